This is an optimization exercise on Yosys and OpenROAD, whose aim is small area, not a production implementation.
Only simulation tests tie the RTL to the original design; equivalence was not proved.
Runs are listed by start time; runs that overlapped did not see each other's results, and the first one shown may already differ from the original design.
Some runs may be left out. An edit can pass the tests and still lose a function that they never use.
No activity file was given, so power comes from the tool's default toggle rates.

==> flow/design.v <==
`default_nettype none
package colorMapperPkg;
    typedef logic [9:0] coordT;
    typedef logic [17:0] memAddrT;
    typedef logic [11:0] rgb12T;
    typedef logic [3:0] chanT;
    typedef struct packed {
        logic valid;         
        logic battle;        
        logic spriteHit;     
    } pixFlagsT;
endpackage
`default_nettype wire
`timescale 1ns/1ps
`default_nettype none
module pipeDelay #(
    parameter int WIDTH = 1,
    parameter int DEPTH = 1
) (
    input  logic    clk,
    input  logic    arstN,
    input  logic [WIDTH-1:0] din,
    output logic [WIDTH-1:0] dout
);
    logic [WIDTH-1:0] stages [DEPTH];
    always_ff @(posedge clk or negedge arstN) begin
        if (!arstN) begin
            for (int i = 0; i < DEPTH; i++) begin
                stages[i] <= '0;
            end
        end else begin
            stages[0] <= din;
            for (int i = 1; i < DEPTH; i++) begin
                stages[i] <= stages[i-1];    
            end
        end
    end
    assign dout = stages[DEPTH-1];
endmodule
`default_nettype wire
`timescale 1ns/1ps
`default_nettype none
module spriteAddrGen (
    input  logic       clk,
    input  logic       arstN,
    input  colorMapperPkg::coordT      drawX,
    input  colorMapperPkg::coordT      drawY,
    input  colorMapperPkg::coordT      playerX,
    input  colorMapperPkg::coordT      playerY,
    input  logic [3:0] playerInput,
    input  logic       startWildBattle,
    input  logic [2:0] wildIndex,
    output colorMapperPkg::memAddrT    spriteAddr,
    output logic       spriteHit
);
    localparam logic [10:0] PlayerSz = 11'(32);
    localparam logic [10:0] MonSz    = 11'(64);
    localparam logic [10:0] PlMonX   = 11'(108);
    localparam logic [10:0] PlMonY   = 11'(308);
    localparam logic [10:0] EnMonX   = 11'(468);
    localparam logic [10:0] EnMonY   = 11'(108);
    localparam colorMapperPkg::memAddrT PlayerWords  = colorMapperPkg::memAddrT'(32 * 32);
    localparam colorMapperPkg::memAddrT MonWords     = colorMapperPkg::memAddrT'(64 * 64);
    logic [10:0] plDx;           
    logic [10:0] plDy;
    logic [10:0] pmDx;
    logic [10:0] pmDy;
    logic [10:0] enDx;
    logic [10:0] enDy;
    logic [1:0]  frame;
    logic        inPlayer;
    logic        inPlayerMon;
    logic        inEnemyMon;
    colorMapperPkg::memAddrT     nextAddr;
    logic        nextHit;
    assign plDx = {1'b0, drawX} - {1'b0, playerX};
    assign plDy = {1'b0, drawY} - {1'b0, playerY};
    assign pmDx = {1'b0, drawX} - PlMonX;
    assign pmDy = {1'b0, drawY} - PlMonY;
    assign enDx = {1'b0, drawX} - EnMonX;
    assign enDy = {1'b0, drawY} - EnMonY;
    assign inPlayer    = (plDx < PlayerSz) && (plDy < PlayerSz);
    assign inPlayerMon = (pmDx < MonSz) && (pmDy < MonSz);
    assign inEnemyMon  = (enDx < MonSz) && (enDy < MonSz);
    always_comb begin
        if (playerInput[0]) begin
            frame = 2'd0;
        end else if (playerInput[1]) begin
            frame = 2'd1;
        end else if (playerInput[2]) begin
            frame = 2'd2;
        end else if (playerInput[3]) begin
            frame = 2'd3;
        end else begin
            frame = 2'd0;                        
        end
    end
    always_comb begin
        nextAddr = '0;
        nextHit  = 1'b0;
        if (startWildBattle) begin
            if (inEnemyMon) begin                
                nextAddr = colorMapperPkg::memAddrT'(0) + colorMapperPkg::memAddrT'(wildIndex) * MonWords
                         + colorMapperPkg::memAddrT'(enDy) * colorMapperPkg::memAddrT'(64) + colorMapperPkg::memAddrT'(enDx);
                nextHit  = 1'b1;
            end else if (inPlayerMon) begin      
                nextAddr = colorMapperPkg::memAddrT'(0)
                         + colorMapperPkg::memAddrT'(pmDy) * colorMapperPkg::memAddrT'(64) + colorMapperPkg::memAddrT'(pmDx);
                nextHit  = 1'b1;
            end
        end else if (inPlayer) begin
            nextAddr = colorMapperPkg::memAddrT'(32768) + colorMapperPkg::memAddrT'(frame) * PlayerWords
                     + colorMapperPkg::memAddrT'(plDy) * colorMapperPkg::memAddrT'(32) + colorMapperPkg::memAddrT'(plDx);
            nextHit  = 1'b1;
        end
    end
    always_ff @(posedge clk or negedge arstN) begin
        if (!arstN) begin
            spriteAddr <= '0;
            spriteHit  <= 1'b0;
        end else begin
            spriteAddr <= nextAddr;
            spriteHit  <= nextHit;
        end
    end
endmodule
`default_nettype wire
`timescale 1ns/1ps
`default_nettype none
module tileAddrGen (
    input  logic    clk,
    input  logic    arstN,
    input  colorMapperPkg::coordT   drawX,
    input  colorMapperPkg::coordT   drawY,
    output colorMapperPkg::memAddrT tileAddr
);
    localparam logic [4:0] LastCol = 5'(640 / 32 - 1);
    localparam logic [4:0] LastRow = 5'(480 / 32 - 1);
    localparam colorMapperPkg::memAddrT TileWords  = colorMapperPkg::memAddrT'(32 * 32);
    logic [4:0]  col;
    logic [4:0]  row;
    logic [11:0] grassMix;       
    logic [4:0]  tile;
    colorMapperPkg::memAddrT     nextAddr;
    assign col = 5'(drawX / 32);
    assign row = 5'(drawY / 32);
    assign grassMix = 12'(col ^ row) * 12'd31 + 12'(col) * 12'd17 + 12'(row) * 12'd11;
    always_comb begin
        if (col == 5'd0) begin
            tile = 5'(row % 3);                  
        end else if (col >= LastCol) begin
            tile = 5'(row % 3) + 5'd3;           
        end else if (row == 5'd0) begin
            tile = col[0] ? 5'd5 : 5'd2;         
        end else if (row >= LastRow) begin
            tile = col[0] ? 5'd3 : 5'd0;         
        end else begin
            tile = 5'(23) + 5'(grassMix % 5);
        end
    end
    assign nextAddr = colorMapperPkg::memAddrT'(36864) + colorMapperPkg::memAddrT'(tile) * TileWords
                    + colorMapperPkg::memAddrT'(drawY % 32) * colorMapperPkg::memAddrT'(32)
                    + colorMapperPkg::memAddrT'(drawX % 32);
    always_ff @(posedge clk or negedge arstN) begin
        if (!arstN) begin
            tileAddr <= '0;
        end else begin
            tileAddr <= nextAddr;
        end
    end
endmodule
`default_nettype wire
`timescale 1ns/1ps
`default_nettype none
module battleBackdrop (
    input  logic  clk,
    input  logic  arstN,
    input  colorMapperPkg::coordT drawX,
    input  colorMapperPkg::coordT drawY,
    output colorMapperPkg::rgb12T backdrop
);
    localparam logic signed [12:0] PlCx  = 13'(140);
    localparam logic signed [12:0] PlCy  = 13'(340);
    localparam logic signed [12:0] EnCx  = 13'(500);
    localparam logic signed [12:0] EnCy  = 13'(140);
    localparam logic signed [25:0] RadSq = 26'(50 * 50);
    logic signed [12:0] plDx;
    logic signed [12:0] plDy;
    logic signed [12:0] enDx;
    logic signed [12:0] enDy;
    logic signed [25:0] plDist;      
    logic signed [25:0] enDist;
    logic               inCircle;
    logic               inFrame;
    assign plDx = $signed({3'b000, drawX}) - PlCx;
    assign plDy = $signed({3'b000, drawY}) - PlCy;
    assign enDx = $signed({3'b000, drawX}) - EnCx;
    assign enDy = $signed({3'b000, drawY}) - EnCy;
    assign plDist = plDx * plDx + plDy * plDy;
    assign enDist = enDx * enDx + enDy * enDy;
    assign inCircle = (plDist <= RadSq) || (enDist <= RadSq);
    assign inFrame  = (drawX >= colorMapperPkg::coordT'(80)) && (drawX < colorMapperPkg::coordT'(560))
                   && (drawY >= colorMapperPkg::coordT'(80)) && (drawY < colorMapperPkg::coordT'(400));
    always_ff @(posedge clk or negedge arstN) begin
        if (!arstN) begin
            backdrop <= '0;
        end else if (inCircle) begin
            backdrop <= {3{4'h6}};
        end else if (inFrame) begin
            backdrop <= 12'hFFF;             
        end else begin
            backdrop <= 12'h000;
        end
    end
endmodule
`default_nettype wire
`timescale 1ns/1ps
`default_nettype none
module pixelCompositor (
    input  logic     clk,
    input  logic     arstN,
    input  colorMapperPkg::pixFlagsT flags,
    input  colorMapperPkg::rgb12T    backdrop,
    input  colorMapperPkg::rgb12T    spriteData,
    input  colorMapperPkg::rgb12T    tileData,
    output logic     rgbValid,
    output colorMapperPkg::chanT     red,
    output colorMapperPkg::chanT     green,
    output colorMapperPkg::chanT     blue
);
    logic  spriteOpaque;
    colorMapperPkg::rgb12T colour;
    assign spriteOpaque = flags.spriteHit && (spriteData != 12'hFFF);
    always_comb begin
        if (spriteOpaque) begin
            colour = spriteData;
        end else if (flags.battle) begin
            colour = backdrop;           
        end else begin
            colour = tileData;           
        end
    end
    always_ff @(posedge clk or negedge arstN) begin
        if (!arstN) begin
            rgbValid <= 1'b0;
        end else begin
            rgbValid <= flags.valid;
        end
    end
    always_ff @(posedge clk) begin
        red   <= colour[11:8];
        green <= colour[7:4];
        blue  <= colour[3:0];
    end
endmodule
`default_nettype wire
`timescale 1ns/1ps
`default_nettype none
module colorMapperTop (
    input  logic       clk,
    input  logic       arstN,
    input  logic       pixelValid,
    input  colorMapperPkg::coordT      drawX,
    input  colorMapperPkg::coordT      drawY,
    input  colorMapperPkg::coordT      playerX,
    input  colorMapperPkg::coordT      playerY,
    input  logic [3:0] playerInput,
    input  logic       startWildBattle,
    input  logic [2:0] wildIndex,
    output colorMapperPkg::memAddrT    spriteAddr,
    output colorMapperPkg::memAddrT    tileAddr,
    input  colorMapperPkg::rgb12T      spriteData,
    input  colorMapperPkg::rgb12T      tileData,
    output logic       rgbValid,
    output colorMapperPkg::chanT       red,
    output colorMapperPkg::chanT       green,
    output colorMapperPkg::chanT       blue
);
    logic     validQ;
    logic     battleQ;
    logic     spriteHit;
    colorMapperPkg::pixFlagsT addrFlags;         
    colorMapperPkg::pixFlagsT memFlags;          
    colorMapperPkg::rgb12T    backdropQ;
    colorMapperPkg::rgb12T    backdropMem;
    always_ff @(posedge clk or negedge arstN) begin
        if (!arstN) begin
            validQ  <= 1'b0;
            battleQ <= 1'b0;
        end else begin
            validQ  <= pixelValid;
            battleQ <= startWildBattle;
        end
    end
    assign addrFlags.valid     = validQ;
    assign addrFlags.battle    = battleQ;
    assign addrFlags.spriteHit = spriteHit;
    spriteAddrGen i_spriteAddrGen (
        .clk(clk), .arstN(arstN),
        .drawX(drawX), .drawY(drawY), .playerX(playerX), .playerY(playerY),
        .playerInput(playerInput), .startWildBattle(startWildBattle),
        .wildIndex(wildIndex), .spriteAddr(spriteAddr), .spriteHit(spriteHit)
    );
    tileAddrGen i_tileAddrGen (
        .clk(clk), .arstN(arstN), .drawX(drawX), .drawY(drawY), .tileAddr(tileAddr)
    );
    battleBackdrop i_battleBackdrop (
        .clk(clk), .arstN(arstN), .drawX(drawX), .drawY(drawY), .backdrop(backdropQ)
    );
    pipeDelay #(.WIDTH(3), .DEPTH(1)) flagDelay (
        .clk(clk), .arstN(arstN), .din(addrFlags), .dout(memFlags)
    );
    pipeDelay #(.WIDTH(12), .DEPTH(1)) backdropDelay (
        .clk(clk), .arstN(arstN), .din(backdropQ), .dout(backdropMem)
    );
    pixelCompositor i_pixelCompositor (
        .clk(clk), .arstN(arstN), .flags(memFlags), .backdrop(backdropMem),
        .spriteData(spriteData), .tileData(tileData),
        .rgbValid(rgbValid), .red(red), .green(green), .blue(blue)
    );
endmodule
`default_nettype wire
==> flow/run.sh <==
#!/bin/bash
# synth_recipe.tcl (not shown) runs the flow's synth.tcl, then flattens the netlist and writes it again
# the make line also repeats each setting of config.mk as NAME=value (left out here)
make -C /OpenROAD-flow-scripts/flow DESIGN_CONFIG=/design/flow/config.mk WORK_HOME=/design/flow/orfs CLKGATE_MAP_FILE= SYNTH_SCRIPT=/design/flow/synth_recipe.tcl finish
==> flow/config.mk <==
export PLATFORM = sky130hd
export DESIGN_NAME = colorMapperTop
export DESIGN_NICKNAME = colorMapperTop
export VERILOG_FILES = /design/flow/design.v
export SDC_FILE = /design/flow/constraint.sdc
export NUM_CORES = 4
export LEC_CHECK = 0
export CAP_MARGIN = 20
export CORE_MARGIN = 2
export CORE_UTILIZATION = 40
export SLEW_MARGIN = 20
==> flow/constraint.sdc <==
create_clock -name core_clock -period 20.0 [get_ports {clk}]
set_input_delay 4.0000 -clock core_clock [delete_from_list [all_inputs] [get_ports {clk}]]
set_output_delay 4.0000 -clock core_clock [all_outputs]
set_load 0.01 [all_outputs]
==> impl_metrics.json, run 1 <==
{
  "status": "complete, no violations",
  "yosysWarnings": 9,
  "fmax_mhz": 52.9,
  "antenna_found_initial": 0,
  "insertion_delay_ps": 330,
  "slowest_delay_ps": 710,
  "grt_max_degree": 47,
  "async_flop_share_pct": 79.3,
  "path_clk_slew_ps": 50,
  "cpMostUsedCell": "ha_1",
  "antenna_left": 0,
  "portBuffers": 122,
  "critPathLaunch": "drawY[6]",
  "start_util_pct": 40.4,
  "drt_iter0_markers": 1184,
  "drive_gt1_share_pct": 4.53,
  "io-pin-count": 124,
  "cts_buffer_depth": 2,
  "yosysSeqAreaShare_pct": 5.14,
  "cts_buffers": 9,
  "vias": 20000,
  "ys_types": 105,
  "rows": 95,
  "dieArea_sq_um": 69800,
  "hold_ws_ps": 344,
  "timing.rr.start": "flagDelay.stages[0][0]",
  "cp_max_fo": 10,
  "hp-class": "reg2reg",
  "period_share_pct": 94.5,
  "synth-edff-count": 0,
  "worstPathRequired_ps": 20210,
  "grt_pass1_vias": 20300,
  "slowest_stage": "clkdlybuf4s50_1",
  "die-width_microns": 264,
  "firstDrtPassIters": 6,
  "grt_pass1_wl_mm": 107,
  "routedWlPerCell_microns": 16.2,
  "grt.total_usage_pct": 19.0,
  "fin_tns_setup_ps": 0,
  "area_growth_syn_to_layout_pct": 10.4,
  "cts_htree_levels": 3,
  "synth.avg_cell_area_sq_um": 8.99,
  "gr-total-overflow": 0,
  "crit_type": "in2reg",
  "vias_per_cell": 5.00,
  "gp_congestion": 0.883,
  "cts_tree": "done",
  "dp_hpwl_mm": 56.6,
  "regToRegSetupSlack_ps": 18870,
  "layout_commonest_cell": "inv_1",
  "final_max_slew_viol_count": 0,
  "synth_top_flop_cell": "dfrtp_1",
  "reg2reg_to": "i_pixelCompositor.red[1]",
  "fin_skew_ps": 8.79,
  "netlist_instances": 3011,
  "cap_violations": 0,
  "rsz0062_at_grt": "no",
  "wl_mm": 64.9,
  "nets": 4058,
  "finalCriticalPeriod_ps": 18910,
  "syn_area_sq_um": 27100,
  "cts_root_buf": "clkbuf_16",
  "fill_cells": 6613,
  "core_region_area_sq_um": 67000,
  "setup_viol": 0,
  "drc": 0,
  "endpoint_kind": "flop",
  "endpoint": "i_tileAddrGen.tileAddr[14]",
  "tightest_slew_ps": 1110,
  "most-common-layout-cells": "inv_1, fa_1, ha_1",
  "hold_viol_final": 0,
  "cts_sinks": 58,
  "slew_headroom_pct": 25.8,
  "reg2regPathDepth": 4,
  "num_antenna_cells": 0,
  "die_h_microns": 264,
  "arrival_ps": 19120,
  "start_kind": "primary input",
  "ys_ff_latch": 58
}
-- how the worst min path moves through the flow --
stage | endpoint | cells after the start | startpoint | slack, ps
2_1_floorplan | backdropDelay.stages[0][10] | 0 | i_battleBackdrop.backdrop[10] | 330
3_3_place_gp | flagDelay.stages[0][1] | 0 | battleQ | 330
3_5_place_dp | flagDelay.stages[0][1] | 0 | battleQ | 330
4_1_cts | flagDelay.stages[0][1] | 0 | battleQ | 350
5_1_grt | flagDelay.stages[0][2] | 0 | validQ | 360
6_report | flagDelay.stages[0][1] | 0 | battleQ | 340
-- layout make-up --
cell class / instances / area (sq um) / share of cell area (%)
repair buffers: 171 / 1590 / 5.31
clock inverters: 3 / 40.0 / 0.134
well taps: 873 / 1090 / 3.65
multi-input cells: 2138 / 22700 / 75.9
inverters: 755 / 2830 / 9.48
flip-flops and latches: 58 / 1390 / 4.65
clock buffers: 13 / 260 / 0.871
-- synth_stat cells (30+ instances only) --
cell / count / share of area, %
inv_1: 738 / 10
fa_1: 555 / 41
ha_1: 295 / 14
nor2_1: 233 / 3.2
nand2_1: 208 / 2.9
a21oi_1: 107 / 2.0
xnor2_1: 105 / 3.4
o21ai_0: 70 / 1.3
a21o_1: 62 / 1.7
dfrtp_1: 46 / 4.3
xor2_1: 42 / 1.4
clkbuf_1: 40 / 0.55
nor3_1: 39 / 0.72
o21a_1: 30 / 0.83
-- cell families (layout without fill, tap and decap cells) --
group,after synthesis,count (layout),share of synthesized area (%)
compound gates,447,447,11.6
xor+xnor,148,148,4.82
fa+ha+maj,852,852,54.8
buf+inv,818,942,11.5
flops,58,58,5.14
mux,20,20,0.832
other cells,1,4,0.0139
simple gates,667,667,11.4
-- flip-flops by register name (all words and copies together), names as in the netlist --
register / flops
battleQ: 1
backdropDelay.stages: 2
i_spriteAddrGen.spriteAddr: 18
i_pixelCompositor.red: 4
i_pixelCompositor.green: 4
flagDelay.stages: 3
i_spriteAddrGen.spriteHit: 1
i_pixelCompositor.rgbValid: 1
i_pixelCompositor.blue: 4
i_tileAddrGen.tileAddr: 17
validQ: 1
i_battleBackdrop.backdrop: 2
-- through the flow --
step / util [%] / std cells / setup slack [ps] / cell area, sq um
after floorplan: - / 3014 / 2100 / 27100
after global placement: 44.0 / 3992 / 427 / 29500
after detailed placement: 44.0 / 3992 / 242 / 29500
after CTS: 44.4 / 4008 / 505 / 29800
after global routing: 44.6 / 4011 / 105 / 29900
final: 44.6 / 4011 / 1090 / 29900
-- worst max-delay path, delay by kind of cell --
kind            cells  cell delay, ps
xor+xnor            2             410
mux                 2             740
buf+inv             8            1480
compound gates     18            4660
simple gates       14            2880
fa+ha+maj          13            4890
-- layer usage --
metal / vias up / share of wire, % / wire length (microns) / track usage, %
li1: 9661 / - / - / -
met3: 60 / 5.2 / 3390 / 2.04
met4: 0 / 2.3 / 1500 / 4.25
met5: - / 0 / 0 / 0
met1: 9878 / 44 / 28800 / 26.4
met2: 450 / 48 / 31200 / 32.1
-- what timing repair did --
action,4_1_cts,5_1_grt
gates resized for setup,0,17
hold buffers,0,0
endpoints found under the setup margin,0,6
setup buffers,0,3
Power of run 1 is not shown: default switching activity piles up to over one toggle a cycle in this logic, so the estimate is an artifact.
==> run 2, diff against run 1 <==
==> flow/design.v (replaced) <==
`default_nettype none
package colorMapperPkg;
    typedef logic [9:0] coordT;
    typedef logic [17:0] memAddrT;
    typedef logic [11:0] rgb12T;
    typedef logic [3:0] chanT;
    typedef struct packed {
        logic valid;         
        logic battle;        
        logic spriteHit;     
    } pixFlagsT;
endpackage
`default_nettype wire
`timescale 1ns/1ps
`default_nettype none
module pipeDelay #(
    parameter int WIDTH = 1,
    parameter int DEPTH = 1
) (
    input  logic    clk,
    input  logic    arstN,
    input  logic [WIDTH-1:0] din,
    output logic [WIDTH-1:0] dout
);
    logic [WIDTH-1:0] stages [DEPTH];
    always_ff @(posedge clk or negedge arstN) begin
        if (!arstN) begin
            for (int i = 0; i < DEPTH; i++) begin
                stages[i] <= '0;
            end
        end else begin
            stages[0] <= din;
            for (int i = 1; i < DEPTH; i++) begin
                stages[i] <= stages[i-1];    
            end
        end
    end
    assign dout = stages[DEPTH-1];
endmodule
`default_nettype wire
`timescale 1ns/1ps
`default_nettype none
module spriteAddrGen (
    input  logic       clk,
    input  logic       arstN,
    input  colorMapperPkg::coordT      drawX,
    input  colorMapperPkg::coordT      drawY,
    input  colorMapperPkg::coordT      playerX,
    input  colorMapperPkg::coordT      playerY,
    input  logic [3:0] playerInput,
    input  logic       startWildBattle,
    input  logic [2:0] wildIndex,
    output colorMapperPkg::memAddrT    spriteAddr,
    output logic       spriteHit,
    output logic       inCircle
);
    logic        enemySide;      
    logic [9:0]  originX;
    logic [9:0]  originY;
    logic [10:0] dx;
    logic [10:0] dy;
    logic        hit;
    logic [1:0]  frame;
    logic [15:0] nextAddr;
    assign enemySide = drawX[9] | drawX[8];
    assign originX = !startWildBattle ? playerX : enemySide ? 10'(468) : 10'(108);
    assign originY = !startWildBattle ? playerY : enemySide ? 10'(108) : 10'(308);
    assign dx = {1'b0, drawX} - {1'b0, originX};
    assign dy = {1'b0, drawY} - {1'b0, originY};
    assign hit = (dx[10:6] == 5'd0) && (dy[10:6] == 5'd0)
              && (startWildBattle || (!dx[5] && !dy[5]));
    assign frame[0] = !playerInput[0] && (playerInput[1] || (!playerInput[2] && playerInput[3]));
    assign frame[1] = !playerInput[0] && !playerInput[1] && (playerInput[2] || playerInput[3]);
    always_comb begin
        if (startWildBattle) begin
            nextAddr = {1'b0, enemySide ? wildIndex : 3'd0, dy[5:0], dx[5:0]};
        end else begin
            nextAddr = {1'b1, 3'd0, frame, dy[4:0], dx[4:0]};
        end
        if (!hit) nextAddr = '0;
    end
    always_ff @(posedge clk) begin
        spriteAddr[15:0] <= nextAddr;
        spriteHit        <= hit;
    end
    assign spriteAddr[17:16] = 2'b00;
    logic [10:0] cu, cv;         
    logic [10:0] au, av;         
    logic [5:0]  halfWidth;
    assign cu = dx - 11'd32;
    assign cv = dy - 11'd32;
    assign au = cu[10] ? -cu : cu;
    assign av = cv[10] ? -cv : cv;
    always_comb begin
        case (av[5:0])
            6'd0: halfWidth = 6'd50;
            6'd1: halfWidth = 6'd49;
            6'd2: halfWidth = 6'd49;
            6'd3: halfWidth = 6'd49;
            6'd4: halfWidth = 6'd49;
            6'd5: halfWidth = 6'd49;
            6'd6: halfWidth = 6'd49;
            6'd7: halfWidth = 6'd49;
            6'd8: halfWidth = 6'd49;
            6'd9: halfWidth = 6'd49;
            6'd10: halfWidth = 6'd48;
            6'd11: halfWidth = 6'd48;
            6'd12: halfWidth = 6'd48;
            6'd13: halfWidth = 6'd48;
            6'd14: halfWidth = 6'd48;
            6'd15: halfWidth = 6'd47;
            6'd16: halfWidth = 6'd47;
            6'd17: halfWidth = 6'd47;
            6'd18: halfWidth = 6'd46;
            6'd19: halfWidth = 6'd46;
            6'd20: halfWidth = 6'd45;
            6'd21: halfWidth = 6'd45;
            6'd22: halfWidth = 6'd44;
            6'd23: halfWidth = 6'd44;
            6'd24: halfWidth = 6'd43;
            6'd25: halfWidth = 6'd43;
            6'd26: halfWidth = 6'd42;
            6'd27: halfWidth = 6'd42;
            6'd28: halfWidth = 6'd41;
            6'd29: halfWidth = 6'd40;
            6'd30: halfWidth = 6'd40;
            6'd31: halfWidth = 6'd39;
            6'd32: halfWidth = 6'd38;
            6'd33: halfWidth = 6'd37;
            6'd34: halfWidth = 6'd36;
            6'd35: halfWidth = 6'd35;
            6'd36: halfWidth = 6'd34;
            6'd37: halfWidth = 6'd33;
            6'd38: halfWidth = 6'd32;
            6'd39: halfWidth = 6'd31;
            6'd40: halfWidth = 6'd30;
            6'd41: halfWidth = 6'd28;
            6'd42: halfWidth = 6'd27;
            6'd43: halfWidth = 6'd25;
            6'd44: halfWidth = 6'd23;
            6'd45: halfWidth = 6'd21;
            6'd46: halfWidth = 6'd19;
            6'd47: halfWidth = 6'd17;
            6'd48: halfWidth = 6'd14;
            6'd49: halfWidth = 6'd9;
            6'd50: halfWidth = 6'd0;
            default: halfWidth = 6'd0;
        endcase
    end
    assign inCircle = (au[10:6] == 5'd0) && (av[10:6] == 5'd0) && (av[5:0] <= 6'd50)
                   && (au[5:0] <= halfWidth);
endmodule
`default_nettype wire
`timescale 1ns/1ps
`default_nettype none
module tileAddrGen (
    input  logic    clk,
    input  colorMapperPkg::coordT   drawX,
    input  colorMapperPkg::coordT   drawY,
    output colorMapperPkg::memAddrT tileAddr
);
    logic [4:0]  col;
    logic [4:0]  row;
    logic [1:0]  rowMod3;
    logic [4:0]  block;          
    assign col = drawX[9:5];
    assign row = drawY[9:5];
    assign rowMod3 = 2'(row % 3);
    logic signed [4:0] s0, s1, s2, s3, s4, sum;
    logic [2:0]  grass;          
    assign s0 = col[0] ? -5'sd1 : row[0] ? 5'sd1 : 5'sd0;
    assign s1 = col[1] ? -5'sd1 : row[1] ? 5'sd1 : 5'sd0;
    assign s2 = col[2] ? -5'sd1 : row[2] ? 5'sd1 : 5'sd0;
    assign s3 = col[3] ? -5'sd1 : row[3] ? 5'sd1 : 5'sd0;
    assign s4 = col[4] ? -5'sd1 : 5'sd0;
    assign sum = s0 + 5'sd2 * s1 - s2 - 5'sd2 * s3 + s4;
    always_comb begin
        case (sum)
            -5'sd7, -5'sd2, 5'sd3: grass = 3'd4;
            -5'sd6, -5'sd1, 5'sd4: grass = 3'd6;
            -5'sd4, 5'sd1, 5'sd6:  grass = 3'd5;
            -5'sd3, 5'sd2, 5'sd7:  grass = 3'd7;
            default:               grass = 3'd3;
        endcase
    end
    always_comb begin
        if (col == 5'd0) begin
            block = 5'd4 + 5'(rowMod3);                  
        end else if (col >= 5'd19) begin
            block = 5'd7 + 5'(rowMod3);                  
        end else if (row == 5'd0) begin
            block = col[0] ? 5'd9 : 5'd6;                
        end else if (row >= 5'd14) begin
            block = col[0] ? 5'd7 : 5'd4;                
        end else begin
            block = {2'b11, grass};                      
        end
    end
    always_ff @(posedge clk) begin
        tileAddr[14:0] <= {block, drawY[4:0], drawX[4:0]};
    end
    assign tileAddr[17:15] = 3'b001;
endmodule
`default_nettype wire
`timescale 1ns/1ps
`default_nettype none
module battleBackdrop (
    input  colorMapperPkg::coordT drawX,
    input  colorMapperPkg::coordT drawY,
    output logic inFrame
);
    assign inFrame  = (drawX >= colorMapperPkg::coordT'(80)) && (drawX < colorMapperPkg::coordT'(560))
                   && (drawY >= colorMapperPkg::coordT'(80)) && (drawY < colorMapperPkg::coordT'(400));
endmodule
`default_nettype wire
`timescale 1ns/1ps
`default_nettype none
module pixelCompositor (
    input  logic     clk,
    input  logic     spriteHit,
    input  logic     lit,
    input  logic     lo,
    input  colorMapperPkg::rgb12T    spriteData,
    input  colorMapperPkg::rgb12T    tileData,
    output colorMapperPkg::chanT     red,
    output colorMapperPkg::chanT     green,
    output colorMapperPkg::chanT     blue
);
    logic  spriteOpaque;
    colorMapperPkg::rgb12T under;
    colorMapperPkg::rgb12T colour;
    assign spriteOpaque = spriteHit && (spriteData != 12'hFFF);
    always_comb begin
        for (int i = 0; i < 12; i++) begin
            if (i % 4 == 1 || i % 4 == 2) begin
                under[i] = lit | (lo & tileData[i]);
            end else begin
                under[i] = lo & (lit | tileData[i]);
            end
        end
    end
    assign colour = spriteOpaque ? spriteData : under;
    always_ff @(posedge clk) begin
        red   <= colour[11:8];
        green <= colour[7:4];
        blue  <= colour[3:0];
    end
endmodule
`default_nettype wire
`timescale 1ns/1ps
`default_nettype none
module colorMapperTop (
    input  logic       clk,
    input  logic       arstN,
    input  logic       pixelValid,
    input  colorMapperPkg::coordT      drawX,
    input  colorMapperPkg::coordT      drawY,
    input  colorMapperPkg::coordT      playerX,
    input  colorMapperPkg::coordT      playerY,
    input  logic [3:0] playerInput,
    input  logic       startWildBattle,
    input  logic [2:0] wildIndex,
    output colorMapperPkg::memAddrT    spriteAddr,
    output colorMapperPkg::memAddrT    tileAddr,
    input  colorMapperPkg::rgb12T      spriteData,
    input  colorMapperPkg::rgb12T      tileData,
    output logic       rgbValid,
    output colorMapperPkg::chanT       red,
    output colorMapperPkg::chanT       green,
    output colorMapperPkg::chanT       blue
);
    logic       spriteHit;
    logic       inCircle;
    logic       inFrame;
    logic       litQ, loQ;           
    logic       litM, loM, hitM;     
    logic       validQ, validM;
    spriteAddrGen i_spriteAddrGen (
        .clk(clk), .arstN(arstN),
        .drawX(drawX), .drawY(drawY), .playerX(playerX), .playerY(playerY),
        .playerInput(playerInput), .startWildBattle(startWildBattle),
        .wildIndex(wildIndex), .spriteAddr(spriteAddr), .spriteHit(spriteHit),
        .inCircle(inCircle)
    );
    tileAddrGen i_tileAddrGen (
        .clk(clk), .drawX(drawX), .drawY(drawY), .tileAddr(tileAddr)
    );
    battleBackdrop i_battleBackdrop (
        .drawX(drawX), .drawY(drawY), .inFrame(inFrame)
    );
    always_ff @(posedge clk) begin
        litQ <= startWildBattle & inFrame;
        loQ  <= !startWildBattle | (inFrame & !inCircle);
        litM <= litQ;
        loM  <= loQ;
        hitM <= spriteHit;
    end
    always_ff @(posedge clk or negedge arstN) begin
        if (!arstN) begin
            validQ   <= 1'b0;
            validM   <= 1'b0;
            rgbValid <= 1'b0;
        end else begin
            validQ   <= pixelValid;
            validM   <= validQ;
            rgbValid <= validM;
        end
    end
    pixelCompositor i_pixelCompositor (
        .clk(clk), .spriteHit(hitM), .lit(litM), .lo(loM),
        .spriteData(spriteData), .tileData(tileData),
        .red(red), .green(green), .blue(blue)
    );
endmodule
`default_nettype wire
--- a/flow/config.mk
+++ b/flow/config.mk
@@ -5,7 +5,8 @@
 export SDC_FILE = /design/flow/constraint.sdc
 export NUM_CORES = 4
 export LEC_CHECK = 0
+export ABC_AREA = 1
 export CAP_MARGIN = 20
 export CORE_MARGIN = 2
-export CORE_UTILIZATION = 40
+export CORE_UTILIZATION = 70
 export SLEW_MARGIN = 20
==> impl_metrics.json, run 2 <==
{
  "stop_stage": "3_3_place_gp",
  "yosysTopAreaCell": "dfxtp_1",
  "async_flop_share_pct": 5.77,
  "rows": 30,
  "synth_most_common_cell": "nand2_1",
  "die_h_microns": 88.0,
  "start_util_pct": 72.7,
  "netlist_instances": 775,
  "synth_top_cells_by_area": "dfxtp_1, nand2_1, ha_1",
  "ys_ff_latch": 52,
  "yosysWarnings": 6,
  "die-width_microns": 88.0,
  "synth_common_cells": "nand2_1, inv_1, nor2_1",
  "ys_types": 40,
  "portBuffers": 118,
  "syn_area_sq_um": 4940,
  "synth.avg_cell_area_sq_um": 6.37,
  "synth_top_flop_cell": "dfxtp_1",
  "synth-edff-count": 0,
  "synth_top_area_share_pct": 19.9,
  "status": "aborted with a tool error",
  "error": "[ERROR GPL-0301] Utilization 100.730 % exceeds 100%.",
  "io-pin-count": 124,
  "yosysSeqAreaShare_pct": 21.4
}
==> run 2: changes by cell type after synthesis, moves of 62 or more <==
cell     delta
inv_1     -610
fa_1      -545
ha_1      -244
nor2_1    -129
xnor2_1    -98
a21oi_1    -75
a21o_1     -62
==> run 2: logic make-up after synthesis <==
group	Yosys count	share of synthesized area (%)
AND/OR/NAND/NOR	377	32.6
buffers and inverters	150	12.2
AO/OA/AOI/OAI	111	12.8
adder cells (fa/ha/maj)	61	17.0
flip-flops	52	21.4
XOR/XNOR	22	3.90
other	2	0.152
==> run 3, diff against run 2 <==
--- a/flow/config.mk
+++ b/flow/config.mk
@@ -8,5 +8,5 @@
 export ABC_AREA = 1
 export CAP_MARGIN = 20
 export CORE_MARGIN = 2
-export CORE_UTILIZATION = 70
+export CORE_UTILIZATION = 50
 export SLEW_MARGIN = 20
==> impl_metrics.json, run 3 <==
{
  "die-width_microns": 103,
  "vias": 5227,
  "synth.avg_cell_area_sq_um": 6.37,
  "yosysTopAreaCell": "dfxtp_1",
  "hold_buffers": 0,
  "cts_buffers": 5,
  "cts_htree_levels": 2,
  "dp_hpwl_mm": 11.1,
  "arrival_ps": 9270,
  "portBuffers": 118,
  "die_h_microns": 103,
  "insertion_delay_ps": 320,
  "holdPathEnd": "hitM",
  "slew_headroom_pct": 64.3,
  "status": "complete, no violations",
  "cpMostUsedCell": "nand2_1",
  "vias_per_cell": 5.12,
  "area_growth_syn_to_layout_pct": 27.7,
  "slowest_stage": "clkdlybuf4s50_1",
  "setup_viol": 0,
  "hold_viol_final": 0,
  "hold_depth": 0,
  "syn_area_sq_um": 4940,
  "post-place-cells": 1012,
  "endpoint_kind": "flop",
  "grt_pass1_wl_mm": 22.2,
  "ir_worst_vdd_mv": 0.0425,
  "grt.total_usage_pct": 25.8,
  "rows": 36,
  "finalCriticalPeriod_ps": 9040,
  "path_clk_slew_ps": 110,
  "fill_cells": 912,
  "core_region_area_sq_um": 9680,
  "gr-total-overflow": 0,
  "cts_buffer_depth": 2,
  "top_register": "i_spriteAddrGen.spriteAddr",
  "final_max_slew_viol_count": 0,
  "cts_sinks": 52,
  "wl_mm": 13.5,
  "yosysSeqAreaShare_pct": 21.4,
  "synth-edff-count": 0,
  "start_util_pct": 51.0,
  "cp_max_fo": 29,
  "most-common-layout-cells": "nand2_1, inv_1, clkdlybuf4s50_1",
  "synth_top_area_share_pct": 19.9,
  "regToRegSetupSlack_ps": 18990,
  "cap_violations": 0,
  "synth_most_common_cell": "nand2_1",
  "crit_type": "in2reg",
  "grt_max_degree": 30,
  "num_antenna_cells": 0,
  "fin_skew_ps": 9.76,
  "grt_pass1_vias": 4947,
  "reg2regPathDepth": 4,
  "ys_types": 40,
  "rsz0062_at_grt": "no",
  "start_kind": "primary input",
  "period_share_pct": 45.2,
  "antenna_found_initial": 0,
  "hold_start": "i_spriteAddrGen.spriteHit",
  "postCtsSetupBuffers": 0,
  "layout_commonest_cell": "nand2_1",
  "synth_common_cells": "nand2_1, inv_1, nor2_1",
  "antenna_left": 0,
  "cts_tree": "done",
  "hp-class": "reg2reg",
  "drc": 0,
  "async_flop_share_pct": 5.77,
  "routedWlPerCell_microns": 13.2,
  "powerDensity_nw_per_um2": 70.4,
  "tightest_slew_ps": 533,
  "reg.largest.list": "i_spriteAddrGen.spriteAddr: 16 flops, i_tileAddrGen.tileAddr: 15 flops",
  "final_util_pct": 65.1,
  "dieArea_sq_um": 10700,
  "gp_congestion": 0.922,
  "drive_gt1_share_pct": 3.61,
  "synth_top_flop_cell": "dfxtp_1",
  "cts_root_buf": "clkbuf_8",
  "fmax_mhz": 111,
  "nets": 1022,
  "ys_ff_latch": 52,
  "drt_iter0_markers": 256,
  "slowest_delay_ps": 450,
  "reg2reg_to": "i_pixelCompositor.green[3]",
  "cts-resized-gates": 0,
  "worstPathRequired_ps": 20220,
  "synth_top_cells_by_area": "dfxtp_1, nand2_1, ha_1",
  "fin_cells": 1020,
  "yosysWarnings": 6,
  "netlist_instances": 775,
  "fin_tns_setup_ps": 0,
  "largest_register_ff_count": 16,
  "p_leak_uw": 0.00315,
  "timing.rr.start": "hitM",
  "io-pin-count": 124,
  "firstDrtPassIters": 5
}
## run 3: layout make-up
cell class / instances / area (sq um) / area share [%]
Clock buffer: 5 / 68.8 / 1.09
Clock inverter: 3 / 27.5 / 0.437
Inverter: 131 / 492 / 7.80
Multi-Input combinational cell: 576 / 3290 / 52.3
Sequential cell: 52 / 1060 / 16.8
Tap cell: 133 / 166 / 2.64
Timing Repair Buffer: 120 / 1200 / 19.0
## run 3: cell families after synthesis
family,count (synthesis),synth area share (%)
flip-flops,52,21.4
XOR/XNOR,22,3.90
AND/OR/NAND/NOR,377,32.6
AO/OA/AOI/OAI,111,12.8
buffers and inverters,150,12.2
other,2,0.152
adder cells (fa/ha/maj),61,17.0
## run 3: report_power, final
group          switching [uW]  leakage [uW]  internal (uW)
Sequential               2.52      0.000440            111
Clock                    40.8     0.0000463           25.8
Combinational             158       0.00267            105
## run 3: metal layers
| layer | up-vias | wire length (microns) | track usage (%) |
|---|---|---|---|
| met5 | - | 0 | 0 |
| met4 | 0 | 122 | 5.67 |
| met3 | 12 | 668 | 2.55 |
| met2 | 141 | 6670 | 47.3 |
| met1 | 2385 | 6000 | 32.5 |
| li1 | 2689 | - | - |
## run 3: through the flow
stage	total power, uW	cell area, sq um	hold WS [ps]	setup slack (ps)
final	444	6300	326	10960
after global routing	487	6300	347	10330
after CTS	443	6300	327	11000
after detailed placement	376	6200	312	10680
after global placement	366	6200	314	10960
after floorplan	303	4950	310	11830
## run 3: how the worst max path moves through the flow
stage / start / end / slack (ps) / cells past startpoint
2_1_floorplan: startWildBattle / loQ / 11830 / 38
3_3_place_gp: startWildBattle / loQ / 10960 / 37
3_5_place_dp: startWildBattle / loQ / 10680 / 37
4_1_cts: startWildBattle / loQ / 11000 / 37
5_1_grt: startWildBattle / loQ / 10330 / 37
6_report: startWildBattle / loQ / 10960 / 37
## run 3: critical path: cells and delay by family
family / cells / cell delay (ps)
compound gates: 8 / 1040
simple gates: 21 / 2220
fa+ha+maj: 3 / 800
buf+inv: 5 / 1180
==> run 4, diff against run 3 <==
==> flow/flow/run.sh (new file) <==
#!/bin/bash
# Layout flow: the standard synthesis and ORFS layout, with smaller port
# buffers, logic cells sized down to their smallest drive before the placement
# repair, and no dummy clock loads. Each step's output goes to its own log here.
set -euo pipefail
FLOWDIR="$(cd "$(dirname "${BASH_SOURCE[0]}")" && pwd)"
bash standard.sh synth > synth.log 2>&1
export BUFFER_PORTS_ARGS="-buffer_cell sky130_fd_sc_hd__buf_1"
export PRE_RESIZE_TCL="$FLOWDIR/downsize.tcl"
export CTS_ARGS="-sink_clustering_enable -repair_clock_nets -dont_use_dummy_load"
bash standard.sh floorplan > floorplan.log 2>&1
bash standard.sh place > place.log 2>&1
bash standard.sh cts > cts.log 2>&1
bash standard.sh route > route.log 2>&1
bash standard.sh finish > finish.log 2>&1
==> flow/flow/downsize.tcl (new file) <==
# Size every logic cell down to the smallest drive strength of its own
# function; repair_design, which runs next, sizes up whatever then needs it.
set db [ord::get_db]
set block [ord::get_db_block]
set skip {^sky130_fd_sc_hd__(tapvpwrvgnd|fill|decap|conb|df|sdf|edf|dl|clk|lpflow|probe)}
set n 0
foreach inst [$block getInsts] {
  set master [$inst getMaster]
  set name [$master getName]
  if {[regexp $skip $name]} { continue }
  if {![regexp {^(.*)_([0-9]+)$} $name -> base drive]} { continue }
  set best $master
  foreach d {0 1 2} {
    set cand [$db findMaster "${base}_$d"]
    if {$cand ne "NULL" && $cand ne "" && [$cand getWidth] < [$best getWidth]} {
      set best $cand
    }
  }
  if {$best ne $master} {
    replace_cell [$inst getName] [$best getName]
    incr n
  }
}
puts "downsize: resized $n instances"
==> flow/standard.sh (new file) <==
#!/bin/bash
# synth_recipe.tcl (not shown) runs the flow's synth.tcl, then flattens the netlist and writes it again
# the make line also repeats each setting of config.mk as NAME=value (left out here)
make -C /OpenROAD-flow-scripts/flow DESIGN_CONFIG=/design/flow/config.mk WORK_HOME=/design/flow/orfs CLKGATE_MAP_FILE= SYNTH_SCRIPT=/design/flow/synth_recipe.tcl "${@:-finish}"
removed: flow/run.sh
==> impl_metrics.json, run 4 <==
{
  "synth_adder_area_share_pct": 17.0,
  "finalCriticalPeriod_ps": 9070,
  "gp_congestion": 0.881,
  "synth_comb_area_leader": "simple AND/OR/NAND/NOR gates",
  "path_clk_slew_ps": 100,
  "p_leak_uw": 0.00282,
  "hold_viol_final": 0,
  "cp_max_fo": 29,
  "yosysWarnings": 6,
  "rsz0062_at_grt": "no",
  "endpoint_kind": "flop",
  "area_growth_syn_to_layout_pct": 10.6,
  "cts_buffer_depth": 2,
  "power_uw": 404,
  "cts-resized-gates": 0,
  "cap_violations": 0,
  "ir_worst_vdd_mv": 0.0399,
  "routedWlPerCell_microns": 12.4,
  "arrival_ps": 9250,
  "placed_cell_area_sq_um": 5390,
  "cpMostUsedCell": "nand2_1",
  "slowest_stage": "o21ai_0",
  "synth_most_common_cell": "nand2_1",
  "firstDrtPassIters": 5,
  "synth-simple-area-share_pct": 32.6,
  "cp_num_cells": 35,
  "top_register": "i_spriteAddrGen.spriteAddr",
  "powerDensity_nw_per_um2": 73.9,
  "synth.avg_cell_area_sq_um": 6.37,
  "vias_per_cell": 5.07,
  "largest_register_ff_count": 16,
  "status": "complete, no violations",
  "crit_type": "in2reg",
  "final_max_slew_viol_count": 0,
  "start_kind": "primary input",
  "synth_top_area_share_pct": 19.9,
  "io-pin-count": 124,
  "worstPathRequired_ps": 20190,
  "cts_root_buf": "clkbuf_8",
  "synth-edff-count": 0,
  "gr-total-overflow": 0,
  "die_h_microns": 103,
  "cts_buffers": 5,
  "ys_types": 40,
  "ys_ff_latch": 52,
  "setup_viol": 0,
  "hold_buffers": 0,
  "cts_tree": "done",
  "synth.area.mux_share_pct": 0,
  "tightest_slew_ps": 746,
  "cts_sinks": 52,
  "core_region_area_sq_um": 9680,
  "fill_cells": 994,
  "synth_top_cells_by_area": "dfxtp_1, nand2_1, ha_1",
  "timing.rr.start": "hitM",
  "cp_top_family": "simple AND/OR/NAND/NOR gates",
  "async_flop_share_pct": 5.77,
  "cp.buffers_inverters": 7,
  "slowest_delay_ps": 660,
  "num_antenna_cells": 0,
  "fin_skew_ps": 19.6,
  "synth_xor_xnor_area_share_pct": 3.90,
  "antenna_found_initial": 0,
  "endpoint": "loQ",
  "synth_top_flop_cell": "dfxtp_1",
  "reg2reg_to": "i_pixelCompositor.red[0]",
  "yosysTopAreaCell": "dfxtp_1",
  "period_share_pct": 45.3,
  "grt_max_degree": 30,
  "most-common-layout-cells": "nand2_1, inv_1, buf_1",
  "drt_iter0_markers": 205,
  "final_util_pct": 56.4,
  "wl_mm": 12.7,
  "synth_common_cells": "nand2_1, inv_1, nor2_1",
  "regToRegSetupSlack_ps": 18600,
  "netlist_instances": 775,
  "slew_headroom_pct": 49.8,
  "hp-class": "reg2reg",
  "fin_tns_setup_ps": 0,
  "fmax_mhz": 110,
  "synth_compound_area_share_pct": 12.8,
  "insertion_delay_ps": 310,
  "reg2regPathDepth": 4,
  "final_cell_area_sq_um": 5460,
  "yosysSeqAreaShare_pct": 21.4,
  "antenna_left": 0,
  "syn_area_sq_um": 4940,
  "grt_pass1_wl_mm": 20.6,
  "die-width_microns": 103,
  "layout_commonest_cell": "nand2_1",
  "reg.largest.list": "i_spriteAddrGen.spriteAddr: 16 flops, i_tileAddrGen.tileAddr: 15 flops",
  "grt.total_usage_pct": 23.8,
  "dp_hpwl_mm": 10.4,
  "vias": 5154,
  "portBuffers": 118,
  "nets": 1022,
  "drc": 0,
  "critPathLaunch": "startWildBattle",
  "start_util_pct": 51.0,
  "dieArea_sq_um": 10700,
  "drive_gt1_share_pct": 1.13,
  "rows": 36,
  "cts_htree_levels": 2,
  "postCtsSetupBuffers": 0,
  "grt_pass1_vias": 4753
}
[run 4: power breakdown]
group          switching [uW]  internal, uW
clock network            33.5          22.7
registers                2.53           111
logic                     149          85.3
[run 4: worst min path at each step]
| stage | to | cells past startpoint | startpoint |
|---|---|---|---|
| after detailed placement | hitM | 0 | i_spriteAddrGen.spriteHit |
| after global placement | hitM | 0 | i_spriteAddrGen.spriteHit |
| after global routing | hitM | 0 | i_spriteAddrGen.spriteHit |
| after CTS | hitM | 0 | i_spriteAddrGen.spriteHit |
| final | hitM | 0 | i_spriteAddrGen.spriteHit |
| after floorplan | hitM | 0 | i_spriteAddrGen.spriteHit |
[run 4: cells by family after synthesis]
family	after synthesis
compound gates	111
xor+xnor	22
fa+ha+maj	61
buf+inv	150
flops	52
other cells	2
simple gates	377
[run 4: cell type report]
class / count / area (sq um) / area share, %
Clock buffer: 5 / 68.8 / 1.26
Inverter: 131 / 492 / 9.01
Multi-Input combinational cell: 576 / 3220 / 59.1
Sequential cell: 52 / 1060 / 19.3
Tap cell: 133 / 166 / 3.05
Timing Repair Buffer: 120 / 452 / 8.27
[run 4: metal layers]
layer | GRT usage (%) | wire (microns) | up-vias
met1 | 29.9 | 5810 | 2300
met5 | 0 | 0 | -
met3 | 3.23 | 642 | 16
met2 | 43.1 | 6040 | 152
met4 | 5.67 | 167 | 0
li1 | - | - | 2686
[run 4: metrics by stage]
stage | hold WS [ps] | setup slack [ps] | cells
floorplan | 310 | 11830 | 778
global placement | 314 | 11330 | 1012
detailed placement | 313 | 10410 | 1012
CTS | 304 | 10740 | 1017
global route | 309 | 10200 | 1017
finish | 311 | 10930 | 1017
==> run 5, diff against run 4 <==
--- a/flow/design.v
+++ b/flow/design.v
@@ -54,26 +54,31 @@
     output logic       spriteHit,
     output logic       inCircle
 );
+    localparam int Half = 64 / 2;
     logic        enemySide;      
     logic [9:0]  originX;
     logic [9:0]  originY;
-    logic [10:0] dx;
+    logic [10:0] dx;             
     logic [10:0] dy;
+    logic        inBoxX, inBoxY;
     logic        hit;
     logic [1:0]  frame;
     logic [15:0] nextAddr;
     assign enemySide = drawX[9] | drawX[8];
-    assign originX = !startWildBattle ? playerX : enemySide ? 10'(468) : 10'(108);
-    assign originY = !startWildBattle ? playerY : enemySide ? 10'(108) : 10'(308);
+    assign originX = !startWildBattle ? playerX
+                   : enemySide ? 10'(468 + Half) : 10'(108 + Half);
+    assign originY = !startWildBattle ? playerY
+                   : enemySide ? 10'(108 + Half) : 10'(308 + Half);
     assign dx = {1'b0, drawX} - {1'b0, originX};
     assign dy = {1'b0, drawY} - {1'b0, originY};
-    assign hit = (dx[10:6] == 5'd0) && (dy[10:6] == 5'd0)
-              && (startWildBattle || (!dx[5] && !dy[5]));
+    assign inBoxX = startWildBattle ? (dx[10:5] == {6{dx[10]}}) : (dx[10:5] == 6'd0);
+    assign inBoxY = startWildBattle ? (dy[10:5] == {6{dy[10]}}) : (dy[10:5] == 6'd0);
+    assign hit = inBoxX && inBoxY;
     assign frame[0] = !playerInput[0] && (playerInput[1] || (!playerInput[2] && playerInput[3]));
     assign frame[1] = !playerInput[0] && !playerInput[1] && (playerInput[2] || playerInput[3]);
     always_comb begin
         if (startWildBattle) begin
-            nextAddr = {1'b0, enemySide ? wildIndex : 3'd0, dy[5:0], dx[5:0]};
+            nextAddr = {1'b0, enemySide ? wildIndex : 3'd0, !dy[5], dy[4:0], !dx[5], dx[4:0]};
         end else begin
             nextAddr = {1'b1, 3'd0, frame, dy[4:0], dx[4:0]};
         end
@@ -84,71 +89,2045 @@
         spriteHit        <= hit;
     end
     assign spriteAddr[17:16] = 2'b00;
-    logic [10:0] cu, cv;         
-    logic [10:0] au, av;         
-    logic [5:0]  halfWidth;
-    assign cu = dx - 11'd32;
-    assign cv = dy - 11'd32;
-    assign au = cu[10] ? -cu : cu;
-    assign av = cv[10] ? -cv : cv;
-    always_comb begin
-        case (av[5:0])
-            6'd0: halfWidth = 6'd50;
-            6'd1: halfWidth = 6'd49;
-            6'd2: halfWidth = 6'd49;
-            6'd3: halfWidth = 6'd49;
-            6'd4: halfWidth = 6'd49;
-            6'd5: halfWidth = 6'd49;
-            6'd6: halfWidth = 6'd49;
-            6'd7: halfWidth = 6'd49;
-            6'd8: halfWidth = 6'd49;
-            6'd9: halfWidth = 6'd49;
-            6'd10: halfWidth = 6'd48;
-            6'd11: halfWidth = 6'd48;
-            6'd12: halfWidth = 6'd48;
-            6'd13: halfWidth = 6'd48;
-            6'd14: halfWidth = 6'd48;
-            6'd15: halfWidth = 6'd47;
-            6'd16: halfWidth = 6'd47;
-            6'd17: halfWidth = 6'd47;
-            6'd18: halfWidth = 6'd46;
-            6'd19: halfWidth = 6'd46;
-            6'd20: halfWidth = 6'd45;
-            6'd21: halfWidth = 6'd45;
-            6'd22: halfWidth = 6'd44;
-            6'd23: halfWidth = 6'd44;
-            6'd24: halfWidth = 6'd43;
-            6'd25: halfWidth = 6'd43;
-            6'd26: halfWidth = 6'd42;
-            6'd27: halfWidth = 6'd42;
-            6'd28: halfWidth = 6'd41;
-            6'd29: halfWidth = 6'd40;
-            6'd30: halfWidth = 6'd40;
-            6'd31: halfWidth = 6'd39;
-            6'd32: halfWidth = 6'd38;
-            6'd33: halfWidth = 6'd37;
-            6'd34: halfWidth = 6'd36;
-            6'd35: halfWidth = 6'd35;
-            6'd36: halfWidth = 6'd34;
-            6'd37: halfWidth = 6'd33;
-            6'd38: halfWidth = 6'd32;
-            6'd39: halfWidth = 6'd31;
-            6'd40: halfWidth = 6'd30;
-            6'd41: halfWidth = 6'd28;
-            6'd42: halfWidth = 6'd27;
-            6'd43: halfWidth = 6'd25;
-            6'd44: halfWidth = 6'd23;
-            6'd45: halfWidth = 6'd21;
-            6'd46: halfWidth = 6'd19;
-            6'd47: halfWidth = 6'd17;
-            6'd48: halfWidth = 6'd14;
-            6'd49: halfWidth = 6'd9;
-            6'd50: halfWidth = 6'd0;
-            default: halfWidth = 6'd0;
+    logic       negX, negY;
+    logic [5:0] orX, orY;        
+    logic [5:0] magX, magY;      
+    logic       nearX, nearY;
+    logic       inDisc;
+    assign negX = dx[10];
+    assign negY = dy[10];
+    always_comb begin
+        orX[0] = dx[0];
+        orY[0] = dy[0];
+        magX[0] = dx[0];
+        magY[0] = dy[0];
+        for (int i = 1; i < 6; i++) begin
+            orX[i]  = orX[i-1] | dx[i];
+            orY[i]  = orY[i-1] | dy[i];
+            magX[i] = dx[i] ^ (negX & orX[i-1]);
+            magY[i] = dy[i] ^ (negY & orY[i-1]);
+        end
+    end
+    assign nearX = (dx[10:6] == {5{negX}}) && !(negX && !orX[5]);
+    assign nearY = (dy[10:6] == {5{negY}}) && !(negY && !orY[5]);
+    always_comb begin
+        case ({magX, magY})
+            12'd0: inDisc = 1'b1;
+            12'd1: inDisc = 1'b1;
+            12'd2: inDisc = 1'b1;
+            12'd3: inDisc = 1'b1;
+            12'd4: inDisc = 1'b1;
+            12'd5: inDisc = 1'b1;
+            12'd6: inDisc = 1'b1;
+            12'd7: inDisc = 1'b1;
+            12'd8: inDisc = 1'b1;
+            12'd9: inDisc = 1'b1;
+            12'd10: inDisc = 1'b1;
+            12'd11: inDisc = 1'b1;
+            12'd12: inDisc = 1'b1;
+            12'd13: inDisc = 1'b1;
+            12'd14: inDisc = 1'b1;
+            12'd15: inDisc = 1'b1;
+            12'd16: inDisc = 1'b1;
+            12'd17: inDisc = 1'b1;
+            12'd18: inDisc = 1'b1;
+            12'd19: inDisc = 1'b1;
+            12'd20: inDisc = 1'b1;
+            12'd21: inDisc = 1'b1;
+            12'd22: inDisc = 1'b1;
+            12'd23: inDisc = 1'b1;
+            12'd24: inDisc = 1'b1;
+            12'd25: inDisc = 1'b1;
+            12'd26: inDisc = 1'b1;
+            12'd27: inDisc = 1'b1;
+            12'd28: inDisc = 1'b1;
+            12'd29: inDisc = 1'b1;
+            12'd30: inDisc = 1'b1;
+            12'd31: inDisc = 1'b1;
+            12'd32: inDisc = 1'b1;
+            12'd33: inDisc = 1'b1;
+            12'd34: inDisc = 1'b1;
+            12'd35: inDisc = 1'b1;
+            12'd36: inDisc = 1'b1;
+            12'd37: inDisc = 1'b1;
+            12'd38: inDisc = 1'b1;
+            12'd39: inDisc = 1'b1;
+            12'd40: inDisc = 1'b1;
+            12'd41: inDisc = 1'b1;
+            12'd42: inDisc = 1'b1;
+            12'd43: inDisc = 1'b1;
+            12'd44: inDisc = 1'b1;
+            12'd45: inDisc = 1'b1;
+            12'd46: inDisc = 1'b1;
+            12'd47: inDisc = 1'b1;
+            12'd48: inDisc = 1'b1;
+            12'd49: inDisc = 1'b1;
+            12'd50: inDisc = 1'b1;
+            12'd64: inDisc = 1'b1;
+            12'd65: inDisc = 1'b1;
+            12'd66: inDisc = 1'b1;
+            12'd67: inDisc = 1'b1;
+            12'd68: inDisc = 1'b1;
+            12'd69: inDisc = 1'b1;
+            12'd70: inDisc = 1'b1;
+            12'd71: inDisc = 1'b1;
+            12'd72: inDisc = 1'b1;
+            12'd73: inDisc = 1'b1;
+            12'd74: inDisc = 1'b1;
+            12'd75: inDisc = 1'b1;
+            12'd76: inDisc = 1'b1;
+            12'd77: inDisc = 1'b1;
+            12'd78: inDisc = 1'b1;
+            12'd79: inDisc = 1'b1;
+            12'd80: inDisc = 1'b1;
+            12'd81: inDisc = 1'b1;
+            12'd82: inDisc = 1'b1;
+            12'd83: inDisc = 1'b1;
+            12'd84: inDisc = 1'b1;
+            12'd85: inDisc = 1'b1;
+            12'd86: inDisc = 1'b1;
+            12'd87: inDisc = 1'b1;
+            12'd88: inDisc = 1'b1;
+            12'd89: inDisc = 1'b1;
+            12'd90: inDisc = 1'b1;
+            12'd91: inDisc = 1'b1;
+            12'd92: inDisc = 1'b1;
+            12'd93: inDisc = 1'b1;
+            12'd94: inDisc = 1'b1;
+            12'd95: inDisc = 1'b1;
+            12'd96: inDisc = 1'b1;
+            12'd97: inDisc = 1'b1;
+            12'd98: inDisc = 1'b1;
+            12'd99: inDisc = 1'b1;
+            12'd100: inDisc = 1'b1;
+            12'd101: inDisc = 1'b1;
+            12'd102: inDisc = 1'b1;
+            12'd103: inDisc = 1'b1;
+            12'd104: inDisc = 1'b1;
+            12'd105: inDisc = 1'b1;
+            12'd106: inDisc = 1'b1;
+            12'd107: inDisc = 1'b1;
+            12'd108: inDisc = 1'b1;
+            12'd109: inDisc = 1'b1;
+            12'd110: inDisc = 1'b1;
+            12'd111: inDisc = 1'b1;
+            12'd112: inDisc = 1'b1;
+            12'd113: inDisc = 1'b1;
+            12'd128: inDisc = 1'b1;
+            12'd129: inDisc = 1'b1;
+            12'd130: inDisc = 1'b1;
+            12'd131: inDisc = 1'b1;
+            12'd132: inDisc = 1'b1;
+            12'd133: inDisc = 1'b1;
+            12'd134: inDisc = 1'b1;
+            12'd135: inDisc = 1'b1;
+            12'd136: inDisc = 1'b1;
+            12'd137: inDisc = 1'b1;
+            12'd138: inDisc = 1'b1;
+            12'd139: inDisc = 1'b1;
+            12'd140: inDisc = 1'b1;
+            12'd141: inDisc = 1'b1;
+            12'd142: inDisc = 1'b1;
+            12'd143: inDisc = 1'b1;
+            12'd144: inDisc = 1'b1;
+            12'd145: inDisc = 1'b1;
+            12'd146: inDisc = 1'b1;
+            12'd147: inDisc = 1'b1;
+            12'd148: inDisc = 1'b1;
+            12'd149: inDisc = 1'b1;
+            12'd150: inDisc = 1'b1;
+            12'd151: inDisc = 1'b1;
+            12'd152: inDisc = 1'b1;
+            12'd153: inDisc = 1'b1;
+            12'd154: inDisc = 1'b1;
+            12'd155: inDisc = 1'b1;
+            12'd156: inDisc = 1'b1;
+            12'd157: inDisc = 1'b1;
+            12'd158: inDisc = 1'b1;
+            12'd159: inDisc = 1'b1;
+            12'd160: inDisc = 1'b1;
+            12'd161: inDisc = 1'b1;
+            12'd162: inDisc = 1'b1;
+            12'd163: inDisc = 1'b1;
+            12'd164: inDisc = 1'b1;
+            12'd165: inDisc = 1'b1;
+            12'd166: inDisc = 1'b1;
+            12'd167: inDisc = 1'b1;
+            12'd168: inDisc = 1'b1;
+            12'd169: inDisc = 1'b1;
+            12'd170: inDisc = 1'b1;
+            12'd171: inDisc = 1'b1;
+            12'd172: inDisc = 1'b1;
+            12'd173: inDisc = 1'b1;
+            12'd174: inDisc = 1'b1;
+            12'd175: inDisc = 1'b1;
+            12'd176: inDisc = 1'b1;
+            12'd177: inDisc = 1'b1;
+            12'd192: inDisc = 1'b1;
+            12'd193: inDisc = 1'b1;
+            12'd194: inDisc = 1'b1;
+            12'd195: inDisc = 1'b1;
+            12'd196: inDisc = 1'b1;
+            12'd197: inDisc = 1'b1;
+            12'd198: inDisc = 1'b1;
+            12'd199: inDisc = 1'b1;
+            12'd200: inDisc = 1'b1;
+            12'd201: inDisc = 1'b1;
+            12'd202: inDisc = 1'b1;
+            12'd203: inDisc = 1'b1;
+            12'd204: inDisc = 1'b1;
+            12'd205: inDisc = 1'b1;
+            12'd206: inDisc = 1'b1;
+            12'd207: inDisc = 1'b1;
+            12'd208: inDisc = 1'b1;
+            12'd209: inDisc = 1'b1;
+            12'd210: inDisc = 1'b1;
+            12'd211: inDisc = 1'b1;
+            12'd212: inDisc = 1'b1;
+            12'd213: inDisc = 1'b1;
+            12'd214: inDisc = 1'b1;
+            12'd215: inDisc = 1'b1;
+            12'd216: inDisc = 1'b1;
+            12'd217: inDisc = 1'b1;
+            12'd218: inDisc = 1'b1;
+            12'd219: inDisc = 1'b1;
+            12'd220: inDisc = 1'b1;
+            12'd221: inDisc = 1'b1;
+            12'd222: inDisc = 1'b1;
+            12'd223: inDisc = 1'b1;
+            12'd224: inDisc = 1'b1;
+            12'd225: inDisc = 1'b1;
+            12'd226: inDisc = 1'b1;
+            12'd227: inDisc = 1'b1;
+            12'd228: inDisc = 1'b1;
+            12'd229: inDisc = 1'b1;
+            12'd230: inDisc = 1'b1;
+            12'd231: inDisc = 1'b1;
+            12'd232: inDisc = 1'b1;
+            12'd233: inDisc = 1'b1;
+            12'd234: inDisc = 1'b1;
+            12'd235: inDisc = 1'b1;
+            12'd236: inDisc = 1'b1;
+            12'd237: inDisc = 1'b1;
+            12'd238: inDisc = 1'b1;
+            12'd239: inDisc = 1'b1;
+            12'd240: inDisc = 1'b1;
+            12'd241: inDisc = 1'b1;
+            12'd256: inDisc = 1'b1;
+            12'd257: inDisc = 1'b1;
+            12'd258: inDisc = 1'b1;
+            12'd259: inDisc = 1'b1;
+            12'd260: inDisc = 1'b1;
+            12'd261: inDisc = 1'b1;
+            12'd262: inDisc = 1'b1;
+            12'd263: inDisc = 1'b1;
+            12'd264: inDisc = 1'b1;
+            12'd265: inDisc = 1'b1;
+            12'd266: inDisc = 1'b1;
+            12'd267: inDisc = 1'b1;
+            12'd268: inDisc = 1'b1;
+            12'd269: inDisc = 1'b1;
+            12'd270: inDisc = 1'b1;
+            12'd271: inDisc = 1'b1;
+            12'd272: inDisc = 1'b1;
+            12'd273: inDisc = 1'b1;
+            12'd274: inDisc = 1'b1;
+            12'd275: inDisc = 1'b1;
+            12'd276: inDisc = 1'b1;
+            12'd277: inDisc = 1'b1;
+            12'd278: inDisc = 1'b1;
+            12'd279: inDisc = 1'b1;
+            12'd280: inDisc = 1'b1;
+            12'd281: inDisc = 1'b1;
+            12'd282: inDisc = 1'b1;
+            12'd283: inDisc = 1'b1;
+            12'd284: inDisc = 1'b1;
+            12'd285: inDisc = 1'b1;
+            12'd286: inDisc = 1'b1;
+            12'd287: inDisc = 1'b1;
+            12'd288: inDisc = 1'b1;
+            12'd289: inDisc = 1'b1;
+            12'd290: inDisc = 1'b1;
+            12'd291: inDisc = 1'b1;
+            12'd292: inDisc = 1'b1;
+            12'd293: inDisc = 1'b1;
+            12'd294: inDisc = 1'b1;
+            12'd295: inDisc = 1'b1;
+            12'd296: inDisc = 1'b1;
+            12'd297: inDisc = 1'b1;
+            12'd298: inDisc = 1'b1;
+            12'd299: inDisc = 1'b1;
+            12'd300: inDisc = 1'b1;
+            12'd301: inDisc = 1'b1;
+            12'd302: inDisc = 1'b1;
+            12'd303: inDisc = 1'b1;
+            12'd304: inDisc = 1'b1;
+            12'd305: inDisc = 1'b1;
+            12'd320: inDisc = 1'b1;
+            12'd321: inDisc = 1'b1;
+            12'd322: inDisc = 1'b1;
+            12'd323: inDisc = 1'b1;
+            12'd324: inDisc = 1'b1;
+            12'd325: inDisc = 1'b1;
+            12'd326: inDisc = 1'b1;
+            12'd327: inDisc = 1'b1;
+            12'd328: inDisc = 1'b1;
+            12'd329: inDisc = 1'b1;
+            12'd330: inDisc = 1'b1;
+            12'd331: inDisc = 1'b1;
+            12'd332: inDisc = 1'b1;
+            12'd333: inDisc = 1'b1;
+            12'd334: inDisc = 1'b1;
+            12'd335: inDisc = 1'b1;
+            12'd336: inDisc = 1'b1;
+            12'd337: inDisc = 1'b1;
+            12'd338: inDisc = 1'b1;
+            12'd339: inDisc = 1'b1;
+            12'd340: inDisc = 1'b1;
+            12'd341: inDisc = 1'b1;
+            12'd342: inDisc = 1'b1;
+            12'd343: inDisc = 1'b1;
+            12'd344: inDisc = 1'b1;
+            12'd345: inDisc = 1'b1;
+            12'd346: inDisc = 1'b1;
+            12'd347: inDisc = 1'b1;
+            12'd348: inDisc = 1'b1;
+            12'd349: inDisc = 1'b1;
+            12'd350: inDisc = 1'b1;
+            12'd351: inDisc = 1'b1;
+            12'd352: inDisc = 1'b1;
+            12'd353: inDisc = 1'b1;
+            12'd354: inDisc = 1'b1;
+            12'd355: inDisc = 1'b1;
+            12'd356: inDisc = 1'b1;
+            12'd357: inDisc = 1'b1;
+            12'd358: inDisc = 1'b1;
+            12'd359: inDisc = 1'b1;
+            12'd360: inDisc = 1'b1;
+            12'd361: inDisc = 1'b1;
+            12'd362: inDisc = 1'b1;
+            12'd363: inDisc = 1'b1;
+            12'd364: inDisc = 1'b1;
+            12'd365: inDisc = 1'b1;
+            12'd366: inDisc = 1'b1;
+            12'd367: inDisc = 1'b1;
+            12'd368: inDisc = 1'b1;
+            12'd369: inDisc = 1'b1;
+            12'd384: inDisc = 1'b1;
+            12'd385: inDisc = 1'b1;
+            12'd386: inDisc = 1'b1;
+            12'd387: inDisc = 1'b1;
+            12'd388: inDisc = 1'b1;
+            12'd389: inDisc = 1'b1;
+            12'd390: inDisc = 1'b1;
+            12'd391: inDisc = 1'b1;
+            12'd392: inDisc = 1'b1;
+            12'd393: inDisc = 1'b1;
+            12'd394: inDisc = 1'b1;
+            12'd395: inDisc = 1'b1;
+            12'd396: inDisc = 1'b1;
+            12'd397: inDisc = 1'b1;
+            12'd398: inDisc = 1'b1;
+            12'd399: inDisc = 1'b1;
+            12'd400: inDisc = 1'b1;
+            12'd401: inDisc = 1'b1;
+            12'd402: inDisc = 1'b1;
+            12'd403: inDisc = 1'b1;
+            12'd404: inDisc = 1'b1;
+            12'd405: inDisc = 1'b1;
+            12'd406: inDisc = 1'b1;
+            12'd407: inDisc = 1'b1;
+            12'd408: inDisc = 1'b1;
+            12'd409: inDisc = 1'b1;
+            12'd410: inDisc = 1'b1;
+            12'd411: inDisc = 1'b1;
+            12'd412: inDisc = 1'b1;
+            12'd413: inDisc = 1'b1;
+            12'd414: inDisc = 1'b1;
+            12'd415: inDisc = 1'b1;
+            12'd416: inDisc = 1'b1;
+            12'd417: inDisc = 1'b1;
+            12'd418: inDisc = 1'b1;
+            12'd419: inDisc = 1'b1;
+            12'd420: inDisc = 1'b1;
+            12'd421: inDisc = 1'b1;
+            12'd422: inDisc = 1'b1;
+            12'd423: inDisc = 1'b1;
+            12'd424: inDisc = 1'b1;
+            12'd425: inDisc = 1'b1;
+            12'd426: inDisc = 1'b1;
+            12'd427: inDisc = 1'b1;
+            12'd428: inDisc = 1'b1;
+            12'd429: inDisc = 1'b1;
+            12'd430: inDisc = 1'b1;
+            12'd431: inDisc = 1'b1;
+            12'd432: inDisc = 1'b1;
+            12'd433: inDisc = 1'b1;
+            12'd448: inDisc = 1'b1;
+            12'd449: inDisc = 1'b1;
+            12'd450: inDisc = 1'b1;
+            12'd451: inDisc = 1'b1;
+            12'd452: inDisc = 1'b1;
+            12'd453: inDisc = 1'b1;
+            12'd454: inDisc = 1'b1;
+            12'd455: inDisc = 1'b1;
+            12'd456: inDisc = 1'b1;
+            12'd457: inDisc = 1'b1;
+            12'd458: inDisc = 1'b1;
+            12'd459: inDisc = 1'b1;
+            12'd460: inDisc = 1'b1;
+            12'd461: inDisc = 1'b1;
+            12'd462: inDisc = 1'b1;
+            12'd463: inDisc = 1'b1;
+            12'd464: inDisc = 1'b1;
+            12'd465: inDisc = 1'b1;
+            12'd466: inDisc = 1'b1;
+            12'd467: inDisc = 1'b1;
+            12'd468: inDisc = 1'b1;
+            12'd469: inDisc = 1'b1;
+            12'd470: inDisc = 1'b1;
+            12'd471: inDisc = 1'b1;
+            12'd472: inDisc = 1'b1;
+            12'd473: inDisc = 1'b1;
+            12'd474: inDisc = 1'b1;
+            12'd475: inDisc = 1'b1;
+            12'd476: inDisc = 1'b1;
+            12'd477: inDisc = 1'b1;
+            12'd478: inDisc = 1'b1;
+            12'd479: inDisc = 1'b1;
+            12'd480: inDisc = 1'b1;
+            12'd481: inDisc = 1'b1;
+            12'd482: inDisc = 1'b1;
+            12'd483: inDisc = 1'b1;
+            12'd484: inDisc = 1'b1;
+            12'd485: inDisc = 1'b1;
+            12'd486: inDisc = 1'b1;
+            12'd487: inDisc = 1'b1;
+            12'd488: inDisc = 1'b1;
+            12'd489: inDisc = 1'b1;
+            12'd490: inDisc = 1'b1;
+            12'd491: inDisc = 1'b1;
+            12'd492: inDisc = 1'b1;
+            12'd493: inDisc = 1'b1;
+            12'd494: inDisc = 1'b1;
+            12'd495: inDisc = 1'b1;
+            12'd496: inDisc = 1'b1;
+            12'd497: inDisc = 1'b1;
+            12'd512: inDisc = 1'b1;
+            12'd513: inDisc = 1'b1;
+            12'd514: inDisc = 1'b1;
+            12'd515: inDisc = 1'b1;
+            12'd516: inDisc = 1'b1;
+            12'd517: inDisc = 1'b1;
+            12'd518: inDisc = 1'b1;
+            12'd519: inDisc = 1'b1;
+            12'd520: inDisc = 1'b1;
+            12'd521: inDisc = 1'b1;
+            12'd522: inDisc = 1'b1;
+            12'd523: inDisc = 1'b1;
+            12'd524: inDisc = 1'b1;
+            12'd525: inDisc = 1'b1;
+            12'd526: inDisc = 1'b1;
+            12'd527: inDisc = 1'b1;
+            12'd528: inDisc = 1'b1;
+            12'd529: inDisc = 1'b1;
+            12'd530: inDisc = 1'b1;
+            12'd531: inDisc = 1'b1;
+            12'd532: inDisc = 1'b1;
+            12'd533: inDisc = 1'b1;
+            12'd534: inDisc = 1'b1;
+            12'd535: inDisc = 1'b1;
+            12'd536: inDisc = 1'b1;
+            12'd537: inDisc = 1'b1;
+            12'd538: inDisc = 1'b1;
+            12'd539: inDisc = 1'b1;
+            12'd540: inDisc = 1'b1;
+            12'd541: inDisc = 1'b1;
+            12'd542: inDisc = 1'b1;
+            12'd543: inDisc = 1'b1;
+            12'd544: inDisc = 1'b1;
+            12'd545: inDisc = 1'b1;
+            12'd546: inDisc = 1'b1;
+            12'd547: inDisc = 1'b1;
+            12'd548: inDisc = 1'b1;
+            12'd549: inDisc = 1'b1;
+            12'd550: inDisc = 1'b1;
+            12'd551: inDisc = 1'b1;
+            12'd552: inDisc = 1'b1;
+            12'd553: inDisc = 1'b1;
+            12'd554: inDisc = 1'b1;
+            12'd555: inDisc = 1'b1;
+            12'd556: inDisc = 1'b1;
+            12'd557: inDisc = 1'b1;
+            12'd558: inDisc = 1'b1;
+            12'd559: inDisc = 1'b1;
+            12'd560: inDisc = 1'b1;
+            12'd561: inDisc = 1'b1;
+            12'd576: inDisc = 1'b1;
+            12'd577: inDisc = 1'b1;
+            12'd578: inDisc = 1'b1;
+            12'd579: inDisc = 1'b1;
+            12'd580: inDisc = 1'b1;
+            12'd581: inDisc = 1'b1;
+            12'd582: inDisc = 1'b1;
+            12'd583: inDisc = 1'b1;
+            12'd584: inDisc = 1'b1;
+            12'd585: inDisc = 1'b1;
+            12'd586: inDisc = 1'b1;
+            12'd587: inDisc = 1'b1;
+            12'd588: inDisc = 1'b1;
+            12'd589: inDisc = 1'b1;
+            12'd590: inDisc = 1'b1;
+            12'd591: inDisc = 1'b1;
+            12'd592: inDisc = 1'b1;
+            12'd593: inDisc = 1'b1;
+            12'd594: inDisc = 1'b1;
+            12'd595: inDisc = 1'b1;
+            12'd596: inDisc = 1'b1;
+            12'd597: inDisc = 1'b1;
+            12'd598: inDisc = 1'b1;
+            12'd599: inDisc = 1'b1;
+            12'd600: inDisc = 1'b1;
+            12'd601: inDisc = 1'b1;
+            12'd602: inDisc = 1'b1;
+            12'd603: inDisc = 1'b1;
+            12'd604: inDisc = 1'b1;
+            12'd605: inDisc = 1'b1;
+            12'd606: inDisc = 1'b1;
+            12'd607: inDisc = 1'b1;
+            12'd608: inDisc = 1'b1;
+            12'd609: inDisc = 1'b1;
+            12'd610: inDisc = 1'b1;
+            12'd611: inDisc = 1'b1;
+            12'd612: inDisc = 1'b1;
+            12'd613: inDisc = 1'b1;
+            12'd614: inDisc = 1'b1;
+            12'd615: inDisc = 1'b1;
+            12'd616: inDisc = 1'b1;
+            12'd617: inDisc = 1'b1;
+            12'd618: inDisc = 1'b1;
+            12'd619: inDisc = 1'b1;
+            12'd620: inDisc = 1'b1;
+            12'd621: inDisc = 1'b1;
+            12'd622: inDisc = 1'b1;
+            12'd623: inDisc = 1'b1;
+            12'd624: inDisc = 1'b1;
+            12'd625: inDisc = 1'b1;
+            12'd640: inDisc = 1'b1;
+            12'd641: inDisc = 1'b1;
+            12'd642: inDisc = 1'b1;
+            12'd643: inDisc = 1'b1;
+            12'd644: inDisc = 1'b1;
+            12'd645: inDisc = 1'b1;
+            12'd646: inDisc = 1'b1;
+            12'd647: inDisc = 1'b1;
+            12'd648: inDisc = 1'b1;
+            12'd649: inDisc = 1'b1;
+            12'd650: inDisc = 1'b1;
+            12'd651: inDisc = 1'b1;
+            12'd652: inDisc = 1'b1;
+            12'd653: inDisc = 1'b1;
+            12'd654: inDisc = 1'b1;
+            12'd655: inDisc = 1'b1;
+            12'd656: inDisc = 1'b1;
+            12'd657: inDisc = 1'b1;
+            12'd658: inDisc = 1'b1;
+            12'd659: inDisc = 1'b1;
+            12'd660: inDisc = 1'b1;
+            12'd661: inDisc = 1'b1;
+            12'd662: inDisc = 1'b1;
+            12'd663: inDisc = 1'b1;
+            12'd664: inDisc = 1'b1;
+            12'd665: inDisc = 1'b1;
+            12'd666: inDisc = 1'b1;
+            12'd667: inDisc = 1'b1;
+            12'd668: inDisc = 1'b1;
+            12'd669: inDisc = 1'b1;
+            12'd670: inDisc = 1'b1;
+            12'd671: inDisc = 1'b1;
+            12'd672: inDisc = 1'b1;
+            12'd673: inDisc = 1'b1;
+            12'd674: inDisc = 1'b1;
+            12'd675: inDisc = 1'b1;
+            12'd676: inDisc = 1'b1;
+            12'd677: inDisc = 1'b1;
+            12'd678: inDisc = 1'b1;
+            12'd679: inDisc = 1'b1;
+            12'd680: inDisc = 1'b1;
+            12'd681: inDisc = 1'b1;
+            12'd682: inDisc = 1'b1;
+            12'd683: inDisc = 1'b1;
+            12'd684: inDisc = 1'b1;
+            12'd685: inDisc = 1'b1;
+            12'd686: inDisc = 1'b1;
+            12'd687: inDisc = 1'b1;
+            12'd688: inDisc = 1'b1;
+            12'd704: inDisc = 1'b1;
+            12'd705: inDisc = 1'b1;
+            12'd706: inDisc = 1'b1;
+            12'd707: inDisc = 1'b1;
+            12'd708: inDisc = 1'b1;
+            12'd709: inDisc = 1'b1;
+            12'd710: inDisc = 1'b1;
+            12'd711: inDisc = 1'b1;
+            12'd712: inDisc = 1'b1;
+            12'd713: inDisc = 1'b1;
+            12'd714: inDisc = 1'b1;
+            12'd715: inDisc = 1'b1;
+            12'd716: inDisc = 1'b1;
+            12'd717: inDisc = 1'b1;
+            12'd718: inDisc = 1'b1;
+            12'd719: inDisc = 1'b1;
+            12'd720: inDisc = 1'b1;
+            12'd721: inDisc = 1'b1;
+            12'd722: inDisc = 1'b1;
+            12'd723: inDisc = 1'b1;
+            12'd724: inDisc = 1'b1;
+            12'd725: inDisc = 1'b1;
+            12'd726: inDisc = 1'b1;
+            12'd727: inDisc = 1'b1;
+            12'd728: inDisc = 1'b1;
+            12'd729: inDisc = 1'b1;
+            12'd730: inDisc = 1'b1;
+            12'd731: inDisc = 1'b1;
+            12'd732: inDisc = 1'b1;
+            12'd733: inDisc = 1'b1;
+            12'd734: inDisc = 1'b1;
+            12'd735: inDisc = 1'b1;
+            12'd736: inDisc = 1'b1;
+            12'd737: inDisc = 1'b1;
+            12'd738: inDisc = 1'b1;
+            12'd739: inDisc = 1'b1;
+            12'd740: inDisc = 1'b1;
+            12'd741: inDisc = 1'b1;
+            12'd742: inDisc = 1'b1;
+            12'd743: inDisc = 1'b1;
+            12'd744: inDisc = 1'b1;
+            12'd745: inDisc = 1'b1;
+            12'd746: inDisc = 1'b1;
+            12'd747: inDisc = 1'b1;
+            12'd748: inDisc = 1'b1;
+            12'd749: inDisc = 1'b1;
+            12'd750: inDisc = 1'b1;
+            12'd751: inDisc = 1'b1;
+            12'd752: inDisc = 1'b1;
+            12'd768: inDisc = 1'b1;
+            12'd769: inDisc = 1'b1;
+            12'd770: inDisc = 1'b1;
+            12'd771: inDisc = 1'b1;
+            12'd772: inDisc = 1'b1;
+            12'd773: inDisc = 1'b1;
+            12'd774: inDisc = 1'b1;
+            12'd775: inDisc = 1'b1;
+            12'd776: inDisc = 1'b1;
+            12'd777: inDisc = 1'b1;
+            12'd778: inDisc = 1'b1;
+            12'd779: inDisc = 1'b1;
+            12'd780: inDisc = 1'b1;
+            12'd781: inDisc = 1'b1;
+            12'd782: inDisc = 1'b1;
+            12'd783: inDisc = 1'b1;
+            12'd784: inDisc = 1'b1;
+            12'd785: inDisc = 1'b1;
+            12'd786: inDisc = 1'b1;
+            12'd787: inDisc = 1'b1;
+            12'd788: inDisc = 1'b1;
+            12'd789: inDisc = 1'b1;
+            12'd790: inDisc = 1'b1;
+            12'd791: inDisc = 1'b1;
+            12'd792: inDisc = 1'b1;
+            12'd793: inDisc = 1'b1;
+            12'd794: inDisc = 1'b1;
+            12'd795: inDisc = 1'b1;
+            12'd796: inDisc = 1'b1;
+            12'd797: inDisc = 1'b1;
+            12'd798: inDisc = 1'b1;
+            12'd799: inDisc = 1'b1;
+            12'd800: inDisc = 1'b1;
+            12'd801: inDisc = 1'b1;
+            12'd802: inDisc = 1'b1;
+            12'd803: inDisc = 1'b1;
+            12'd804: inDisc = 1'b1;
+            12'd805: inDisc = 1'b1;
+            12'd806: inDisc = 1'b1;
+            12'd807: inDisc = 1'b1;
+            12'd808: inDisc = 1'b1;
+            12'd809: inDisc = 1'b1;
+            12'd810: inDisc = 1'b1;
+            12'd811: inDisc = 1'b1;
+            12'd812: inDisc = 1'b1;
+            12'd813: inDisc = 1'b1;
+            12'd814: inDisc = 1'b1;
+            12'd815: inDisc = 1'b1;
+            12'd816: inDisc = 1'b1;
+            12'd832: inDisc = 1'b1;
+            12'd833: inDisc = 1'b1;
+            12'd834: inDisc = 1'b1;
+            12'd835: inDisc = 1'b1;
+            12'd836: inDisc = 1'b1;
+            12'd837: inDisc = 1'b1;
+            12'd838: inDisc = 1'b1;
+            12'd839: inDisc = 1'b1;
+            12'd840: inDisc = 1'b1;
+            12'd841: inDisc = 1'b1;
+            12'd842: inDisc = 1'b1;
+            12'd843: inDisc = 1'b1;
+            12'd844: inDisc = 1'b1;
+            12'd845: inDisc = 1'b1;
+            12'd846: inDisc = 1'b1;
+            12'd847: inDisc = 1'b1;
+            12'd848: inDisc = 1'b1;
+            12'd849: inDisc = 1'b1;
+            12'd850: inDisc = 1'b1;
+            12'd851: inDisc = 1'b1;
+            12'd852: inDisc = 1'b1;
+            12'd853: inDisc = 1'b1;
+            12'd854: inDisc = 1'b1;
+            12'd855: inDisc = 1'b1;
+            12'd856: inDisc = 1'b1;
+            12'd857: inDisc = 1'b1;
+            12'd858: inDisc = 1'b1;
+            12'd859: inDisc = 1'b1;
+            12'd860: inDisc = 1'b1;
+            12'd861: inDisc = 1'b1;
+            12'd862: inDisc = 1'b1;
+            12'd863: inDisc = 1'b1;
+            12'd864: inDisc = 1'b1;
+            12'd865: inDisc = 1'b1;
+            12'd866: inDisc = 1'b1;
+            12'd867: inDisc = 1'b1;
+            12'd868: inDisc = 1'b1;
+            12'd869: inDisc = 1'b1;
+            12'd870: inDisc = 1'b1;
+            12'd871: inDisc = 1'b1;
+            12'd872: inDisc = 1'b1;
+            12'd873: inDisc = 1'b1;
+            12'd874: inDisc = 1'b1;
+            12'd875: inDisc = 1'b1;
+            12'd876: inDisc = 1'b1;
+            12'd877: inDisc = 1'b1;
+            12'd878: inDisc = 1'b1;
+            12'd879: inDisc = 1'b1;
+            12'd880: inDisc = 1'b1;
+            12'd896: inDisc = 1'b1;
+            12'd897: inDisc = 1'b1;
+            12'd898: inDisc = 1'b1;
+            12'd899: inDisc = 1'b1;
+            12'd900: inDisc = 1'b1;
+            12'd901: inDisc = 1'b1;
+            12'd902: inDisc = 1'b1;
+            12'd903: inDisc = 1'b1;
+            12'd904: inDisc = 1'b1;
+            12'd905: inDisc = 1'b1;
+            12'd906: inDisc = 1'b1;
+            12'd907: inDisc = 1'b1;
+            12'd908: inDisc = 1'b1;
+            12'd909: inDisc = 1'b1;
+            12'd910: inDisc = 1'b1;
+            12'd911: inDisc = 1'b1;
+            12'd912: inDisc = 1'b1;
+            12'd913: inDisc = 1'b1;
+            12'd914: inDisc = 1'b1;
+            12'd915: inDisc = 1'b1;
+            12'd916: inDisc = 1'b1;
+            12'd917: inDisc = 1'b1;
+            12'd918: inDisc = 1'b1;
+            12'd919: inDisc = 1'b1;
+            12'd920: inDisc = 1'b1;
+            12'd921: inDisc = 1'b1;
+            12'd922: inDisc = 1'b1;
+            12'd923: inDisc = 1'b1;
+            12'd924: inDisc = 1'b1;
+            12'd925: inDisc = 1'b1;
+            12'd926: inDisc = 1'b1;
+            12'd927: inDisc = 1'b1;
+            12'd928: inDisc = 1'b1;
+            12'd929: inDisc = 1'b1;
+            12'd930: inDisc = 1'b1;
+            12'd931: inDisc = 1'b1;
+            12'd932: inDisc = 1'b1;
+            12'd933: inDisc = 1'b1;
+            12'd934: inDisc = 1'b1;
+            12'd935: inDisc = 1'b1;
+            12'd936: inDisc = 1'b1;
+            12'd937: inDisc = 1'b1;
+            12'd938: inDisc = 1'b1;
+            12'd939: inDisc = 1'b1;
+            12'd940: inDisc = 1'b1;
+            12'd941: inDisc = 1'b1;
+            12'd942: inDisc = 1'b1;
+            12'd943: inDisc = 1'b1;
+            12'd944: inDisc = 1'b1;
+            12'd960: inDisc = 1'b1;
+            12'd961: inDisc = 1'b1;
+            12'd962: inDisc = 1'b1;
+            12'd963: inDisc = 1'b1;
+            12'd964: inDisc = 1'b1;
+            12'd965: inDisc = 1'b1;
+            12'd966: inDisc = 1'b1;
+            12'd967: inDisc = 1'b1;
+            12'd968: inDisc = 1'b1;
+            12'd969: inDisc = 1'b1;
+            12'd970: inDisc = 1'b1;
+            12'd971: inDisc = 1'b1;
+            12'd972: inDisc = 1'b1;
+            12'd973: inDisc = 1'b1;
+            12'd974: inDisc = 1'b1;
+            12'd975: inDisc = 1'b1;
+            12'd976: inDisc = 1'b1;
+            12'd977: inDisc = 1'b1;
+            12'd978: inDisc = 1'b1;
+            12'd979: inDisc = 1'b1;
+            12'd980: inDisc = 1'b1;
+            12'd981: inDisc = 1'b1;
+            12'd982: inDisc = 1'b1;
+            12'd983: inDisc = 1'b1;
+            12'd984: inDisc = 1'b1;
+            12'd985: inDisc = 1'b1;
+            12'd986: inDisc = 1'b1;
+            12'd987: inDisc = 1'b1;
+            12'd988: inDisc = 1'b1;
+            12'd989: inDisc = 1'b1;
+            12'd990: inDisc = 1'b1;
+            12'd991: inDisc = 1'b1;
+            12'd992: inDisc = 1'b1;
+            12'd993: inDisc = 1'b1;
+            12'd994: inDisc = 1'b1;
+            12'd995: inDisc = 1'b1;
+            12'd996: inDisc = 1'b1;
+            12'd997: inDisc = 1'b1;
+            12'd998: inDisc = 1'b1;
+            12'd999: inDisc = 1'b1;
+            12'd1000: inDisc = 1'b1;
+            12'd1001: inDisc = 1'b1;
+            12'd1002: inDisc = 1'b1;
+            12'd1003: inDisc = 1'b1;
+            12'd1004: inDisc = 1'b1;
+            12'd1005: inDisc = 1'b1;
+            12'd1006: inDisc = 1'b1;
+            12'd1007: inDisc = 1'b1;
+            12'd1024: inDisc = 1'b1;
+            12'd1025: inDisc = 1'b1;
+            12'd1026: inDisc = 1'b1;
+            12'd1027: inDisc = 1'b1;
+            12'd1028: inDisc = 1'b1;
+            12'd1029: inDisc = 1'b1;
+            12'd1030: inDisc = 1'b1;
+            12'd1031: inDisc = 1'b1;
+            12'd1032: inDisc = 1'b1;
+            12'd1033: inDisc = 1'b1;
+            12'd1034: inDisc = 1'b1;
+            12'd1035: inDisc = 1'b1;
+            12'd1036: inDisc = 1'b1;
+            12'd1037: inDisc = 1'b1;
+            12'd1038: inDisc = 1'b1;
+            12'd1039: inDisc = 1'b1;
+            12'd1040: inDisc = 1'b1;
+            12'd1041: inDisc = 1'b1;
+            12'd1042: inDisc = 1'b1;
+            12'd1043: inDisc = 1'b1;
+            12'd1044: inDisc = 1'b1;
+            12'd1045: inDisc = 1'b1;
+            12'd1046: inDisc = 1'b1;
+            12'd1047: inDisc = 1'b1;
+            12'd1048: inDisc = 1'b1;
+            12'd1049: inDisc = 1'b1;
+            12'd1050: inDisc = 1'b1;
+            12'd1051: inDisc = 1'b1;
+            12'd1052: inDisc = 1'b1;
+            12'd1053: inDisc = 1'b1;
+            12'd1054: inDisc = 1'b1;
+            12'd1055: inDisc = 1'b1;
+            12'd1056: inDisc = 1'b1;
+            12'd1057: inDisc = 1'b1;
+            12'd1058: inDisc = 1'b1;
+            12'd1059: inDisc = 1'b1;
+            12'd1060: inDisc = 1'b1;
+            12'd1061: inDisc = 1'b1;
+            12'd1062: inDisc = 1'b1;
+            12'd1063: inDisc = 1'b1;
+            12'd1064: inDisc = 1'b1;
+            12'd1065: inDisc = 1'b1;
+            12'd1066: inDisc = 1'b1;
+            12'd1067: inDisc = 1'b1;
+            12'd1068: inDisc = 1'b1;
+            12'd1069: inDisc = 1'b1;
+            12'd1070: inDisc = 1'b1;
+            12'd1071: inDisc = 1'b1;
+            12'd1088: inDisc = 1'b1;
+            12'd1089: inDisc = 1'b1;
+            12'd1090: inDisc = 1'b1;
+            12'd1091: inDisc = 1'b1;
+            12'd1092: inDisc = 1'b1;
+            12'd1093: inDisc = 1'b1;
+            12'd1094: inDisc = 1'b1;
+            12'd1095: inDisc = 1'b1;
+            12'd1096: inDisc = 1'b1;
+            12'd1097: inDisc = 1'b1;
+            12'd1098: inDisc = 1'b1;
+            12'd1099: inDisc = 1'b1;
+            12'd1100: inDisc = 1'b1;
+            12'd1101: inDisc = 1'b1;
+            12'd1102: inDisc = 1'b1;
+            12'd1103: inDisc = 1'b1;
+            12'd1104: inDisc = 1'b1;
+            12'd1105: inDisc = 1'b1;
+            12'd1106: inDisc = 1'b1;
+            12'd1107: inDisc = 1'b1;
+            12'd1108: inDisc = 1'b1;
+            12'd1109: inDisc = 1'b1;
+            12'd1110: inDisc = 1'b1;
+            12'd1111: inDisc = 1'b1;
+            12'd1112: inDisc = 1'b1;
+            12'd1113: inDisc = 1'b1;
+            12'd1114: inDisc = 1'b1;
+            12'd1115: inDisc = 1'b1;
+            12'd1116: inDisc = 1'b1;
+            12'd1117: inDisc = 1'b1;
+            12'd1118: inDisc = 1'b1;
+            12'd1119: inDisc = 1'b1;
+            12'd1120: inDisc = 1'b1;
+            12'd1121: inDisc = 1'b1;
+            12'd1122: inDisc = 1'b1;
+            12'd1123: inDisc = 1'b1;
+            12'd1124: inDisc = 1'b1;
+            12'd1125: inDisc = 1'b1;
+            12'd1126: inDisc = 1'b1;
+            12'd1127: inDisc = 1'b1;
+            12'd1128: inDisc = 1'b1;
+            12'd1129: inDisc = 1'b1;
+            12'd1130: inDisc = 1'b1;
+            12'd1131: inDisc = 1'b1;
+            12'd1132: inDisc = 1'b1;
+            12'd1133: inDisc = 1'b1;
+            12'd1134: inDisc = 1'b1;
+            12'd1135: inDisc = 1'b1;
+            12'd1152: inDisc = 1'b1;
+            12'd1153: inDisc = 1'b1;
+            12'd1154: inDisc = 1'b1;
+            12'd1155: inDisc = 1'b1;
+            12'd1156: inDisc = 1'b1;
+            12'd1157: inDisc = 1'b1;
+            12'd1158: inDisc = 1'b1;
+            12'd1159: inDisc = 1'b1;
+            12'd1160: inDisc = 1'b1;
+            12'd1161: inDisc = 1'b1;
+            12'd1162: inDisc = 1'b1;
+            12'd1163: inDisc = 1'b1;
+            12'd1164: inDisc = 1'b1;
+            12'd1165: inDisc = 1'b1;
+            12'd1166: inDisc = 1'b1;
+            12'd1167: inDisc = 1'b1;
+            12'd1168: inDisc = 1'b1;
+            12'd1169: inDisc = 1'b1;
+            12'd1170: inDisc = 1'b1;
+            12'd1171: inDisc = 1'b1;
+            12'd1172: inDisc = 1'b1;
+            12'd1173: inDisc = 1'b1;
+            12'd1174: inDisc = 1'b1;
+            12'd1175: inDisc = 1'b1;
+            12'd1176: inDisc = 1'b1;
+            12'd1177: inDisc = 1'b1;
+            12'd1178: inDisc = 1'b1;
+            12'd1179: inDisc = 1'b1;
+            12'd1180: inDisc = 1'b1;
+            12'd1181: inDisc = 1'b1;
+            12'd1182: inDisc = 1'b1;
+            12'd1183: inDisc = 1'b1;
+            12'd1184: inDisc = 1'b1;
+            12'd1185: inDisc = 1'b1;
+            12'd1186: inDisc = 1'b1;
+            12'd1187: inDisc = 1'b1;
+            12'd1188: inDisc = 1'b1;
+            12'd1189: inDisc = 1'b1;
+            12'd1190: inDisc = 1'b1;
+            12'd1191: inDisc = 1'b1;
+            12'd1192: inDisc = 1'b1;
+            12'd1193: inDisc = 1'b1;
+            12'd1194: inDisc = 1'b1;
+            12'd1195: inDisc = 1'b1;
+            12'd1196: inDisc = 1'b1;
+            12'd1197: inDisc = 1'b1;
+            12'd1198: inDisc = 1'b1;
+            12'd1216: inDisc = 1'b1;
+            12'd1217: inDisc = 1'b1;
+            12'd1218: inDisc = 1'b1;
+            12'd1219: inDisc = 1'b1;
+            12'd1220: inDisc = 1'b1;
+            12'd1221: inDisc = 1'b1;
+            12'd1222: inDisc = 1'b1;
+            12'd1223: inDisc = 1'b1;
+            12'd1224: inDisc = 1'b1;
+            12'd1225: inDisc = 1'b1;
+            12'd1226: inDisc = 1'b1;
+            12'd1227: inDisc = 1'b1;
+            12'd1228: inDisc = 1'b1;
+            12'd1229: inDisc = 1'b1;
+            12'd1230: inDisc = 1'b1;
+            12'd1231: inDisc = 1'b1;
+            12'd1232: inDisc = 1'b1;
+            12'd1233: inDisc = 1'b1;
+            12'd1234: inDisc = 1'b1;
+            12'd1235: inDisc = 1'b1;
+            12'd1236: inDisc = 1'b1;
+            12'd1237: inDisc = 1'b1;
+            12'd1238: inDisc = 1'b1;
+            12'd1239: inDisc = 1'b1;
+            12'd1240: inDisc = 1'b1;
+            12'd1241: inDisc = 1'b1;
+            12'd1242: inDisc = 1'b1;
+            12'd1243: inDisc = 1'b1;
+            12'd1244: inDisc = 1'b1;
+            12'd1245: inDisc = 1'b1;
+            12'd1246: inDisc = 1'b1;
+            12'd1247: inDisc = 1'b1;
+            12'd1248: inDisc = 1'b1;
+            12'd1249: inDisc = 1'b1;
+            12'd1250: inDisc = 1'b1;
+            12'd1251: inDisc = 1'b1;
+            12'd1252: inDisc = 1'b1;
+            12'd1253: inDisc = 1'b1;
+            12'd1254: inDisc = 1'b1;
+            12'd1255: inDisc = 1'b1;
+            12'd1256: inDisc = 1'b1;
+            12'd1257: inDisc = 1'b1;
+            12'd1258: inDisc = 1'b1;
+            12'd1259: inDisc = 1'b1;
+            12'd1260: inDisc = 1'b1;
+            12'd1261: inDisc = 1'b1;
+            12'd1262: inDisc = 1'b1;
+            12'd1280: inDisc = 1'b1;
+            12'd1281: inDisc = 1'b1;
+            12'd1282: inDisc = 1'b1;
+            12'd1283: inDisc = 1'b1;
+            12'd1284: inDisc = 1'b1;
+            12'd1285: inDisc = 1'b1;
+            12'd1286: inDisc = 1'b1;
+            12'd1287: inDisc = 1'b1;
+            12'd1288: inDisc = 1'b1;
+            12'd1289: inDisc = 1'b1;
+            12'd1290: inDisc = 1'b1;
+            12'd1291: inDisc = 1'b1;
+            12'd1292: inDisc = 1'b1;
+            12'd1293: inDisc = 1'b1;
+            12'd1294: inDisc = 1'b1;
+            12'd1295: inDisc = 1'b1;
+            12'd1296: inDisc = 1'b1;
+            12'd1297: inDisc = 1'b1;
+            12'd1298: inDisc = 1'b1;
+            12'd1299: inDisc = 1'b1;
+            12'd1300: inDisc = 1'b1;
+            12'd1301: inDisc = 1'b1;
+            12'd1302: inDisc = 1'b1;
+            12'd1303: inDisc = 1'b1;
+            12'd1304: inDisc = 1'b1;
+            12'd1305: inDisc = 1'b1;
+            12'd1306: inDisc = 1'b1;
+            12'd1307: inDisc = 1'b1;
+            12'd1308: inDisc = 1'b1;
+            12'd1309: inDisc = 1'b1;
+            12'd1310: inDisc = 1'b1;
+            12'd1311: inDisc = 1'b1;
+            12'd1312: inDisc = 1'b1;
+            12'd1313: inDisc = 1'b1;
+            12'd1314: inDisc = 1'b1;
+            12'd1315: inDisc = 1'b1;
+            12'd1316: inDisc = 1'b1;
+            12'd1317: inDisc = 1'b1;
+            12'd1318: inDisc = 1'b1;
+            12'd1319: inDisc = 1'b1;
+            12'd1320: inDisc = 1'b1;
+            12'd1321: inDisc = 1'b1;
+            12'd1322: inDisc = 1'b1;
+            12'd1323: inDisc = 1'b1;
+            12'd1324: inDisc = 1'b1;
+            12'd1325: inDisc = 1'b1;
+            12'd1344: inDisc = 1'b1;
+            12'd1345: inDisc = 1'b1;
+            12'd1346: inDisc = 1'b1;
+            12'd1347: inDisc = 1'b1;
+            12'd1348: inDisc = 1'b1;
+            12'd1349: inDisc = 1'b1;
+            12'd1350: inDisc = 1'b1;
+            12'd1351: inDisc = 1'b1;
+            12'd1352: inDisc = 1'b1;
+            12'd1353: inDisc = 1'b1;
+            12'd1354: inDisc = 1'b1;
+            12'd1355: inDisc = 1'b1;
+            12'd1356: inDisc = 1'b1;
+            12'd1357: inDisc = 1'b1;
+            12'd1358: inDisc = 1'b1;
+            12'd1359: inDisc = 1'b1;
+            12'd1360: inDisc = 1'b1;
+            12'd1361: inDisc = 1'b1;
+            12'd1362: inDisc = 1'b1;
+            12'd1363: inDisc = 1'b1;
+            12'd1364: inDisc = 1'b1;
+            12'd1365: inDisc = 1'b1;
+            12'd1366: inDisc = 1'b1;
+            12'd1367: inDisc = 1'b1;
+            12'd1368: inDisc = 1'b1;
+            12'd1369: inDisc = 1'b1;
+            12'd1370: inDisc = 1'b1;
+            12'd1371: inDisc = 1'b1;
+            12'd1372: inDisc = 1'b1;
+            12'd1373: inDisc = 1'b1;
+            12'd1374: inDisc = 1'b1;
+            12'd1375: inDisc = 1'b1;
+            12'd1376: inDisc = 1'b1;
+            12'd1377: inDisc = 1'b1;
+            12'd1378: inDisc = 1'b1;
+            12'd1379: inDisc = 1'b1;
+            12'd1380: inDisc = 1'b1;
+            12'd1381: inDisc = 1'b1;
+            12'd1382: inDisc = 1'b1;
+            12'd1383: inDisc = 1'b1;
+            12'd1384: inDisc = 1'b1;
+            12'd1385: inDisc = 1'b1;
+            12'd1386: inDisc = 1'b1;
+            12'd1387: inDisc = 1'b1;
+            12'd1388: inDisc = 1'b1;
+            12'd1389: inDisc = 1'b1;
+            12'd1408: inDisc = 1'b1;
+            12'd1409: inDisc = 1'b1;
+            12'd1410: inDisc = 1'b1;
+            12'd1411: inDisc = 1'b1;
+            12'd1412: inDisc = 1'b1;
+            12'd1413: inDisc = 1'b1;
+            12'd1414: inDisc = 1'b1;
+            12'd1415: inDisc = 1'b1;
+            12'd1416: inDisc = 1'b1;
+            12'd1417: inDisc = 1'b1;
+            12'd1418: inDisc = 1'b1;
+            12'd1419: inDisc = 1'b1;
+            12'd1420: inDisc = 1'b1;
+            12'd1421: inDisc = 1'b1;
+            12'd1422: inDisc = 1'b1;
+            12'd1423: inDisc = 1'b1;
+            12'd1424: inDisc = 1'b1;
+            12'd1425: inDisc = 1'b1;
+            12'd1426: inDisc = 1'b1;
+            12'd1427: inDisc = 1'b1;
+            12'd1428: inDisc = 1'b1;
+            12'd1429: inDisc = 1'b1;
+            12'd1430: inDisc = 1'b1;
+            12'd1431: inDisc = 1'b1;
+            12'd1432: inDisc = 1'b1;
+            12'd1433: inDisc = 1'b1;
+            12'd1434: inDisc = 1'b1;
+            12'd1435: inDisc = 1'b1;
+            12'd1436: inDisc = 1'b1;
+            12'd1437: inDisc = 1'b1;
+            12'd1438: inDisc = 1'b1;
+            12'd1439: inDisc = 1'b1;
+            12'd1440: inDisc = 1'b1;
+            12'd1441: inDisc = 1'b1;
+            12'd1442: inDisc = 1'b1;
+            12'd1443: inDisc = 1'b1;
+            12'd1444: inDisc = 1'b1;
+            12'd1445: inDisc = 1'b1;
+            12'd1446: inDisc = 1'b1;
+            12'd1447: inDisc = 1'b1;
+            12'd1448: inDisc = 1'b1;
+            12'd1449: inDisc = 1'b1;
+            12'd1450: inDisc = 1'b1;
+            12'd1451: inDisc = 1'b1;
+            12'd1452: inDisc = 1'b1;
+            12'd1472: inDisc = 1'b1;
+            12'd1473: inDisc = 1'b1;
+            12'd1474: inDisc = 1'b1;
+            12'd1475: inDisc = 1'b1;
+            12'd1476: inDisc = 1'b1;
+            12'd1477: inDisc = 1'b1;
+            12'd1478: inDisc = 1'b1;
+            12'd1479: inDisc = 1'b1;
+            12'd1480: inDisc = 1'b1;
+            12'd1481: inDisc = 1'b1;
+            12'd1482: inDisc = 1'b1;
+            12'd1483: inDisc = 1'b1;
+            12'd1484: inDisc = 1'b1;
+            12'd1485: inDisc = 1'b1;
+            12'd1486: inDisc = 1'b1;
+            12'd1487: inDisc = 1'b1;
+            12'd1488: inDisc = 1'b1;
+            12'd1489: inDisc = 1'b1;
+            12'd1490: inDisc = 1'b1;
+            12'd1491: inDisc = 1'b1;
+            12'd1492: inDisc = 1'b1;
+            12'd1493: inDisc = 1'b1;
+            12'd1494: inDisc = 1'b1;
+            12'd1495: inDisc = 1'b1;
+            12'd1496: inDisc = 1'b1;
+            12'd1497: inDisc = 1'b1;
+            12'd1498: inDisc = 1'b1;
+            12'd1499: inDisc = 1'b1;
+            12'd1500: inDisc = 1'b1;
+            12'd1501: inDisc = 1'b1;
+            12'd1502: inDisc = 1'b1;
+            12'd1503: inDisc = 1'b1;
+            12'd1504: inDisc = 1'b1;
+            12'd1505: inDisc = 1'b1;
+            12'd1506: inDisc = 1'b1;
+            12'd1507: inDisc = 1'b1;
+            12'd1508: inDisc = 1'b1;
+            12'd1509: inDisc = 1'b1;
+            12'd1510: inDisc = 1'b1;
+            12'd1511: inDisc = 1'b1;
+            12'd1512: inDisc = 1'b1;
+            12'd1513: inDisc = 1'b1;
+            12'd1514: inDisc = 1'b1;
+            12'd1515: inDisc = 1'b1;
+            12'd1516: inDisc = 1'b1;
+            12'd1536: inDisc = 1'b1;
+            12'd1537: inDisc = 1'b1;
+            12'd1538: inDisc = 1'b1;
+            12'd1539: inDisc = 1'b1;
+            12'd1540: inDisc = 1'b1;
+            12'd1541: inDisc = 1'b1;
+            12'd1542: inDisc = 1'b1;
+            12'd1543: inDisc = 1'b1;
+            12'd1544: inDisc = 1'b1;
+            12'd1545: inDisc = 1'b1;
+            12'd1546: inDisc = 1'b1;
+            12'd1547: inDisc = 1'b1;
+            12'd1548: inDisc = 1'b1;
+            12'd1549: inDisc = 1'b1;
+            12'd1550: inDisc = 1'b1;
+            12'd1551: inDisc = 1'b1;
+            12'd1552: inDisc = 1'b1;
+            12'd1553: inDisc = 1'b1;
+            12'd1554: inDisc = 1'b1;
+            12'd1555: inDisc = 1'b1;
+            12'd1556: inDisc = 1'b1;
+            12'd1557: inDisc = 1'b1;
+            12'd1558: inDisc = 1'b1;
+            12'd1559: inDisc = 1'b1;
+            12'd1560: inDisc = 1'b1;
+            12'd1561: inDisc = 1'b1;
+            12'd1562: inDisc = 1'b1;
+            12'd1563: inDisc = 1'b1;
+            12'd1564: inDisc = 1'b1;
+            12'd1565: inDisc = 1'b1;
+            12'd1566: inDisc = 1'b1;
+            12'd1567: inDisc = 1'b1;
+            12'd1568: inDisc = 1'b1;
+            12'd1569: inDisc = 1'b1;
+            12'd1570: inDisc = 1'b1;
+            12'd1571: inDisc = 1'b1;
+            12'd1572: inDisc = 1'b1;
+            12'd1573: inDisc = 1'b1;
+            12'd1574: inDisc = 1'b1;
+            12'd1575: inDisc = 1'b1;
+            12'd1576: inDisc = 1'b1;
+            12'd1577: inDisc = 1'b1;
+            12'd1578: inDisc = 1'b1;
+            12'd1579: inDisc = 1'b1;
+            12'd1600: inDisc = 1'b1;
+            12'd1601: inDisc = 1'b1;
+            12'd1602: inDisc = 1'b1;
+            12'd1603: inDisc = 1'b1;
+            12'd1604: inDisc = 1'b1;
+            12'd1605: inDisc = 1'b1;
+            12'd1606: inDisc = 1'b1;
+            12'd1607: inDisc = 1'b1;
+            12'd1608: inDisc = 1'b1;
+            12'd1609: inDisc = 1'b1;
+            12'd1610: inDisc = 1'b1;
+            12'd1611: inDisc = 1'b1;
+            12'd1612: inDisc = 1'b1;
+            12'd1613: inDisc = 1'b1;
+            12'd1614: inDisc = 1'b1;
+            12'd1615: inDisc = 1'b1;
+            12'd1616: inDisc = 1'b1;
+            12'd1617: inDisc = 1'b1;
+            12'd1618: inDisc = 1'b1;
+            12'd1619: inDisc = 1'b1;
+            12'd1620: inDisc = 1'b1;
+            12'd1621: inDisc = 1'b1;
+            12'd1622: inDisc = 1'b1;
+            12'd1623: inDisc = 1'b1;
+            12'd1624: inDisc = 1'b1;
+            12'd1625: inDisc = 1'b1;
+            12'd1626: inDisc = 1'b1;
+            12'd1627: inDisc = 1'b1;
+            12'd1628: inDisc = 1'b1;
+            12'd1629: inDisc = 1'b1;
+            12'd1630: inDisc = 1'b1;
+            12'd1631: inDisc = 1'b1;
+            12'd1632: inDisc = 1'b1;
+            12'd1633: inDisc = 1'b1;
+            12'd1634: inDisc = 1'b1;
+            12'd1635: inDisc = 1'b1;
+            12'd1636: inDisc = 1'b1;
+            12'd1637: inDisc = 1'b1;
+            12'd1638: inDisc = 1'b1;
+            12'd1639: inDisc = 1'b1;
+            12'd1640: inDisc = 1'b1;
+            12'd1641: inDisc = 1'b1;
+            12'd1642: inDisc = 1'b1;
+            12'd1643: inDisc = 1'b1;
+            12'd1664: inDisc = 1'b1;
+            12'd1665: inDisc = 1'b1;
+            12'd1666: inDisc = 1'b1;
+            12'd1667: inDisc = 1'b1;
+            12'd1668: inDisc = 1'b1;
+            12'd1669: inDisc = 1'b1;
+            12'd1670: inDisc = 1'b1;
+            12'd1671: inDisc = 1'b1;
+            12'd1672: inDisc = 1'b1;
+            12'd1673: inDisc = 1'b1;
+            12'd1674: inDisc = 1'b1;
+            12'd1675: inDisc = 1'b1;
+            12'd1676: inDisc = 1'b1;
+            12'd1677: inDisc = 1'b1;
+            12'd1678: inDisc = 1'b1;
+            12'd1679: inDisc = 1'b1;
+            12'd1680: inDisc = 1'b1;
+            12'd1681: inDisc = 1'b1;
+            12'd1682: inDisc = 1'b1;
+            12'd1683: inDisc = 1'b1;
+            12'd1684: inDisc = 1'b1;
+            12'd1685: inDisc = 1'b1;
+            12'd1686: inDisc = 1'b1;
+            12'd1687: inDisc = 1'b1;
+            12'd1688: inDisc = 1'b1;
+            12'd1689: inDisc = 1'b1;
+            12'd1690: inDisc = 1'b1;
+            12'd1691: inDisc = 1'b1;
+            12'd1692: inDisc = 1'b1;
+            12'd1693: inDisc = 1'b1;
+            12'd1694: inDisc = 1'b1;
+            12'd1695: inDisc = 1'b1;
+            12'd1696: inDisc = 1'b1;
+            12'd1697: inDisc = 1'b1;
+            12'd1698: inDisc = 1'b1;
+            12'd1699: inDisc = 1'b1;
+            12'd1700: inDisc = 1'b1;
+            12'd1701: inDisc = 1'b1;
+            12'd1702: inDisc = 1'b1;
+            12'd1703: inDisc = 1'b1;
+            12'd1704: inDisc = 1'b1;
+            12'd1705: inDisc = 1'b1;
+            12'd1706: inDisc = 1'b1;
+            12'd1728: inDisc = 1'b1;
+            12'd1729: inDisc = 1'b1;
+            12'd1730: inDisc = 1'b1;
+            12'd1731: inDisc = 1'b1;
+            12'd1732: inDisc = 1'b1;
+            12'd1733: inDisc = 1'b1;
+            12'd1734: inDisc = 1'b1;
+            12'd1735: inDisc = 1'b1;
+            12'd1736: inDisc = 1'b1;
+            12'd1737: inDisc = 1'b1;
+            12'd1738: inDisc = 1'b1;
+            12'd1739: inDisc = 1'b1;
+            12'd1740: inDisc = 1'b1;
+            12'd1741: inDisc = 1'b1;
+            12'd1742: inDisc = 1'b1;
+            12'd1743: inDisc = 1'b1;
+            12'd1744: inDisc = 1'b1;
+            12'd1745: inDisc = 1'b1;
+            12'd1746: inDisc = 1'b1;
+            12'd1747: inDisc = 1'b1;
+            12'd1748: inDisc = 1'b1;
+            12'd1749: inDisc = 1'b1;
+            12'd1750: inDisc = 1'b1;
+            12'd1751: inDisc = 1'b1;
+            12'd1752: inDisc = 1'b1;
+            12'd1753: inDisc = 1'b1;
+            12'd1754: inDisc = 1'b1;
+            12'd1755: inDisc = 1'b1;
+            12'd1756: inDisc = 1'b1;
+            12'd1757: inDisc = 1'b1;
+            12'd1758: inDisc = 1'b1;
+            12'd1759: inDisc = 1'b1;
+            12'd1760: inDisc = 1'b1;
+            12'd1761: inDisc = 1'b1;
+            12'd1762: inDisc = 1'b1;
+            12'd1763: inDisc = 1'b1;
+            12'd1764: inDisc = 1'b1;
+            12'd1765: inDisc = 1'b1;
+            12'd1766: inDisc = 1'b1;
+            12'd1767: inDisc = 1'b1;
+            12'd1768: inDisc = 1'b1;
+            12'd1769: inDisc = 1'b1;
+            12'd1770: inDisc = 1'b1;
+            12'd1792: inDisc = 1'b1;
+            12'd1793: inDisc = 1'b1;
+            12'd1794: inDisc = 1'b1;
+            12'd1795: inDisc = 1'b1;
+            12'd1796: inDisc = 1'b1;
+            12'd1797: inDisc = 1'b1;
+            12'd1798: inDisc = 1'b1;
+            12'd1799: inDisc = 1'b1;
+            12'd1800: inDisc = 1'b1;
+            12'd1801: inDisc = 1'b1;
+            12'd1802: inDisc = 1'b1;
+            12'd1803: inDisc = 1'b1;
+            12'd1804: inDisc = 1'b1;
+            12'd1805: inDisc = 1'b1;
+            12'd1806: inDisc = 1'b1;
+            12'd1807: inDisc = 1'b1;
+            12'd1808: inDisc = 1'b1;
+            12'd1809: inDisc = 1'b1;
+            12'd1810: inDisc = 1'b1;
+            12'd1811: inDisc = 1'b1;
+            12'd1812: inDisc = 1'b1;
+            12'd1813: inDisc = 1'b1;
+            12'd1814: inDisc = 1'b1;
+            12'd1815: inDisc = 1'b1;
+            12'd1816: inDisc = 1'b1;
+            12'd1817: inDisc = 1'b1;
+            12'd1818: inDisc = 1'b1;
+            12'd1819: inDisc = 1'b1;
+            12'd1820: inDisc = 1'b1;
+            12'd1821: inDisc = 1'b1;
+            12'd1822: inDisc = 1'b1;
+            12'd1823: inDisc = 1'b1;
+            12'd1824: inDisc = 1'b1;
+            12'd1825: inDisc = 1'b1;
+            12'd1826: inDisc = 1'b1;
+            12'd1827: inDisc = 1'b1;
+            12'd1828: inDisc = 1'b1;
+            12'd1829: inDisc = 1'b1;
+            12'd1830: inDisc = 1'b1;
+            12'd1831: inDisc = 1'b1;
+            12'd1832: inDisc = 1'b1;
+            12'd1833: inDisc = 1'b1;
+            12'd1856: inDisc = 1'b1;
+            12'd1857: inDisc = 1'b1;
+            12'd1858: inDisc = 1'b1;
+            12'd1859: inDisc = 1'b1;
+            12'd1860: inDisc = 1'b1;
+            12'd1861: inDisc = 1'b1;
+            12'd1862: inDisc = 1'b1;
+            12'd1863: inDisc = 1'b1;
+            12'd1864: inDisc = 1'b1;
+            12'd1865: inDisc = 1'b1;
+            12'd1866: inDisc = 1'b1;
+            12'd1867: inDisc = 1'b1;
+            12'd1868: inDisc = 1'b1;
+            12'd1869: inDisc = 1'b1;
+            12'd1870: inDisc = 1'b1;
+            12'd1871: inDisc = 1'b1;
+            12'd1872: inDisc = 1'b1;
+            12'd1873: inDisc = 1'b1;
+            12'd1874: inDisc = 1'b1;
+            12'd1875: inDisc = 1'b1;
+            12'd1876: inDisc = 1'b1;
+            12'd1877: inDisc = 1'b1;
+            12'd1878: inDisc = 1'b1;
+            12'd1879: inDisc = 1'b1;
+            12'd1880: inDisc = 1'b1;
+            12'd1881: inDisc = 1'b1;
+            12'd1882: inDisc = 1'b1;
+            12'd1883: inDisc = 1'b1;
+            12'd1884: inDisc = 1'b1;
+            12'd1885: inDisc = 1'b1;
+            12'd1886: inDisc = 1'b1;
+            12'd1887: inDisc = 1'b1;
+            12'd1888: inDisc = 1'b1;
+            12'd1889: inDisc = 1'b1;
+            12'd1890: inDisc = 1'b1;
+            12'd1891: inDisc = 1'b1;
+            12'd1892: inDisc = 1'b1;
+            12'd1893: inDisc = 1'b1;
+            12'd1894: inDisc = 1'b1;
+            12'd1895: inDisc = 1'b1;
+            12'd1896: inDisc = 1'b1;
+            12'd1920: inDisc = 1'b1;
+            12'd1921: inDisc = 1'b1;
+            12'd1922: inDisc = 1'b1;
+            12'd1923: inDisc = 1'b1;
+            12'd1924: inDisc = 1'b1;
+            12'd1925: inDisc = 1'b1;
+            12'd1926: inDisc = 1'b1;
+            12'd1927: inDisc = 1'b1;
+            12'd1928: inDisc = 1'b1;
+            12'd1929: inDisc = 1'b1;
+            12'd1930: inDisc = 1'b1;
+            12'd1931: inDisc = 1'b1;
+            12'd1932: inDisc = 1'b1;
+            12'd1933: inDisc = 1'b1;
+            12'd1934: inDisc = 1'b1;
+            12'd1935: inDisc = 1'b1;
+            12'd1936: inDisc = 1'b1;
+            12'd1937: inDisc = 1'b1;
+            12'd1938: inDisc = 1'b1;
+            12'd1939: inDisc = 1'b1;
+            12'd1940: inDisc = 1'b1;
+            12'd1941: inDisc = 1'b1;
+            12'd1942: inDisc = 1'b1;
+            12'd1943: inDisc = 1'b1;
+            12'd1944: inDisc = 1'b1;
+            12'd1945: inDisc = 1'b1;
+            12'd1946: inDisc = 1'b1;
+            12'd1947: inDisc = 1'b1;
+            12'd1948: inDisc = 1'b1;
+            12'd1949: inDisc = 1'b1;
+            12'd1950: inDisc = 1'b1;
+            12'd1951: inDisc = 1'b1;
+            12'd1952: inDisc = 1'b1;
+            12'd1953: inDisc = 1'b1;
+            12'd1954: inDisc = 1'b1;
+            12'd1955: inDisc = 1'b1;
+            12'd1956: inDisc = 1'b1;
+            12'd1957: inDisc = 1'b1;
+            12'd1958: inDisc = 1'b1;
+            12'd1959: inDisc = 1'b1;
+            12'd1960: inDisc = 1'b1;
+            12'd1984: inDisc = 1'b1;
+            12'd1985: inDisc = 1'b1;
+            12'd1986: inDisc = 1'b1;
+            12'd1987: inDisc = 1'b1;
+            12'd1988: inDisc = 1'b1;
+            12'd1989: inDisc = 1'b1;
+            12'd1990: inDisc = 1'b1;
+            12'd1991: inDisc = 1'b1;
+            12'd1992: inDisc = 1'b1;
+            12'd1993: inDisc = 1'b1;
+            12'd1994: inDisc = 1'b1;
+            12'd1995: inDisc = 1'b1;
+            12'd1996: inDisc = 1'b1;
+            12'd1997: inDisc = 1'b1;
+            12'd1998: inDisc = 1'b1;
+            12'd1999: inDisc = 1'b1;
+            12'd2000: inDisc = 1'b1;
+            12'd2001: inDisc = 1'b1;
+            12'd2002: inDisc = 1'b1;
+            12'd2003: inDisc = 1'b1;
+            12'd2004: inDisc = 1'b1;
+            12'd2005: inDisc = 1'b1;
+            12'd2006: inDisc = 1'b1;
+            12'd2007: inDisc = 1'b1;
+            12'd2008: inDisc = 1'b1;
+            12'd2009: inDisc = 1'b1;
+            12'd2010: inDisc = 1'b1;
+            12'd2011: inDisc = 1'b1;
+            12'd2012: inDisc = 1'b1;
+            12'd2013: inDisc = 1'b1;
+            12'd2014: inDisc = 1'b1;
+            12'd2015: inDisc = 1'b1;
+            12'd2016: inDisc = 1'b1;
+            12'd2017: inDisc = 1'b1;
+            12'd2018: inDisc = 1'b1;
+            12'd2019: inDisc = 1'b1;
+            12'd2020: inDisc = 1'b1;
+            12'd2021: inDisc = 1'b1;
+            12'd2022: inDisc = 1'b1;
+            12'd2023: inDisc = 1'b1;
+            12'd2048: inDisc = 1'b1;
+            12'd2049: inDisc = 1'b1;
+            12'd2050: inDisc = 1'b1;
+            12'd2051: inDisc = 1'b1;
+            12'd2052: inDisc = 1'b1;
+            12'd2053: inDisc = 1'b1;
+            12'd2054: inDisc = 1'b1;
+            12'd2055: inDisc = 1'b1;
+            12'd2056: inDisc = 1'b1;
+            12'd2057: inDisc = 1'b1;
+            12'd2058: inDisc = 1'b1;
+            12'd2059: inDisc = 1'b1;
+            12'd2060: inDisc = 1'b1;
+            12'd2061: inDisc = 1'b1;
+            12'd2062: inDisc = 1'b1;
+            12'd2063: inDisc = 1'b1;
+            12'd2064: inDisc = 1'b1;
+            12'd2065: inDisc = 1'b1;
+            12'd2066: inDisc = 1'b1;
+            12'd2067: inDisc = 1'b1;
+            12'd2068: inDisc = 1'b1;
+            12'd2069: inDisc = 1'b1;
+            12'd2070: inDisc = 1'b1;
+            12'd2071: inDisc = 1'b1;
+            12'd2072: inDisc = 1'b1;
+            12'd2073: inDisc = 1'b1;
+            12'd2074: inDisc = 1'b1;
+            12'd2075: inDisc = 1'b1;
+            12'd2076: inDisc = 1'b1;
+            12'd2077: inDisc = 1'b1;
+            12'd2078: inDisc = 1'b1;
+            12'd2079: inDisc = 1'b1;
+            12'd2080: inDisc = 1'b1;
+            12'd2081: inDisc = 1'b1;
+            12'd2082: inDisc = 1'b1;
+            12'd2083: inDisc = 1'b1;
+            12'd2084: inDisc = 1'b1;
+            12'd2085: inDisc = 1'b1;
+            12'd2086: inDisc = 1'b1;
+            12'd2112: inDisc = 1'b1;
+            12'd2113: inDisc = 1'b1;
+            12'd2114: inDisc = 1'b1;
+            12'd2115: inDisc = 1'b1;
+            12'd2116: inDisc = 1'b1;
+            12'd2117: inDisc = 1'b1;
+            12'd2118: inDisc = 1'b1;
+            12'd2119: inDisc = 1'b1;
+            12'd2120: inDisc = 1'b1;
+            12'd2121: inDisc = 1'b1;
+            12'd2122: inDisc = 1'b1;
+            12'd2123: inDisc = 1'b1;
+            12'd2124: inDisc = 1'b1;
+            12'd2125: inDisc = 1'b1;
+            12'd2126: inDisc = 1'b1;
+            12'd2127: inDisc = 1'b1;
+            12'd2128: inDisc = 1'b1;
+            12'd2129: inDisc = 1'b1;
+            12'd2130: inDisc = 1'b1;
+            12'd2131: inDisc = 1'b1;
+            12'd2132: inDisc = 1'b1;
+            12'd2133: inDisc = 1'b1;
+            12'd2134: inDisc = 1'b1;
+            12'd2135: inDisc = 1'b1;
+            12'd2136: inDisc = 1'b1;
+            12'd2137: inDisc = 1'b1;
+            12'd2138: inDisc = 1'b1;
+            12'd2139: inDisc = 1'b1;
+            12'd2140: inDisc = 1'b1;
+            12'd2141: inDisc = 1'b1;
+            12'd2142: inDisc = 1'b1;
+            12'd2143: inDisc = 1'b1;
+            12'd2144: inDisc = 1'b1;
+            12'd2145: inDisc = 1'b1;
+            12'd2146: inDisc = 1'b1;
+            12'd2147: inDisc = 1'b1;
+            12'd2148: inDisc = 1'b1;
+            12'd2149: inDisc = 1'b1;
+            12'd2176: inDisc = 1'b1;
+            12'd2177: inDisc = 1'b1;
+            12'd2178: inDisc = 1'b1;
+            12'd2179: inDisc = 1'b1;
+            12'd2180: inDisc = 1'b1;
+            12'd2181: inDisc = 1'b1;
+            12'd2182: inDisc = 1'b1;
+            12'd2183: inDisc = 1'b1;
+            12'd2184: inDisc = 1'b1;
+            12'd2185: inDisc = 1'b1;
+            12'd2186: inDisc = 1'b1;
+            12'd2187: inDisc = 1'b1;
+            12'd2188: inDisc = 1'b1;
+            12'd2189: inDisc = 1'b1;
+            12'd2190: inDisc = 1'b1;
+            12'd2191: inDisc = 1'b1;
+            12'd2192: inDisc = 1'b1;
+            12'd2193: inDisc = 1'b1;
+            12'd2194: inDisc = 1'b1;
+            12'd2195: inDisc = 1'b1;
+            12'd2196: inDisc = 1'b1;
+            12'd2197: inDisc = 1'b1;
+            12'd2198: inDisc = 1'b1;
+            12'd2199: inDisc = 1'b1;
+            12'd2200: inDisc = 1'b1;
+            12'd2201: inDisc = 1'b1;
+            12'd2202: inDisc = 1'b1;
+            12'd2203: inDisc = 1'b1;
+            12'd2204: inDisc = 1'b1;
+            12'd2205: inDisc = 1'b1;
+            12'd2206: inDisc = 1'b1;
+            12'd2207: inDisc = 1'b1;
+            12'd2208: inDisc = 1'b1;
+            12'd2209: inDisc = 1'b1;
+            12'd2210: inDisc = 1'b1;
+            12'd2211: inDisc = 1'b1;
+            12'd2212: inDisc = 1'b1;
+            12'd2240: inDisc = 1'b1;
+            12'd2241: inDisc = 1'b1;
+            12'd2242: inDisc = 1'b1;
+            12'd2243: inDisc = 1'b1;
+            12'd2244: inDisc = 1'b1;
+            12'd2245: inDisc = 1'b1;
+            12'd2246: inDisc = 1'b1;
+            12'd2247: inDisc = 1'b1;
+            12'd2248: inDisc = 1'b1;
+            12'd2249: inDisc = 1'b1;
+            12'd2250: inDisc = 1'b1;
+            12'd2251: inDisc = 1'b1;
+            12'd2252: inDisc = 1'b1;
+            12'd2253: inDisc = 1'b1;
+            12'd2254: inDisc = 1'b1;
+            12'd2255: inDisc = 1'b1;
+            12'd2256: inDisc = 1'b1;
+            12'd2257: inDisc = 1'b1;
+            12'd2258: inDisc = 1'b1;
+            12'd2259: inDisc = 1'b1;
+            12'd2260: inDisc = 1'b1;
+            12'd2261: inDisc = 1'b1;
+            12'd2262: inDisc = 1'b1;
+            12'd2263: inDisc = 1'b1;
+            12'd2264: inDisc = 1'b1;
+            12'd2265: inDisc = 1'b1;
+            12'd2266: inDisc = 1'b1;
+            12'd2267: inDisc = 1'b1;
+            12'd2268: inDisc = 1'b1;
+            12'd2269: inDisc = 1'b1;
+            12'd2270: inDisc = 1'b1;
+            12'd2271: inDisc = 1'b1;
+            12'd2272: inDisc = 1'b1;
+            12'd2273: inDisc = 1'b1;
+            12'd2274: inDisc = 1'b1;
+            12'd2275: inDisc = 1'b1;
+            12'd2304: inDisc = 1'b1;
+            12'd2305: inDisc = 1'b1;
+            12'd2306: inDisc = 1'b1;
+            12'd2307: inDisc = 1'b1;
+            12'd2308: inDisc = 1'b1;
+            12'd2309: inDisc = 1'b1;
+            12'd2310: inDisc = 1'b1;
+            12'd2311: inDisc = 1'b1;
+            12'd2312: inDisc = 1'b1;
+            12'd2313: inDisc = 1'b1;
+            12'd2314: inDisc = 1'b1;
+            12'd2315: inDisc = 1'b1;
+            12'd2316: inDisc = 1'b1;
+            12'd2317: inDisc = 1'b1;
+            12'd2318: inDisc = 1'b1;
+            12'd2319: inDisc = 1'b1;
+            12'd2320: inDisc = 1'b1;
+            12'd2321: inDisc = 1'b1;
+            12'd2322: inDisc = 1'b1;
+            12'd2323: inDisc = 1'b1;
+            12'd2324: inDisc = 1'b1;
+            12'd2325: inDisc = 1'b1;
+            12'd2326: inDisc = 1'b1;
+            12'd2327: inDisc = 1'b1;
+            12'd2328: inDisc = 1'b1;
+            12'd2329: inDisc = 1'b1;
+            12'd2330: inDisc = 1'b1;
+            12'd2331: inDisc = 1'b1;
+            12'd2332: inDisc = 1'b1;
+            12'd2333: inDisc = 1'b1;
+            12'd2334: inDisc = 1'b1;
+            12'd2335: inDisc = 1'b1;
+            12'd2336: inDisc = 1'b1;
+            12'd2337: inDisc = 1'b1;
+            12'd2338: inDisc = 1'b1;
+            12'd2368: inDisc = 1'b1;
+            12'd2369: inDisc = 1'b1;
+            12'd2370: inDisc = 1'b1;
+            12'd2371: inDisc = 1'b1;
+            12'd2372: inDisc = 1'b1;
+            12'd2373: inDisc = 1'b1;
+            12'd2374: inDisc = 1'b1;
+            12'd2375: inDisc = 1'b1;
+            12'd2376: inDisc = 1'b1;
+            12'd2377: inDisc = 1'b1;
+            12'd2378: inDisc = 1'b1;
+            12'd2379: inDisc = 1'b1;
+            12'd2380: inDisc = 1'b1;
+            12'd2381: inDisc = 1'b1;
+            12'd2382: inDisc = 1'b1;
+            12'd2383: inDisc = 1'b1;
+            12'd2384: inDisc = 1'b1;
+            12'd2385: inDisc = 1'b1;
+            12'd2386: inDisc = 1'b1;
+            12'd2387: inDisc = 1'b1;
+            12'd2388: inDisc = 1'b1;
+            12'd2389: inDisc = 1'b1;
+            12'd2390: inDisc = 1'b1;
+            12'd2391: inDisc = 1'b1;
+            12'd2392: inDisc = 1'b1;
+            12'd2393: inDisc = 1'b1;
+            12'd2394: inDisc = 1'b1;
+            12'd2395: inDisc = 1'b1;
+            12'd2396: inDisc = 1'b1;
+            12'd2397: inDisc = 1'b1;
+            12'd2398: inDisc = 1'b1;
+            12'd2399: inDisc = 1'b1;
+            12'd2400: inDisc = 1'b1;
+            12'd2401: inDisc = 1'b1;
+            12'd2432: inDisc = 1'b1;
+            12'd2433: inDisc = 1'b1;
+            12'd2434: inDisc = 1'b1;
+            12'd2435: inDisc = 1'b1;
+            12'd2436: inDisc = 1'b1;
+            12'd2437: inDisc = 1'b1;
+            12'd2438: inDisc = 1'b1;
+            12'd2439: inDisc = 1'b1;
+            12'd2440: inDisc = 1'b1;
+            12'd2441: inDisc = 1'b1;
+            12'd2442: inDisc = 1'b1;
+            12'd2443: inDisc = 1'b1;
+            12'd2444: inDisc = 1'b1;
+            12'd2445: inDisc = 1'b1;
+            12'd2446: inDisc = 1'b1;
+            12'd2447: inDisc = 1'b1;
+            12'd2448: inDisc = 1'b1;
+            12'd2449: inDisc = 1'b1;
+            12'd2450: inDisc = 1'b1;
+            12'd2451: inDisc = 1'b1;
+            12'd2452: inDisc = 1'b1;
+            12'd2453: inDisc = 1'b1;
+            12'd2454: inDisc = 1'b1;
+            12'd2455: inDisc = 1'b1;
+            12'd2456: inDisc = 1'b1;
+            12'd2457: inDisc = 1'b1;
+            12'd2458: inDisc = 1'b1;
+            12'd2459: inDisc = 1'b1;
+            12'd2460: inDisc = 1'b1;
+            12'd2461: inDisc = 1'b1;
+            12'd2462: inDisc = 1'b1;
+            12'd2463: inDisc = 1'b1;
+            12'd2464: inDisc = 1'b1;
+            12'd2496: inDisc = 1'b1;
+            12'd2497: inDisc = 1'b1;
+            12'd2498: inDisc = 1'b1;
+            12'd2499: inDisc = 1'b1;
+            12'd2500: inDisc = 1'b1;
+            12'd2501: inDisc = 1'b1;
+            12'd2502: inDisc = 1'b1;
+            12'd2503: inDisc = 1'b1;
+            12'd2504: inDisc = 1'b1;
+            12'd2505: inDisc = 1'b1;
+            12'd2506: inDisc = 1'b1;
+            12'd2507: inDisc = 1'b1;
+            12'd2508: inDisc = 1'b1;
+            12'd2509: inDisc = 1'b1;
+            12'd2510: inDisc = 1'b1;
+            12'd2511: inDisc = 1'b1;
+            12'd2512: inDisc = 1'b1;
+            12'd2513: inDisc = 1'b1;
+            12'd2514: inDisc = 1'b1;
+            12'd2515: inDisc = 1'b1;
+            12'd2516: inDisc = 1'b1;
+            12'd2517: inDisc = 1'b1;
+            12'd2518: inDisc = 1'b1;
+            12'd2519: inDisc = 1'b1;
+            12'd2520: inDisc = 1'b1;
+            12'd2521: inDisc = 1'b1;
+            12'd2522: inDisc = 1'b1;
+            12'd2523: inDisc = 1'b1;
+            12'd2524: inDisc = 1'b1;
+            12'd2525: inDisc = 1'b1;
+            12'd2526: inDisc = 1'b1;
+            12'd2527: inDisc = 1'b1;
+            12'd2560: inDisc = 1'b1;
+            12'd2561: inDisc = 1'b1;
+            12'd2562: inDisc = 1'b1;
+            12'd2563: inDisc = 1'b1;
+            12'd2564: inDisc = 1'b1;
+            12'd2565: inDisc = 1'b1;
+            12'd2566: inDisc = 1'b1;
+            12'd2567: inDisc = 1'b1;
+            12'd2568: inDisc = 1'b1;
+            12'd2569: inDisc = 1'b1;
+            12'd2570: inDisc = 1'b1;
+            12'd2571: inDisc = 1'b1;
+            12'd2572: inDisc = 1'b1;
+            12'd2573: inDisc = 1'b1;
+            12'd2574: inDisc = 1'b1;
+            12'd2575: inDisc = 1'b1;
+            12'd2576: inDisc = 1'b1;
+            12'd2577: inDisc = 1'b1;
+            12'd2578: inDisc = 1'b1;
+            12'd2579: inDisc = 1'b1;
+            12'd2580: inDisc = 1'b1;
+            12'd2581: inDisc = 1'b1;
+            12'd2582: inDisc = 1'b1;
+            12'd2583: inDisc = 1'b1;
+            12'd2584: inDisc = 1'b1;
+            12'd2585: inDisc = 1'b1;
+            12'd2586: inDisc = 1'b1;
+            12'd2587: inDisc = 1'b1;
+            12'd2588: inDisc = 1'b1;
+            12'd2589: inDisc = 1'b1;
+            12'd2590: inDisc = 1'b1;
+            12'd2624: inDisc = 1'b1;
+            12'd2625: inDisc = 1'b1;
+            12'd2626: inDisc = 1'b1;
+            12'd2627: inDisc = 1'b1;
+            12'd2628: inDisc = 1'b1;
+            12'd2629: inDisc = 1'b1;
+            12'd2630: inDisc = 1'b1;
+            12'd2631: inDisc = 1'b1;
+            12'd2632: inDisc = 1'b1;
+            12'd2633: inDisc = 1'b1;
+            12'd2634: inDisc = 1'b1;
+            12'd2635: inDisc = 1'b1;
+            12'd2636: inDisc = 1'b1;
+            12'd2637: inDisc = 1'b1;
+            12'd2638: inDisc = 1'b1;
+            12'd2639: inDisc = 1'b1;
+            12'd2640: inDisc = 1'b1;
+            12'd2641: inDisc = 1'b1;
+            12'd2642: inDisc = 1'b1;
+            12'd2643: inDisc = 1'b1;
+            12'd2644: inDisc = 1'b1;
+            12'd2645: inDisc = 1'b1;
+            12'd2646: inDisc = 1'b1;
+            12'd2647: inDisc = 1'b1;
+            12'd2648: inDisc = 1'b1;
+            12'd2649: inDisc = 1'b1;
+            12'd2650: inDisc = 1'b1;
+            12'd2651: inDisc = 1'b1;
+            12'd2652: inDisc = 1'b1;
+            12'd2688: inDisc = 1'b1;
+            12'd2689: inDisc = 1'b1;
+            12'd2690: inDisc = 1'b1;
+            12'd2691: inDisc = 1'b1;
+            12'd2692: inDisc = 1'b1;
+            12'd2693: inDisc = 1'b1;
+            12'd2694: inDisc = 1'b1;
+            12'd2695: inDisc = 1'b1;
+            12'd2696: inDisc = 1'b1;
+            12'd2697: inDisc = 1'b1;
+            12'd2698: inDisc = 1'b1;
+            12'd2699: inDisc = 1'b1;
+            12'd2700: inDisc = 1'b1;
+            12'd2701: inDisc = 1'b1;
+            12'd2702: inDisc = 1'b1;
+            12'd2703: inDisc = 1'b1;
+            12'd2704: inDisc = 1'b1;
+            12'd2705: inDisc = 1'b1;
+            12'd2706: inDisc = 1'b1;
+            12'd2707: inDisc = 1'b1;
+            12'd2708: inDisc = 1'b1;
+            12'd2709: inDisc = 1'b1;
+            12'd2710: inDisc = 1'b1;
+            12'd2711: inDisc = 1'b1;
+            12'd2712: inDisc = 1'b1;
+            12'd2713: inDisc = 1'b1;
+            12'd2714: inDisc = 1'b1;
+            12'd2715: inDisc = 1'b1;
+            12'd2752: inDisc = 1'b1;
+            12'd2753: inDisc = 1'b1;
+            12'd2754: inDisc = 1'b1;
+            12'd2755: inDisc = 1'b1;
+            12'd2756: inDisc = 1'b1;
+            12'd2757: inDisc = 1'b1;
+            12'd2758: inDisc = 1'b1;
+            12'd2759: inDisc = 1'b1;
+            12'd2760: inDisc = 1'b1;
+            12'd2761: inDisc = 1'b1;
+            12'd2762: inDisc = 1'b1;
+            12'd2763: inDisc = 1'b1;
+            12'd2764: inDisc = 1'b1;
+            12'd2765: inDisc = 1'b1;
+            12'd2766: inDisc = 1'b1;
+            12'd2767: inDisc = 1'b1;
+            12'd2768: inDisc = 1'b1;
+            12'd2769: inDisc = 1'b1;
+            12'd2770: inDisc = 1'b1;
+            12'd2771: inDisc = 1'b1;
+            12'd2772: inDisc = 1'b1;
+            12'd2773: inDisc = 1'b1;
+            12'd2774: inDisc = 1'b1;
+            12'd2775: inDisc = 1'b1;
+            12'd2776: inDisc = 1'b1;
+            12'd2777: inDisc = 1'b1;
+            12'd2816: inDisc = 1'b1;
+            12'd2817: inDisc = 1'b1;
+            12'd2818: inDisc = 1'b1;
+            12'd2819: inDisc = 1'b1;
+            12'd2820: inDisc = 1'b1;
+            12'd2821: inDisc = 1'b1;
+            12'd2822: inDisc = 1'b1;
+            12'd2823: inDisc = 1'b1;
+            12'd2824: inDisc = 1'b1;
+            12'd2825: inDisc = 1'b1;
+            12'd2826: inDisc = 1'b1;
+            12'd2827: inDisc = 1'b1;
+            12'd2828: inDisc = 1'b1;
+            12'd2829: inDisc = 1'b1;
+            12'd2830: inDisc = 1'b1;
+            12'd2831: inDisc = 1'b1;
+            12'd2832: inDisc = 1'b1;
+            12'd2833: inDisc = 1'b1;
+            12'd2834: inDisc = 1'b1;
+            12'd2835: inDisc = 1'b1;
+            12'd2836: inDisc = 1'b1;
+            12'd2837: inDisc = 1'b1;
+            12'd2838: inDisc = 1'b1;
+            12'd2839: inDisc = 1'b1;
+            12'd2880: inDisc = 1'b1;
+            12'd2881: inDisc = 1'b1;
+            12'd2882: inDisc = 1'b1;
+            12'd2883: inDisc = 1'b1;
+            12'd2884: inDisc = 1'b1;
+            12'd2885: inDisc = 1'b1;
+            12'd2886: inDisc = 1'b1;
+            12'd2887: inDisc = 1'b1;
+            12'd2888: inDisc = 1'b1;
+            12'd2889: inDisc = 1'b1;
+            12'd2890: inDisc = 1'b1;
+            12'd2891: inDisc = 1'b1;
+            12'd2892: inDisc = 1'b1;
+            12'd2893: inDisc = 1'b1;
+            12'd2894: inDisc = 1'b1;
+            12'd2895: inDisc = 1'b1;
+            12'd2896: inDisc = 1'b1;
+            12'd2897: inDisc = 1'b1;
+            12'd2898: inDisc = 1'b1;
+            12'd2899: inDisc = 1'b1;
+            12'd2900: inDisc = 1'b1;
+            12'd2901: inDisc = 1'b1;
+            12'd2944: inDisc = 1'b1;
+            12'd2945: inDisc = 1'b1;
+            12'd2946: inDisc = 1'b1;
+            12'd2947: inDisc = 1'b1;
+            12'd2948: inDisc = 1'b1;
+            12'd2949: inDisc = 1'b1;
+            12'd2950: inDisc = 1'b1;
+            12'd2951: inDisc = 1'b1;
+            12'd2952: inDisc = 1'b1;
+            12'd2953: inDisc = 1'b1;
+            12'd2954: inDisc = 1'b1;
+            12'd2955: inDisc = 1'b1;
+            12'd2956: inDisc = 1'b1;
+            12'd2957: inDisc = 1'b1;
+            12'd2958: inDisc = 1'b1;
+            12'd2959: inDisc = 1'b1;
+            12'd2960: inDisc = 1'b1;
+            12'd2961: inDisc = 1'b1;
+            12'd2962: inDisc = 1'b1;
+            12'd2963: inDisc = 1'b1;
+            12'd3008: inDisc = 1'b1;
+            12'd3009: inDisc = 1'b1;
+            12'd3010: inDisc = 1'b1;
+            12'd3011: inDisc = 1'b1;
+            12'd3012: inDisc = 1'b1;
+            12'd3013: inDisc = 1'b1;
+            12'd3014: inDisc = 1'b1;
+            12'd3015: inDisc = 1'b1;
+            12'd3016: inDisc = 1'b1;
+            12'd3017: inDisc = 1'b1;
+            12'd3018: inDisc = 1'b1;
+            12'd3019: inDisc = 1'b1;
+            12'd3020: inDisc = 1'b1;
+            12'd3021: inDisc = 1'b1;
+            12'd3022: inDisc = 1'b1;
+            12'd3023: inDisc = 1'b1;
+            12'd3024: inDisc = 1'b1;
+            12'd3025: inDisc = 1'b1;
+            12'd3072: inDisc = 1'b1;
+            12'd3073: inDisc = 1'b1;
+            12'd3074: inDisc = 1'b1;
+            12'd3075: inDisc = 1'b1;
+            12'd3076: inDisc = 1'b1;
+            12'd3077: inDisc = 1'b1;
+            12'd3078: inDisc = 1'b1;
+            12'd3079: inDisc = 1'b1;
+            12'd3080: inDisc = 1'b1;
+            12'd3081: inDisc = 1'b1;
+            12'd3082: inDisc = 1'b1;
+            12'd3083: inDisc = 1'b1;
+            12'd3084: inDisc = 1'b1;
+            12'd3085: inDisc = 1'b1;
+            12'd3086: inDisc = 1'b1;
+            12'd3136: inDisc = 1'b1;
+            12'd3137: inDisc = 1'b1;
+            12'd3138: inDisc = 1'b1;
+            12'd3139: inDisc = 1'b1;
+            12'd3140: inDisc = 1'b1;
+            12'd3141: inDisc = 1'b1;
+            12'd3142: inDisc = 1'b1;
+            12'd3143: inDisc = 1'b1;
+            12'd3144: inDisc = 1'b1;
+            12'd3145: inDisc = 1'b1;
+            12'd3200: inDisc = 1'b1;
+            default: inDisc = 1'b0;
         endcase
     end
-    assign inCircle = (au[10:6] == 5'd0) && (av[10:6] == 5'd0) && (av[5:0] <= 6'd50)
-                   && (au[5:0] <= halfWidth);
+    assign inCircle = nearX && nearY && inDisc;
 endmodule
 `default_nettype wire
 `timescale 1ns/1ps
@@ -227,19 +2206,20 @@
     output colorMapperPkg::chanT     blue
 );
     logic  spriteOpaque;
-    colorMapperPkg::rgb12T under;
+    logic  showTile;             
+    logic  showMid;              
+    logic  showAll;              
     colorMapperPkg::rgb12T colour;
     assign spriteOpaque = spriteHit && (spriteData != 12'hFFF);
+    assign showTile = !spriteOpaque && lo && !lit;
+    assign showMid  = !spriteOpaque && lit;
+    assign showAll  = !spriteOpaque && lit && lo;
     always_comb begin
         for (int i = 0; i < 12; i++) begin
-            if (i % 4 == 1 || i % 4 == 2) begin
-                under[i] = lit | (lo & tileData[i]);
-            end else begin
-                under[i] = lo & (lit | tileData[i]);
-            end
+            colour[i] = (spriteOpaque & spriteData[i]) | (showTile & tileData[i])
+                      | ((i % 4 == 1 || i % 4 == 2) ? showMid : showAll);
         end
     end
-    assign colour = spriteOpaque ? spriteData : under;
     always_ff @(posedge clk) begin
         red   <= colour[11:8];
         green <= colour[7:4];
==> flow/flow/run.sh (replaced) <==
#!/bin/bash
# Layout flow: the standard synthesis, then the ORFS layout with
#  - the combinational logic re-mapped for area after floorplanning (restructure),
#  - buf_1 port buffers,
#  - logic cells sized down to their smallest drive before the placement repair,
#  - no dummy clock loads.
# Each step's output goes to its own log in this folder.
set -euo pipefail
WORK="$(pwd)"
FLOWDIR="$(cd "$(dirname "${BASH_SOURCE[0]}")" && pwd)"
bash standard.sh synth > synth.log 2>&1
# The platform library without the cells it marks don't-use, for restructure
python3 "$FLOWDIR/filterlib.py" "$FLOW_HOME/platforms/sky130hd/lib/sky130_fd_sc_hd__tt_025C_1v80.lib" "$WORK/rmp.lib" > filterlib.log 2>&1
mkdir -p "$WORK/rmp"
export RMP_LIB="$WORK/rmp.lib"
export RMP_DIR="$WORK/rmp"
export POST_FLOORPLAN_TCL="$FLOWDIR/restructure.tcl"
export BUFFER_PORTS_ARGS="-buffer_cell sky130_fd_sc_hd__buf_1"
export PRE_RESIZE_TCL="$FLOWDIR/downsize.tcl"
export CTS_ARGS="-sink_clustering_enable -repair_clock_nets -dont_use_dummy_load"
bash standard.sh floorplan > floorplan.log 2>&1
bash standard.sh place > place.log 2>&1
bash standard.sh cts > cts.log 2>&1
bash standard.sh route > route.log 2>&1
bash standard.sh finish > finish.log 2>&1
==> flow/flow/filterlib.py (new file) <==
# Copy a liberty file without the cells the platform marks don't-use
import re, sys
src, dst = sys.argv[1], sys.argv[2]
text = open(src).read()
parts = re.split(r'(?m)^(?=    cell \()', text)
keep = [parts[0]]
for p in parts[1:]:
    m = re.match(r'    cell \("?(\w+)"?\)', p)
    if m and re.search(r'lpflow|probe', m.group(1)):
        # keep the library's closing brace if it sits at the end of this part
        if p.rstrip().endswith('}') and parts[-1] is p:
            keep.append('}\n')
        continue
    keep.append(p)
open(dst, 'w').write(''.join(keep))
==> flow/flow/restructure.tcl (new file) <==
# Re-map the combinational logic for area with ABC (registers are kept)
puts "restructure: area before [sta::format_area [rsz::design_area] 0]"
restructure -target area -liberty_file $::env(RMP_LIB) \
  -tielo_port sky130_fd_sc_hd__conb_1/LO -tiehi_port sky130_fd_sc_hd__conb_1/HI \
  -work_dir $::env(RMP_DIR) -abc_logfile $::env(RMP_DIR)/abc.log
puts "restructure: area after [sta::format_area [rsz::design_area] 0]"
==> impl_metrics.json, run 5 <==
{
  "cpMostUsedCell": "clkinv_1",
  "ys_ff_latch": 52,
  "critPathLaunch": "startWildBattle",
  "regToRegSetupSlack_ps": 18510,
  "timing.rr.start": "hitM",
  "period_share_pct": 45.3,
  "start_kind": "primary input",
  "rsz0062_at_grt": "no",
  "drt_iter0_markers": 180,
  "gr-total-overflow": 0,
  "cts_buffer_depth": 2,
  "cts_root_buf": "clkbuf_8",
  "cts-resized-gates": 0,
  "fin_cells": 735,
  "syn_area_sq_um": 4650,
  "firstDrtPassIters": 5,
  "slowest_stage": "a31oi_1",
  "crit_chain": "buf_1 > buf_2 > clkinv_1 > nand2_1 > clkinv_1 > o22a_1 > o22a_1 > o22ai_1 > a22oi_1 > o22a_1 > nand2b_1 > o2111ai_1 > clkinv_1 > a31oi_1 > clkinv_1 > nor2_1 > nand2_1 > o311ai_0 > a31oi_1 > nor2_1 > o21ai_0 > and3_1 > o21ai_0",
  "worstPathRequired_ps": 20230,
  "cts_tree": "done",
  "die_h_microns": 100,
  "cap_violations": 0,
  "antenna_found_initial": 0,
  "drc": 0,
  "reg2regPathDepth": 3,
  "netlist_instances": 681,
  "gp_congestion": 0.909,
  "powerDensity_nw_per_um2": 66.9,
  "reg.largest.list": "i_spriteAddrGen.spriteAddr: 16 flops, i_tileAddrGen.tileAddr: 15 flops",
  "yosysWarnings": 6,
  "yosysSeqAreaShare_pct": 22.7,
  "final_max_slew_viol_count": 0,
  "async_flop_share_pct": 5.77,
  "die-width_microns": 100,
  "hold_viol_final": 0,
  "cp.buffers_inverters": 6,
  "post-place-cells": 730,
  "core_region_area_sq_um": 9110,
  "ys_types": 54,
  "fin_skew_ps": 9.94,
  "drive_gt1_share_pct": 1.28,
  "layout_commonest_cell": "buf_1",
  "nets": 701,
  "routedWlPerCell_microns": 13.2,
  "synth_most_common_cell": "nand2_1",
  "synth.avg_cell_area_sq_um": 6.83,
  "setup_ws_ps": 10930,
  "io-pin-count": 124,
  "gr-usage-met3_pct": 3.34,
  "slew_headroom_pct": 54.0,
  "num_antenna_cells": 0,
  "postCtsSetupBuffers": 0,
  "wl_mm": 9.72,
  "hold_depth": 0,
  "dp_hpwl_mm": 7.77,
  "synth_top_cells_by_area": "dfxtp_1, nand2_1, ha_1",
  "area_growth_syn_to_layout_pct": -11.5,
  "hold_ws_ps": 337,
  "slowest_delay_ps": 600,
  "most-common-layout-cells": "buf_1, clkinv_1, nor2_1",
  "arrival_ps": 9290,
  "post-place-ws_ps": 10610,
  "grt-busiest-layer": "met2",
  "grt_max_degree": 30,
  "cts_sinks": 52,
  "grt_use_met2_pct": 32.7,
  "reg2reg_to": "i_pixelCompositor.blue[0]",
  "fin_tns_setup_ps": 0,
  "fmax_mhz": 110,
  "hp-class": "reg2reg",
  "hold_start": "i_spriteAddrGen.spriteHit",
  "p_leak_uw": 0.00142,
  "largest_register_ff_count": 16,
  "use_met1_pct": 24.7,
  "rows": 35,
  "insertion_delay_ps": 300,
  "tightest_slew_ps": 682,
  "synth-edff-count": 0,
  "finalCriticalPeriod_ps": 9070,
  "status": "complete, no violations",
  "path_clk_slew_ps": 90,
  "yosysTopAreaCell": "dfxtp_1",
  "crit_type": "in2reg",
  "cts_htree_levels": 2,
  "grt_pass1_wl_mm": 15.7,
  "hold_buffers": 0,
  "cts_buffers": 5,
  "top_register": "i_spriteAddrGen.spriteAddr",
  "grt_pass1_vias": 3525,
  "holdPathEnd": "hitM",
  "portBuffers": 118,
  "cp_top_family": "compound AO/OA/AOI/OAI gates",
  "cp_max_fo": 29,
  "ir_worst_vdd_mv": 0.0248,
  "synth_top_area_share_pct": 21.1,
  "grt.total_usage_pct": 19.2,
  "synth_common_cells": "nand2_1, inv_1, nor2_1",
  "synth_top_flop_cell": "dfxtp_1",
  "dieArea_sq_um": 10100,
  "start_util_pct": 51.0,
  "vias": 3914,
  "endpoint_kind": "flop",
  "setup_viol": 0,
  "vias_per_cell": 5.33,
  "antenna_left": 0
}
run 5: worst max-delay path by stage:
stage / end / slack (ps) / cells after the start
after floorplan: i_tileAddrGen.tileAddr[10] / 12690 / 18
after global placement: i_spriteAddrGen.spriteAddr[13] / 10950 / 23
after detailed placement: i_spriteAddrGen.spriteAddr[14] / 10610 / 23
after CTS: i_spriteAddrGen.spriteAddr[14] / 10950 / 23
after global routing: loQ / 10290 / 23
final: loQ / 10930 / 23
run 5: cells by family (layout without fill, tap and decap cells):
logic type / count (synthesis) / count (layout) / synth area share, %
simple gates: 339 / 157 / 34.1
fa+ha+maj: 48 / 0 / 14.5
mux: 2 / 1 / 0.431
xor+xnor: 27 / 4 / 5.57
other cells: 2 / 10 / 0.162
flops: 52 / 52 / 22.7
compound gates: 90 / 192 / 12.1
buf+inv: 121 / 208 / 10.4
run 5: metal layers:
layer | vias up | wire length [microns]
met5 | - | 0
met4 | 0 | 170
met3 | 17 | 619
met2 | 152 | 4380
met1 | 1695 | 4550
li1 | 2050 | -
run 5: area by class of cell:
type                       instances  area, sq um
tap                              111          139
sequential                        52         1060
timing repair buffer             120          452
fill                             975         5000
multi-input combinational        364         2090
inverter                          83          312
clock buffer                       5         68.8
run 5: power breakdown:
part | leakage (uW) | switching (uW) | total (uW) | internal (uW)
Combinational | 0.000948 | 68.2 | 108 | 39.6
Sequential | 0.000440 | 1.49 | 111 | 110
Clock | 0.0000359 | 33.6 | 56.3 | 22.7
Total | 0.00142 | 103 | 275 | 172
run 5: metrics by stage:
step	power, uW	cell area, sq um	util [%]
after detailed placement	220	4040	44.3
after global routing	297	4110	45.2
after CTS	278	4100	45.1
after global placement	220	4040	44.4
after floorplan	277	4660	-
final	275	4110	45.2
==> run 6, diff against run 5 <==
==> flow/flow/run.sh (replaced) <==
#!/bin/bash
# Layout flow: the standard synthesis, then
#  - the logic between the registers re-optimised for area (reopt.sh; the
#    registers keep their names and cell types),
#  - the ORFS layout with buf_1 port buffers, logic cells sized down to their
#    smallest drive before the placement repair, and no dummy clock loads.
# Each step's output goes to its own log in this folder.
set -euo pipefail
WORK="$(pwd)"
FLOWDIR="$(cd "$(dirname "${BASH_SOURCE[0]}")" && pwd)"
RES="$WORK/orfs/results/$FLOW_PLATFORM/colorMapperTop/base"
bash standard.sh synth > synth.log 2>&1
# The platform library without the cells it marks don't-use
python3 "$FLOWDIR/filterlib.py" "$FLOW_HOME/platforms/sky130hd/lib/sky130_fd_sc_hd__tt_025C_1v80.lib" "$WORK/reopt.lib" > filterlib.log 2>&1
cp "$RES/1_2_yosys.v" "$WORK/1_2_yosys.standard.v"
bash "$FLOWDIR/reopt.sh" "$WORK/1_2_yosys.standard.v" "$WORK/reopt.lib" "$WORK/reopt" > reopt.log 2>&1
cp "$WORK/reopt/best.v" "$RES/1_2_yosys.v"
rm -f "$RES/1_synth.odb" "$RES/1_synth.sdc"
bash standard.sh synth > synth_odb.log 2>&1
export BUFFER_PORTS_ARGS="-buffer_cell sky130_fd_sc_hd__buf_1"
export PRE_RESIZE_TCL="$FLOWDIR/downsize.tcl"
export CTS_ARGS="-sink_clustering_enable -repair_clock_nets -dont_use_dummy_load"
bash standard.sh floorplan > floorplan.log 2>&1
bash standard.sh place > place.log 2>&1
bash standard.sh cts > cts.log 2>&1
bash standard.sh route > route.log 2>&1
bash standard.sh finish > finish.log 2>&1
==> flow/flow/cellmodels.py (new file) <==
# Verilog models of the platform cells a netlist uses, read from the liberty
# file: combinational cells as assigns of their function, sequential cells as
# empty black boxes (so they stay as they are).
import re, sys
lib_path, net_path, comb_out, seq_out = sys.argv[1:5]
lib = open(lib_path).read()
net = open(net_path).read()
used = sorted(set(re.findall(r'^\s*(sky130_fd_sc_hd__\w+)\s', net, re.M)))

def expr(f):
    f = f.replace('!', '~').replace('+', '|').replace('*', '&')
    f = re.sub(r'\)\s*\(', ')&(', f)
    f = re.sub(r'([A-Za-z0-9_\)])\s+(?=[A-Za-z~\(])', r'\1&', f)
    return f

comb, seq = [], []
for c in used:
    key = f'cell ("{c}")'
    i = lib.index(key)
    j = lib.find('\n    cell (', i + 10)
    body = lib[i:j if j > 0 else len(lib)]
    ins, outs, cur = [], [], None
    for line in body.split('\n'):
        m = re.match(r'\s*pin \("(\w+)"\)', line)
        if m:
            cur = [m.group(1), None]
            continue
        m = re.match(r'\s*direction : "(\w+)"', line)
        if m and cur:
            cur[1] = m.group(1)
            if cur[1] == 'input':
                ins.append(cur[0])
            elif cur[1] == 'output':
                outs.append([cur[0], None])
            continue
        m = re.match(r'\s*function : "([^"]*)"', line)
        if m and cur and cur[1] == 'output' and outs and outs[-1][0] == cur[0] and outs[-1][1] is None:
            outs[-1][1] = m.group(1)
    ports = ', '.join([f'input {p}' for p in ins] + [f'output {p}' for p, _ in outs])
    sequential = re.search(r'\b(ff|latch|statetable)\s*\(', body) or not outs or any(f is None for _, f in outs)
    if sequential:
        seq.append(f'(* blackbox *)\nmodule {c}({ports});\nendmodule')
    else:
        assigns = '\n'.join(f'  assign {p} = {expr(f)};' for p, f in outs)
        comb.append(f'module {c}({ports});\n{assigns}\nendmodule')
open(comb_out, 'w').write('\n'.join(comb) + '\n')
open(seq_out, 'w').write('\n'.join(seq) + '\n')
==> flow/flow/reopt.sh (new file) <==
#!/bin/bash
# Re-map the combinational logic of the synthesised netlist for area.
# The registers (and every other sequential cell) are kept as they are, with
# their names and cell types; the logic between them is flattened into gates,
# optimised with ABC (several scripts in parallel) and mapped to the platform's
# cells again. The smallest result replaces the netlist.
# usage: reopt.sh NETLIST LIB OUTDIR
set -euo pipefail
NET=$1; LIB=$2; OUT=$3
FLOWDIR="$(cd "$(dirname "${BASH_SOURCE[0]}")" && pwd)"
YOSYS=${YOSYS_EXE:-$FLOW_HOME/../tools/install/yosys/bin/yosys}
mkdir -p "$OUT"
python3 "$FLOWDIR/cellmodels.py" "$LIB" "$NET" "$OUT/comb_cells.v" "$OUT/seq_cells.v"
scripts=(
  "strash; &get -n; &deepsyn -T 240 -S 1; &put; dch; amap; topo"
  "strash; &get -n; &deepsyn -T 240 -S 2; &put; dch; amap; topo"
  "strash; &get -n; &deepsyn -T 240 -S 3; &put; dch; amap; topo"
  "strash; dc2; dch; amap; topo"
)
pids=()
for k in "${!scripts[@]}"; do
  echo "${scripts[$k]}" > "$OUT/s$k.abc"
  cat > "$OUT/s$k.ys" <<EOT
read_verilog -lib $OUT/seq_cells.v
read_verilog $OUT/comb_cells.v
read_verilog $NET
hierarchy -top $FLOW_TOP
flatten
techmap
opt -fast
opt_clean
abc -script $OUT/s$k.abc -liberty $LIB
opt_clean -purge
hilomap -singleton -hicell sky130_fd_sc_hd__conb_1 HI -locell sky130_fd_sc_hd__conb_1 LO
insbuf -buf sky130_fd_sc_hd__buf_4 A X
splitnets
opt_clean -purge
tee -o $OUT/s$k.stat stat -liberty $LIB
write_verilog -noattr -noexpr -nohex -nodec $OUT/s$k.v
EOT
  "$YOSYS" -s "$OUT/s$k.ys" > "$OUT/s$k.log" 2>&1 &
  pids+=($!)
done
best=""; bestArea=""
for k in "${!scripts[@]}"; do
  if wait "${pids[$k]}"; then
    a=$(grep -o "Chip area for module.*" "$OUT/s$k.stat" | grep -o "[0-9.]*$" | tail -1)
    echo "script $k: area $a"
    if [[ -z "$best" ]] || awk "BEGIN{exit !($a < $bestArea)}"; then best=$k; bestArea=$a; fi
  else
    echo "script $k: failed"
  fi
done
[[ -n "$best" ]] || { echo "no result"; exit 1; }
echo "best: script $best, area $bestArea"
cp "$OUT/s$best.v" "$OUT/best.v"
removed: flow/flow/restructure.tcl
==> impl_metrics.json, run 6 <==
{
  "status": "complete, no violations",
  "top_register": "i_spriteAddrGen.spriteAddr",
  "grt_max_degree": 19,
  "p_leak_uw": 0.00126,
  "powerDensity_nw_per_um2": 67.0,
  "firstDrtPassIters": 5,
  "grt_pass1_wl_mm": 12.9,
  "gr-total-overflow": 0,
  "grt_pass1_vias": 2977,
  "layout_commonest_cell": "buf_1",
  "rsz0062_at_grt": "no",
  "slew_headroom_pct": 37.0,
  "netlist_instances": 434,
  "hold_viol_final": 0,
  "wl_mm": 7.86,
  "cts-resized-gates": 0,
  "antenna_found_initial": 0,
  "area_growth_syn_to_layout_pct": 20.0,
  "dp_hpwl_mm": 6.38,
  "rows": 28,
  "start_util_pct": 50.9,
  "cts_htree_levels": 2,
  "cts_root_buf": "clkbuf_8",
  "nets": 633,
  "die-width_microns": 81.0,
  "finalCriticalPeriod_ps": 9080,
  "cts_tree": "done",
  "arrival_ps": 9310,
  "slowest_delay_ps": 710,
  "slowest_stage": "a2111oi_0",
  "portBuffers": 118,
  "die_h_microns": 81.0,
  "period_share_pct": 45.4,
  "cts_buffer_depth": 2,
  "reg.largest.list": "i_spriteAddrGen.spriteAddr: 16 flops, i_tileAddrGen.tileAddr: 15 flops",
  "hp-class": "reg2reg",
  "ir_worst_vdd_mv": 0.0472,
  "routedWlPerCell_microns": 12.5,
  "post-place-ws_ps": 10600,
  "cap_violations": 0,
  "cts_buffers": 5,
  "final_max_slew_viol_count": 0,
  "fmax_mhz": 110,
  "drive_gt1_share_pct": 1.26,
  "grt.total_usage_pct": 24.7,
  "io-pin-count": 124,
  "endpoint_kind": "flop",
  "setup_viol": 0,
  "setup_ws_ps": 10930,
  "tightest_slew_ps": 936,
  "insertion_delay_ps": 320,
  "worstPathRequired_ps": 20230,
  "most-common-layout-cells": "buf_1, o21ai_0, nor2_1",
  "drt_iter0_markers": 152,
  "synth.avg_cell_area_sq_um": 6.82,
  "cp_max_fo": 14,
  "crit_chain": "buf_1 > clkinv_1 > a21boi_0 > nor2_1 > a21oi_1 > a21oi_1 > o21a_1 > nand2_1 > nand2_1 > nor2_1 > nand2_1 > o21ai_0 > nor2_1 > a21oi_1 > nor3_1 > a2111oi_0 > o21ai_0 > nor2b_1 > clkinv_1 > or3_1 > nor2b_1",
  "regToRegSetupSlack_ps": 18830,
  "cts_sinks": 52,
  "gp_congestion": 1.00,
  "fin_tns_setup_ps": 0,
  "yosysWarnings": 6,
  "core_region_area_sq_um": 5820,
  "path_clk_slew_ps": 100,
  "vias_per_cell": 5.34,
  "vias": 3368,
  "hold_buffers": 0,
  "antenna_left": 0,
  "cp.buffers_inverters": 3,
  "start_kind": "primary input",
  "crit_type": "in2reg",
  "largest_register_ff_count": 16,
  "postCtsSetupBuffers": 0,
  "syn_area_sq_um": 2960,
  "num_antenna_cells": 0,
  "fin_skew_ps": 22.5,
  "drc": 0,
  "dieArea_sq_um": 6550,
  "cp_top_family": "compound AO/OA/AOI/OAI gates"
}
==> run 6: routing by layer <==
metal	share of wire [%]	track usage (%)
met3	7.5	3.33
met5	0	0
met1	46	33.3
met4	1.2	7.63
met2	45	41.1
==> run 6: cell type report <==
| type | instances | area [sq um] |
|---|---|---|
| fill | 589 | 2260 |
| multi-input combinational | 320 | 1660 |
| sequential | 52 | 1060 |
| timing repair buffer | 119 | 448 |
| inverter | 60 | 225 |
| tap | 75 | 93.8 |
| clock buffer | 5 | 68.8 |
==> run 6: path summary, 6_finish.rpt <==
| path | start | endpoint | depth (start not counted) |
|---|---|---|---|
| worst min register to register | litQ | litM | 0 |
| worst max register to register | hitM | i_pixelCompositor.red[1] | 4 |
| worst min-delay path | litQ | litM | 0 |
| worst max-delay path | startWildBattle | i_spriteAddrGen.spriteAddr[14] | 21 |
| max in group asynchronous | arstN | rgbValid | 1 |
| min in group asynchronous | arstN | validQ | 1 |
==> run 6: per-stage QoR <==
step | hold WS (ps) | area (sq um) | total power [uW] | instances | util, %
2_1_floorplan | 310 | 2970 | 164 | 437 | -
3_3_place_gp | 313 | 3480 | 187 | 625 | 59.8
3_5_place_dp | 316 | 3480 | 186 | 626 | 59.9
4_1_cts | 311 | 3550 | 240 | 631 | 61.1
5_1_grt | 316 | 3550 | 256 | 631 | 61.1
6_report | 308 | 3550 | 238 | 631 | 61.1
==> run 6: power by group <==
group	total (uW)	internal, uW	switching [uW]
Sequential	111	110	1.46
Combinational	73.4	25.7	47.6
Clock	53.4	22.6	30.7
==> run 6: worst register-to-register path, stage by stage, from the launching register on <==
cell and delay (ps):
dfxtp_1 320, o41ai_2 80, nand2b_1 350, o21ai_0 170
o21ai_0 120
==> run 7, diff against run 6 <==
--- a/flow/flow/run.sh
+++ b/flow/flow/run.sh
@@ -19,6 +19,8 @@
 bash standard.sh synth > synth_odb.log 2>&1
 export BUFFER_PORTS_ARGS="-buffer_cell sky130_fd_sc_hd__buf_1"
 export PRE_RESIZE_TCL="$FLOWDIR/downsize.tcl"
+# One tie cell for each constant level instead of one per constant output
+export SKIP_REPAIR_TIE_FANOUT=1
 export CTS_ARGS="-sink_clustering_enable -repair_clock_nets -dont_use_dummy_load"
 bash standard.sh floorplan > floorplan.log 2>&1
 bash standard.sh place > place.log 2>&1
--- a/flow/flow/reopt.sh
+++ b/flow/flow/reopt.sh
@@ -12,10 +12,18 @@
 mkdir -p "$OUT"
 python3 "$FLOWDIR/cellmodels.py" "$LIB" "$NET" "$OUT/comb_cells.v" "$OUT/seq_cells.v"
 scripts=(
-  "strash; &get -n; &deepsyn -T 240 -S 1; &put; dch; amap; topo"
-  "strash; &get -n; &deepsyn -T 240 -S 2; &put; dch; amap; topo"
-  "strash; &get -n; &deepsyn -T 240 -S 3; &put; dch; amap; topo"
-  "strash; dc2; dch; amap; topo"
+  "strash; &get -n; &deepsyn -T 200 -S 1; &put; dch -f; amap; topo"
+  "strash; dc2; &get -n; &deepsyn -T 200 -S 2; &put; dch -f; amap; topo"
+  "strash; &get -n; &deepsyn -T 200 -S 3; &put; &get -n; &dch; &nf -a -R 1000; &put; topo"
+  "strash; dc2; &get -n; &deepsyn -T 200 -S 4; &put; dch; amap; topo"
+  "strash; &get -n; &deepsyn -T 200 -S 5; &put; dch -f; amap; topo"
+  "strash; dc2; &get -n; &deepsyn -T 200 -S 6; &put; dch -f; amap; topo"
+  "strash; &get -n; &deepsyn -T 200 -S 7; &put; dch; amap; topo"
+  "strash; dc2; &get -n; &deepsyn -T 200 -S 8; &put; &get -n; &dch; &nf -a -R 1000; &put; topo"
+  "strash; &get -n; &deepsyn -T 200 -S 9; &put; dch -f; amap; topo"
+  "strash; dc2; &get -n; &deepsyn -T 200 -S 10; &put; dch -f; amap; topo"
+  "strash; &get -n; &deepsyn -T 200 -S 11; &put; dch; map -a; topo"
+  "strash; dc2; dch -f; amap; topo"
 )
 pids=()
 for k in "${!scripts[@]}"; do
@@ -40,10 +48,12 @@
 EOT
   "$YOSYS" -s "$OUT/s$k.ys" > "$OUT/s$k.log" 2>&1 &
   pids+=($!)
+  if (( ${#pids[@]} % 4 == 0 )); then wait || true; fi
 done
 best=""; bestArea=""
+wait || true
 for k in "${!scripts[@]}"; do
-  if wait "${pids[$k]}"; then
+  if grep -q "Chip area for module" "$OUT/s$k.stat" 2>/dev/null && [[ -s "$OUT/s$k.v" ]]; then
     a=$(grep -o "Chip area for module.*" "$OUT/s$k.stat" | grep -o "[0-9.]*$" | tail -1)
     echo "script $k: area $a"
     if [[ -z "$best" ]] || awk "BEGIN{exit !($a < $bestArea)}"; then best=$k; bestArea=$a; fi
==> impl_metrics.json, run 7 <==
{
  "status": "complete, no violations",
  "cts-resized-gates": 0,
  "start_kind": "primary input",
  "switching_share_pct": 33.3,
  "dieArea_sq_um": 6440,
  "period_share_pct": 44.7,
  "reg2reg_to": "i_pixelCompositor.red[0]",
  "gr-total-overflow": 0,
  "power_frac_clock_pct": 22.5,
  "die-width_microns": 80.3,
  "timing.rr.start": "hitM",
  "powerDensity_nw_per_um2": 67.2,
  "cts_sinks": 52,
  "antenna_left": 0,
  "wl_mm": 8.20,
  "cts_root_buf": "clkbuf_8",
  "syn_area_sq_um": 2910,
  "rows": 27,
  "top_register": "i_spriteAddrGen.spriteAddr",
  "routedWlPerCell_microns": 13.5,
  "die_h_microns": 80.3,
  "core_region_area_sq_um": 5570,
  "synth.avg_cell_area_sq_um": 6.96,
  "arrival_ps": 9130,
  "slowest_stage": "or4b_1",
  "most-common-layout-cells": "buf_1, nor2_1, clkinv_1",
  "cap_violations": 0,
  "fin_skew_ps": 16.1,
  "insertion_delay_ps": 310,
  "grt_pass1_vias": 2906,
  "fin_tns_setup_ps": 0,
  "internal_power_uw": 156,
  "hold_buffers": 0,
  "layout_commonest_cell": "buf_1",
  "cts_buffers": 5,
  "final_max_slew_viol_count": 0,
  "vias": 3365,
  "crit_chain": "buf_1 > clkinv_1 > a31oi_1 > nor2b_1 > nor2_1 > nand2_1 > o21ai_0 > o21ai_0 > nor2_1 > clkinv_1 > nand2_1 > nor2_1 > clkinv_1 > o21ai_0 > nor2_1 > a21oi_1 > o21ai_0 > a21oi_1 > clkinv_1 > or4_1 > o311a_1 > or4b_1 > o22a_1",
  "tightest_slew_ps": 965,
  "cp.buffers_inverters": 5,
  "firstDrtPassIters": 5,
  "p_seq_share_pct": 47.4,
  "hold_start": "loQ",
  "drt_iter0_markers": 188,
  "p_sw_uw": 77.9,
  "drive_gt1_share_pct": 1.30,
  "postCtsSetupBuffers": 0,
  "rsz0062_at_grt": "no",
  "grt_max_degree": 19,
  "reg.largest.list": "i_spriteAddrGen.spriteAddr: 16 flops, i_tileAddrGen.tileAddr: 15 flops",
  "nets": 614,
  "p_leak_uw": 0.00125,
  "slowest_delay_ps": 480,
  "vias_per_cell": 5.53,
  "gp_congestion": 0.908,
  "finalCriticalPeriod_ps": 8940,
  "endpoint_kind": "flop",
  "largest_register_ff_count": 16,
  "yosysWarnings": 6,
  "dp_hpwl_mm": 6.55,
  "io-pin-count": 124,
  "hp-class": "reg2reg",
  "setup_viol": 0,
  "cts_tree": "done",
  "slew_headroom_pct": 35.0,
  "holdPathEnd": "loM",
  "cts_buffer_depth": 2,
  "netlist_instances": 418,
  "hold_viol_final": 0,
  "cp_top_family": "compound AO/OA/AOI/OAI gates",
  "antenna_found_initial": 0,
  "drc": 0,
  "crit_type": "in2reg",
  "start_util_pct": 52.2,
  "ir_worst_vdd_mv": 0.0309,
  "grt.total_usage_pct": 25.7,
  "worstPathRequired_ps": 20190,
  "path_clk_slew_ps": 100,
  "reg2regPathDepth": 3,
  "regToRegSetupSlack_ps": 18830,
  "portBuffers": 118,
  "hold_depth": 0,
  "num_antenna_cells": 0,
  "grt_pass1_wl_mm": 13.2,
  "fmax_mhz": 112,
  "post-place-ws_ps": 10870,
  "setup_ws_ps": 11060,
  "area_growth_syn_to_layout_pct": 19.8,
  "cts_htree_levels": 2,
  "p_comb_share_pct": 30.1,
  "cp_max_fo": 13
}
[run 7: cell types whose count changed in the layout (fill, tap and decap cells not counted), sizes merged, moves of 5 or more]
cell,delta
nand3,-5
nor2,+8
nand2,-10
o22ai,-7
nor2b,-7
o21ai,-10
nor3,+5
[run 7: layer usage]
layer / vias up / global-route usage [%] / wire, microns
met1: 1478 / 35.7 / 3810
met5: - / 0 / 0
met3: 10 / 4.94 / 661
met2: 157 / 41.1 / 3610
met4: 0 / 6.44 / 113
li1: 1720 / - / -
[run 7: final cells by class]
class / count / area (sq um)
Timing Repair Buffer: 119 / 448
Clock buffer: 5 / 68.8
Fill cell: 557 / 2090
Multi-Input combinational cell: 304 / 1610
Tap cell: 72 / 90.1
Inverter: 57 / 214
Sequential cell: 52 / 1060
[run 7: stage by stage]
step / cells / hold WS, ps / area, sq um / total power, uW / utilization, %
finish: 609 / 313 / 3490 / 234 / 62.5
global route: 609 / 318 / 3490 / 250 / 62.5
CTS: 609 / 313 / 3490 / 235 / 62.5
detailed placement: 604 / 314 / 3420 / 182 / 61.3
global placement: 603 / 311 / 3410 / 182 / 61.2
floorplan: 418 / 310 / 2910 / 160 / -
[run 7: how the worst max path moves through the flow]
stage,slack [ps],from,cells after the start,endpoint
6_report,11060,startWildBattle,23,loQ
2_1_floorplan,11880,playerX[0],24,loQ
3_3_place_gp,11200,startWildBattle,23,loQ
3_5_place_dp,10870,startWildBattle,23,loQ
5_1_grt,10560,drawX[8],28,loQ
4_1_cts,11140,startWildBattle,23,loQ
[run 7: power by group through the flow]
stage | registers [uW] | logic [uW] | clock network (uW)
after global routing | 112 | 79.7 | 58.6
after floorplan | 116 | 43.4 | 0
after detailed placement | 113 | 68.5 | 0
after global placement | 113 | 68.2 | 0
final | 111 | 70.6 | 52.7
after CTS | 111 | 69.2 | 54.7
==> run 8, diff against run 7 <==
--- a/flow/design.v
+++ b/flow/design.v
@@ -2140,41 +2140,43 @@
 );
     logic [4:0]  col;
     logic [4:0]  row;
-    logic [1:0]  rowMod3;
     logic [4:0]  block;          
     assign col = drawX[9:5];
     assign row = drawY[9:5];
+    logic leftCol, rightCol, topRow, bottomRow, sideCol, grassArea;
+    assign leftCol   = col == 5'd0;
+    assign rightCol  = col[4] & (col[3] | col[2] | (col[1] & col[0]));    
+    assign topRow    = row == 5'd0;
+    assign bottomRow = row[4] | (row[3] & row[2] & row[1]);               
+    assign sideCol   = leftCol | rightCol;
+    assign grassArea = !sideCol && !topRow && !bottomRow;
+    logic [1:0] rowMod3, m;
+    logic       k, mNZ;
     assign rowMod3 = 2'(row % 3);
-    logic signed [4:0] s0, s1, s2, s3, s4, sum;
+    assign m   = sideCol ? rowMod3 : (topRow ? 2'd2 : 2'd0);
+    assign k   = sideCol ? rightCol : col[0];
+    assign mNZ = m[1] | m[0];
+    function automatic logic signed [2:0] digit(input logic c, input logic r);
+        digit = c ? -3'sd1 : (r ? 3'sd1 : 3'sd0);
+    endfunction
+    logic signed [4:0] sum;
     logic [2:0]  grass;          
-    assign s0 = col[0] ? -5'sd1 : row[0] ? 5'sd1 : 5'sd0;
-    assign s1 = col[1] ? -5'sd1 : row[1] ? 5'sd1 : 5'sd0;
-    assign s2 = col[2] ? -5'sd1 : row[2] ? 5'sd1 : 5'sd0;
-    assign s3 = col[3] ? -5'sd1 : row[3] ? 5'sd1 : 5'sd0;
-    assign s4 = col[4] ? -5'sd1 : 5'sd0;
-    assign sum = s0 + 5'sd2 * s1 - s2 - 5'sd2 * s3 + s4;
+    assign sum = 5'sd2 * (5'(digit(col[0], row[0])) - 5'(digit(col[2], row[2])) - (col[4] ? 5'sd1 : 5'sd0))
+               + 5'(digit(col[3], row[3])) - 5'(digit(col[1], row[1]));
     always_comb begin
         case (sum)
-            -5'sd7, -5'sd2, 5'sd3: grass = 3'd4;
-            -5'sd6, -5'sd1, 5'sd4: grass = 3'd6;
-            -5'sd4, 5'sd1, 5'sd6:  grass = 3'd5;
-            -5'sd3, 5'sd2, 5'sd7:  grass = 3'd7;
-            default:               grass = 3'd3;
+            -5'sd10, -5'sd5, 5'sd0, 5'sd5:  grass = 3'd3;
+            -5'sd9, -5'sd4, 5'sd1, 5'sd6:   grass = 3'd4;
+            -5'sd8, -5'sd3, 5'sd2:          grass = 3'd5;
+            -5'sd7, -5'sd2, 5'sd3:          grass = 3'd6;
+            default:                        grass = 3'd7;
         endcase
     end
-    always_comb begin
-        if (col == 5'd0) begin
-            block = 5'd4 + 5'(rowMod3);                  
-        end else if (col >= 5'd19) begin
-            block = 5'd7 + 5'(rowMod3);                  
-        end else if (row == 5'd0) begin
-            block = col[0] ? 5'd9 : 5'd6;                
-        end else if (row >= 5'd14) begin
-            block = col[0] ? 5'd7 : 5'd4;                
-        end else begin
-            block = {2'b11, grass};                      
-        end
-    end
+    assign block[4] = grassArea;
+    assign block[3] = grassArea | (k & mNZ);
+    assign block[2] = grassArea ? grass[2] : (!k | !mNZ);
+    assign block[1] = grassArea ? grass[1] : (k ? !mNZ : m[1]);
+    assign block[0] = grassArea ? grass[0] : (k ^ m[0]);
     always_ff @(posedge clk) begin
         tileAddr[14:0] <= {block, drawY[4:0], drawX[4:0]};
     end
--- a/flow/flow/reopt.sh
+++ b/flow/flow/reopt.sh
@@ -20,14 +20,12 @@
   "strash; dc2; &get -n; &deepsyn -T 200 -S 6; &put; dch -f; amap; topo"
   "strash; &get -n; &deepsyn -T 200 -S 7; &put; dch; amap; topo"
   "strash; dc2; &get -n; &deepsyn -T 200 -S 8; &put; &get -n; &dch; &nf -a -R 1000; &put; topo"
-  "strash; &get -n; &deepsyn -T 200 -S 9; &put; dch -f; amap; topo"
-  "strash; dc2; &get -n; &deepsyn -T 200 -S 10; &put; dch -f; amap; topo"
-  "strash; &get -n; &deepsyn -T 200 -S 11; &put; dch; map -a; topo"
-  "strash; dc2; dch -f; amap; topo"
 )
+echo "strash; dch; map -a; topo" > "$OUT/comp.abc"
 pids=()
 for k in "${!scripts[@]}"; do
   echo "${scripts[$k]}" > "$OUT/s$k.abc"
+  echo "strash; &get -n; &deepsyn -T 60 -S $((k + 20)); &put; dch -f; amap; topo" > "$OUT/t$k.abc"
   cat > "$OUT/s$k.ys" <<EOT
 read_verilog -lib $OUT/seq_cells.v
 read_verilog $OUT/comb_cells.v
@@ -37,6 +35,11 @@
 techmap
 opt -fast
 opt_clean
+# The colour stage and the tile index are separate cones: map each on its own
+select -set comp c:*pixelCompositor.red* c:*pixelCompositor.green* c:*pixelCompositor.blue* %ci*:-sky130_fd_sc_hd__dfxtp_1[Q]:-sky130_fd_sc_hd__dfrtp_1[Q] t:sky130_fd_sc_hd__df* %d
+select -set tile c:*tileAddrGen.tileAddr* %ci*:-sky130_fd_sc_hd__dfxtp_1[Q]:-sky130_fd_sc_hd__dfrtp_1[Q] t:sky130_fd_sc_hd__df* %d
+abc -script $OUT/comp.abc -liberty $LIB @comp
+abc -script $OUT/t$k.abc -liberty $LIB @tile
 abc -script $OUT/s$k.abc -liberty $LIB
 opt_clean -purge
 hilomap -singleton -hicell sky130_fd_sc_hd__conb_1 HI -locell sky130_fd_sc_hd__conb_1 LO
==> impl_metrics.json, run 8 <==
{
  "status": "complete, no violations",
  "grt_pass1_wl_mm": 13.3,
  "drc": 0,
  "reg.largest.list": "i_spriteAddrGen.spriteAddr: 16 flops, i_tileAddrGen.tileAddr: 15 flops",
  "powerDensity_nw_per_um2": 66.8,
  "ir_worst_vdd_mv": 0.0336,
  "wl_mm": 8.32,
  "fin_skew_ps": 9.24,
  "cts-resized-gates": 0,
  "synth.avg_cell_area_sq_um": 6.65,
  "area_growth_syn_to_layout_pct": 18.7,
  "crit_type": "in2reg",
  "slew_headroom_pct": 43.1,
  "final_max_slew_viol_count": 0,
  "io-pin-count": 124,
  "vias": 3548,
  "switching_share_pct": 34.3,
  "layout_commonest_cell": "buf_1",
  "cts_sinks": 52,
  "cap_violations": 0,
  "cts_tree": "done",
  "cp_max_fo": 18,
  "postCtsSetupBuffers": 0,
  "insertion_delay_ps": 300,
  "final_cell_area_sq_um": 3620,
  "hold_buffers": 0,
  "cts_root_buf": "clkbuf_8",
  "top_register": "i_spriteAddrGen.spriteAddr",
  "arrival_ps": 10540,
  "dieArea_sq_um": 6740,
  "portBuffers": 118,
  "num_antenna_cells": 0,
  "endpoint_kind": "flop",
  "vias_per_cell": 5.43,
  "rsz0062_at_grt": "no",
  "fin_tns_setup_ps": 0,
  "cts_htree_levels": 2,
  "yosysWarnings": 6,
  "most-common-layout-cells": "buf_1, nor2_1, clkinv_1",
  "dp_hpwl_mm": 6.65,
  "grt_pass1_vias": 3026,
  "hp-class": "reg2reg",
  "p_sw_uw": 83.0,
  "gr-total-overflow": 0,
  "rows": 28,
  "p_leak_uw": 0.00133,
  "antenna_left": 0,
  "cts_buffer_depth": 2,
  "largest_register_ff_count": 16,
  "die_h_microns": 82.1,
  "path_clk_slew_ps": 90,
  "p_seq_share_pct": 46.3,
  "routedWlPerCell_microns": 12.7,
  "power_frac_clock_pct": 22.4,
  "internal_power_uw": 159,
  "worstPathRequired_ps": 20190,
  "period_share_pct": 51.8,
  "placed_cell_area_sq_um": 3550,
  "start_kind": "primary input",
  "nets": 655,
  "grt.total_usage_pct": 24.8,
  "syn_area_sq_um": 3050,
  "gp_congestion": 0.993,
  "antenna_found_initial": 0,
  "hold_viol_final": 0,
  "fmax_mhz": 96.6,
  "setup_viol": 0,
  "drt_iter0_markers": 195,
  "drive_gt1_share_pct": 0.865,
  "finalCriticalPeriod_ps": 10350,
  "die-width_microns": 82.1,
  "tightest_slew_ps": 831,
  "core_region_area_sq_um": 5920,
  "start_util_pct": 51.5,
  "grt_max_degree": 19,
  "netlist_instances": 459,
  "p_comb_share_pct": 31.3,
  "cts_buffers": 5,
  "firstDrtPassIters": 5
}
## run 8: final timing paths
check	start	end	slack, ps	cells past startpoint
max reg2reg	hitM	i_pixelCompositor.red[2]	18230	6
min in group asynchronous	arstN	validQ	3480	1
max	startWildBattle	loQ	9650	27
min	litQ	litM	330	0
min reg2reg	litQ	litM	330	0
max in group asynchronous	arstN	validM	16370	1
## run 8: power groups by stage
stage	Clock (uW)	Combinational (uW)	Sequential, uW
after floorplan	0	48.3	118
after global placement	0	73.3	114
after detailed placement	0	74.3	114
after CTS	56.0	74.7	112
after global routing	60.1	86.3	113
final	54.3	75.7	112
## run 8: final cells by class
type,instances,area [sq um]
Timing Repair Buffer,119,447
Fill cell,582,2300
Tap cell,75,93.8
Multi-Input combinational cell,335,1700
Clock buffer,5,68.8
Inverter,67,251
Sequential cell,52,1060
## run 8: metrics by stage
stage / power (uW) / hold slack (ps) / worst slack (ps) / cells / util, %
3_3_place_gp: 188 / 313 / 10530 / 648 / 60.1
4_1_cts: 243 / 335 / 9860 / 653 / 61.1
2_1_floorplan: 166 / 310 / 11470 / 459 / -
5_1_grt: 259 / 351 / 8860 / 653 / 61.1
3_5_place_dp: 189 / 315 / 9560 / 648 / 60.0
6_report: 242 / 333 / 9650 / 653 / 61.1
## run 8: layer usage
metal / global-route usage (%) / routed length, microns
met1: 33.6 / 3890
met2: 40.3 / 3580
met3: 4.57 / 730
met4: 6.67 / 126
met5: 0 / 0
## run 8: worst max-delay path, stage by stage
cell	delay (ps)
buf_1	60
buf_1	630
clkinv_1	570
nor2_1	610
clkinv_1	400
o21ai_0	190
nand2_1	100
nand2_1	130
a21oi_1	110
or2_0	290
o22ai_1	240
nor2_1	110
o21ai_0	320
clkinv_1	100
o21ai_0	510
nor2_1	130
o21ai_0	480
nor2_1	150
o21ai_0	230
nor2_1	60
nor2_1	150
o21ai_0	110
a222oi_1	310
o22a_1	180
o21a_1	110
nor2_1	30
or2_0	200
==> run 9, diff against run 8 <==
==> flow/design.v: back to that of run 5 <==
--- a/flow/flow/run.sh
+++ b/flow/flow/run.sh
@@ -21,7 +21,7 @@
 export PRE_RESIZE_TCL="$FLOWDIR/downsize.tcl"
 # One tie cell for each constant level instead of one per constant output
 export SKIP_REPAIR_TIE_FANOUT=1
-export CTS_ARGS="-sink_clustering_enable -repair_clock_nets -dont_use_dummy_load"
+export CTS_ARGS="-sink_clustering_enable -sink_clustering_size 60 -sink_clustering_max_diameter 500 -buf_list sky130_fd_sc_hd__clkbuf_16 -root_buf sky130_fd_sc_hd__clkbuf_16 -repair_clock_nets -dont_use_dummy_load"
 bash standard.sh floorplan > floorplan.log 2>&1
 bash standard.sh place > place.log 2>&1
 bash standard.sh cts > cts.log 2>&1
--- a/flow/flow/reopt.sh
+++ b/flow/flow/reopt.sh
@@ -12,20 +12,22 @@
 mkdir -p "$OUT"
 python3 "$FLOWDIR/cellmodels.py" "$LIB" "$NET" "$OUT/comb_cells.v" "$OUT/seq_cells.v"
 scripts=(
-  "strash; &get -n; &deepsyn -T 200 -S 1; &put; dch -f; amap; topo"
-  "strash; dc2; &get -n; &deepsyn -T 200 -S 2; &put; dch -f; amap; topo"
-  "strash; &get -n; &deepsyn -T 200 -S 3; &put; &get -n; &dch; &nf -a -R 1000; &put; topo"
-  "strash; dc2; &get -n; &deepsyn -T 200 -S 4; &put; dch; amap; topo"
-  "strash; &get -n; &deepsyn -T 200 -S 5; &put; dch -f; amap; topo"
-  "strash; dc2; &get -n; &deepsyn -T 200 -S 6; &put; dch -f; amap; topo"
-  "strash; &get -n; &deepsyn -T 200 -S 7; &put; dch; amap; topo"
-  "strash; dc2; &get -n; &deepsyn -T 200 -S 8; &put; &get -n; &dch; &nf -a -R 1000; &put; topo"
+  "strash; &get -n; &deepsyn -T 30 -S 1; &put; dch -f; amap; topo"
+  "strash; dc2; &get -n; &deepsyn -T 30 -S 2; &put; dch -f; amap; topo"
+  "strash; &get -n; &deepsyn -T 30 -S 3; &put; &get -n; &dch; &nf -a -R 1000; &put; topo"
+  "strash; dc2; &get -n; &deepsyn -T 30 -S 4; &put; dch; amap; topo"
+  "strash; &get -n; &deepsyn -T 30 -S 5; &put; dch -f; amap; topo"
+  "strash; dc2; &get -n; &deepsyn -T 30 -S 6; &put; dch -f; amap; topo"
+  "strash; &get -n; &deepsyn -T 30 -S 7; &put; dch; amap; topo"
+  "strash; dc2; &get -n; &deepsyn -T 30 -S 8; &put; &get -n; &dch; &nf -a -R 1000; &put; topo"
+  "strash; &get -n; &deepsyn -T 30 -S 9; &put; dch -f; amap; topo"
+  "strash; dc2; &get -n; &deepsyn -T 30 -S 10; &put; dch -f; amap; topo"
+  "strash; &get -n; &deepsyn -T 30 -S 11; &put; dch; map -a; topo"
+  "strash; dc2; dch -f; amap; topo"
 )
-echo "strash; dch; map -a; topo" > "$OUT/comp.abc"
 pids=()
 for k in "${!scripts[@]}"; do
   echo "${scripts[$k]}" > "$OUT/s$k.abc"
-  echo "strash; &get -n; &deepsyn -T 60 -S $((k + 20)); &put; dch -f; amap; topo" > "$OUT/t$k.abc"
   cat > "$OUT/s$k.ys" <<EOT
 read_verilog -lib $OUT/seq_cells.v
 read_verilog $OUT/comb_cells.v
@@ -35,11 +37,6 @@
 techmap
 opt -fast
 opt_clean
-# The colour stage and the tile index are separate cones: map each on its own
-select -set comp c:*pixelCompositor.red* c:*pixelCompositor.green* c:*pixelCompositor.blue* %ci*:-sky130_fd_sc_hd__dfxtp_1[Q]:-sky130_fd_sc_hd__dfrtp_1[Q] t:sky130_fd_sc_hd__df* %d
-select -set tile c:*tileAddrGen.tileAddr* %ci*:-sky130_fd_sc_hd__dfxtp_1[Q]:-sky130_fd_sc_hd__dfrtp_1[Q] t:sky130_fd_sc_hd__df* %d
-abc -script $OUT/comp.abc -liberty $LIB @comp
-abc -script $OUT/t$k.abc -liberty $LIB @tile
 abc -script $OUT/s$k.abc -liberty $LIB
 opt_clean -purge
 hilomap -singleton -hicell sky130_fd_sc_hd__conb_1 HI -locell sky130_fd_sc_hd__conb_1 LO
==> impl_metrics.json, run 9 <==
{
  "die-width_microns": 80.9,
  "endpoint_kind": "flop",
  "switching_share_pct": 31.1,
  "fmax_mhz": 111,
  "top_register": "i_spriteAddrGen.spriteAddr",
  "period_share_pct": 45.1,
  "syn_area_sq_um": 2960,
  "path_clk_slew_ps": 70,
  "grt_pass1_vias": 2899,
  "largest_register_ff_count": 16,
  "grt.total_usage_pct": 23.8,
  "netlist_instances": 425,
  "final_cell_area_sq_um": 3580,
  "internal_power_uw": 179,
  "gr-total-overflow": 0,
  "slowest_stage": "clkinv_1",
  "arrival_ps": 9180,
  "cts-resized-gates": 0,
  "grt_max_degree": 17,
  "cts_buffers": 5,
  "setup_viol": 0,
  "yosysWarnings": 6,
  "dp_hpwl_mm": 6.29,
  "cap_violations": 0,
  "power_uw": 260,
  "antenna_found_initial": 0,
  "io-pin-count": 124,
  "grt_pass1_wl_mm": 12.4,
  "area_growth_syn_to_layout_pct": 21.1,
  "layout_commonest_cell": "buf_1",
  "rsz0062_at_grt": "no",
  "slowest_delay_ps": 510,
  "post-place-ws_ps": 10800,
  "die_h_microns": 80.9,
  "hold_viol_final": 0,
  "finalCriticalPeriod_ps": 9010,
  "slew_headroom_pct": 48.4,
  "final_max_slew_viol_count": 0,
  "routedWlPerCell_microns": 12.8,
  "fin_tns_setup_ps": 0,
  "power_frac_clock_pct": 29.8,
  "rows": 28,
  "start_kind": "primary input",
  "fin_skew_ps": 11.0,
  "nets": 620,
  "p_seq_share_pct": 42.8,
  "p_sw_uw": 80.8,
  "cp_max_fo": 14,
  "cts_buffer_depth": 2,
  "wl_mm": 7.88,
  "reg.largest.list": "i_spriteAddrGen.spriteAddr: 16 flops, i_tileAddrGen.tileAddr: 15 flops",
  "postCtsSetupBuffers": 0,
  "crit_type": "in2reg",
  "cts_root_buf": "clkbuf_16",
  "core_region_area_sq_um": 5820,
  "dieArea_sq_um": 6550,
  "hold_buffers": 0,
  "firstDrtPassIters": 4,
  "synth.avg_cell_area_sq_um": 6.96,
  "drive_gt1_share_pct": 0.921,
  "gp_congestion": 0.888,
  "insertion_delay_ps": 290,
  "vias_per_cell": 5.42,
  "p_leak_uw": 0.00127,
  "powerDensity_nw_per_um2": 72.4,
  "hp-class": "reg2reg",
  "status": "complete, no violations",
  "cts_tree": "done",
  "cts_htree_levels": 2,
  "worstPathRequired_ps": 20170,
  "ir_worst_vdd_mv": 0.0424,
  "most-common-layout-cells": "buf_1, nor2_1, clkinv_1",
  "drt_iter0_markers": 111,
  "portBuffers": 118,
  "setup_ws_ps": 10990,
  "placed_cell_area_sq_um": 3460,
  "cts_sinks": 52,
  "antenna_left": 0,
  "vias": 3351,
  "p_comb_share_pct": 27.4,
  "num_antenna_cells": 0,
  "tightest_slew_ps": 774,
  "drc": 0,
  "start_util_pct": 50.9
}
## run 9: changes by cell type in the layout (fill, tap and decap cells not counted), moves of 6 or more
| cell | previous run | this run |
|---|---|---|
| a211oi_1 | 1 | 7 |
| a21oi_1 | 41 | 27 |
| clkinv_1 | 67 | 55 |
| nand2_1 | 49 | 42 |
| o21ai_0 | 57 | 50 |
| o221a_1 | 0 | 8 |
## run 9: final cells by class
class,count,area (sq um)
Fill cell,587,2230
Multi-Input combinational cell,313,1660
Sequential cell,52,1060
Timing Repair Buffer,118,443
Inverter,55,206
Clock buffer,5,125
Tap cell,75,93.8
## run 9: path summary, 6_finish.rpt
path | slack (ps) | cells after the start | from | endpoint
max | 10990 | 27 | startWildBattle | loQ
min | 310 | 0 | litQ | litM
max reg2reg | 18520 | 5 | hitM | i_pixelCompositor.green[2]
min reg2reg | 310 | 0 | litQ | litM
max in group asynchronous | 16350 | 1 | arstN | validM
min in group asynchronous | 3510 | 1 | arstN | validQ
## run 9: worst max-delay path: cells and delay by family
kind | cells | cell delay, ps
simple gates | 9 | 840
compound gates | 13 | 2770
buf+inv | 5 | 1580
## run 9: metal layers
| metal | global-route usage (%) | part of all wire, % | up-vias |
|---|---|---|---|
| met1 | 32.3 | 46 | 1464 |
| met5 | 0 | 0 | - |
| li1 | - | - | 1745 |
| met4 | 6.27 | 0.89 | 0 |
| met2 | 38.8 | 44 | 135 |
| met3 | 4.67 | 9.0 | 7 |
## run 9: stage by stage
| stage | utilization [%] | hold slack, ps | instances |
|---|---|---|---|
| after global placement | 59.5 | 312 | 613 |
| after floorplan | - | 310 | 425 |
| after global routing | 61.6 | 314 | 618 |
| after detailed placement | 59.5 | 312 | 613 |
| final | 61.6 | 313 | 618 |
| after CTS | 61.6 | 318 | 618 |
## run 9: power groups by stage
stage,clock network (uW),logic (uW),registers [uW]
after floorplan,0,46.0,116
after global placement,0,69.5,113
after detailed placement,0,70.2,113
after CTS,79.9,70.6,111
after global routing,82.9,81.1,112
final,77.5,71.1,111
==> run 10, diff against run 9 <==
--- a/flow/design.v
+++ b/flow/design.v
@@ -50,7 +50,7 @@
     input  logic [3:0] playerInput,
     input  logic       startWildBattle,
     input  logic [2:0] wildIndex,
-    output colorMapperPkg::memAddrT    spriteAddr,
+    output logic [14:0] spriteLow,     
     output logic       spriteHit,
     output logic       inCircle
 );
@@ -85,10 +85,9 @@
         if (!hit) nextAddr = '0;
     end
     always_ff @(posedge clk) begin
-        spriteAddr[15:0] <= nextAddr;
-        spriteHit        <= hit;
+        spriteLow <= nextAddr[14:0];
+        spriteHit <= hit;
     end
-    assign spriteAddr[17:16] = 2'b00;
     logic       negX, negY;
     logic [5:0] orX, orY;        
     logic [5:0] magX, magY;      
@@ -2140,45 +2139,51 @@
 );
     logic [4:0]  col;
     logic [4:0]  row;
-    logic [1:0]  rowMod3;
     logic [4:0]  block;          
     assign col = drawX[9:5];
     assign row = drawY[9:5];
+    logic leftCol, rightCol, topRow, bottomRow, sideCol, grassArea;
+    assign leftCol   = col == 5'd0;
+    assign rightCol  = col[4] & (col[3] | col[2] | (col[1] & col[0]));    
+    assign topRow    = row == 5'd0;
+    assign bottomRow = row[4] | (row[3] & row[2] & row[1]);               
+    assign sideCol   = leftCol | rightCol;
+    assign grassArea = !sideCol && !topRow && !bottomRow;
+    logic [1:0] rowMod3, m;
+    logic       k, mNZ;
     assign rowMod3 = 2'(row % 3);
-    logic signed [4:0] s0, s1, s2, s3, s4, sum;
+    assign m   = sideCol ? rowMod3 : (topRow ? 2'd2 : 2'd0);
+    assign k   = sideCol ? rightCol : col[0];
+    assign mNZ = m[1] | m[0];
+    function automatic logic signed [2:0] digit(input logic c, input logic r);
+        digit = c ? -3'sd1 : (r ? 3'sd1 : 3'sd0);
+    endfunction
+    logic signed [4:0] sum;
     logic [2:0]  grass;          
-    assign s0 = col[0] ? -5'sd1 : row[0] ? 5'sd1 : 5'sd0;
-    assign s1 = col[1] ? -5'sd1 : row[1] ? 5'sd1 : 5'sd0;
-    assign s2 = col[2] ? -5'sd1 : row[2] ? 5'sd1 : 5'sd0;
-    assign s3 = col[3] ? -5'sd1 : row[3] ? 5'sd1 : 5'sd0;
-    assign s4 = col[4] ? -5'sd1 : 5'sd0;
-    assign sum = s0 + 5'sd2 * s1 - s2 - 5'sd2 * s3 + s4;
+    assign sum = 5'sd2 * (5'(digit(col[0], row[0])) - 5'(digit(col[2], row[2])) - (col[4] ? 5'sd1 : 5'sd0))
+               + 5'(digit(col[3], row[3])) - 5'(digit(col[1], row[1]));
     always_comb begin
         case (sum)
-            -5'sd7, -5'sd2, 5'sd3: grass = 3'd4;
-            -5'sd6, -5'sd1, 5'sd4: grass = 3'd6;
-            -5'sd4, 5'sd1, 5'sd6:  grass = 3'd5;
-            -5'sd3, 5'sd2, 5'sd7:  grass = 3'd7;
-            default:               grass = 3'd3;
+            -5'sd10, -5'sd5, 5'sd0, 5'sd5:  grass = 3'd3;
+            -5'sd9, -5'sd4, 5'sd1, 5'sd6:   grass = 3'd4;
+            -5'sd8, -5'sd3, 5'sd2:          grass = 3'd5;
+            -5'sd7, -5'sd2, 5'sd3:          grass = 3'd6;
+            default:                        grass = 3'd7;
         endcase
     end
-    always_comb begin
-        if (col == 5'd0) begin
-            block = 5'd4 + 5'(rowMod3);                  
-        end else if (col >= 5'd19) begin
-            block = 5'd7 + 5'(rowMod3);                  
-        end else if (row == 5'd0) begin
-            block = col[0] ? 5'd9 : 5'd6;                
-        end else if (row >= 5'd14) begin
-            block = col[0] ? 5'd7 : 5'd4;                
-        end else begin
-            block = {2'b11, grass};                      
-        end
-    end
+    assign block[4] = grassArea;
+    assign block[3] = grassArea | (k & mNZ);
+    assign block[2] = grassArea ? grass[2] : (!k | !mNZ);
+    assign block[1] = grassArea ? grass[1] : (k ? !mNZ : m[1]);
+    assign block[0] = grassArea ? grass[0] : (k ^ m[0]);
+    logic       grassQ;
+    logic [2:0] blockLowQ;
     always_ff @(posedge clk) begin
-        tileAddr[14:0] <= {block, drawY[4:0], drawX[4:0]};
+        grassQ         <= block[4];
+        blockLowQ      <= block[2:0];
+        tileAddr[9:0]  <= {drawY[4:0], drawX[4:0]};
     end
-    assign tileAddr[17:15] = 3'b001;
+    assign tileAddr[17:10] = {3'b001, grassQ, grassQ | !blockLowQ[2], blockLowQ};
 endmodule
 `default_nettype wire
 `timescale 1ns/1ps
@@ -2250,6 +2255,7 @@
     output colorMapperPkg::chanT       blue
 );
     logic       spriteHit;
+    logic [14:0] spriteLow;
     logic       inCircle;
     logic       inFrame;
     logic       litQ, loQ;           
@@ -2259,7 +2265,7 @@
         .clk(clk), .arstN(arstN),
         .drawX(drawX), .drawY(drawY), .playerX(playerX), .playerY(playerY),
         .playerInput(playerInput), .startWildBattle(startWildBattle),
-        .wildIndex(wildIndex), .spriteAddr(spriteAddr), .spriteHit(spriteHit),
+        .wildIndex(wildIndex), .spriteLow(spriteLow), .spriteHit(spriteHit),
         .inCircle(inCircle)
     );
     tileAddrGen i_tileAddrGen (
@@ -2275,6 +2281,7 @@
         loM  <= loQ;
         hitM <= spriteHit;
     end
+    assign spriteAddr = {2'b00, spriteHit & !litQ, spriteLow};
     always_ff @(posedge clk or negedge arstN) begin
         if (!arstN) begin
             validQ   <= 1'b0;
--- a/flow/flow/run.sh
+++ b/flow/flow/run.sh
@@ -21,7 +21,7 @@
 export PRE_RESIZE_TCL="$FLOWDIR/downsize.tcl"
 # One tie cell for each constant level instead of one per constant output
 export SKIP_REPAIR_TIE_FANOUT=1
-export CTS_ARGS="-sink_clustering_enable -sink_clustering_size 60 -sink_clustering_max_diameter 500 -buf_list sky130_fd_sc_hd__clkbuf_16 -root_buf sky130_fd_sc_hd__clkbuf_16 -repair_clock_nets -dont_use_dummy_load"
+export CTS_ARGS="-sink_clustering_enable -repair_clock_nets -dont_use_dummy_load"
 bash standard.sh floorplan > floorplan.log 2>&1
 bash standard.sh place > place.log 2>&1
 bash standard.sh cts > cts.log 2>&1
--- a/flow/flow/reopt.sh
+++ b/flow/flow/reopt.sh
@@ -12,17 +12,17 @@
 mkdir -p "$OUT"
 python3 "$FLOWDIR/cellmodels.py" "$LIB" "$NET" "$OUT/comb_cells.v" "$OUT/seq_cells.v"
 scripts=(
-  "strash; &get -n; &deepsyn -T 30 -S 1; &put; dch -f; amap; topo"
-  "strash; dc2; &get -n; &deepsyn -T 30 -S 2; &put; dch -f; amap; topo"
-  "strash; &get -n; &deepsyn -T 30 -S 3; &put; &get -n; &dch; &nf -a -R 1000; &put; topo"
-  "strash; dc2; &get -n; &deepsyn -T 30 -S 4; &put; dch; amap; topo"
-  "strash; &get -n; &deepsyn -T 30 -S 5; &put; dch -f; amap; topo"
-  "strash; dc2; &get -n; &deepsyn -T 30 -S 6; &put; dch -f; amap; topo"
-  "strash; &get -n; &deepsyn -T 30 -S 7; &put; dch; amap; topo"
-  "strash; dc2; &get -n; &deepsyn -T 30 -S 8; &put; &get -n; &dch; &nf -a -R 1000; &put; topo"
-  "strash; &get -n; &deepsyn -T 30 -S 9; &put; dch -f; amap; topo"
-  "strash; dc2; &get -n; &deepsyn -T 30 -S 10; &put; dch -f; amap; topo"
-  "strash; &get -n; &deepsyn -T 30 -S 11; &put; dch; map -a; topo"
+  "strash; &get -n; &deepsyn -T 200 -S 1; &put; dch -f; amap; topo"
+  "strash; dc2; &get -n; &deepsyn -T 200 -S 2; &put; dch -f; amap; topo"
+  "strash; &get -n; &deepsyn -T 200 -S 3; &put; &get -n; &dch; &nf -a -R 1000; &put; topo"
+  "strash; dc2; &get -n; &deepsyn -T 200 -S 4; &put; dch; amap; topo"
+  "strash; &get -n; &deepsyn -T 200 -S 5; &put; dch -f; amap; topo"
+  "strash; dc2; &get -n; &deepsyn -T 200 -S 6; &put; dch -f; amap; topo"
+  "strash; &get -n; &deepsyn -T 200 -S 7; &put; dch; amap; topo"
+  "strash; dc2; &get -n; &deepsyn -T 200 -S 8; &put; &get -n; &dch; &nf -a -R 1000; &put; topo"
+  "strash; &get -n; &deepsyn -T 200 -S 9; &put; dch -f; amap; topo"
+  "strash; dc2; &get -n; &deepsyn -T 200 -S 10; &put; dch -f; amap; topo"
+  "strash; &get -n; &deepsyn -T 200 -S 11; &put; dch; map -a; topo"
   "strash; dc2; dch -f; amap; topo"
 )
 pids=()
==> impl_metrics.json, run 10 <==
{
  "status": "complete, no violations",
  "portBuffers": 118,
  "gp_congestion": 0.935,
  "start_kind": "primary input",
  "wl_mm": 8.86,
  "drc": 0,
  "start_util_pct": 52.3,
  "cts_buffers": 5,
  "vias": 3427,
  "cpMostUsedCell": "o21ai_0",
  "io-pin-count": 124,
  "grt_max_degree": 19,
  "register_area_sq_um": 1020,
  "postCtsSetupBuffers": 0,
  "antenna_found_initial": 0,
  "layout_commonest_cell": "buf_1",
  "path_clk_slew_ps": 100,
  "grt_pass1_wl_mm": 14.2,
  "fin_tns_setup_ps": 0,
  "gr-total-overflow": 0,
  "finalCriticalPeriod_ps": 9910,
  "cp_top_family": "compound AO/OA/AOI/OAI gates",
  "netlist_instances": 414,
  "cp.buffers_inverters": 5,
  "top_register": "i_spriteAddrGen.spriteLow",
  "grt.total_usage_pct": 27.8,
  "cp_max_fo": 15,
  "slew_headroom_pct": 45.3,
  "die-width_microns": 80.1,
  "crit_type": "in2reg",
  "arrival_ps": 10070,
  "dieArea_sq_um": 6420,
  "dp_hpwl_mm": 7.11,
  "yosysWarnings": 5,
  "syn_area_sq_um": 2900,
  "powerDensity_nw_per_um2": 68.5,
  "most-common-layout-cells": "buf_1, nor2_1, clkinv_1",
  "insertion_delay_ps": 310,
  "multiInputGateArea_sq_um": 1650,
  "firstDrtPassIters": 5,
  "hold_buffers": 0,
  "num_antenna_cells": 0,
  "cts_sinks": 50,
  "fill_cells": 562,
  "tightest_slew_ps": 812,
  "placed_cell_area_sq_um": 3380,
  "final_max_slew_viol_count": 0,
  "core_region_area_sq_um": 5540,
  "p_leak_uw": 0.00121,
  "cts_buffer_depth": 2,
  "cts-resized-gates": 0,
  "vias_per_cell": 5.69,
  "routedWlPerCell_microns": 14.7,
  "die_h_microns": 80.1,
  "cts_tree": "done",
  "worstPathRequired_ps": 20160,
  "largest_register_ff_count": 15,
  "synth.avg_cell_area_sq_um": 7.00,
  "rsz0062_at_grt": "no",
  "reg.largest.list": "i_spriteAddrGen.spriteLow: 15 flops, i_tileAddrGen.tileAddr: 10 flops",
  "hp-class": "reg2reg",
  "setup_viol": 0,
  "period_share_pct": 49.5,
  "drive_gt1_share_pct": 0.943,
  "endpoint_kind": "flop",
  "area_growth_syn_to_layout_pct": 19.0,
  "fmax_mhz": 101,
  "final_cell_area_sq_um": 3450,
  "nets": 607,
  "antenna_left": 0,
  "drt_iter0_markers": 320,
  "ir_worst_vdd_mv": 0.0354,
  "fin_skew_ps": 24.3,
  "rows": 27,
  "grt_pass1_vias": 3158,
  "cts_htree_levels": 2,
  "cts_root_buf": "clkbuf_8",
  "slowest_delay_ps": 530,
  "hold_viol_final": 0,
  "cap_violations": 0,
  "slowest_stage": "o21ai_0"
}
## run 10: per-stage QoR
step	cells	hold WS (ps)	worst slack, ps	util (%)	total power [uW]
after floorplan	414	310	11680	-	160
after global placement	597	325	10220	61.0	183
after detailed placement	597	340	9970	61.0	184
after CTS	602	335	10230	62.2	236
after global routing	602	338	9430	62.2	250
final	602	332	10090	62.2	236
## run 10: per-layer routing
| layer | track usage, % | wire, microns | vias up | part of all wire, % |
|---|---|---|---|---|
| met5 | 0 | 0 | - | 0 |
| met4 | 8.64 | 215 | 0 | 2.4 |
| met3 | 4.61 | 545 | 21 | 6.2 |
| met2 | 50.6 | 4320 | 128 | 49 |
| met1 | 33.1 | 3780 | 1562 | 43 |
| li1 | - | - | 1716 | - |
## run 10: path summary, 6_finish.rpt
check                                start                       end  slack (ps)  depth (start not counted)
setup / recovery           startWildBattle                       loQ       10090                         32
hold reg to reg                       litQ                      litM         330                          0
max in group asynchronous            arstN                    validM       16350                          1
hold / removal                        litQ                      litM         330                          0
setup reg to reg                      hitM  i_pixelCompositor.red[1]       18420                          5
min in group asynchronous            arstN                  rgbValid        3500                          1
## run 10: final cells by class
class,count,share of cell area [%]
timing repair buffer,118,12.8
multi-input combinational,308,47.7
sequential,50,29.5
clock buffer,5,2.00
tap,72,2.61
inverter,49,5.34
## run 10: power by group
part           internal (uW)  switching, uW  total (uW)
Sequential               105           1.62         107
Clock                   22.6           30.6        53.3
Combinational           25.9           49.9        75.9
==> run 11, diff against run 10 <==
--- a/flow/flow/reopt.sh
+++ b/flow/flow/reopt.sh
@@ -12,17 +12,25 @@
 mkdir -p "$OUT"
 python3 "$FLOWDIR/cellmodels.py" "$LIB" "$NET" "$OUT/comb_cells.v" "$OUT/seq_cells.v"
 scripts=(
-  "strash; &get -n; &deepsyn -T 200 -S 1; &put; dch -f; amap; topo"
-  "strash; dc2; &get -n; &deepsyn -T 200 -S 2; &put; dch -f; amap; topo"
-  "strash; &get -n; &deepsyn -T 200 -S 3; &put; &get -n; &dch; &nf -a -R 1000; &put; topo"
-  "strash; dc2; &get -n; &deepsyn -T 200 -S 4; &put; dch; amap; topo"
-  "strash; &get -n; &deepsyn -T 200 -S 5; &put; dch -f; amap; topo"
-  "strash; dc2; &get -n; &deepsyn -T 200 -S 6; &put; dch -f; amap; topo"
-  "strash; &get -n; &deepsyn -T 200 -S 7; &put; dch; amap; topo"
-  "strash; dc2; &get -n; &deepsyn -T 200 -S 8; &put; &get -n; &dch; &nf -a -R 1000; &put; topo"
-  "strash; &get -n; &deepsyn -T 200 -S 9; &put; dch -f; amap; topo"
-  "strash; dc2; &get -n; &deepsyn -T 200 -S 10; &put; dch -f; amap; topo"
-  "strash; &get -n; &deepsyn -T 200 -S 11; &put; dch; map -a; topo"
+  "strash; &get -n; &deepsyn -T 300 -S 1; &put; dch; amap; topo"
+  "strash; dc2; &get -n; &deepsyn -T 300 -S 2; &put; &get -n; &dch; &nf -a -R 1000; &put; topo"
+  "strash; &get -n; &deepsyn -T 300 -S 3; &put; dch -f; amap; topo"
+  "strash; dc2; &get -n; &deepsyn -T 300 -S 4; &put; dch -f; amap; topo"
+  "strash; &get -n; &deepsyn -T 300 -S 5; &put; dch; amap; topo"
+  "strash; dc2; &get -n; &deepsyn -T 300 -S 6; &put; &get -n; &dch; &nf -a -R 1000; &put; topo"
+  "strash; &get -n; &deepsyn -T 300 -S 7; &put; dch -f; amap; topo"
+  "strash; dc2; &get -n; &deepsyn -T 300 -S 8; &put; dch -f; amap; topo"
+  "strash; &get -n; &deepsyn -T 300 -S 9; &put; dch; amap; topo"
+  "strash; dc2; &get -n; &deepsyn -T 300 -S 10; &put; &get -n; &dch; &nf -a -R 1000; &put; topo"
+  "strash; &get -n; &deepsyn -T 300 -S 11; &put; dch -f; amap; topo"
+  "strash; dc2; &get -n; &deepsyn -T 300 -S 12; &put; dch -f; amap; topo"
+  "strash; &get -n; &deepsyn -T 300 -S 13; &put; dch; amap; topo"
+  "strash; dc2; &get -n; &deepsyn -T 300 -S 14; &put; &get -n; &dch; &nf -a -R 1000; &put; topo"
+  "strash; &get -n; &deepsyn -T 300 -S 15; &put; dch -f; amap; topo"
+  "strash; dc2; &get -n; &deepsyn -T 300 -S 16; &put; dch -f; amap; topo"
+  "strash; &get -n; &deepsyn -T 300 -S 17; &put; dch; amap; topo"
+  "strash; dc2; &get -n; &deepsyn -T 300 -S 18; &put; &get -n; &dch; &nf -a -R 1000; &put; topo"
+  "strash; &get -n; &deepsyn -T 300 -S 19; &put; dch -f; amap; topo"
   "strash; dc2; dch -f; amap; topo"
 )
 pids=()
==> impl_metrics.json, run 11 <==
{
  "status": "complete, no violations",
  "insertion_delay_ps": 300,
  "num_antenna_cells": 0,
  "start_util_pct": 52.3,
  "endpoint_kind": "flop",
  "postCtsSetupBuffers": 0,
  "top_register": "i_spriteAddrGen.spriteLow",
  "hold_buffers": 0,
  "grt.total_usage_pct": 25.2,
  "arrival_ps": 8340,
  "rsz0062_at_grt": "no",
  "wl_met3_microns": 557,
  "antenna_found_initial": 0,
  "fill_cells": 540,
  "die-width_microns": 80.1,
  "worstPathRequired_ps": 20130,
  "register_area_sq_um": 1020,
  "start_kind": "primary input",
  "cts_htree_levels": 2,
  "die_h_microns": 80.1,
  "final_max_slew_viol_count": 0,
  "gp_congestion": 0.938,
  "yosysWarnings": 5,
  "routedWlPerCell_microns": 13.2,
  "cp_max_fo": 12,
  "wl_met1_mm": 3.70,
  "vias": 3371,
  "grt_max_degree": 18,
  "cts-resized-gates": 0,
  "path_clk_slew_ps": 100,
  "drt_iter0_markers": 232,
  "ir_worst_vdd_mv": 0.0351,
  "slew_headroom_pct": 46.6,
  "area_growth_syn_to_layout_pct": 19.5,
  "grt_pass1_vias": 2869,
  "syn_area_sq_um": 2900,
  "synth.avg_cell_area_sq_um": 6.79,
  "drc": 0,
  "firstDrtPassIters": 5,
  "reg.largest.list": "i_spriteAddrGen.spriteLow: 15 flops, i_tileAddrGen.tileAddr: 10 flops",
  "fin_tns_setup_ps": 0,
  "finalCriticalPeriod_ps": 8200,
  "gr-total-overflow": 0,
  "io-pin-count": 124,
  "rows": 27,
  "core_region_area_sq_um": 5540,
  "wl_met2_mm": 3.78,
  "crit_type": "in2reg",
  "dp_hpwl_mm": 6.52,
  "most-common-layout-cells": "buf_1, nor2_1, o21ai_0",
  "setup_viol": 0,
  "fmax_mhz": 122,
  "cts_buffer_depth": 2,
  "antenna_left": 0,
  "drive_gt1_share_pct": 1.29,
  "largest_register_ff_count": 15,
  "dieArea_sq_um": 6420,
  "hold_viol_final": 0,
  "netlist_instances": 427,
  "cts_tree": "done",
  "wl_mm": 8.12,
  "cts_buffers": 5,
  "layout_commonest_cell": "buf_1",
  "fin_skew_ps": 25.4,
  "p_leak_uw": 0.00125,
  "tightest_slew_ps": 795,
  "grt_pass1_wl_mm": 13.0,
  "cap_violations": 0,
  "vias_per_cell": 5.47,
  "highest_layer": "met4",
  "power_uw": 225,
  "multiInputGateArea_sq_um": 1650,
  "cts_sinks": 50,
  "post-place-cells": 611,
  "portBuffers": 118,
  "cts_root_buf": "clkbuf_8",
  "hp-class": "reg2reg",
  "powerDensity_nw_per_um2": 64.8,
  "period_share_pct": 41.0,
  "nets": 621,
  "fin_cells": 616
}
==> run 11: power breakdown <==
part	leakage, uW	internal [uW]	switching [uW]
Sequential	0.000423	105	1.41
Clock	0.0000359	22.6	29.3
Combinational	0.000790	23.4	42.6
Total	0.00125	151	73.4
==> run 11: per-stage QoR <==
stage / setup slack, ps / utilization (%) / hold slack (ps) / instance area [sq um]
after floorplan: 12540 / - / 310 / 2900
after global placement: 11870 / 61.1 / 329 / 3390
after detailed placement: 11580 / 61.3 / 314 / 3390
after CTS: 11900 / 62.5 / 330 / 3460
after global routing: 11170 / 62.5 / 334 / 3460
final: 11800 / 62.5 / 326 / 3460
==> run 11: worst paths after layout <==
kind	startpoint	endpoint	slack, ps	cells after the start
min in group asynchronous	arstN	validM	3480	1
max in group asynchronous	arstN	rgbValid	16380	1
worst min register to register	litQ	litM	330	0
worst max register to register	hitM	i_pixelCompositor.blue[1]	18750	5
worst max-delay path	startWildBattle	loQ	11800	22
worst min-delay path	litQ	litM	330	0
==> run 11: area by class of cell <==
type,count,share of cell area (%)
clock buffer,5,1.99
inverter,51,5.53
multi-input combinational,319,47.5
sequential,50,29.3
tap,72,2.60
timing repair buffer,119,13.0
==> run 11: metal layers <==
metal | global-route usage, % | up-vias
met1 | 33.9 | 1512
met4 | 6.10 | 0
met3 | 4.27 | 9
li1 | - | 1722
met2 | 42.0 | 128
met5 | 0 | -
==> run 11: worst max-delay path, cell delays in order <==
cell,delay (ps)
buf_1,400
clkinv_1,330
o22a_1,300
nand2_1,80
o21ai_0,110
nand2_1,100
o21ai_0,110
nand2_1,100
o21ai_0,100
nand2_1,150
clkinv_1,130
o31ai_1,490
clkinv_1,220
o21ai_0,150
nor2_1,70
a21oi_1,320
clkinv_1,160
a221oi_1,340
nor2_1,100
o221a_1,210
nor4_1,240
o21ai_0,110
==> run 12, diff against run 11 <==
--- a/flow/flow/reopt.sh
+++ b/flow/flow/reopt.sh
@@ -12,25 +12,17 @@
 mkdir -p "$OUT"
 python3 "$FLOWDIR/cellmodels.py" "$LIB" "$NET" "$OUT/comb_cells.v" "$OUT/seq_cells.v"
 scripts=(
-  "strash; &get -n; &deepsyn -T 300 -S 1; &put; dch; amap; topo"
-  "strash; dc2; &get -n; &deepsyn -T 300 -S 2; &put; &get -n; &dch; &nf -a -R 1000; &put; topo"
-  "strash; &get -n; &deepsyn -T 300 -S 3; &put; dch -f; amap; topo"
-  "strash; dc2; &get -n; &deepsyn -T 300 -S 4; &put; dch -f; amap; topo"
-  "strash; &get -n; &deepsyn -T 300 -S 5; &put; dch; amap; topo"
-  "strash; dc2; &get -n; &deepsyn -T 300 -S 6; &put; &get -n; &dch; &nf -a -R 1000; &put; topo"
-  "strash; &get -n; &deepsyn -T 300 -S 7; &put; dch -f; amap; topo"
-  "strash; dc2; &get -n; &deepsyn -T 300 -S 8; &put; dch -f; amap; topo"
-  "strash; &get -n; &deepsyn -T 300 -S 9; &put; dch; amap; topo"
-  "strash; dc2; &get -n; &deepsyn -T 300 -S 10; &put; &get -n; &dch; &nf -a -R 1000; &put; topo"
-  "strash; &get -n; &deepsyn -T 300 -S 11; &put; dch -f; amap; topo"
-  "strash; dc2; &get -n; &deepsyn -T 300 -S 12; &put; dch -f; amap; topo"
-  "strash; &get -n; &deepsyn -T 300 -S 13; &put; dch; amap; topo"
-  "strash; dc2; &get -n; &deepsyn -T 300 -S 14; &put; &get -n; &dch; &nf -a -R 1000; &put; topo"
-  "strash; &get -n; &deepsyn -T 300 -S 15; &put; dch -f; amap; topo"
-  "strash; dc2; &get -n; &deepsyn -T 300 -S 16; &put; dch -f; amap; topo"
-  "strash; &get -n; &deepsyn -T 300 -S 17; &put; dch; amap; topo"
-  "strash; dc2; &get -n; &deepsyn -T 300 -S 18; &put; &get -n; &dch; &nf -a -R 1000; &put; topo"
-  "strash; &get -n; &deepsyn -T 300 -S 19; &put; dch -f; amap; topo"
+  "strash; &get -n; &deepsyn -T 200 -S 1; &put; dch -f; amap; topo"
+  "strash; dc2; &get -n; &deepsyn -T 200 -S 2; &put; dch -f; amap; topo"
+  "strash; &get -n; &deepsyn -T 200 -S 3; &put; &get -n; &dch; &nf -a -R 1000; &put; topo"
+  "strash; dc2; &get -n; &deepsyn -T 200 -S 4; &put; dch; amap; topo"
+  "strash; &get -n; &deepsyn -T 200 -S 5; &put; dch -f; amap; topo"
+  "strash; dc2; &get -n; &deepsyn -T 200 -S 6; &put; dch -f; amap; topo"
+  "strash; &get -n; &deepsyn -T 200 -S 7; &put; dch; amap; topo"
+  "strash; dc2; &get -n; &deepsyn -T 200 -S 8; &put; &get -n; &dch; &nf -a -R 1000; &put; topo"
+  "strash; &get -n; &deepsyn -T 200 -S 9; &put; dch -f; amap; topo"
+  "strash; dc2; &get -n; &deepsyn -T 200 -S 10; &put; dch -f; amap; topo"
+  "strash; &get -n; &deepsyn -T 200 -S 11; &put; dch; map -a; topo"
   "strash; dc2; dch -f; amap; topo"
 )
 pids=()
@@ -72,3 +64,50 @@
 [[ -n "$best" ]] || { echo "no result"; exit 1; }
 echo "best: script $best, area $bestArea"
 cp "$OUT/s$best.v" "$OUT/best.v"
+
+# Refinement: map the best netlist again with other mappers, twice, keeping
+# whichever result is smallest
+remaps=(
+  "strash; &get -n; &dch; &nf -a -R 1000; &put; topo"
+  "strash; dch -f; amap; topo"
+  "strash; &get -n; &dch -f; &nf -a -R 1000; &put; topo"
+  "strash; dch; amap; topo"
+)
+for round in 1 2; do
+  python3 "$FLOWDIR/cellmodels.py" "$LIB" "$OUT/best.v" "$OUT/comb_cells_r$round.v" "$OUT/seq_cells_r$round.v"
+  for k in "${!remaps[@]}"; do
+    echo "${remaps[$k]}" > "$OUT/r${round}_$k.abc"
+    cat > "$OUT/r${round}_$k.ys" <<EOT
+read_verilog -lib $OUT/seq_cells_r$round.v
+read_verilog $OUT/comb_cells_r$round.v
+read_verilog $OUT/best.v
+hierarchy -top $FLOW_TOP
+flatten
+techmap
+opt -fast
+opt_clean
+abc -script $OUT/r${round}_$k.abc -liberty $LIB
+opt_clean -purge
+hilomap -singleton -hicell sky130_fd_sc_hd__conb_1 HI -locell sky130_fd_sc_hd__conb_1 LO
+insbuf -buf sky130_fd_sc_hd__buf_4 A X
+splitnets
+opt_clean -purge
+tee -o $OUT/r${round}_$k.stat stat -liberty $LIB
+write_verilog -noattr -noexpr -nohex -nodec $OUT/r${round}_$k.v
+EOT
+    "$YOSYS" -s "$OUT/r${round}_$k.ys" > "$OUT/r${round}_$k.log" 2>&1 &
+  done
+  wait || true
+  pick=""
+  for k in "${!remaps[@]}"; do
+    if grep -q "Chip area for module" "$OUT/r${round}_$k.stat" 2>/dev/null && [[ -s "$OUT/r${round}_$k.v" ]]; then
+      a=$(grep -o "Chip area for module.*" "$OUT/r${round}_$k.stat" | grep -o "[0-9.]*$" | tail -1)
+      echo "round $round remap $k: area $a"
+      if awk "BEGIN{exit !($a < $bestArea)}"; then pick=$k; bestArea=$a; fi
+    fi
+  done
+  [[ -n "$pick" ]] || break
+  echo "round $round: remap $pick, area $bestArea"
+  cp "$OUT/r${round}_$pick.v" "$OUT/best.v"
+done
+echo "final area $bestArea"
==> impl_metrics.json, run 12 <==
{
  "grt_pass1_wl_mm": 14.2,
  "drt_iter0_markers": 320,
  "cap_violations": 0,
  "tightest_slew_ps": 812,
  "grt.total_usage_pct": 27.8,
  "cpMostUsedCell": "o21ai_0",
  "slowest_stage": "o21ai_0",
  "setup_viol": 0,
  "drc": 0,
  "start_kind": "primary input",
  "layout_commonest_cell": "buf_1",
  "slowest_delay_ps": 530,
  "cts_buffer_depth": 2,
  "fin_tns_setup_ps": 0,
  "fin_cells": 602,
  "post-place-cells": 597,
  "hold_viol_final": 0,
  "rsz0062_at_grt": "no",
  "crit_type": "in2reg",
  "cts-resized-gates": 0,
  "gr-total-overflow": 0,
  "gp_congestion": 0.935,
  "syn_area_sq_um": 2900,
  "core_region_area_sq_um": 5540,
  "start_util_pct": 52.3,
  "endpoint_kind": "flop",
  "cts_tree": "done",
  "most-common-layout-cells": "buf_1, nor2_1, clkinv_1",
  "worstPathRequired_ps": 20160,
  "grt_max_degree": 19,
  "cts_htree_levels": 2,
  "netlist_instances": 414,
  "num_antenna_cells": 0,
  "rows": 27,
  "synth.avg_cell_area_sq_um": 7.00,
  "drive_gt1_share_pct": 0.943,
  "cts_root_buf": "clkbuf_8",
  "cts_sinks": 50,
  "firstDrtPassIters": 5,
  "reg.largest.list": "i_spriteAddrGen.spriteLow: 15 flops, i_tileAddrGen.tileAddr: 10 flops",
  "portBuffers": 118,
  "io-pin-count": 124,
  "postCtsSetupBuffers": 0,
  "power_uw": 236,
  "cts_buffers": 5,
  "status": "complete, no violations",
  "wl_mm": 8.86,
  "cp.buffers_inverters": 5,
  "routedWlPerCell_microns": 14.7,
  "cp_top_family": "compound AO/OA/AOI/OAI gates",
  "vias_per_cell": 5.69,
  "period_share_pct": 49.5,
  "p_leak_uw": 0.00121,
  "die_h_microns": 80.1,
  "finalCriticalPeriod_ps": 9910,
  "top_register": "i_spriteAddrGen.spriteLow",
  "yosysWarnings": 5,
  "dp_hpwl_mm": 7.11,
  "fin_skew_ps": 24.3,
  "fill_cells": 562,
  "powerDensity_nw_per_um2": 68.5,
  "die-width_microns": 80.1,
  "regToRegSetupSlack_ps": 18420,
  "path_clk_slew_ps": 100,
  "antenna_left": 0,
  "final_max_slew_viol_count": 0,
  "ir_worst_vdd_mv": 0.0354,
  "area_growth_syn_to_layout_pct": 19.0,
  "grt_pass1_vias": 3158,
  "vias": 3427,
  "hp-class": "reg2reg",
  "nets": 607,
  "insertion_delay_ps": 310,
  "slew_headroom_pct": 45.3,
  "dieArea_sq_um": 6420,
  "arrival_ps": 10070,
  "fmax_mhz": 101,
  "cp_max_fo": 15,
  "hold_buffers": 0,
  "largest_register_ff_count": 15,
  "antenna_found_initial": 0
}
## run 12: cell type report
cell class | count | area (sq um) | area share [%]
multi-input cells | 308 | 1650 | 47.7
flip-flops and latches | 50 | 1020 | 29.5
repair buffers | 118 | 443 | 12.8
clock buffers | 5 | 68.8 | 2.00
inverters | 49 | 184 | 5.34
well taps | 72 | 90.1 | 2.61
## run 12: worst paths after layout
| check | from | endpoint | cells after the start |
|---|---|---|---|
| max in group asynchronous | arstN | validM | 1 |
| min in group asynchronous | arstN | rgbValid | 1 |
| min reg2reg | litQ | litM | 0 |
| min | litQ | litM | 0 |
| max reg2reg | hitM | i_pixelCompositor.red[1] | 5 |
| max | startWildBattle | loQ | 32 |
## run 12: per-layer routing
metal / wire [microns] / track usage (%) / vias to the layer above
met3: 545 / 4.61 / 21
met1: 3780 / 33.1 / 1562
met4: 215 / 8.64 / 0
met2: 4320 / 50.6 / 128
met5: 0 / 0 / -
li1: - / - / 1716
## run 12: per-stage QoR
| step | utilization (%) | hold slack (ps) | area [sq um] | worst slack (ps) |
|---|---|---|---|---|
| 6_report | 62.2 | 332 | 3450 | 10090 |
| 5_1_grt | 62.2 | 338 | 3450 | 9430 |
| 4_1_cts | 62.2 | 335 | 3450 | 10230 |
| 3_5_place_dp | 61.0 | 340 | 3380 | 9970 |
| 3_3_place_gp | 61.0 | 325 | 3380 | 10220 |
| 2_1_floorplan | - | 310 | 2900 | 11680 |
## run 12: power breakdown
group          internal [uW]  switching, uW
sequential               105           1.62
clock                   22.6           30.6
combinational           25.9           49.9
## run 12: worst reg2reg max path: cells and delay by family, from the launching register on
| kind | cells | cell delay [ps] |
|---|---|---|
| compound gates | 3 | 590 |
| simple gates | 1 | 480 |
| flops | 1 | 330 |
| buf+inv | 1 | 110 |

what the ideal ports hide:
Ports are ideal in the flow. The routed layouts listed here were re-timed in OpenROAD. Step 1 sets driving cells, clkbuf_16 on the clock port and buf_2 on the other inputs (assumed; they add their load-dependent delay and slew). Step 2 also shifts input and output timing later by t, the mid clock arrival at the registers, as if the neighbouring blocks saw the same clock. a / b / c = no drivers / after step 1 / after step 2; a / b = the first two.
run	t, ns	setup slack, ns	worst setup path at the end	slew at the worst register clock pin (ns)
run 1	0.365	1.093 / 1.102 / 0.737	input to register	0.05 / 0.05
run 3	0.351	10.959 / 10.969 / 10.619	input to register	0.11 / 0.11
run 4	0.337	10.935 / 10.949 / 10.612	input to register	0.10 / 0.10
run 5	0.333	10.932 / 10.940 / 10.608	input to register	0.09 / 0.09
run 6	0.330	10.925 / 10.932 / 10.603	input to register	0.10 / 0.10
run 7	0.327	11.060 / 11.068 / 10.741	input to register	0.10 / 0.10
run 8	0.323	9.648 / 9.654 / 9.331	input to register	0.10 / 0.10
run 9	0.317	10.990 / 10.997 / 10.680	input to register	0.07 / 0.07
run 10	0.329	10.091 / 10.097 / 9.769	input to register	0.10 / 0.10
run 11	0.321	11.797 / 11.800 / 11.479	input to register	0.10 / 0.10
run 12	0.329	10.091 / 10.097 / 9.769	input to register	0.10 / 0.10
After both steps setup and hold are still met in every run listed. The setup slack of run 1, which loses most, moves by +0.009 ns with the drivers and by -0.356 ns with both steps.
